Context: an optimization exercise on an open-source flow, tuned for small area, a short achievable clock period and few clock cycles per item. The choices shown serve that exercise and are no tape-out recipe.
RTL that was checked went through simulation tests only; none was proved equivalent to the original.
Runs are listed by start time; runs that overlapped did not see each other's results, and the first one shown may already differ from the original design.
Not every run is shown, and edits may drop behaviour that the tests do not exercise.
Only the layout flow was run in runs 2 to 7 and 9 to 11; the RTL was not checked for function there.
Power and IR drop assume default switching activity.

[flow/config.mk]
export PLATFORM = sky130hd
export DESIGN_NAME = vadd_pipe_kernel
export DESIGN_NICKNAME = vadd_pipe_kernel
export VERILOG_FILES = /design/flow/design.v
export SDC_FILE = /design/flow/constraint.sdc
export NUM_CORES = 4
export LEC_CHECK = 0
export CAP_MARGIN = 20
export CORE_MARGIN = 2
export CORE_UTILIZATION = 25
export SLEW_MARGIN = 20
[flow/design.v]
module vadd_pipe_kernel #(
    parameter int C_DATA_WIDTH = 512,
    parameter int C_LANE_WIDTH = 32,
    parameter int C_STAGES     = 2
) (
    input  logic                    clk,
    input  logic                    reset,
    output logic                    in_ready,
    input  logic                    in_avail,
    input  logic [C_DATA_WIDTH-1:0] in_data,
    input  logic                    out_ready,
    output logic                    out_avail,
    output logic [C_DATA_WIDTH-1:0] out_data,
    input  logic [C_LANE_WIDTH-1:0] cfg_addend,
    input  logic                    cfg_clear,
    output logic [31:0]             beat_count,
    output logic                    ovf_sticky
);
    localparam int N_LANES = C_DATA_WIDTH / C_LANE_WIDTH;
    localparam int LAST    = C_STAGES - 1;
    logic [C_STAGES-1:0]     stage_valid;
    logic [C_STAGES-1:0]     stage_load;
    logic [C_DATA_WIDTH-1:0] stage_data [C_STAGES];
    logic [C_DATA_WIDTH-1:0] lane_result;
    logic [N_LANES-1:0]      lane_carry;
    logic                    in_fire;
    logic                    out_fire;
    for (genvar i = 0; i < N_LANES; i++) begin : g_lane
        logic [C_LANE_WIDTH:0] lane_sum;
        assign lane_sum      = {1'b0, in_data[i*C_LANE_WIDTH +: C_LANE_WIDTH]} + {1'b0, cfg_addend};
        assign lane_carry[i] = lane_sum[C_LANE_WIDTH];
        assign lane_result[i*C_LANE_WIDTH +: C_LANE_WIDTH] = lane_sum[C_LANE_WIDTH-1:0];
    end
    always_comb begin
        logic chain_full;
        stage_load = '0;
        chain_full = 1'b1;
        for (int k = 0; k < C_STAGES; k++) begin
            chain_full = 1'b1;
            for (int j = k; j < C_STAGES; j++) begin
                chain_full = chain_full & stage_valid[j];
            end
            stage_load[k] = !chain_full || out_ready;
        end
    end
    assign in_ready  = stage_load[0];
    assign out_avail = stage_valid[LAST];
    assign out_data  = stage_data[LAST];
    assign in_fire   = in_avail && in_ready;
    assign out_fire  = out_avail && out_ready;
    always_ff @(posedge clk) begin
        if (!reset) begin
            stage_valid <= '0;
        end else begin
            if (stage_load[0]) begin
                stage_valid[0] <= in_avail;
            end
            for (int k = 1; k < C_STAGES; k++) begin
                if (stage_load[k]) begin
                    stage_valid[k] <= stage_valid[k-1];
                end
            end
        end
    end
    always_ff @(posedge clk) begin
        if (stage_load[0]) begin
            stage_data[0] <= lane_result;
        end
        for (int k = 1; k < C_STAGES; k++) begin
            if (stage_load[k]) begin
                stage_data[k] <= stage_data[k-1];
            end
        end
    end
    always_ff @(posedge clk) begin
        if (!reset) begin
            beat_count <= '0;
            ovf_sticky <= 1'b0;
        end else if (cfg_clear) begin
            beat_count <= '0;
            ovf_sticky <= 1'b0;
        end else begin
            if (out_fire) begin
                beat_count <= beat_count + 32'd1;
            end
            if (in_fire && (|lane_carry)) begin
                ovf_sticky <= 1'b1;
            end
        end
    end
endmodule
[flow/run.sh]
#!/bin/bash
# synth_recipe.tcl (not shown) runs the flow's synth.tcl, then flattens the netlist and writes it again
# the make line also repeats each setting of config.mk as NAME=value (left out here)
make -C /OpenROAD-flow-scripts/flow DESIGN_CONFIG=/design/flow/config.mk WORK_HOME=/design/flow/orfs CLKGATE_MAP_FILE= SYNTH_SCRIPT=/design/flow/synth_recipe.tcl finish
[flow/constraint.sdc]
create_clock -name core_clock -period 5.5 [get_ports {clk}]
set_input_delay 1.1000 -clock core_clock [delete_from_list [all_inputs] [get_ports {clk}]]
set_output_delay 1.1000 -clock core_clock [all_outputs]
set_load 0.01 [all_outputs]
==> out/metrics.yaml, run 1 <==
sta:
  period_needed_ns: 4.83
  skew_ns: 0.0365
  setup_ws_ns: 0.674
  relSlewSlack_pct: 9.15
  hold_viol_final: 0
  worst_pin_slew_ns: 1.35
  report.final.setup_viol: 0
  drv_slew: 0
  fmax_ghz: 0.207
  fin_crit_sh_pct: 87.8
  rsz0062_at_grt: "false"
logic_synthesis:
  synth_area_um2: 57900
  synthSimpleGateAreaFrac_pct: 9.89
  postSynth.asyncResetShare_pct: 0
  yosys.area_share.xor_xnor_pct: 6.73
  synth.most_common_cell: "edfxtp_1"
  synth_warnings: 2
  synthAdderAreaFrac_pct: 11.6
  synth_top_area_share_pct: 53.1
  mappedNetlistNets: 5897
  ys_top_cells_by_count: "1024 x edfxtp_1, 513 x ha_1, 450 x a21oi_1, 313 x nor2_1, 297 x xnor2_1"
  yosys.area.top_type: "edfxtp_1"
  synth_area_leaders: "edfxtp_1 53%, ha_1 11%, xnor2_1 4.5%"
  synth-compound-area-share_pct: 16.1
  syn_area_per_cell_um2: 12.0
  synth_ff_type: "edfxtp_1"
  synth-seq-cells: 1059
  seq_area_frac_synth_pct: 54.3
  synth_comb_area_leader: "compound AO/OA/AOI/OAI gates"
  synthDistinctLibCells: 86
  synth.area.mux_share_pct: 0.121
  synth_edf_count: 1024
  synthCells: 4819
routing:
  post_drt_via_cell_ratio: 5.09
  vias: 47500
  first_pass_iters: 8
  drc: 0
  drt_iter0_drc: 3784
  drt-total-wl_um: 284000
  wl_per_cell_um: 30.5
  ant_nets: 0
placed_design:
  gp_congestion: 0.961
  portBuffers: 1095
  hpwlAfterDp_um: 235000
  dp_slack_ns: -0.0509
  dpl-instance-area_um2: 73900
cells_and_area:
  finalNetCount: 7232
  design_area_um2: 78400
  utilization_pct: 34.0
  drive_gt1_share_pct: 7.35
  area_growth_pct: 35.4
min_path:
  min_path_type: "flop to flop"
  hp-start: "stage_data[0][380]"
worst_setup_path:
  path_cells: "clkdlybuf4s50_1 -> buf_12 -> ha_1 -> a21oi_1 -> nor2_1 -> a211oi_2 -> o32ai_1 -> a2111oi_1 -> buf_4 -> o2111ai_1 -> buf_4 -> or3_1 -> nor4_1 -> buf_4 -> a211oi_1"
  worst_ep_arrival_time_ns: 5.47
  cp_num_buf_inv: 5
  crit_slowest_cell: "a211oi_2"
  worst-path-max-fanout: 14
  crit_top_cell: "buf_4"
  crit_required_ns: 6.15
  slowest_delay_ns: 0.62
  critical_path.top_delay_family: "compound AO/OA/AOI/OAI gates"
  startpoint: "cfg_addend[25]"
  r2r-start: "beat_count[3]"
  end_kind: "flop"
  cp-start-kind: "input pin"
  critPathKind: "input pin to flop"
clocking:
  clk_latency_ns: 0.80
  cts_sinks: 1059
  cts_buffer_depth: 3
  cts_tree: "built"
  cts_made_buffers: 133
  path_clk_slew_ns: 0.07
  cts_resized: 0
  cts_hold_buf: 0
  cts-root-buf: "clkbuf_16"
  htree_levels: 4
  cts_setup_buffers: 0
grt:
  met1_usage_pct: 27.4
  met3_usage_pct: 5.38
  grt-ovfl-total: 0
  use_met2_pct: 41.1
  grt_pass1_wl_um: 379000
  antenna_found_initial: 92
  track_usage_pct: 23.3
  grt_pass1_vias: 46900
  grt-busiest-layer: "met2"
  grt_max_degree: 137
floorplan:
  ios: 1096
  core_area_um2: 230000
  die_w_um: 485
  initial_core_util_pct: 25.2
  dieArea_um2: 235000
  rows: 176
  die_h_um: 485
power_and_ir_drop:
  ir_drop_mv: 0.335
  leakagePower_nw: 30.5
  power.density_cell_area_nw_per_um2: 354
run:
  maxCapViolCount: 0
run_status:
  status: "finished clean"
[area by class of cell]
type,count,area (um^2)
Antenna cell,34,85.1
Clock buffer,148,3410
Clock inverter,91,995
Inverter,107,405
Sequential cell,1059,31500
Fill cell,22700,152000
Tap cell,3026,3790
Multi-Input combinational cell,3583,25800
Timing Repair Buffer,1270,12400
[registers in the layout, indices dropped and copies added (netlist names)]
register	cells
ovf_sticky	1
stage_data	1024
stage_valid	2
beat_count	32
[cells by family after synthesis]
family	after synthesis
AOI/OAI and AO/OA	1431
and+or+nand+nor	1171
DFF	1059
adders and majority gates	529
xor gates and xnor gates	445
buffers and inverters	177
muxes	7
[metrics by stage]
| step | std cells | TNS, ns | total power, W | hold WS [ns] |
|---|---|---|---|---|
| 3_5_place_dp | 9045 | -0.0509 | 0.0189 | 0.405 |
| 2_1_floorplan | 4819 | -3234.46 | 0.0146 | 0.400 |
| 6_report | 9318 | 0 | 0.0277 | 0.393 |
| 5_1_grt | 9295 | 0 | 0.0288 | 0.403 |
| 4_1_cts | 9284 | 0 | 0.0281 | 0.395 |
| 3_3_place_gp | 9044 | -0.478 | 0.0189 | 0.401 |
[report_power, final]
| part | internal (W) | total (W) | switching, W | leakage, nW |
|---|---|---|---|---|
| combinational | 0.00318 | 0.00693 | 0.00375 | 17.4 |
| sequential | 0.0110 | 0.0119 | 0.000876 | 11.0 |
| clock | 0.00514 | 0.00896 | 0.00382 | 2.12 |
| total | 0.0193 | 0.0277 | 0.00845 | 30.5 |
[cells in the final DEF, fill, tap and decap left out, types with 148 or more instances in the layout]
master           synthesis  routed
xnor2_1                297     297
a21o_1                 238     238
xor2_1                 148     148
ha_1                   513     513
edfxtp_1              1024    1024
buf_4                    0     154
nor2_1                 313     313
a21oi_1                450     450
nand2_1                281     280
o21ai_0                194     193
clkdlybuf4s50_1          0    1070
[path summary, 6_finish.rpt]
path,to,cells after the start,slack [ns]
min reg2reg,stage_data[1][380],0,0.39
min,stage_data[1][380],0,0.39
max,ovf_sticky,15,0.67
max reg2reg,beat_count[29],8,3.07
[per-layer routing]
metal  share of wire, %  wire, um
met3                7.1     20200
met2                 49    140000
met5              0.097       277
met4                4.2     11900
met1                 39    112000
[worst register-to-register path, cell delays in order (launching register included)]
cell      delay (ns)
dfxtp_1         0.41
and3_1          0.22
and3_1          0.39
nand2_1         0.16
nor4_1          0.58
and3_1          0.29
nand2b_1        0.08
xor2_1          0.13
nor2_1          0.06
Testbench counts, summed over its fixed seeds: cycles 18,263, items 16,000.
==> run 2: changes to the inputs <==
==> flow/design.v (replaced) <==
module vadd_pipe_kernel #(
    parameter int C_DATA_WIDTH = 512,
    parameter int C_LANE_WIDTH = 32,
    parameter int C_STAGES     = 1
) (
    input  logic                    clk,
    input  logic                    reset,
    output logic                    in_ready,
    input  logic                    in_avail,
    input  logic [C_DATA_WIDTH-1:0] in_data,
    input  logic                    out_ready,
    output logic                    out_avail,
    output logic [C_DATA_WIDTH-1:0] out_data,
    input  logic [C_LANE_WIDTH-1:0] cfg_addend,
    input  logic                    cfg_clear,
    output logic [31:0]             beat_count,
    output logic                    ovf_sticky
);
    localparam int N_LANES = C_DATA_WIDTH / C_LANE_WIDTH;
    logic                    valid_q;
    logic [C_DATA_WIDTH-1:0] data_q;
    logic [C_DATA_WIDTH-1:0] lane_result;
    logic [N_LANES-1:0]      lane_carry;
    logic                    load;
    for (genvar i = 0; i < N_LANES; i++) begin : g_lane
        logic [C_LANE_WIDTH:0] lane_sum;
        assign lane_sum      = {1'b0, in_data[i*C_LANE_WIDTH +: C_LANE_WIDTH]} + {1'b0, cfg_addend};
        assign lane_carry[i] = lane_sum[C_LANE_WIDTH];
        assign lane_result[i*C_LANE_WIDTH +: C_LANE_WIDTH] = lane_sum[C_LANE_WIDTH-1:0];
    end
    assign load      = !valid_q || out_ready;
    assign in_ready  = load;
    assign out_avail = valid_q;
    assign out_data  = data_q;
    always_ff @(posedge clk) begin
        if (!reset) valid_q <= 1'b0;
        else if (load) valid_q <= in_avail;
    end
    always_ff @(posedge clk) begin
        if (load) data_q <= lane_result;
    end
    always_ff @(posedge clk) begin
        if (!reset || cfg_clear) begin
            beat_count <= '0;
            ovf_sticky <= 1'b0;
        end else begin
            if (valid_q && out_ready) beat_count <= beat_count + 32'd1;
            if (in_avail && load && (|lane_carry)) ovf_sticky <= 1'b1;
        end
    end
endmodule
==> out/metrics.yaml, run 2 <==
run:
  maxCapViolCount: 0  # unchanged
cells_and_area:
  largest_reg_flops: 512  # was 1024
  drive_gt1_share_pct: 5.78  # was 7.35%
  utilization_pct: 35.6  # was 34.0%
  finalNetCount: 6430  # was 7232
  largest_register: "data_q"  # was stage_data
  area_growth_pct: 41.5  # was 35.4%
  fill_cells: 16700  # was 22700
  design_area_um2: 58700  # was 78400 um^2
  largestRegisters: "data_q (512), beat_count (32)"  # was stage_data (1024), beat_count (32), stage_valid (2)
  final_cell_mix: "1074 x clkdlybuf4s50_1, 513 x ha_1, 512 x edfxtp_1, 454 x a21oi_1, 328 x xnor2_1"  # was 1070 x clkdlybuf4s50_1, 1024 x edfxtp_1, 513 x ha_1, 450 x a21oi_1, 313 x nor2_1
  final_common_cell: "clkdlybuf4s50_1"  # unchanged
logic_synthesis:
  synthCells: 4109  # was 4819
  mappedNetlistNets: 5187  # was 5897
  seq_area_frac_synth_pct: 38.7  # was 54.3%
  synth_area_leaders: "edfxtp_1 37%, ha_1 15%, xnor2_1 6.9%"  # was edfxtp_1 53%, ha_1 11%, xnor2_1 4.5%
  synth_edf_count: 512  # was 1024
  yosys.area.top_type: "edfxtp_1"  # unchanged
  synth.most_common_cell: "ha_1"  # was edfxtp_1
  synth_top_area_share_pct: 37.1  # was 53.1%
  synthDistinctLibCells: 82  # was 86
  ys_top_cells_by_count: "513 x ha_1, 512 x edfxtp_1, 454 x a21oi_1, 328 x xnor2_1, 286 x nor2_1"  # was 1024 x edfxtp_1, 513 x ha_1, 450 x a21oi_1, 313 x nor2_1, 297 x xnor2_1
  synth_area_um2: 41500  # was 57900 um^2
  synth_ff_type: "edfxtp_1"  # unchanged
  synth-seq-cells: 546  # was 1059
  syn_area_per_cell_um2: 10.1  # was 12.0 um^2
  postSynth.asyncResetShare_pct: 0  # unchanged
  synth_warnings: 1  # was 2
sta:
  drv_slew: 0  # unchanged
  period_needed_ns: 4.84  # was 4.83 ns
  hold_viol_final: 0  # unchanged
  rsz0062_at_grt: "false"  # unchanged
  setup_ws_ns: 0.657  # was 0.674 ns
  worst_pin_slew_ns: 0.988  # was 1.35 ns
  relSlewSlack_pct: 33.6  # was 9.15%
  holdWs_ns: 0.512  # was 0.393 ns
  fmax_ghz: 0.206  # was 0.207 GHz
  fin_crit_sh_pct: 88.1  # was 87.8%
  skew_ns: 0.0339  # was 0.0365 ns
  report.final.setup_viol: 0  # unchanged
placed_design:
  portBuffers: 1095  # unchanged
  dp_slack_ns: -0.125  # was -0.0509 ns
  hpwlAfterDp_um: 197000  # was 235000 um
  gp_congestion: 0.968  # was 0.961
  dpl-instance-area_um2: 56000  # was 73900 um^2
power_and_ir_drop:
  finalPower_w: 0.0179  # was 0.0277 W
  leakagePower_nw: 23.7  # was 30.5 nW
  ir_drop_mv: 0.214  # was 0.335 mV
  power.density_cell_area_nw_per_um2: 304  # was 354 nW/um^2
worst_setup_path:
  worst_ep_arrival_time_ns: 5.38  # was 5.47 ns
  slowest_delay_ns: 0.61  # was 0.62 ns
  critPathKind: "input pin to flop"  # unchanged
  end_kind: "flop"  # unchanged
  cp_num_buf_inv: 2  # was 5
  worst-path-max-fanout: 16  # was 14
  crit_slowest_cell: "a21oi_1"  # was a211oi_2
  crit_top_cell: "a21oi_1"  # was buf_4
  path_cells: "clkdlybuf4s50_1 -> buf_12 -> ha_1 -> fa_1 -> a211oi_1 -> o21ai_0 -> a21oi_1 -> o21bai_1 -> a21oi_1 -> o21bai_1 -> a21oi_1 -> o311ai_1 -> nor4_1 -> a311oi_1"  # was clkdlybuf4s50_1 -> buf_12 -> ha_1 -> a21oi_1 -> nor2_1 -> a211oi_2 -> o32ai_1 -> a2111oi_1 -> buf_4 -> o2111ai_1 -> buf_4 -> or3_1 -> nor4_1 -> buf_4 -> a211oi_1
  critical_path.top_delay_family: "compound AO/OA/AOI/OAI gates"  # unchanged
  cp-start-kind: "input pin"  # unchanged
  crit_required_ns: 6.04  # was 6.15 ns
clocking:
  cts_setup_buffers: 0  # unchanged
  cts_tree: "built"  # unchanged
  cts_hold_buf: 0  # unchanged
  cts-root-buf: "clkbuf_16"  # unchanged
  cts_sinks: 546  # was 1059
  cts_buffer_depth: 3  # unchanged
  cts_made_buffers: 79  # was 133
  path_clk_slew_ns: 0.06  # was 0.07 ns
  htree_levels: 3  # was 4
  cts_resized: 0  # unchanged
  clk_latency_ns: 0.70  # was 0.80 ns
floorplan:
  core_area_um2: 165000  # was 230000 um^2
  rows: 149  # was 176
  die_w_um: 411  # was 485 um
  dieArea_um2: 169000  # was 235000 um^2
  initial_core_util_pct: 25.2  # about the same
  die_h_um: 411  # was 485 um
  ios: 1096  # unchanged
grt:
  grt_max_degree: 95  # was 137
  grt_pass1_vias: 39500  # was 46900
  antenna_found_initial: 85  # was 92
  grt_pass1_wl_um: 314000  # was 379000 um
  grt-ovfl-total: 0  # unchanged
  track_usage_pct: 26.7  # was 23.3%
routing:
  first_pass_iters: 6  # was 8
  ant_nets: 0  # unchanged
  post_drt_via_cell_ratio: 5.26  # was 5.09
  drt_iter0_drc: 3237  # was 3784
  wl_per_cell_um: 30.7  # was 30.5 um
  vias: 40200  # was 47500
  drt-total-wl_um: 235000  # was 284000 um
  drc: 0  # unchanged
run_status:
  status: "finished clean"  # unchanged
min_path:
  min_path_type: "flop to flop"  # unchanged
## run 2: changes by cell type in the layout (fill, tap and decap cells not counted), sizes merged, moves of 15 or more
| cell | before | now |
|---|---|---|
| clkinv | 58 | 40 |
| o21bai | 64 | 83 |
| nor3 | 90 | 68 |
| edfxtp | 1024 | 512 |
| nand2 | 281 | 215 |
| clkbuf | 148 | 95 |
| o21ai | 238 | 202 |
| xnor2 | 297 | 328 |
| a21o | 238 | 253 |
| nor2 | 313 | 286 |
| and2 | 33 | 17 |
| buf | 200 | 143 |
## run 2: logic make-up after synthesis
logic type               count (synthesis)  share of synthesized area, %
AO/OA/AOI/OAI                         1383                          21.6
AND/OR/NAND/NOR                        999                          11.8
flip-flops                             546                          38.7
adder cells (fa/ha/maj)                529                          16.2
XOR/XNOR                               477                          10.1
buffers and inverters                  174                          1.59
multiplexers                             1                        0.0241
## run 2: metrics by stage
step           setup TNS [ns]  instances
2_1_floorplan          -0.230       4109
3_3_place_gp           -0.119       7460
3_5_place_dp           -0.125       7460
4_1_cts                     0       7607
5_1_grt                     0       7617
6_report                    0       7640
## run 2: worst paths after layout
check | slack [ns] | from | endpoint | cells after the start
max | 0.66 | cfg_addend[0] | ovf_sticky | 14
min | 0.51 | beat_count[30] | beat_count[30] | 2
max reg2reg | 2.64 | valid_q | beat_count[27] | 8
min reg2reg | 0.51 | beat_count[30] | beat_count[30] | 2
## run 2: layout make-up
cell class / instances / area (um^2) / share of cell area (%)
multi-input combinational: 3389 / 24800 / 42.2
sequential: 546 / 16100 / 27.4
timing repair buffer: 1217 / 12000 / 20.5
tap: 2189 / 2740 / 4.67
clock buffer: 95 / 2100 / 3.58
clock inverter: 52 / 468 / 0.797
inverter: 119 / 447 / 0.761
antenna: 33 / 82.6 / 0.141
## run 2: per-layer routing
metal	vias to the layer above	routed length [um]	global-route usage, %
met5	-	496	0
met4	78	10800	10.7
met3	400	19900	7.56
met2	1682	114000	46.4
met1	19700	89800	30.7
li1	18300	-	-
## run 2: tightest hold or removal path, stage by stage (launching register included)
cell     delay [ns]
dfxtp_1        0.33
o21ai_0        0.08
a21oi_1        0.06
## run 2: where the power goes
| group | switching [W] | leakage, nW | internal (W) |
|---|---|---|---|
| combinational | 0.00364 | 16.9 | 0.00309 |
| sequential | 0.000332 | 5.57 | 0.00560 |
| clock | 0.00222 | 1.26 | 0.00298 |
| total | 0.00620 | 23.7 | 0.0117 |
==> run 3: changes to the inputs <==
==> flow/flow/run.sh (new file) <==
#!/bin/bash
# Own layout flow: the standard ORFS flow (standard synthesis unchanged), with
#  - every port buffered by a small buffer (buf_1) instead of the default pick,
#  - in_ready and out_ready pins kept next to each other (their path is combinational),
# Each step's full output goes to a log file in the work folder.
set -euo pipefail
W=$(pwd)
bash standard.sh finish \
  "BUFFER_PORTS_ARGS=-buffer_cell sky130_fd_sc_hd__buf_1" \
  "PRE_IO_PLACEMENT_TCL=$W/flow/pins.tcl" \
  > "$W/standard.log" 2>&1
==> flow/flow/pins.tcl (new file) <==
# Keep the combinational handshake pair (out_ready -> in_ready) side by side.
set_io_pin_constraint -group -order -pin_names {out_ready in_ready}
==> flow/standard.sh (new file) <==
#!/bin/bash
# synth_recipe.tcl (not shown) runs the flow's synth.tcl, then flattens the netlist and writes it again
# the make line also repeats each setting of config.mk as NAME=value (left out here)
make -C /OpenROAD-flow-scripts/flow DESIGN_CONFIG=/design/flow/config.mk WORK_HOME=/design/flow/orfs CLKGATE_MAP_FILE= SYNTH_SCRIPT=/design/flow/synth_recipe.tcl "${@:-finish}"
--- a/flow/config.mk
+++ b/flow/config.mk
@@ -8,4 +8,5 @@
 export CAP_MARGIN = 20
 export CORE_MARGIN = 2
-export CORE_UTILIZATION = 25
+export CORE_UTILIZATION = 50
+export SETUP_SLACK_MARGIN = 2.8
 export SLEW_MARGIN = 20
removed: flow/run.sh
==> out/metrics.yaml, run 3 <==
logic_synthesis:
  postSynth.asyncResetShare_pct: 0  # unchanged
  synth_edf_count: 512  # unchanged
  syn_area_per_cell_um2: 10.1  # unchanged
  synth_area_um2: 41500  # unchanged
  seq_area_frac_synth_pct: 38.7  # unchanged
  synth-seq-cells: 546  # unchanged
  synth_ff_type: "edfxtp_1"  # unchanged
  synth.most_common_cell: "ha_1"  # unchanged
  ys_top_cells_by_count: "513 x ha_1, 512 x edfxtp_1, 454 x a21oi_1, 328 x xnor2_1, 286 x nor2_1"  # unchanged
  synthCells: 4109  # unchanged
  synth_top_area_share_pct: 37.1  # unchanged
  synthDistinctLibCells: 82  # unchanged
  synth_warnings: 1  # unchanged
  mappedNetlistNets: 5187  # unchanged
  synth_area_leaders: "edfxtp_1 37%, ha_1 15%, xnor2_1 6.9%"  # unchanged
  yosys.area.top_type: "edfxtp_1"  # unchanged
floorplan:
  initial_core_util_pct: 50.5  # was 25.2%
  die_h_um: 292  # was 411 um
  rows: 105  # was 149
  die_w_um: 292  # was 411 um
run_status:
  status: "stopped before the end"  # was finished clean
  error_line: "[ERROR PPL-0024] Number of IO pins (1096) exceeds maximum number of available positions (1054). Increase the die perimeter from 1168.20um to 1490.56um."
  stop_stage: "3_2_place_iop"
==> run 3: cells by family after synthesis <==
| group | share of synthesized area (%) |
|---|---|
| AND/OR/NAND/NOR | 11.8 |
| buffers and inverters | 1.59 |
| multiplexers | 0.0241 |
| flip-flops | 38.7 |
| adder cells (fa/ha/maj) | 16.2 |
| AO/OA/AOI/OAI | 21.6 |
| XOR/XNOR | 10.1 |
==> run 4: changes to the inputs <==
--- a/flow/design.v
+++ b/flow/design.v
@@ -1,2 +1,123 @@
+module add32 (input logic [31:0] a, input logic [31:0] b, output logic [31:0] s, output logic co);
+    logic [31:0] p0, g0;
+    assign p0 = a ^ b;
+    assign g0 = a & b;
+    wire g1_1 = g0[1] | (p0[1] & g0[0]);
+    wire g1_3 = g0[3] | (p0[3] & g0[2]);
+    wire p1_3 = p0[3] & p0[2];
+    wire g1_5 = g0[5] | (p0[5] & g0[4]);
+    wire p1_5 = p0[5] & p0[4];
+    wire g1_7 = g0[7] | (p0[7] & g0[6]);
+    wire p1_7 = p0[7] & p0[6];
+    wire g1_9 = g0[9] | (p0[9] & g0[8]);
+    wire p1_9 = p0[9] & p0[8];
+    wire g1_11 = g0[11] | (p0[11] & g0[10]);
+    wire p1_11 = p0[11] & p0[10];
+    wire g1_13 = g0[13] | (p0[13] & g0[12]);
+    wire p1_13 = p0[13] & p0[12];
+    wire g1_15 = g0[15] | (p0[15] & g0[14]);
+    wire p1_15 = p0[15] & p0[14];
+    wire g1_17 = g0[17] | (p0[17] & g0[16]);
+    wire p1_17 = p0[17] & p0[16];
+    wire g1_19 = g0[19] | (p0[19] & g0[18]);
+    wire p1_19 = p0[19] & p0[18];
+    wire g1_21 = g0[21] | (p0[21] & g0[20]);
+    wire p1_21 = p0[21] & p0[20];
+    wire g1_23 = g0[23] | (p0[23] & g0[22]);
+    wire p1_23 = p0[23] & p0[22];
+    wire g1_25 = g0[25] | (p0[25] & g0[24]);
+    wire p1_25 = p0[25] & p0[24];
+    wire g1_27 = g0[27] | (p0[27] & g0[26]);
+    wire p1_27 = p0[27] & p0[26];
+    wire g1_29 = g0[29] | (p0[29] & g0[28]);
+    wire p1_29 = p0[29] & p0[28];
+    wire g1_31 = g0[31] | (p0[31] & g0[30]);
+    wire p1_31 = p0[31] & p0[30];
+    wire g2_3 = g1_3 | (p1_3 & g1_1);
+    wire g2_7 = g1_7 | (p1_7 & g1_5);
+    wire p2_7 = p1_7 & p1_5;
+    wire g2_11 = g1_11 | (p1_11 & g1_9);
+    wire p2_11 = p1_11 & p1_9;
+    wire g2_15 = g1_15 | (p1_15 & g1_13);
+    wire p2_15 = p1_15 & p1_13;
+    wire g2_19 = g1_19 | (p1_19 & g1_17);
+    wire p2_19 = p1_19 & p1_17;
+    wire g2_23 = g1_23 | (p1_23 & g1_21);
+    wire p2_23 = p1_23 & p1_21;
+    wire g2_27 = g1_27 | (p1_27 & g1_25);
+    wire p2_27 = p1_27 & p1_25;
+    wire g2_31 = g1_31 | (p1_31 & g1_29);
+    wire p2_31 = p1_31 & p1_29;
+    wire g3_7 = g2_7 | (p2_7 & g2_3);
+    wire g3_15 = g2_15 | (p2_15 & g2_11);
+    wire p3_15 = p2_15 & p2_11;
+    wire g3_23 = g2_23 | (p2_23 & g2_19);
+    wire p3_23 = p2_23 & p2_19;
+    wire g3_31 = g2_31 | (p2_31 & g2_27);
+    wire p3_31 = p2_31 & p2_27;
+    wire g4_15 = g3_15 | (p3_15 & g3_7);
+    wire g4_31 = g3_31 | (p3_31 & g3_23);
+    wire p4_31 = p3_31 & p3_23;
+    wire g5_31 = g4_31 | (p4_31 & g4_15);
+    wire g6_23 = g3_23 | (p3_23 & g4_15);
+    wire g7_11 = g2_11 | (p2_11 & g3_7);
+    wire g7_19 = g2_19 | (p2_19 & g4_15);
+    wire g7_27 = g2_27 | (p2_27 & g6_23);
+    wire g8_5 = g1_5 | (p1_5 & g2_3);
+    wire g8_9 = g1_9 | (p1_9 & g3_7);
+    wire g8_13 = g1_13 | (p1_13 & g7_11);
+    wire g8_17 = g1_17 | (p1_17 & g4_15);
+    wire g8_21 = g1_21 | (p1_21 & g7_19);
+    wire g8_25 = g1_25 | (p1_25 & g6_23);
+    wire g8_29 = g1_29 | (p1_29 & g7_27);
+    wire g9_2 = g0[2] | (p0[2] & g1_1);
+    wire g9_4 = g0[4] | (p0[4] & g2_3);
+    wire g9_6 = g0[6] | (p0[6] & g8_5);
+    wire g9_8 = g0[8] | (p0[8] & g3_7);
+    wire g9_10 = g0[10] | (p0[10] & g8_9);
+    wire g9_12 = g0[12] | (p0[12] & g7_11);
+    wire g9_14 = g0[14] | (p0[14] & g8_13);
+    wire g9_16 = g0[16] | (p0[16] & g4_15);
+    wire g9_18 = g0[18] | (p0[18] & g8_17);
+    wire g9_20 = g0[20] | (p0[20] & g7_19);
+    wire g9_22 = g0[22] | (p0[22] & g8_21);
+    wire g9_24 = g0[24] | (p0[24] & g6_23);
+    wire g9_26 = g0[26] | (p0[26] & g8_25);
+    wire g9_28 = g0[28] | (p0[28] & g7_27);
+    wire g9_30 = g0[30] | (p0[30] & g8_29);
+    assign s[0] = p0[0];
+    assign s[1] = p0[1] ^ g0[0];
+    assign s[2] = p0[2] ^ g1_1;
+    assign s[3] = p0[3] ^ g9_2;
+    assign s[4] = p0[4] ^ g2_3;
+    assign s[5] = p0[5] ^ g9_4;
+    assign s[6] = p0[6] ^ g8_5;
+    assign s[7] = p0[7] ^ g9_6;
+    assign s[8] = p0[8] ^ g3_7;
+    assign s[9] = p0[9] ^ g9_8;
+    assign s[10] = p0[10] ^ g8_9;
+    assign s[11] = p0[11] ^ g9_10;
+    assign s[12] = p0[12] ^ g7_11;
+    assign s[13] = p0[13] ^ g9_12;
+    assign s[14] = p0[14] ^ g8_13;
+    assign s[15] = p0[15] ^ g9_14;
+    assign s[16] = p0[16] ^ g4_15;
+    assign s[17] = p0[17] ^ g9_16;
+    assign s[18] = p0[18] ^ g8_17;
+    assign s[19] = p0[19] ^ g9_18;
+    assign s[20] = p0[20] ^ g7_19;
+    assign s[21] = p0[21] ^ g9_20;
+    assign s[22] = p0[22] ^ g8_21;
+    assign s[23] = p0[23] ^ g9_22;
+    assign s[24] = p0[24] ^ g6_23;
+    assign s[25] = p0[25] ^ g9_24;
+    assign s[26] = p0[26] ^ g8_25;
+    assign s[27] = p0[27] ^ g9_26;
+    assign s[28] = p0[28] ^ g7_27;
+    assign s[29] = p0[29] ^ g9_28;
+    assign s[30] = p0[30] ^ g8_29;
+    assign s[31] = p0[31] ^ g9_30;
+    assign co = g5_31;
+endmodule
 module vadd_pipe_kernel #(
     parameter int C_DATA_WIDTH = 512,
@@ -24,8 +145,10 @@
     logic                    load;
     for (genvar i = 0; i < N_LANES; i++) begin : g_lane
-        logic [C_LANE_WIDTH:0] lane_sum;
-        assign lane_sum      = {1'b0, in_data[i*C_LANE_WIDTH +: C_LANE_WIDTH]} + {1'b0, cfg_addend};
-        assign lane_carry[i] = lane_sum[C_LANE_WIDTH];
-        assign lane_result[i*C_LANE_WIDTH +: C_LANE_WIDTH] = lane_sum[C_LANE_WIDTH-1:0];
+        add32 u_add (
+            .a (in_data[i*C_LANE_WIDTH +: C_LANE_WIDTH]),
+            .b (cfg_addend),
+            .s (lane_result[i*C_LANE_WIDTH +: C_LANE_WIDTH]),
+            .co(lane_carry[i])
+        );
     end
     assign load      = !valid_q || out_ready;
==> out/metrics.yaml, run 4 <==
run_status:
  status: "stopped before the end"  # unchanged
  stop_stage: "3_2_place_iop"  # unchanged
  error_line: "[ERROR PPL-0024] Number of IO pins (1096) exceeds maximum number of available positions (994). Increase the die perimeter from 1104.62um to 1490.56um."  # was [ERROR PPL-0024] Number of IO pins (1096) exceeds maximum number of available positions (1054). Increase the die perimeter from 1168.20um to 1490.56um.
logic_synthesis:
  ys_top_cells_by_count: "512 x edfxtp_1, 497 x ha_1, 256 x fa_1, 227 x inv_1, 210 x a21oi_1"  # was 513 x ha_1, 512 x edfxtp_1, 454 x a21oi_1, 328 x xnor2_1, 286 x nor2_1
  synth_edf_count: 512  # unchanged
  seq_area_frac_synth_pct: 43.4  # was 38.7%
  postSynth.asyncResetShare_pct: 0  # unchanged
  synth_area_leaders: "edfxtp_1 42%, ha_1 17%, fa_1 14%"  # was edfxtp_1 37%, ha_1 15%, xnor2_1 6.9%
  synth_ff_type: "edfxtp_1"  # unchanged
  yosys.area.top_type: "edfxtp_1"  # unchanged
  mappedNetlistNets: 4227  # was 5187
  synth_top_area_share_pct: 41.5  # was 37.1%
  synth-seq-cells: 546  # unchanged
  synth_warnings: 1  # unchanged
  synthDistinctLibCells: 69  # was 82
  synth_area_um2: 37000  # was 41500 um^2
  syn_area_per_cell_um2: 12.7  # was 10.1 um^2
  synth.most_common_cell: "edfxtp_1"  # was ha_1
  synthCells: 2925  # was 4109
floorplan:
  die_w_um: 276  # was 292 um
  rows: 99  # was 105
  initial_core_util_pct: 50.7  # was 50.5%
  die_h_um: 276  # was 292 um
[run 4: changes by cell type after synthesis, moves of 108 or more]
| cell | previous run | this run |
|---|---|---|
| inv_1 | 119 | 227 |
| nor2_1 | 286 | 96 |
| a21o_1 | 251 | 133 |
| xnor2_1 | 328 | 93 |
| a21oi_1 | 454 | 210 |
| fa_1 | 16 | 256 |
[run 4: kinds of logic after synthesis]
group,share of synthesized area [%]
multiplexers,0.0270
XOR/XNOR,6.29
AND/OR/NAND/NOR,6.55
AO/OA/AOI/OAI,10.8
adder cells (fa/ha/maj),30.6
buffers and inverters,2.35
flip-flops,43.4
==> run 5: changes to the inputs <==
==> flow/design.v (replaced) <==
module vadd_pipe_kernel #(
    parameter int C_DATA_WIDTH = 512,
    parameter int C_LANE_WIDTH = 32,
    parameter int C_STAGES     = 1
) (
    input  logic                    clk,
    input  logic                    reset,
    output logic                    in_ready,
    input  logic                    in_avail,
    input  logic [C_DATA_WIDTH-1:0] in_data,
    input  logic                    out_ready,
    output logic                    out_avail,
    output logic [C_DATA_WIDTH-1:0] out_data,
    input  logic [C_LANE_WIDTH-1:0] cfg_addend,
    input  logic                    cfg_clear,
    output logic [31:0]             beat_count,
    output logic                    ovf_sticky
);
    localparam int N_LANES = C_DATA_WIDTH / C_LANE_WIDTH;
    logic                    valid_q;
    logic [C_DATA_WIDTH-1:0] data_q;
    logic [C_DATA_WIDTH-1:0] lane_result;
    logic [N_LANES-1:0]      lane_carry;
    logic                    load;
    for (genvar i = 0; i < N_LANES; i++) begin : g_lane
        logic [C_LANE_WIDTH:0] lane_sum;
        assign lane_sum      = {1'b0, in_data[i*C_LANE_WIDTH +: C_LANE_WIDTH]} + {1'b0, cfg_addend};
        assign lane_carry[i] = lane_sum[C_LANE_WIDTH];
        assign lane_result[i*C_LANE_WIDTH +: C_LANE_WIDTH] = lane_sum[C_LANE_WIDTH-1:0];
    end
    assign load      = !valid_q || out_ready;
    assign in_ready  = load;
    assign out_avail = valid_q;
    assign out_data  = data_q;
    always_ff @(posedge clk) begin
        if (!reset) valid_q <= 1'b0;
        else if (load) valid_q <= in_avail;
    end
    always_ff @(posedge clk) begin
        if (load) data_q <= lane_result;
    end
    always_ff @(posedge clk) begin
        if (!reset || cfg_clear) begin
            beat_count <= '0;
            ovf_sticky <= 1'b0;
        end else begin
            if (valid_q && out_ready) beat_count <= beat_count + 32'd1;
            if (in_avail && load && (|lane_carry)) ovf_sticky <= 1'b1;
        end
    end
endmodule
--- a/flow/flow/run.sh
+++ b/flow/flow/run.sh
@@ -9,3 +9,4 @@
   "BUFFER_PORTS_ARGS=-buffer_cell sky130_fd_sc_hd__buf_1" \
   "PRE_IO_PLACEMENT_TCL=$W/flow/pins.tcl" \
+  "PLACE_PINS_ARGS=-min_distance 1 -min_distance_in_tracks" \
   > "$W/standard.log" 2>&1
==> out/metrics.yaml, run 5 <==
run_status:
  status: "finished clean"  # was stopped before the end
worst_setup_path:
  r2r-end: "ovf_sticky"
  worst_ep_arrival_time_ns: 4.10
  crit_slowest_cell: "or4_1"
  critPathKind: "input pin to flop"
  crit_required_ns: 5.85
  rr_worst_depth: 10
  slowest_delay_ns: 0.44
  end_kind: "flop"
  ff2ff_setup_slack_ns: 2.94
  cp-start-kind: "input pin"
  r2r-start: "ovf_sticky"
  cp_num_buf_inv: 2
  path_cells: "clkbuf_16 -> buf_8 -> ha_4 -> fa_2 -> a211oi_2 -> nor2_2 -> o31a_1 -> a211o_1 -> nor3b_4 -> nor4b_4 -> or4_1 -> a31oi_2 -> o41ai_2 -> xor2_1"
  critical_path.top_delay_family: "compound AO/OA/AOI/OAI gates"
  worst-path-max-fanout: 5
sta:
  hold_viol_final: 0
  fmax_ghz: 0.266
  period_needed_ns: 3.76
  report.final.setup_viol: 0
  skew_ns: 0.0143
  worst_pin_slew_ns: 1.06
  setup_ws_ns: 1.74
  fin_crit_sh_pct: 68.3
  drv_slew: 0
  holdWs_ns: 0.502
  relSlewSlack_pct: 29.6
  rsz0062_at_grt: "true"
placed_design:
  dp_slack_ns: 0.547
  gp_congestion: 1.05
  portBuffers: 1095
  hpwlAfterDp_um: 133000
  dpl-instance-area_um2: 48400
routing:
  post_drt_via_cell_ratio: 6.18
  wl_per_cell_um: 26.7
  drt-total-wl_um: 185000
  vias: 42700
  first_pass_iters: 6
  drc: 0
  ant_nets: 0
  drt_iter0_drc: 3665
power_and_ir_drop:
  power.density_cell_area_nw_per_um2: 284
  finalPower_w: 0.0170
  ir_drop_mv: 0.248
  leakagePower_nw: 23.9
clocking:
  cts_buffer_depth: 3
  cts_tree: "built"
  cts-root-buf: "clkbuf_16"
  path_clk_slew_ns: 0.06
  clk_latency_ns: 0.62
  cts_made_buffers: 67
  htree_levels: 3
  cts_sinks: 546
floorplan:
  die_h_um: 292  # was 276 um
  die_w_um: 292  # was 276 um
  dieArea_um2: 85300
  initial_core_util_pct: 50.5  # was 50.7%
  ios: 1096
  core_area_um2: 82100
  rows: 105  # was 99
cells_and_area:
  finalNetCount: 6827
  design_area_um2: 59800
  drive_gt1_share_pct: 24.1
  largestRegisters: "data_q (512), beat_count (32)"
  final_common_cell: "buf_1"
  utilization_pct: 72.8
  largest_register: "data_q"
  area_growth_pct: 44.1
  final_cell_mix: "1066 x buf_1, 512 x edfxtp_1, 385 x ha_1, 310 x a21oi_1, 284 x xnor2_1"
  fill_cells: 5889
  largest_reg_flops: 512
run:
  maxCapViolCount: 0
logic_synthesis:
  synthCells: 4109  # was 2925
  postSynth.asyncResetShare_pct: 0  # unchanged
  ys_top_cells_by_count: "513 x ha_1, 512 x edfxtp_1, 454 x a21oi_1, 328 x xnor2_1, 286 x nor2_1"  # was 512 x edfxtp_1, 497 x ha_1, 256 x fa_1, 227 x inv_1, 210 x a21oi_1
  synth_ff_type: "edfxtp_1"  # unchanged
  synth_area_um2: 41500  # was 37000 um^2
  syn_area_per_cell_um2: 10.1  # was 12.7 um^2
  synth_top_area_share_pct: 37.1  # was 41.5%
  synth.most_common_cell: "ha_1"  # was edfxtp_1
  synth_edf_count: 512  # unchanged
  synth_area_leaders: "edfxtp_1 37%, ha_1 15%, xnor2_1 6.9%"  # was edfxtp_1 42%, ha_1 17%, fa_1 14%
  synthDistinctLibCells: 82  # was 69
  mappedNetlistNets: 5187  # was 4227
  yosys.area.top_type: "edfxtp_1"  # unchanged
  seq_area_frac_synth_pct: 38.7  # was 43.4%
  synth_warnings: 1  # unchanged
  synth-seq-cells: 546  # unchanged
min_path:
  hp-start: "beat_count[1]"
  min_delay_path_depth: 2
  holdPathEnd: "beat_count[1]"
  min_path_type: "flop to flop"
grt:
  grt_pass1_wl_um: 255000
  track_usage_pct: 40.6
  antenna_found_initial: 71
  grt-ovfl-total: 0
  grt_pass1_vias: 40700
  grt_max_degree: 155
==> run 5: worst min-delay path, cell delays in order, from the launching register on <==
cell and delay (ns):
dfxtp_1 0.33, nand2_1 0.06, a21oi_1 0.05
==> run 5: worst max-delay path by stage <==
stage	slack, ns	cells after the start	startpoint	end
after floorplan	-0.23	1	out_ready	in_ready
after global placement	0.63	13	cfg_addend[0]	data_q[446]
after detailed placement	0.55	13	cfg_addend[0]	ovf_sticky
after CTS	1.65	12	cfg_addend[26]	ovf_sticky
after global routing	1.67	14	cfg_addend[0]	data_q[222]
final	1.74	14	cfg_addend[0]	data_q[222]
==> run 5: final cells by class <==
class | instances | area, um^2 | share of cell area [%]
Inverter | 119 | 447 | 0.747
Sequential cell | 546 | 16100 | 26.9
Multi-Input combinational cell | 3391 | 30100 | 50.4
Tap cell | 1070 | 1340 | 2.24
Timing Repair Buffer | 1624 | 9670 | 16.2
Clock buffer | 87 | 1850 | 3.09
Clock inverter | 28 | 221 | 0.370
Antenna cell | 38 | 95.1 | 0.159
==> run 5: per-stage QoR <==
step | std cells | TNS (ns)
3_3_place_gp | 6275 | 0
3_5_place_dp | 6275 | 0
2_1_floorplan | 4109 | -0.230
5_1_grt | 6888 | 0
6_report | 6903 | 0
4_1_cts | 6701 | 0
==> run 5: logic make-up (layout without fill, tap and decap cells) <==
| group | count (synthesis) | after routing | share of synthesized area (%) |
|---|---|---|---|
| fa+ha+maj | 529 | 529 | 16.2 |
| flops | 546 | 546 | 38.7 |
| mux | 1 | 1 | 0.0241 |
| compound gates | 1383 | 1383 | 21.6 |
| other cells | 0 | 38 | 0 |
| xor+xnor | 477 | 477 | 10.1 |
| simple gates | 999 | 1001 | 11.8 |
| buf+inv | 174 | 1858 | 1.59 |
==> run 5: per-layer routing <==
layer | track usage, % | wire length [um] | share of wire [%] | vias up
met5 | 0.284 | 459 | 0.25 | -
met4 | 28.4 | 15400 | 8.3 | 70
met3 | 16.1 | 24200 | 13 | 661
met2 | 61.0 | 78800 | 43 | 2586
met1 | 47.4 | 65800 | 36 | 20300
li1 | - | - | - | 19100
==> run 5: where the power goes <==
| part | internal (W) | total, W | switching, W |
|---|---|---|---|
| registers | 0.00560 | 0.00602 | 0.000413 |
| logic | 0.00276 | 0.00660 | 0.00384 |
| clock network | 0.00246 | 0.00435 | 0.00189 |
==> run 5: timing repair <==
item,CTS,global route
resized for setup,754,376
setup buffers,307,164
setup endpoints to repair,448,359
pin swaps,418,364
hold buffers,0,0
cloned,4,0
==> run 6: changes to the inputs <==
==> flow/design.v: back to that of run 4 <==
==> out/metrics.yaml, run 6 <==
run_status:
  status: "finished clean"  # unchanged
worst_setup_path:
  crit_slowest_cell: "or3_4"  # was or4_1
  end_kind: "flop"  # unchanged
  worst_ep_arrival_time_ns: 4.61  # was 4.10 ns
  critPathKind: "input pin to flop"  # unchanged
  ff2ff_setup_slack_ns: 2.82  # was 2.94 ns
  cp_num_buf_inv: 3  # was 2
  worst-path-max-fanout: 4  # was 5
  path_cells: "clkbuf_16 -> buf_8 -> ha_4 -> fa_2 -> a21oi_2 -> o211ai_1 -> or3_4 -> a221o_1 -> a21o_1 -> a31o_4 -> a31oi_4 -> buf_6 -> nor2b_1 -> o21ai_1 -> nand2b_1 -> fa_2 -> xor2_1"  # was clkbuf_16 -> buf_8 -> ha_4 -> fa_2 -> a211oi_2 -> nor2_2 -> o31a_1 -> a211o_1 -> nor3b_4 -> nor4b_4 -> or4_1 -> a31oi_2 -> o41ai_2 -> xor2_1
  cp-start-kind: "input pin"  # unchanged
  critical_path.top_delay_family: "compound AO/OA/AOI/OAI gates"  # unchanged
  crit_top_cell: "fa_2"
  slowest_delay_ns: 0.41  # was 0.44 ns
  crit_required_ns: 5.85  # about the same
logic_synthesis:
  synth_area_leaders: "edfxtp_1 42%, ha_1 17%, fa_1 14%"  # was edfxtp_1 37%, ha_1 15%, xnor2_1 6.9%
  synthDistinctLibCells: 69  # was 82
  synthCells: 2925  # was 4109
  synthAdderAreaFrac_pct: 30.6  # was 16.2%
  synth-compound-area-share_pct: 10.8  # was 21.6%
  mappedNetlistNets: 4227  # was 5187
  synth_comb_area_leader: "adder cells"  # was compound AO/OA/AOI/OAI gates
  yosys.area_share.xor_xnor_pct: 6.29  # was 10.1%
  synth_area_um2: 37000  # was 41500 um^2
  synthSimpleGateAreaFrac_pct: 6.55  # was 11.8%
  synth.area.mux_share_pct: 0.0270  # was 0.0241%
  syn_area_per_cell_um2: 12.7  # was 10.1 um^2
  seq_area_frac_synth_pct: 43.4  # was 38.7%
  postSynth.asyncResetShare_pct: 0  # unchanged
  synth_warnings: 1  # unchanged
  ys_top_cells_by_count: "512 x edfxtp_1, 497 x ha_1, 256 x fa_1, 227 x inv_1, 210 x a21oi_1"  # was 513 x ha_1, 512 x edfxtp_1, 454 x a21oi_1, 328 x xnor2_1, 286 x nor2_1
  synth_ff_type: "edfxtp_1"  # unchanged
  synth_top_area_share_pct: 41.5  # was 37.1%
  synth.most_common_cell: "edfxtp_1"  # was ha_1
  synth-seq-cells: 546  # unchanged
  yosys.area.top_type: "edfxtp_1"  # unchanged
  synth_edf_count: 512  # unchanged
clocking:
  cts_made_buffers: 66  # was 67
  cts_sinks: 546  # unchanged
  cts-root-buf: "clkbuf_16"  # unchanged
  cts_buffer_depth: 3  # unchanged
  cts_tree: "built"  # unchanged
  path_clk_slew_ns: 0.06  # about the same
  cts_hold_buf: 0  # unchanged
  htree_levels: 3  # unchanged
  clk_latency_ns: 0.61  # was 0.62 ns
sta:
  fmax_ghz: 0.235  # was 0.266 GHz
  hold_viol_final: 0  # unchanged
  rsz0062_at_grt: "true"  # unchanged
  skew_ns: 0.0149  # was 0.0143 ns
  worst_pin_slew_ns: 1.10  # was 1.06 ns
  relSlewSlack_pct: 26.7  # was 29.6%
  holdWs_ns: 0.500  # was 0.502 ns
  drv_slew: 0  # unchanged
  fin_crit_sh_pct: 77.5  # was 68.3%
  period_needed_ns: 4.26  # was 3.76 ns
  report.final.setup_viol: 0  # unchanged
power_and_ir_drop:
  ir_drop_mv: 0.214  # was 0.248 mV
  power.density_cell_area_nw_per_um2: 297  # was 284 nW/um^2
  leakagePower_nw: 20.5  # was 23.9 nW
grt:
  grt_max_degree: 158  # was 155
  track_usage_pct: 36.3  # was 40.6%
  grt_pass1_wl_um: 200000  # was 255000 um
  antenna_found_initial: 91  # was 71
  grt-ovfl-total: 0  # unchanged
  grt_pass1_vias: 29600  # was 40700
routing:
  drt_iter0_drc: 2331  # was 3665
  wl_per_cell_um: 26.0  # was 26.7 um
  drt-total-wl_um: 142000  # was 185000 um
  drc: 0  # unchanged
  vias: 30700  # was 42700
  first_pass_iters: 5  # was 6
  ant_nets: 0  # unchanged
  post_drt_via_cell_ratio: 5.61  # was 6.18
floorplan:
  rows: 99  # was 105
  initial_core_util_pct: 50.7  # was 50.5%
  die_h_um: 276  # was 292 um
  dieArea_um2: 76300  # was 85300 um^2
  core_area_um2: 73100  # was 82100 um^2
  die_w_um: 276  # was 292 um
  ios: 1096  # unchanged
cells_and_area:
  multi_input_area_um2: 22400  # was 30100 um^2
  area_growth_pct: 34.8  # was 44.1%
  seq_area_um2: 16100  # about the same
  final_cells: 5464  # was 6903
  fill_cells: 5808  # was 5889
  largest_reg_flops: 512  # unchanged
  largest_register: "data_q"  # unchanged
  final_cell_mix: "1075 x buf_1, 512 x edfxtp_1, 480 x ha_1, 200 x inv_1, 185 x fa_2"  # was 1066 x buf_1, 512 x edfxtp_1, 385 x ha_1, 310 x a21oi_1, 284 x xnor2_1
  drive_gt1_share_pct: 19.6  # was 24.1%
  design_area_um2: 49900  # was 59800 um^2
  utilization_pct: 68.3  # was 72.8%
  final_common_cell: "buf_1"  # unchanged
  finalNetCount: 5687  # was 6827
  largestRegisters: "data_q (512), beat_count (32)"  # unchanged
placed_design:
  dpl-instance-area_um2: 43700  # was 48400 um^2
  gp_congestion: 0.994  # was 1.05
  place_inst: 5044  # was 6275
  hpwlAfterDp_um: 111000  # was 133000 um
  portBuffers: 1095  # unchanged
run:
  maxCapViolCount: 0  # unchanged
min_path:
  min_path_type: "flop to flop"  # unchanged
run 6: cell count changes in the layout (fill, tap and decap cells not counted), sizes merged, moves of 34 or more:
| cell | before | now |
|---|---|---|
| a21o | 253 | 133 |
| a21oi | 454 | 211 |
| buf | 1602 | 1382 |
| diode | 38 | 72 |
| fa | 16 | 256 |
| inv | 121 | 228 |
| nand2 | 215 | 159 |
| nand3 | 85 | 47 |
| nor2 | 286 | 96 |
| nor3 | 68 | 27 |
| o21a | 66 | 12 |
| o21ai | 202 | 129 |
| o21bai | 83 | 21 |
| xnor2 | 328 | 93 |
run 6: power breakdown:
group | leakage (nW) | switching [W] | internal, W
registers | 5.58 | 0.000294 | 0.00559
logic | 14.0 | 0.00288 | 0.00181
clock network | 0.989 | 0.00182 | 0.00244
run 6: through the flow:
step	setup WS [ns]	total power, W	setup TNS [ns]
global route	1.19	0.0155	0
finish	1.24	0.0148	0
detailed placement	0.209	0.00988	0
CTS	1.24	0.0145	0
global placement	0.218	0.00982	0
floorplan	-0.230	0.00805	-0.230
run 6: worst min-delay path, stage by stage, from the launching register on:
cell and delay, ns:
dfxtp_1 0.33, o21ai_0 0.07, a21oi_1 0.06
run 6: area by class of cell:
| cell class | instances | share of cell area [%] |
|---|---|---|
| diodes | 72 | 0.361 |
| clock buffers | 89 | 3.69 |
| clock inverters | 27 | 0.374 |
| inverters | 227 | 1.74 |
| multi-input cells | 2148 | 44.8 |
| flip-flops and latches | 546 | 32.2 |
| well taps | 959 | 2.40 |
| repair buffers | 1396 | 14.4 |
run 6: kinds of logic (layout without fill, tap and decap cells):
kind of cell	Yosys count	after routing
AO/OA/AOI/OAI	632	632
other	0	72
multiplexers	1	1
adder cells (fa/ha/maj)	753	753
flip-flops	546	546
buffers and inverters	232	1739
XOR/XNOR	266	266
AND/OR/NAND/NOR	495	496
run 6: repair_timing:
action,in CTS,in global routing
setup endpoints to repair,391,409
gates resized for setup,381,182
setup buffers,131,99
cloned,2,0
pin swaps,214,167
run 6: routing by layer:
layer	global-route usage [%]	vias up	part of all wire [%]
met5	0.876	-	0.21
met4	25.7	44	7.9
met3	15.3	409	12
met2	50.8	1598	42
met1	45.2	14800	38
li1	-	13800	-
run 6: path summary, 6_finish.rpt:
| path | startpoint | endpoint | cells after the start |
|---|---|---|---|
| max reg2reg | ovf_sticky | ovf_sticky | 11 |
| min reg2reg | beat_count[8] | beat_count[8] | 2 |
| min | beat_count[8] | beat_count[8] | 2 |
| max | cfg_addend[0] | data_q[151] | 17 |
==> run 7: changes to the inputs <==
==> flow/design.v (replaced) <==
module vadd_pipe_kernel #(
    parameter int C_DATA_WIDTH = 512,
    parameter int C_LANE_WIDTH = 32,
    parameter int C_STAGES     = 1
) (
    input  logic                    clk,
    input  logic                    reset,
    output logic                    in_ready,
    input  logic                    in_avail,
    input  logic [C_DATA_WIDTH-1:0] in_data,
    input  logic                    out_ready,
    output logic                    out_avail,
    output logic [C_DATA_WIDTH-1:0] out_data,
    input  logic [C_LANE_WIDTH-1:0] cfg_addend,
    input  logic                    cfg_clear,
    output logic [31:0]             beat_count,
    output logic                    ovf_sticky
);
    localparam int N_LANES = C_DATA_WIDTH / C_LANE_WIDTH;
    logic                    valid_q;
    logic [C_DATA_WIDTH-1:0] data_q;
    logic [C_DATA_WIDTH-1:0] lane_result;
    logic [N_LANES-1:0]      lane_carry;
    logic                    load;
    for (genvar i = 0; i < N_LANES; i++) begin : g_lane
        logic [C_LANE_WIDTH:0] lane_sum;
        assign lane_sum      = {1'b0, in_data[i*C_LANE_WIDTH +: C_LANE_WIDTH]} + {1'b0, cfg_addend};
        assign lane_carry[i] = lane_sum[C_LANE_WIDTH];
        assign lane_result[i*C_LANE_WIDTH +: C_LANE_WIDTH] = lane_sum[C_LANE_WIDTH-1:0];
    end
    assign load      = !valid_q || out_ready;
    assign in_ready  = load;
    assign out_avail = valid_q;
    assign out_data  = data_q;
    always_ff @(posedge clk) begin
        if (!reset) valid_q <= 1'b0;
        else if (load) valid_q <= in_avail;
    end
    always_ff @(posedge clk) begin
        if (load) data_q <= lane_result;
    end
    always_ff @(posedge clk) begin
        if (!reset || cfg_clear) begin
            beat_count <= '0;
            ovf_sticky <= 1'b0;
        end else begin
            if (valid_q && out_ready) beat_count <= beat_count + 32'd1;
            if (in_avail && load && (|lane_carry)) ovf_sticky <= 1'b1;
        end
    end
endmodule
--- a/flow/config.mk
+++ b/flow/config.mk
@@ -9,4 +9,3 @@
 export CORE_MARGIN = 2
 export CORE_UTILIZATION = 50
-export SETUP_SLACK_MARGIN = 2.8
 export SLEW_MARGIN = 20
==> out/metrics.yaml, run 7 <==
run_status:
  status: "finished clean"  # unchanged
logic_synthesis:
  synthDistinctLibCells: 82  # was 69
  yosys.area.top_type: "edfxtp_1"  # unchanged
  mappedNetlistNets: 5187  # was 4227
  synth_area_um2: 41500  # was 37000 um^2
  synth.most_common_cell: "ha_1"  # was edfxtp_1
  synth_warnings: 1  # unchanged
  syn_area_per_cell_um2: 10.1  # was 12.7 um^2
  postSynth.asyncResetShare_pct: 0  # unchanged
  seq_area_frac_synth_pct: 38.7  # was 43.4%
  synth_area_leaders: "edfxtp_1 37%, ha_1 15%, xnor2_1 6.9%"  # was edfxtp_1 42%, ha_1 17%, fa_1 14%
  synth_ff_type: "edfxtp_1"  # unchanged
  synth_top_area_share_pct: 37.1  # was 41.5%
  ys_top_cells_by_count: "513 x ha_1, 512 x edfxtp_1, 454 x a21oi_1, 328 x xnor2_1, 286 x nor2_1"  # was 512 x edfxtp_1, 497 x ha_1, 256 x fa_1, 227 x inv_1, 210 x a21oi_1
  synth_edf_count: 512  # unchanged
  synth-seq-cells: 546  # unchanged
  synthCells: 4109  # was 2925
worst_setup_path:
  end_kind: "flop"  # unchanged
  r2r-end: "ovf_sticky"  # unchanged
  critPathKind: "input pin to flop"  # unchanged
  r2r-start: "ovf_sticky"  # unchanged
  worst_ep_arrival_time_ns: 4.79  # was 4.61 ns
  crit_required_ns: 5.88  # was 5.85 ns
  cp-start-kind: "input pin"  # unchanged
  worst-path-max-fanout: 11  # was 4
  ff2ff_setup_slack_ns: 2.75  # was 2.82 ns
  rr_worst_depth: 10  # was 11
floorplan:
  die_w_um: 292  # was 276 um
  rows: 105  # was 99
  die_h_um: 292  # was 276 um
  ios: 1096  # unchanged
  core_area_um2: 82100  # was 73100 um^2
  dieArea_um2: 85300  # was 76300 um^2
  initial_core_util_pct: 50.5  # was 50.7%
grt:
  antenna_found_initial: 67  # was 91
  grt_max_degree: 136  # was 158
  grt_pass1_wl_um: 233000  # was 200000 um
  grt-ovfl-total: 0  # unchanged
  track_usage_pct: 37.2  # was 36.3%
  grt_pass1_vias: 37200  # was 29600
cells_and_area:
  multi_input_area_um2: 24800  # was 22400 um^2
  final_cell_mix: "1081 x buf_1, 513 x ha_1, 512 x edfxtp_1, 454 x a21oi_1, 328 x xnor2_1"  # was 1075 x buf_1, 512 x edfxtp_1, 480 x ha_1, 200 x inv_1, 185 x fa_2
  fill_cells: 7292  # was 5808
  final_cells: 6441  # was 5464
  utilization_pct: 60.4  # was 68.3%
  largestRegisters: "data_q (512), beat_count (32)"  # unchanged
  drive_gt1_share_pct: 4.09  # was 19.6%
  largest_reg_flops: 512  # unchanged
  largest_register: "data_q"  # unchanged
  area_growth_pct: 19.6  # was 34.8%
  seq_area_um2: 16100  # unchanged
  final_common_cell: "buf_1"  # unchanged
  finalNetCount: 6357  # was 5687
min_path:
  hp-start: "beat_count[1]"  # was beat_count[8]
  min_delay_path_depth: 2  # unchanged
  holdPathEnd: "beat_count[1]"  # was beat_count[8]
  min_path_type: "flop to flop"  # unchanged
sta:
  setup_tns_ns: 0  # unchanged
  drv_slew: 0  # unchanged
  period_needed_ns: 4.41  # was 4.26 ns
  fin_crit_sh_pct: 80.3  # was 77.5%
  skew_ns: 0.0111  # was 0.0149 ns
  hold_viol_final: 0  # unchanged
  fmax_ghz: 0.227  # was 0.235 GHz
  holdWs_ns: 0.490  # was 0.500 ns
  worst_pin_slew_ns: 1.00  # was 1.10 ns
  rsz0062_at_grt: "false"  # was true
  report.final.setup_viol: 0  # unchanged
  relSlewSlack_pct: 32.7  # was 26.7%
  setup_ws_ns: 1.09  # was 1.24 ns
clocking:
  clk_latency_ns: 0.62  # was 0.61 ns
  cts_made_buffers: 69  # was 66
  cts_resized: 0  # was 381
  htree_levels: 3  # unchanged
  cts_buffer_depth: 3  # unchanged
  path_clk_slew_ns: 0.06  # about the same
  cts-root-buf: "clkbuf_16"  # unchanged
  cts_setup_buffers: 0  # was 131
  cts_sinks: 546  # unchanged
  cts_hold_buf: 0  # unchanged
  cts_tree: "built"  # unchanged
placed_design:
  dp_slack_ns: 0.523  # was 0.209 ns
  gp_congestion: 1.04  # was 0.994
  hpwlAfterDp_um: 132000  # was 111000 um
  portBuffers: 1095  # unchanged
  place_inst: 6278  # was 5044
routing:
  first_pass_iters: 6  # was 5
  drc: 0  # unchanged
  vias: 39300  # was 30700
  post_drt_via_cell_ratio: 6.10  # was 5.61
  drt-total-wl_um: 165000  # was 142000 um
  drt_iter0_drc: 3061  # was 2331
  wl_per_cell_um: 25.6  # was 26.0 um
  ant_nets: 0  # unchanged
power_and_ir_drop:
  power.density_cell_area_nw_per_um2: 315  # was 297 nW/um^2
  leakagePower_nw: 20.2  # was 20.5 nW
  ir_drop_mv: 0.278  # was 0.214 mV
run:
  maxCapViolCount: 0  # unchanged
## run 7: cell count changes in the layout (fill, tap and decap cells not counted), moves of 54 or more
cell	delta
a21o_1	+121
a21oi_1	+279
buf_4	-79
buf_6	-154
fa_1	-55
fa_2	-185
inv_1	-81
nand2_1	+69
nor2_1	+200
o21a_1	+54
o21ai_0	+122
o21bai_1	+76
xnor2_1	+239
## run 7: metal layers
metal | track usage (%) | vias up | wire length, um
met3 | 13.1 | 499 | 20200
met5 | 1.42 | - | 441
met1 | 46.1 | 18500 | 63800
li1 | - | 18200 | -
met4 | 22.6 | 62 | 11700
met2 | 55.6 | 2066 | 69000
## run 7: cells by family after synthesis
family	Yosys count	share of synthesized area (%)
AOI/OAI and AO/OA	1383	21.6
and+or+nand+nor	999	11.8
DFF	546	38.7
adders and majority gates	529	16.2
xor gates and xnor gates	477	10.1
buffers and inverters	174	1.59
muxes	1	0.0241
## run 7: power by group
part / internal [W] / switching, W
sequential: 0.00560 / 0.000377
clock: 0.00267 / 0.00196
combinational: 0.00181 / 0.00320
## run 7: critical path: stages
cell and delay [ns]:
clkbuf_2 0.31, buf_4 0.32, fa_1 0.46, a211oi_1 0.36, o211ai_1 0.23, a221oi_2 0.44
o211a_1 0.35, o21ai_0 0.18, a221oi_2 0.38, o21ai_1 0.19, a21o_1 0.21, a21oi_1 0.18
xnor2_1 0.08
## run 7: final cells by class
| class | instances | share of cell area (%) |
|---|---|---|
| clock inverter | 46 | 0.885 |
| inverter | 119 | 0.900 |
| tap | 1070 | 2.70 |
| timing repair buffer | 1154 | 9.39 |
| antenna | 37 | 0.187 |
| multi-input combinational | 3389 | 49.9 |
| clock buffer | 80 | 3.65 |
| sequential | 546 | 32.4 |
## run 7: stage by stage
| stage | power [W] | instance area, um^2 |
|---|---|---|
| after floorplan | 0.00892 | 41500 |
| after global placement | 0.0109 | 47300 |
| after detailed placement | 0.0109 | 47300 |
| after CTS | 0.0155 | 49500 |
| after global routing | 0.0162 | 49600 |
| final | 0.0156 | 49600 |
## run 7: how the worst max path moves through the flow
stage	slack [ns]	startpoint	end
2_1_floorplan	-0.23	out_ready	in_ready
3_3_place_gp	0.56	cfg_addend[1]	data_q[154]
3_5_place_dp	0.52	cfg_addend[1]	data_q[154]
4_1_cts	1.18	cfg_addend[1]	data_q[154]
5_1_grt	0.88	cfg_addend[1]	data_q[154]
6_report	1.09	cfg_addend[1]	data_q[154]
==> run 8: changes to the inputs <==
--- a/flow/design.v
+++ b/flow/design.v
@@ -1,2 +1,169 @@
+module add32 (input logic [31:0] a, input logic [31:0] b, output logic [31:0] s, output logic co);
+    logic [31:0] p0, g0;
+    assign p0 = a ^ b;
+    assign g0 = a & b;
+    wire g1_1 = g0[1] | (p0[1] & g0[0]);
+    wire g1_3 = g0[3] | (p0[3] & g0[2]);
+    wire p1_3 = p0[3] & p0[2];
+    wire g1_5 = g0[5] | (p0[5] & g0[4]);
+    wire p1_5 = p0[5] & p0[4];
+    wire g1_7 = g0[7] | (p0[7] & g0[6]);
+    wire p1_7 = p0[7] & p0[6];
+    wire g1_9 = g0[9] | (p0[9] & g0[8]);
+    wire p1_9 = p0[9] & p0[8];
+    wire g1_11 = g0[11] | (p0[11] & g0[10]);
+    wire p1_11 = p0[11] & p0[10];
+    wire g1_13 = g0[13] | (p0[13] & g0[12]);
+    wire p1_13 = p0[13] & p0[12];
+    wire g1_15 = g0[15] | (p0[15] & g0[14]);
+    wire p1_15 = p0[15] & p0[14];
+    wire g1_17 = g0[17] | (p0[17] & g0[16]);
+    wire p1_17 = p0[17] & p0[16];
+    wire g1_19 = g0[19] | (p0[19] & g0[18]);
+    wire p1_19 = p0[19] & p0[18];
+    wire g1_21 = g0[21] | (p0[21] & g0[20]);
+    wire p1_21 = p0[21] & p0[20];
+    wire g1_23 = g0[23] | (p0[23] & g0[22]);
+    wire p1_23 = p0[23] & p0[22];
+    wire g1_25 = g0[25] | (p0[25] & g0[24]);
+    wire p1_25 = p0[25] & p0[24];
+    wire g1_27 = g0[27] | (p0[27] & g0[26]);
+    wire p1_27 = p0[27] & p0[26];
+    wire g1_29 = g0[29] | (p0[29] & g0[28]);
+    wire p1_29 = p0[29] & p0[28];
+    wire g1_31 = g0[31] | (p0[31] & g0[30]);
+    wire p1_31 = p0[31] & p0[30];
+    wire g2_2 = g0[2] | (p0[2] & g1_1);
+    wire g2_3 = g1_3 | (p1_3 & g1_1);
+    wire g2_6 = g0[6] | (p0[6] & g1_5);
+    wire p2_6 = p0[6] & p1_5;
+    wire g2_7 = g1_7 | (p1_7 & g1_5);
+    wire p2_7 = p1_7 & p1_5;
+    wire g2_10 = g0[10] | (p0[10] & g1_9);
+    wire p2_10 = p0[10] & p1_9;
+    wire g2_11 = g1_11 | (p1_11 & g1_9);
+    wire p2_11 = p1_11 & p1_9;
+    wire g2_14 = g0[14] | (p0[14] & g1_13);
+    wire p2_14 = p0[14] & p1_13;
+    wire g2_15 = g1_15 | (p1_15 & g1_13);
+    wire p2_15 = p1_15 & p1_13;
+    wire g2_18 = g0[18] | (p0[18] & g1_17);
+    wire p2_18 = p0[18] & p1_17;
+    wire g2_19 = g1_19 | (p1_19 & g1_17);
+    wire p2_19 = p1_19 & p1_17;
+    wire g2_22 = g0[22] | (p0[22] & g1_21);
+    wire p2_22 = p0[22] & p1_21;
+    wire g2_23 = g1_23 | (p1_23 & g1_21);
+    wire p2_23 = p1_23 & p1_21;
+    wire g2_26 = g0[26] | (p0[26] & g1_25);
+    wire p2_26 = p0[26] & p1_25;
+    wire g2_27 = g1_27 | (p1_27 & g1_25);
+    wire p2_27 = p1_27 & p1_25;
+    wire g2_30 = g0[30] | (p0[30] & g1_29);
+    wire p2_30 = p0[30] & p1_29;
+    wire g2_31 = g1_31 | (p1_31 & g1_29);
+    wire p2_31 = p1_31 & p1_29;
+    wire g3_4 = g0[4] | (p0[4] & g2_3);
+    wire g3_5 = g1_5 | (p1_5 & g2_3);
+    wire g3_6 = g2_6 | (p2_6 & g2_3);
+    wire g3_7 = g2_7 | (p2_7 & g2_3);
+    wire g3_12 = g0[12] | (p0[12] & g2_11);
+    wire p3_12 = p0[12] & p2_11;
+    wire g3_13 = g1_13 | (p1_13 & g2_11);
+    wire p3_13 = p1_13 & p2_11;
+    wire g3_14 = g2_14 | (p2_14 & g2_11);
+    wire p3_14 = p2_14 & p2_11;
+    wire g3_15 = g2_15 | (p2_15 & g2_11);
+    wire p3_15 = p2_15 & p2_11;
+    wire g3_20 = g0[20] | (p0[20] & g2_19);
+    wire p3_20 = p0[20] & p2_19;
+    wire g3_21 = g1_21 | (p1_21 & g2_19);
+    wire p3_21 = p1_21 & p2_19;
+    wire g3_22 = g2_22 | (p2_22 & g2_19);
+    wire p3_22 = p2_22 & p2_19;
+    wire g3_23 = g2_23 | (p2_23 & g2_19);
+    wire p3_23 = p2_23 & p2_19;
+    wire g3_28 = g0[28] | (p0[28] & g2_27);
+    wire p3_28 = p0[28] & p2_27;
+    wire g3_29 = g1_29 | (p1_29 & g2_27);
+    wire p3_29 = p1_29 & p2_27;
+    wire g3_30 = g2_30 | (p2_30 & g2_27);
+    wire p3_30 = p2_30 & p2_27;
+    wire g3_31 = g2_31 | (p2_31 & g2_27);
+    wire p3_31 = p2_31 & p2_27;
+    wire g4_8 = g0[8] | (p0[8] & g3_7);
+    wire g4_9 = g1_9 | (p1_9 & g3_7);
+    wire g4_10 = g2_10 | (p2_10 & g3_7);
+    wire g4_11 = g2_11 | (p2_11 & g3_7);
+    wire g4_12 = g3_12 | (p3_12 & g3_7);
+    wire g4_13 = g3_13 | (p3_13 & g3_7);
+    wire g4_14 = g3_14 | (p3_14 & g3_7);
+    wire g4_15 = g3_15 | (p3_15 & g3_7);
+    wire g4_24 = g0[24] | (p0[24] & g3_23);
+    wire p4_24 = p0[24] & p3_23;
+    wire g4_25 = g1_25 | (p1_25 & g3_23);
+    wire p4_25 = p1_25 & p3_23;
+    wire g4_26 = g2_26 | (p2_26 & g3_23);
+    wire p4_26 = p2_26 & p3_23;
+    wire g4_27 = g2_27 | (p2_27 & g3_23);
+    wire p4_27 = p2_27 & p3_23;
+    wire g4_28 = g3_28 | (p3_28 & g3_23);
+    wire p4_28 = p3_28 & p3_23;
+    wire g4_29 = g3_29 | (p3_29 & g3_23);
+    wire p4_29 = p3_29 & p3_23;
+    wire g4_30 = g3_30 | (p3_30 & g3_23);
+    wire p4_30 = p3_30 & p3_23;
+    wire g4_31 = g3_31 | (p3_31 & g3_23);
+    wire p4_31 = p3_31 & p3_23;
+    wire g5_16 = g0[16] | (p0[16] & g4_15);
+    wire g5_17 = g1_17 | (p1_17 & g4_15);
+    wire g5_18 = g2_18 | (p2_18 & g4_15);
+    wire g5_19 = g2_19 | (p2_19 & g4_15);
+    wire g5_20 = g3_20 | (p3_20 & g4_15);
+    wire g5_21 = g3_21 | (p3_21 & g4_15);
+    wire g5_22 = g3_22 | (p3_22 & g4_15);
+    wire g5_23 = g3_23 | (p3_23 & g4_15);
+    wire g5_24 = g4_24 | (p4_24 & g4_15);
+    wire g5_25 = g4_25 | (p4_25 & g4_15);
+    wire g5_26 = g4_26 | (p4_26 & g4_15);
+    wire g5_27 = g4_27 | (p4_27 & g4_15);
+    wire g5_28 = g4_28 | (p4_28 & g4_15);
+    wire g5_29 = g4_29 | (p4_29 & g4_15);
+    wire g5_30 = g4_30 | (p4_30 & g4_15);
+    wire g5_31 = g4_31 | (p4_31 & g4_15);
+    assign s[0] = p0[0];
+    assign s[1] = p0[1] ^ g0[0];
+    assign s[2] = p0[2] ^ g1_1;
+    assign s[3] = p0[3] ^ g2_2;
+    assign s[4] = p0[4] ^ g2_3;
+    assign s[5] = p0[5] ^ g3_4;
+    assign s[6] = p0[6] ^ g3_5;
+    assign s[7] = p0[7] ^ g3_6;
+    assign s[8] = p0[8] ^ g3_7;
+    assign s[9] = p0[9] ^ g4_8;
+    assign s[10] = p0[10] ^ g4_9;
+    assign s[11] = p0[11] ^ g4_10;
+    assign s[12] = p0[12] ^ g4_11;
+    assign s[13] = p0[13] ^ g4_12;
+    assign s[14] = p0[14] ^ g4_13;
+    assign s[15] = p0[15] ^ g4_14;
+    assign s[16] = p0[16] ^ g4_15;
+    assign s[17] = p0[17] ^ g5_16;
+    assign s[18] = p0[18] ^ g5_17;
+    assign s[19] = p0[19] ^ g5_18;
+    assign s[20] = p0[20] ^ g5_19;
+    assign s[21] = p0[21] ^ g5_20;
+    assign s[22] = p0[22] ^ g5_21;
+    assign s[23] = p0[23] ^ g5_22;
+    assign s[24] = p0[24] ^ g5_23;
+    assign s[25] = p0[25] ^ g5_24;
+    assign s[26] = p0[26] ^ g5_25;
+    assign s[27] = p0[27] ^ g5_26;
+    assign s[28] = p0[28] ^ g5_27;
+    assign s[29] = p0[29] ^ g5_28;
+    assign s[30] = p0[30] ^ g5_29;
+    assign s[31] = p0[31] ^ g5_30;
+    assign co = g5_31;
+endmodule
 module vadd_pipe_kernel #(
     parameter int C_DATA_WIDTH = 512,
@@ -24,8 +191,10 @@
     logic                    load;
     for (genvar i = 0; i < N_LANES; i++) begin : g_lane
-        logic [C_LANE_WIDTH:0] lane_sum;
-        assign lane_sum      = {1'b0, in_data[i*C_LANE_WIDTH +: C_LANE_WIDTH]} + {1'b0, cfg_addend};
-        assign lane_carry[i] = lane_sum[C_LANE_WIDTH];
-        assign lane_result[i*C_LANE_WIDTH +: C_LANE_WIDTH] = lane_sum[C_LANE_WIDTH-1:0];
+        add32 u_add (
+            .a (in_data[i*C_LANE_WIDTH +: C_LANE_WIDTH]),
+            .b (cfg_addend),
+            .s (lane_result[i*C_LANE_WIDTH +: C_LANE_WIDTH]),
+            .co(lane_carry[i])
+        );
     end
     assign load      = !valid_q || out_ready;
--- a/flow/config.mk
+++ b/flow/config.mk
@@ -9,3 +9,4 @@
 export CORE_MARGIN = 2
 export CORE_UTILIZATION = 50
+export SETUP_SLACK_MARGIN = 2.8
 export SLEW_MARGIN = 20
==> out/metrics.yaml, run 8 <==
min_path:
  min_path_type: "flop to flop"  # unchanged
  min_delay_path_depth: 2  # unchanged
  holdPathEnd: "beat_count[5]"  # was beat_count[1]
  hp-start: "beat_count[5]"  # was beat_count[1]
power_and_ir_drop:
  ir_drop_mv: 0.249  # was 0.278 mV
  power.density_cell_area_nw_per_um2: 298  # was 315 nW/um^2
  finalPower_w: 0.0158  # was 0.0156 W
  leakagePower_nw: 21.2  # was 20.2 nW
routing:
  drc: 0  # unchanged
  drt-total-wl_um: 155000  # was 165000 um
  wl_per_cell_um: 25.6  # about the same
  ant_nets: 0  # unchanged
  drt_iter0_drc: 2746  # was 3061
  vias: 35000  # was 39300
  post_drt_via_cell_ratio: 5.79  # was 6.10
  first_pass_iters: 9  # was 6
logic_synthesis:
  postSynth.asyncResetShare_pct: 0  # unchanged
  synth_warnings: 1  # unchanged
  yosys.area.top_type: "edfxtp_1"  # unchanged
  synth.most_common_cell: "edfxtp_1"  # was ha_1
  synth_top_area_share_pct: 41.2  # was 37.1%
  synth_ff_type: "edfxtp_1"  # unchanged
  synthCells: 3410  # was 4109
  synth_area_leaders: "edfxtp_1 41%, ha_1 17%, xnor2_1 5.8%"  # was edfxtp_1 37%, ha_1 15%, xnor2_1 6.9%
  synth_area_um2: 37300  # was 41500 um^2
  seq_area_frac_synth_pct: 43.1  # was 38.7%
  synth-seq-cells: 546  # unchanged
  syn_area_per_cell_um2: 10.9  # was 10.1 um^2
  ys_top_cells_by_count: "512 x edfxtp_1, 497 x ha_1, 285 x a21oi_1, 279 x nor2_1, 249 x xnor2_1"  # was 513 x ha_1, 512 x edfxtp_1, 454 x a21oi_1, 328 x xnor2_1, 286 x nor2_1
  synth_edf_count: 512  # unchanged
  mappedNetlistNets: 4536  # was 5187
  synthDistinctLibCells: 78  # was 82
worst_setup_path:
  rr_worst_depth: 8  # was 10
  r2r-start: "beat_count[6]"  # was ovf_sticky
  crit_required_ns: 5.97  # was 5.88 ns
  ff2ff_setup_slack_ns: 3.10  # was 2.75 ns
  end_kind: "flop"  # unchanged
  worst_ep_arrival_time_ns: 3.91  # was 4.79 ns
  cp-start-kind: "input pin"  # unchanged
  critPathKind: "input pin to flop"  # unchanged
  r2r-end: "beat_count[29]"  # was ovf_sticky
  worst-path-max-fanout: 10  # was 11
clocking:
  htree_levels: 3  # unchanged
  cts_sinks: 546  # unchanged
  cts_buffer_depth: 3  # unchanged
  cts-root-buf: "clkbuf_16"  # unchanged
  cts_tree: "built"  # unchanged
  cts_hold_buf: 0  # unchanged
  path_clk_slew_ns: 0.06  # about the same
  clk_latency_ns: 0.63  # was 0.62 ns
  cts_made_buffers: 67  # was 69
placed_design:
  portBuffers: 1095  # unchanged
  dp_slack_ns: 0.786  # was 0.523 ns
  gp_congestion: 1.01  # was 1.04
  hpwlAfterDp_um: 114000  # was 132000 um
sta:
  setup_ws_ns: 2.05  # was 1.09 ns
  worst_pin_slew_ns: 1.25  # was 1.00 ns
  report.final.setup_viol: 0  # unchanged
  drv_slew: 0  # unchanged
  rsz0062_at_grt: "true"  # was false
  fin_crit_sh_pct: 62.7  # was 80.3%
  relSlewSlack_pct: 15.8  # was 32.7%
  fmax_ghz: 0.290  # was 0.227 GHz
  holdWs_ns: 0.511  # was 0.490 ns
  setup_tns_ns: 0  # unchanged
  period_needed_ns: 3.45  # was 4.41 ns
  skew_ns: 0.0206  # was 0.0111 ns
  hold_viol_final: 0  # unchanged
floorplan:
  dieArea_um2: 76800  # was 85300 um^2
  die_w_um: 277  # was 292 um
  die_h_um: 277  # was 292 um
  rows: 100  # was 105
  core_area_um2: 74200  # was 82100 um^2
  initial_core_util_pct: 50.3  # was 50.5%
  ios: 1096  # unchanged
cells_and_area:
  utilization_pct: 71.4  # was 60.4%
  final_cell_mix: "1066 x buf_1, 512 x edfxtp_1, 449 x ha_1, 234 x xnor2_1, 231 x nor2_1"  # was 1081 x buf_1, 513 x ha_1, 512 x edfxtp_1, 454 x a21oi_1, 328 x xnor2_1
  largest_reg_flops: 512  # unchanged
  largestRegisters: "data_q (512), beat_count (32)"  # unchanged
  finalNetCount: 6102  # was 6357
  final_common_cell: "buf_1"  # unchanged
  largest_register: "data_q"  # unchanged
  drive_gt1_share_pct: 22.4  # was 4.09%
  area_growth_pct: 42.1  # was 19.6%
grt:
  grt_max_degree: 175  # was 136
  grt-ovfl-total: 0  # unchanged
  antenna_found_initial: 88  # was 67
  grt_pass1_wl_um: 214000  # was 233000 um
  grt_pass1_vias: 33400  # was 37200
  track_usage_pct: 38.4  # was 37.2%
run:
  maxCapViolCount: 0  # unchanged
run_status:
  status: "finished clean"  # unchanged
[run 8: cell count changes in the layout (fill, tap and decap cells not counted), moves of 64 or more]
cell and change:
a21oi_1 -271, buf_4 +141, o21ai_0 -141, inv_1 +100
a21o_1 -198, a21oi_2 +73, ha_1 -64, buf_6 +199
xnor2_1 -94
[run 8: kinds of logic (layout without fill, tap and decap cells)]
kind of cell	count (synthesis)	after routing	share of synthesized area, %
AOI/OAI and AO/OA	767	767	13.0
xor gates and xnor gates	385	385	9.04
adders and majority gates	577	577	21.0
buffers and inverters	252	1867	2.54
DFF	546	546	43.1
muxes	1	1	0.0268
other	0	56	0
and+or+nand+nor	882	883	11.3
[run 8: critical path, cell delays in order]
cell	delay [ns]
clkdlybuf4s15_2	0.39
buf_4	0.30
ha_1	0.21
a21oi_1	0.37
o22ai_1	0.15
nor4_1	0.26
nand4_1	0.13
nor4_1	0.32
and3_1	0.20
nand4_1	0.13
nor3_1	0.22
a311oi_1	0.11
[run 8: how the worst max path moves through the flow]
stage                         startpoint          end  cells after the start
after floorplan                out_ready     in_ready                      1
after global placement     cfg_addend[9]   ovf_sticky                     12
after global routing       cfg_addend[0]  data_q[319]                     16
final                     cfg_addend[28]   ovf_sticky                     12
after CTS                 cfg_addend[19]   ovf_sticky                     12
after detailed placement   cfg_addend[9]   ovf_sticky                     12
[run 8: where the power goes]
part | switching (W) | internal (W)
Combinational | 0.00319 | 0.00212
Clock | 0.00187 | 0.00272
Sequential | 0.000323 | 0.00558
Total | 0.00538 | 0.0104
[run 8: metal layers]
layer  vias to the layer above  GRT usage (%)  part of all wire (%)
li1                      15800              -                     -
met1                     16700           46.1                    37
met2                      1905           55.1                    42
met3                       584           15.7                    12
met4                        68           28.7                   8.7
met5                         -           1.25                  0.33
[run 8: cell type report]
type / instances / area, um^2
fill: 5576 / 21200
sequential: 546 / 16100
clock buffer: 83 / 1850
antenna: 56 / 140
inverter: 247 / 933
tap: 969 / 1210
multi-input combinational: 2613 / 24100
timing repair buffer: 1501 / 8330
clock inverter: 36 / 363
[run 8: metrics by stage]
stage | instance area [um^2] | instances
floorplan | 38000 | 3410
global placement | 43700 | 5519
detailed placement | 43700 | 5520
CTS | 50500 | 5877
global route | 52900 | 6033
finish | 53000 | 6051
[run 8: repair_timing]
item | in CTS | in global routing
setup buffers | 234 | 118
cloned | 4 | 0
setup endpoints to repair | 403 | 371
resized for setup | 597 | 320
pin swaps | 256 | 250
Testbench counts for the RTL of run 8, summed over its fixed seeds: cycles 18,258, items 16,000.
==> run 9: changes to the inputs <==
--- a/flow/design.v
+++ b/flow/design.v
@@ -209,11 +209,22 @@
         if (load) data_q <= lane_result;
     end
+    logic [N_LANES-1:0] carry_q;
+    logic               pend_q;
+    logic               sticky_q;
+    logic               sticky_now;
+    assign sticky_now = sticky_q || (pend_q && (|carry_q));
+    assign ovf_sticky = sticky_now;
+    always_ff @(posedge clk) begin
+        carry_q <= lane_carry;
+    end
     always_ff @(posedge clk) begin
         if (!reset || cfg_clear) begin
             beat_count <= '0;
-            ovf_sticky <= 1'b0;
+            sticky_q   <= 1'b0;
+            pend_q     <= 1'b0;
         end else begin
             if (valid_q && out_ready) beat_count <= beat_count + 32'd1;
-            if (in_avail && load && (|lane_carry)) ovf_sticky <= 1'b1;
+            sticky_q <= sticky_now;
+            pend_q   <= in_avail && load;
         end
     end
==> flow/flow/run.sh (replaced) <==
#!/bin/bash
# Own layout flow: the standard ORFS flow with the standard synthesis unchanged, then
#  - every port buffered by a small buffer (buf_1) instead of the default pick,
#  - clock-delay buffers (clkdlybuf4s*) kept out of the resizer's choices after synthesis,
#  - pins placed on adjacent tracks, in_ready and out_ready side by side.
# Each step's full output goes to a log file in the work folder.
set -euo pipefail
W=$(pwd)
bash standard.sh synth > "$W/synth.log" 2>&1
# The platform's own don't-use list (platforms/sky130hd/config.mk).
PLAT_DONT_USE="sky130_fd_sc_hd__probe_p_8 sky130_fd_sc_hd__probec_p_8 sky130_fd_sc_hd__lpflow_bleeder_1 sky130_fd_sc_hd__lpflow_clkbufkapwr_1 sky130_fd_sc_hd__lpflow_clkbufkapwr_16 sky130_fd_sc_hd__lpflow_clkbufkapwr_2 sky130_fd_sc_hd__lpflow_clkbufkapwr_4 sky130_fd_sc_hd__lpflow_clkbufkapwr_8 sky130_fd_sc_hd__lpflow_clkinvkapwr_1 sky130_fd_sc_hd__lpflow_clkinvkapwr_16 sky130_fd_sc_hd__lpflow_clkinvkapwr_2 sky130_fd_sc_hd__lpflow_clkinvkapwr_4 sky130_fd_sc_hd__lpflow_clkinvkapwr_8 sky130_fd_sc_hd__lpflow_decapkapwr_12 sky130_fd_sc_hd__lpflow_decapkapwr_3 sky130_fd_sc_hd__lpflow_decapkapwr_4 sky130_fd_sc_hd__lpflow_decapkapwr_6 sky130_fd_sc_hd__lpflow_decapkapwr_8 sky130_fd_sc_hd__lpflow_inputiso0n_1 sky130_fd_sc_hd__lpflow_inputiso0p_1 sky130_fd_sc_hd__lpflow_inputiso1n_1 sky130_fd_sc_hd__lpflow_inputiso1p_1 sky130_fd_sc_hd__lpflow_inputisolatch_1 sky130_fd_sc_hd__lpflow_isobufsrc_1 sky130_fd_sc_hd__lpflow_isobufsrc_16 sky130_fd_sc_hd__lpflow_isobufsrc_2 sky130_fd_sc_hd__lpflow_isobufsrc_4 sky130_fd_sc_hd__lpflow_isobufsrc_8 sky130_fd_sc_hd__lpflow_isobufsrckapwr_16 sky130_fd_sc_hd__lpflow_lsbuf_lh_hl_isowell_tap_1 sky130_fd_sc_hd__lpflow_lsbuf_lh_hl_isowell_tap_2 sky130_fd_sc_hd__lpflow_lsbuf_lh_hl_isowell_tap_4 sky130_fd_sc_hd__lpflow_lsbuf_lh_isowell_4 sky130_fd_sc_hd__lpflow_lsbuf_lh_isowell_tap_1 sky130_fd_sc_hd__lpflow_lsbuf_lh_isowell_tap_2 sky130_fd_sc_hd__lpflow_lsbuf_lh_isowell_tap_4"
bash standard.sh finish \
  "DONT_USE_CELLS=$PLAT_DONT_USE sky130_fd_sc_hd__clkdlybuf4s15_1 sky130_fd_sc_hd__clkdlybuf4s15_2 sky130_fd_sc_hd__clkdlybuf4s18_1 sky130_fd_sc_hd__clkdlybuf4s18_2 sky130_fd_sc_hd__clkdlybuf4s25_1 sky130_fd_sc_hd__clkdlybuf4s25_2 sky130_fd_sc_hd__clkdlybuf4s50_1 sky130_fd_sc_hd__clkdlybuf4s50_2" \
  "BUFFER_PORTS_ARGS=-buffer_cell sky130_fd_sc_hd__buf_1" \
  "PRE_IO_PLACEMENT_TCL=$W/flow/pins.tcl" \
  "PLACE_PINS_ARGS=-min_distance 1 -min_distance_in_tracks" \
  > "$W/standard.log" 2>&1
==> out/metrics.yaml, run 9 <==
clocking:
  path_clk_slew_ns: 0.06  # about the same
  clk_latency_ns: 0.62  # was 0.63 ns
  cts_sinks: 563  # was 546
  cts_tree: "built"  # unchanged
  cts-root-buf: "clkbuf_16"  # unchanged
  cts_buffer_depth: 3  # unchanged
  cts_made_buffers: 69  # was 67
  htree_levels: 3  # unchanged
sta:
  hold_viol_final: 0  # unchanged
  skew_ns: 0.0289  # was 0.0206 ns
  relSlewSlack_pct: 25.9  # was 15.8%
  fin_crit_sh_pct: 67.0  # was 62.7%
  drv_slew: 0  # unchanged
  period_needed_ns: 3.68  # was 3.45 ns
  rsz0062_at_grt: "true"  # unchanged
  worst_pin_slew_ns: 1.11  # was 1.25 ns
  holdWs_ns: 0.505  # was 0.511 ns
  setup_tns_ns: 0  # unchanged
  report.final.setup_viol: 0  # unchanged
  fmax_ghz: 0.271  # was 0.290 GHz
placed_design:
  hpwlAfterDp_um: 107000  # was 114000 um
  gp_congestion: 0.974  # was 1.01
  portBuffers: 1095  # unchanged
  place_inst: 5277  # was 5520
logic_synthesis:
  yosys.area.top_type: "edfxtp_1"  # unchanged
  synth_area_um2: 36600  # was 37300 um^2
  synth-seq-cells: 563  # was 546
  synth_ff_type: "edfxtp_1"  # unchanged
  synth_edf_count: 512  # unchanged
  syn_area_per_cell_um2: 11.5  # was 10.9 um^2
  synthCells: 3172  # was 3410
  synth_top_area_share_pct: 42.0  # was 41.2%
  synth_warnings: 1  # unchanged
  ys_top_cells_by_count: "512 x edfxtp_1, 497 x ha_1, 272 x nor2_1, 238 x xnor2_1, 204 x a21oi_1"  # was 512 x edfxtp_1, 497 x ha_1, 285 x a21oi_1, 279 x nor2_1, 249 x xnor2_1
  synth_area_leaders: "edfxtp_1 42%, ha_1 17%, xnor2_1 5.7%"  # was edfxtp_1 41%, ha_1 17%, xnor2_1 5.8%
  postSynth.asyncResetShare_pct: 0  # unchanged
  synthDistinctLibCells: 66  # was 78
  seq_area_frac_synth_pct: 44.8  # was 43.1%
  synth.most_common_cell: "edfxtp_1"  # unchanged
  mappedNetlistNets: 4298  # was 4536
worst_setup_path:
  critPathKind: "input pin to flop"  # unchanged
  worst_ep_arrival_time_ns: 4.05  # was 3.91 ns
  r2r-start: "valid_q"  # was beat_count[6]
  worst-path-max-fanout: 3  # was 10
  cp-start-kind: "input pin"  # unchanged
  startpoint: "cfg_addend[0]"  # was cfg_addend[28]
  crit_required_ns: 5.86  # was 5.97 ns
  end_kind: "flop"  # unchanged
floorplan:
  initial_core_util_pct: 50.4  # was 50.3%
  rows: 99  # was 100
  dieArea_um2: 75400  # was 76800 um^2
  ios: 1096  # unchanged
  core_area_um2: 72700  # was 74200 um^2
  die_h_um: 275  # was 277 um
  die_w_um: 275  # was 277 um
grt:
  antenna_found_initial: 95  # was 88
  grt_pass1_wl_um: 202000  # was 214000 um
  grt_max_degree: 143  # was 175
  grt_pass1_vias: 32200  # was 33400
  track_usage_pct: 36.9  # was 38.4%
  grt-ovfl-total: 0  # unchanged
min_path:
  hp-start: "beat_count[16]"  # was beat_count[5]
  min_path_type: "flop to flop"  # unchanged
cells_and_area:
  area_growth_pct: 40.6  # was 42.1%
  final_common_cell: "buf_1"  # unchanged
  finalNetCount: 5990  # was 6102
  final_cell_mix: "1228 x buf_1, 512 x edfxtp_1, 449 x ha_1, 220 x xnor2_1, 211 x buf_2"  # was 1066 x buf_1, 512 x edfxtp_1, 449 x ha_1, 234 x xnor2_1, 231 x nor2_1
  largestRegisters: "data_q (512), beat_count (32), carry_q (16)"  # was data_q (512), beat_count (32)
  largest_reg_flops: 512  # unchanged
  drive_gt1_share_pct: 22.2  # was 22.4%
  utilization_pct: 70.8  # was 71.4%
  final_cells: 5940  # was 6051
  largest_register: "data_q"  # unchanged
power_and_ir_drop:
  leakagePower_nw: 20.8  # was 21.2 nW
  ir_drop_mv: 0.304  # was 0.249 mV
  power.density_cell_area_nw_per_um2: 303  # was 298 nW/um^2
routing:
  drt-total-wl_um: 146000  # was 155000 um
  drc: 0  # unchanged
  wl_per_cell_um: 24.6  # was 25.6 um
  first_pass_iters: 6  # was 9
  post_drt_via_cell_ratio: 5.61  # was 5.79
  drt_iter0_drc: 1871  # was 2746
  ant_nets: 0  # unchanged
  vias: 33300  # was 35000
run:
  maxCapViolCount: 0  # unchanged
run_status:
  status: "finished clean"  # unchanged
run 9: kinds of logic (layout without fill, tap and decap cells):
group                      after synthesis  in the layout  share of synthesized area (%)
AOI/OAI and AO/OA                      732            732                           13.1
buffers and inverters                  153           1898                           1.57
and+or+nand+nor                        774            776                           10.3
xor gates and xnor gates               372            372                           8.90
other                                    0             62                              0
muxes                                    1              1                         0.0273
adders and majority gates              577            577                           21.4
DFF                                    563            563                           44.8
run 9: path summary, 6_finish.rpt:
path              slack (ns)  cells after the start             end
setup reg to reg        3.05                      8  beat_count[22]
setup / recovery        1.82                     13     data_q[318]
hold reg to reg         0.50                      2  beat_count[16]
hold / removal          0.50                      2  beat_count[16]
run 9: routing by layer:
metal / track usage [%] / vias to the layer above / part of all wire (%)
met4: 27.8 / 76 / 8.4
met1: 41.2 / 15800 / 36
li1: - / 15300 / -
met2: 54.7 / 1585 / 43
met3: 17.4 / 524 / 13
met5: 1.00 / - / 0.38
run 9: stage by stage:
step | total power, W | instance area [um^2] | worst slack [ns]
detailed placement | 0.0101 | 43100 | 0.719
global route | 0.0162 | 51400 | 1.77
global placement | 0.0101 | 43100 | 0.761
CTS | 0.0151 | 49100 | 1.89
finish | 0.0156 | 51500 | 1.82
floorplan | 0.00842 | 37400 | -0.228
run 9: what timing repair did:
action | in CTS | in global routing
pin swaps | 292 | 297
hold endpoints to repair | 0 | 0
cloned | 3 | 0
gates resized for setup | 531 | 424
endpoints found under the setup margin | 477 | 442
setup buffers | 346 | 126
hold buffers | 0 | 0
run 9: final cells by class:
cell class	instances	area, um^2
sequential	563	16400
antenna	62	155
fill	5631	21200
tap	959	1200
clock inverter	29	205
inverter	147	556
clock buffer	97	2020
multi-input combinational	2458	23200
timing repair buffer	1625	7710
run 9: power by group:
group	switching [W]	internal, W
registers	0.000269	0.00570
logic	0.00305	0.00200
clock network	0.00189	0.00266
run 9: worst max-delay path, stage by stage:
cell and delay, ns:
clkbuf_16 0.14, buf_2 0.13, ha_4 0.15, fa_2 0.35, a21o_1 0.20, a211oi_2 0.21
a211oi_2 0.10, a2111o_1 0.54, a22o_1 0.29, a41o_1 0.22, o41a_1 0.34, buf_2 0.14
xor2_1 0.13
==> run 10: changes to the inputs <==
--- a/flow/flow/run.sh
+++ b/flow/flow/run.sh
@@ -12,4 +12,5 @@
 bash standard.sh finish \
   "DONT_USE_CELLS=$PLAT_DONT_USE sky130_fd_sc_hd__clkdlybuf4s15_1 sky130_fd_sc_hd__clkdlybuf4s15_2 sky130_fd_sc_hd__clkdlybuf4s18_1 sky130_fd_sc_hd__clkdlybuf4s18_2 sky130_fd_sc_hd__clkdlybuf4s25_1 sky130_fd_sc_hd__clkdlybuf4s25_2 sky130_fd_sc_hd__clkdlybuf4s50_1 sky130_fd_sc_hd__clkdlybuf4s50_2" \
+  "MATCH_CELL_FOOTPRINT=0" \
   "BUFFER_PORTS_ARGS=-buffer_cell sky130_fd_sc_hd__buf_1" \
   "PRE_IO_PLACEMENT_TCL=$W/flow/pins.tcl" \
--- a/flow/config.mk
+++ b/flow/config.mk
@@ -9,4 +9,5 @@
 export CORE_MARGIN = 2
 export CORE_UTILIZATION = 50
+export CTS_BUF_LIST = sky130_fd_sc_hd__clkbuf_4 sky130_fd_sc_hd__clkbuf_8
 export SETUP_SLACK_MARGIN = 2.8
 export SLEW_MARGIN = 20
==> out/metrics.yaml, run 10 <==
floorplan:
  ios: 1096  # unchanged
  rows: 99  # unchanged
  die_w_um: 275  # unchanged
  dieArea_um2: 75400  # unchanged
  die_h_um: 275  # unchanged
  initial_core_util_pct: 50.4  # unchanged
  core_area_um2: 72700  # unchanged
run:
  maxCapViolCount: 0  # unchanged
sta:
  fmax_ghz: 0.282  # was 0.271 GHz
  hold_viol_final: 0  # unchanged
  worst_pin_slew_ns: 1.07  # was 1.11 ns
  drv_slew: 0  # unchanged
  relSlewSlack_pct: 28.9  # was 25.9%
  setup_ws_ns: 1.96  # was 1.82 ns
  report.final.setup_viol: 0  # unchanged
  setup_tns_ns: 0  # unchanged
  skew_ns: 0.0271  # was 0.0289 ns
  period_needed_ns: 3.54  # was 3.68 ns
  rsz0062_at_grt: "true"  # unchanged
  fin_crit_sh_pct: 64.4  # was 67.0%
grt:
  grt_pass1_vias: 32300  # was 32200
  antenna_found_initial: 93  # was 95
  grt-ovfl-total: 0  # unchanged
  track_usage_pct: 37.1  # was 36.9%
  grt_max_degree: 143  # unchanged
  grt_pass1_wl_um: 203000  # was 202000 um
min_path:
  min_path_type: "flop to flop"  # unchanged
  min_delay_path_depth: 2  # unchanged
  hp-start: "beat_count[16]"  # unchanged
  holdPathEnd: "beat_count[16]"  # unchanged
power_and_ir_drop:
  ir_drop_mv: 0.238  # was 0.304 mV
  power.density_cell_area_nw_per_um2: 295  # was 303 nW/um^2
  finalPower_w: 0.0152  # was 0.0156 W
  leakagePower_nw: 20.8  # about the same
logic_synthesis:
  synth_top_area_share_pct: 42.0  # unchanged
  synth_warnings: 1  # unchanged
  synth.most_common_cell: "edfxtp_1"  # unchanged
  synth_area_um2: 36600  # unchanged
  syn_area_per_cell_um2: 11.5  # unchanged
  synthDistinctLibCells: 66  # unchanged
  ys_top_cells_by_count: "512 x edfxtp_1, 497 x ha_1, 272 x nor2_1, 238 x xnor2_1, 204 x a21oi_1"  # unchanged
  synth_edf_count: 512  # unchanged
  synth_ff_type: "edfxtp_1"  # unchanged
  seq_area_frac_synth_pct: 44.8  # unchanged
  postSynth.asyncResetShare_pct: 0  # unchanged
  synth-seq-cells: 563  # unchanged
  mappedNetlistNets: 4298  # unchanged
  synthCells: 3172  # unchanged
  yosys.area.top_type: "edfxtp_1"  # unchanged
  synth_area_leaders: "edfxtp_1 42%, ha_1 17%, xnor2_1 5.7%"  # unchanged
placed_design:
  dpl-instance-area_um2: 43100  # unchanged
  hpwlAfterDp_um: 107000  # unchanged
  dp_slack_ns: 0.719  # unchanged
  gp_congestion: 0.974  # unchanged
  portBuffers: 1095  # unchanged
clocking:
  htree_levels: 3  # unchanged
  cts_buffer_depth: 3  # unchanged
  cts_hold_buf: 0  # unchanged
  cts-root-buf: "clkbuf_8"  # was clkbuf_16
  cts_tree: "built"  # unchanged
  cts_made_buffers: 104  # was 69
  cts_sinks: 563  # unchanged
  path_clk_slew_ns: 0.06  # about the same
  clk_latency_ns: 0.73  # was 0.62 ns
cells_and_area:
  area_growth_pct: 40.2  # was 40.6%
  largest_register: "data_q"  # unchanged
  seq_area_um2: 16400  # about the same
  multi_input_area_um2: 23300  # was 23200 um^2
  design_area_um2: 51300  # was 51500 um^2
  utilization_pct: 70.6  # was 70.8%
  finalNetCount: 6026  # was 5990
  largestRegisters: "data_q (512), beat_count (32), carry_q (16)"  # unchanged
  final_cell_mix: "1242 x buf_1, 512 x edfxtp_1, 445 x ha_1, 223 x xnor2_1, 200 x nor2_1"  # was 1228 x buf_1, 512 x edfxtp_1, 449 x ha_1, 220 x xnor2_1, 211 x buf_2
  drive_gt1_share_pct: 22.8  # was 22.2%
  largest_reg_flops: 512  # unchanged
  final_common_cell: "buf_1"  # unchanged
  fill_cells: 5685  # was 5631
routing:
  first_pass_iters: 6  # unchanged
  drt-total-wl_um: 147000  # was 146000 um
  wl_per_cell_um: 24.5  # was 24.6 um
  vias: 33500  # was 33300
  ant_nets: 0  # unchanged
  drt_iter0_drc: 1892  # was 1871
  post_drt_via_cell_ratio: 5.58  # was 5.61
  drc: 0  # unchanged
run_status:
  status: "finished clean"  # unchanged
worst_setup_path:
  critPathKind: "input pin to flop"  # unchanged
  r2r-end: "beat_count[22]"  # unchanged
  rr_worst_depth: 8  # unchanged
  crit_required_ns: 5.95  # was 5.86 ns
  r2r-start: "valid_q"  # unchanged
  worst-path-max-fanout: 4  # was 3
  end_kind: "flop"  # unchanged
  worst_ep_arrival_time_ns: 4.00  # was 4.05 ns
  cp-start-kind: "input pin"  # unchanged
  ff2ff_setup_slack_ns: 3.07  # was 3.05 ns
==> run 10: cell count changes in the layout (fill, tap and decap cells not counted), moves of 10 or more <==
cell / delta
buf_1: +14
buf_2: -12
clkbuf_1: -16
clkbuf_16: -75
clkbuf_4: +40
clkbuf_8: +97
clkinv_1: +10
==> run 10: critical path: stages <==
cell	delay [ns]
buf_16	0.11
buf_2	0.13
buf_8	0.12
buf_8	0.12
ha_4	0.15
fa_2	0.38
a21o_1	0.22
a41o_1	0.22
buf_1	0.10
buf_1	0.09
buf_1	0.09
buf_1	0.09
buf_2	0.13
o21ai_2	0.13
nand2_2	0.10
a21boi_4	0.25
nor2b_4	0.08
o21a_1	0.19
nor2_1	0.11
xnor2_1	0.07
==> run 10: what timing repair did <==
action,in CTS,in global routing
gates cloned,3,0
resized for setup,711,359
setup buffers,357,116
setup endpoints to repair,428,418
pin swaps,316,269
==> run 10: logic make-up (layout without fill, tap and decap cells) <==
group,after synthesis,count (layout),synth area share (%)
AND/OR/NAND/NOR,774,776,10.3
AO/OA/AOI/OAI,732,732,13.1
adder cells (fa/ha/maj),577,577,21.4
flip-flops,563,563,44.8
XOR/XNOR,372,372,8.90
buffers and inverters,153,1961,1.57
multiplexers,1,1,0.0273
other,0,63,0
==> run 10: cell type report <==
| type | count | area share [%] |
|---|---|---|
| Inverter | 147 | 1.08 |
| Clock buffer | 153 | 3.64 |
| Timing Repair Buffer | 1626 | 15.0 |
| Clock inverter | 35 | 0.400 |
| Multi-Input combinational cell | 2458 | 45.3 |
| Sequential cell | 563 | 31.9 |
| Antenna cell | 63 | 0.307 |
| Tap cell | 959 | 2.34 |
==> run 10: metal layers <==
| layer | up-vias | global-route usage (%) | wire (um) |
|---|---|---|---|
| met2 | 1641 | 54.0 | 63400 |
| met5 | - | 0.251 | 454 |
| met3 | 504 | 18.2 | 18700 |
| met1 | 15900 | 41.7 | 52500 |
| met4 | 72 | 28.4 | 11800 |
| li1 | 15400 | - | - |
==> run 10: where the power goes <==
part	leakage, nW	switching (W)	internal [W]	total [W]
logic	14.0	0.00306	0.00201	0.00506
registers	5.71	0.000269	0.00570	0.00597
clock network	1.10	0.00188	0.00225	0.00413
total	20.8	0.00521	0.00996	0.0152
==> run 10: through the flow <==
| step | hold WS [ns] | std cells |
|---|---|---|
| after detailed placement | 0.492 | 5277 |
| after global routing | 0.537 | 5988 |
| after CTS | 0.501 | 5825 |
| after floorplan | 0.504 | 3172 |
| after global placement | 0.488 | 5277 |
| final | 0.499 | 6004 |
==> run 10: worst max-delay path by stage <==
stage | from | endpoint | slack, ns | depth (start not counted)
global placement | cfg_addend[5] | data_q[319] | 0.76 | 11
floorplan | out_ready | in_ready | -0.23 | 1
CTS | cfg_addend[0] | data_q[319] | 2.09 | 12
detailed placement | cfg_addend[5] | data_q[223] | 0.72 | 12
finish | cfg_addend[0] | data_q[398] | 1.96 | 20
global route | cfg_addend[0] | data_q[157] | 1.92 | 15
==> run 11: changes to the inputs <==
==> flow/design.v (replaced) <==
module add_nand2 (input logic a, input logic b, output logic y); assign y = ~(a & b); endmodule
module add_nor2 (input logic a, input logic b, output logic y); assign y = ~(a | b); endmodule
module add_xor2 (input logic a, input logic b, output logic y); assign y = a ^ b; endmodule
module add_xnor2 (input logic a, input logic b, output logic y); assign y = ~(a ^ b); endmodule
module add_inv (input logic a, output logic y); assign y = ~a; endmodule
module add_aoi21 (input logic a1, input logic a2, input logic b1, output logic y); assign y = ~((a1 & a2) | b1); endmodule
module add_oai21 (input logic a1, input logic a2, input logic b1, output logic y); assign y = ~((a1 | a2) & b1); endmodule
module add32 (input logic [31:0] a, input logic [31:0] b, output logic [31:0] s, output logic co);
    logic gn1, gn2, tn3, gn4, tn5, gn6, tn7, gn8, tn9, gn10, tn11, gn12, tn13, gn14, tn15, gn16, tn17, gn18, tn19, gn20, tn21, gn22, tn23, gn24, tn25, gn26, tn27, gn28, tn29, gn30, tn31, gn32, tn33, gn34, tn35, gn36, tn37, gn38, tn39, gn40, tn41, gn42, tn43, gn44, tn45, gn46, tn47, gn48, tn49, gn50, tn51, gn52, tn53, gn54, tn55, gn56, tn57, gn58, tn59, gn60, tn61, gn62, tn63, h64, h65, h66, h67, h68, h69, h70, h71, h72, h73, h74, h75, h76, h77, h78, h79, h80, h81, h82, h83, h84, h85, h86, h87, h88, h89, h90, h91, h92, h93, h94, gt95, gt96, pt97, gt98, pt99, gt100, pt101, gt102, pt103, gt104, pt105, gt106, pt107, gt108, pt109, gt110, pt111, gt112, pt113, gt114, pt115, gt116, pt117, gt118, pt119, gt120, pt121, gt122, pt123, gt124, pt125, iv126, gt127, gc128, iv129, iv130, gt131, pt132, gc133, pc134, iv135, iv136, gt137, pt138, gc139, pc140, iv141, iv142, gt143, pt144, gc145, pc146, iv147, iv148, gt149, pt150, gc151, pc152, iv153, iv154, gt155, pt156, gc157, pc158, iv159, iv160, gt161, pt162, gc163, pc164, iv165, iv166, gt167, pt168, gc169, pc170, gt171, iv172, gc173, gc174, gt175, gt176, pt177, iv178, iv179, gc180, pc181, gc182, pc183, gt184, pt185, gt186, pt187, iv188, iv189, gc190, pc191, gc192, pc193, gt194, pt195, gt196, pt197, iv198, iv199, gc200, pc201, gc202, pc203, gt204, pt205, iv206, gt207, gc208, gc209, gt210, gc211, gt212, gt213, gc214, iv215, iv216, gt217, pt218, gc219, pc220, gc221, pc222, gt223, pt224, gc225, pc226, gt227, pt228, gt229, pt230, gc231, pc232, gt233, iv234, gc235, gc236, gt237, gc238, gt239, gt240, gc241, gc242, gt243, gt244, gc245, gt246, gc247, gc248;
    add_nand2 u_gn1 (.a(a[0]), .b(b[0]), .y(gn1));
    add_nand2 u_gn2 (.a(a[1]), .b(b[1]), .y(gn2));
    add_nor2 u_tn3 (.a(a[1]), .b(b[1]), .y(tn3));
    add_nand2 u_gn4 (.a(a[2]), .b(b[2]), .y(gn4));
    add_nor2 u_tn5 (.a(a[2]), .b(b[2]), .y(tn5));
    add_nand2 u_gn6 (.a(a[3]), .b(b[3]), .y(gn6));
    add_nor2 u_tn7 (.a(a[3]), .b(b[3]), .y(tn7));
    add_nand2 u_gn8 (.a(a[4]), .b(b[4]), .y(gn8));
    add_nor2 u_tn9 (.a(a[4]), .b(b[4]), .y(tn9));
    add_nand2 u_gn10 (.a(a[5]), .b(b[5]), .y(gn10));
    add_nor2 u_tn11 (.a(a[5]), .b(b[5]), .y(tn11));
    add_nand2 u_gn12 (.a(a[6]), .b(b[6]), .y(gn12));
    add_nor2 u_tn13 (.a(a[6]), .b(b[6]), .y(tn13));
    add_nand2 u_gn14 (.a(a[7]), .b(b[7]), .y(gn14));
    add_nor2 u_tn15 (.a(a[7]), .b(b[7]), .y(tn15));
    add_nand2 u_gn16 (.a(a[8]), .b(b[8]), .y(gn16));
    add_nor2 u_tn17 (.a(a[8]), .b(b[8]), .y(tn17));
    add_nand2 u_gn18 (.a(a[9]), .b(b[9]), .y(gn18));
    add_nor2 u_tn19 (.a(a[9]), .b(b[9]), .y(tn19));
    add_nand2 u_gn20 (.a(a[10]), .b(b[10]), .y(gn20));
    add_nor2 u_tn21 (.a(a[10]), .b(b[10]), .y(tn21));
    add_nand2 u_gn22 (.a(a[11]), .b(b[11]), .y(gn22));
    add_nor2 u_tn23 (.a(a[11]), .b(b[11]), .y(tn23));
    add_nand2 u_gn24 (.a(a[12]), .b(b[12]), .y(gn24));
    add_nor2 u_tn25 (.a(a[12]), .b(b[12]), .y(tn25));
    add_nand2 u_gn26 (.a(a[13]), .b(b[13]), .y(gn26));
    add_nor2 u_tn27 (.a(a[13]), .b(b[13]), .y(tn27));
    add_nand2 u_gn28 (.a(a[14]), .b(b[14]), .y(gn28));
    add_nor2 u_tn29 (.a(a[14]), .b(b[14]), .y(tn29));
    add_nand2 u_gn30 (.a(a[15]), .b(b[15]), .y(gn30));
    add_nor2 u_tn31 (.a(a[15]), .b(b[15]), .y(tn31));
    add_nand2 u_gn32 (.a(a[16]), .b(b[16]), .y(gn32));
    add_nor2 u_tn33 (.a(a[16]), .b(b[16]), .y(tn33));
    add_nand2 u_gn34 (.a(a[17]), .b(b[17]), .y(gn34));
    add_nor2 u_tn35 (.a(a[17]), .b(b[17]), .y(tn35));
    add_nand2 u_gn36 (.a(a[18]), .b(b[18]), .y(gn36));
    add_nor2 u_tn37 (.a(a[18]), .b(b[18]), .y(tn37));
    add_nand2 u_gn38 (.a(a[19]), .b(b[19]), .y(gn38));
    add_nor2 u_tn39 (.a(a[19]), .b(b[19]), .y(tn39));
    add_nand2 u_gn40 (.a(a[20]), .b(b[20]), .y(gn40));
    add_nor2 u_tn41 (.a(a[20]), .b(b[20]), .y(tn41));
    add_nand2 u_gn42 (.a(a[21]), .b(b[21]), .y(gn42));
    add_nor2 u_tn43 (.a(a[21]), .b(b[21]), .y(tn43));
    add_nand2 u_gn44 (.a(a[22]), .b(b[22]), .y(gn44));
    add_nor2 u_tn45 (.a(a[22]), .b(b[22]), .y(tn45));
    add_nand2 u_gn46 (.a(a[23]), .b(b[23]), .y(gn46));
    add_nor2 u_tn47 (.a(a[23]), .b(b[23]), .y(tn47));
    add_nand2 u_gn48 (.a(a[24]), .b(b[24]), .y(gn48));
    add_nor2 u_tn49 (.a(a[24]), .b(b[24]), .y(tn49));
    add_nand2 u_gn50 (.a(a[25]), .b(b[25]), .y(gn50));
    add_nor2 u_tn51 (.a(a[25]), .b(b[25]), .y(tn51));
    add_nand2 u_gn52 (.a(a[26]), .b(b[26]), .y(gn52));
    add_nor2 u_tn53 (.a(a[26]), .b(b[26]), .y(tn53));
    add_nand2 u_gn54 (.a(a[27]), .b(b[27]), .y(gn54));
    add_nor2 u_tn55 (.a(a[27]), .b(b[27]), .y(tn55));
    add_nand2 u_gn56 (.a(a[28]), .b(b[28]), .y(gn56));
    add_nor2 u_tn57 (.a(a[28]), .b(b[28]), .y(tn57));
    add_nand2 u_gn58 (.a(a[29]), .b(b[29]), .y(gn58));
    add_nor2 u_tn59 (.a(a[29]), .b(b[29]), .y(tn59));
    add_nand2 u_gn60 (.a(a[30]), .b(b[30]), .y(gn60));
    add_nor2 u_tn61 (.a(a[30]), .b(b[30]), .y(tn61));
    add_nand2 u_gn62 (.a(a[31]), .b(b[31]), .y(gn62));
    add_nor2 u_tn63 (.a(a[31]), .b(b[31]), .y(tn63));
    add_xor2 u_s0 (.a(a[0]), .b(b[0]), .y(s[0]));
    add_xor2 u_h64 (.a(a[1]), .b(b[1]), .y(h64));
    add_xor2 u_h65 (.a(a[2]), .b(b[2]), .y(h65));
    add_xor2 u_h66 (.a(a[3]), .b(b[3]), .y(h66));
    add_xor2 u_h67 (.a(a[4]), .b(b[4]), .y(h67));
    add_xor2 u_h68 (.a(a[5]), .b(b[5]), .y(h68));
    add_xor2 u_h69 (.a(a[6]), .b(b[6]), .y(h69));
    add_xor2 u_h70 (.a(a[7]), .b(b[7]), .y(h70));
    add_xor2 u_h71 (.a(a[8]), .b(b[8]), .y(h71));
    add_xor2 u_h72 (.a(a[9]), .b(b[9]), .y(h72));
    add_xor2 u_h73 (.a(a[10]), .b(b[10]), .y(h73));
    add_xor2 u_h74 (.a(a[11]), .b(b[11]), .y(h74));
    add_xor2 u_h75 (.a(a[12]), .b(b[12]), .y(h75));
    add_xor2 u_h76 (.a(a[13]), .b(b[13]), .y(h76));
    add_xor2 u_h77 (.a(a[14]), .b(b[14]), .y(h77));
    add_xor2 u_h78 (.a(a[15]), .b(b[15]), .y(h78));
    add_xor2 u_h79 (.a(a[16]), .b(b[16]), .y(h79));
    add_xor2 u_h80 (.a(a[17]), .b(b[17]), .y(h80));
    add_xor2 u_h81 (.a(a[18]), .b(b[18]), .y(h81));
    add_xor2 u_h82 (.a(a[19]), .b(b[19]), .y(h82));
    add_xor2 u_h83 (.a(a[20]), .b(b[20]), .y(h83));
    add_xor2 u_h84 (.a(a[21]), .b(b[21]), .y(h84));
    add_xor2 u_h85 (.a(a[22]), .b(b[22]), .y(h85));
    add_xor2 u_h86 (.a(a[23]), .b(b[23]), .y(h86));
    add_xor2 u_h87 (.a(a[24]), .b(b[24]), .y(h87));
    add_xor2 u_h88 (.a(a[25]), .b(b[25]), .y(h88));
    add_xor2 u_h89 (.a(a[26]), .b(b[26]), .y(h89));
    add_xor2 u_h90 (.a(a[27]), .b(b[27]), .y(h90));
    add_xor2 u_h91 (.a(a[28]), .b(b[28]), .y(h91));
    add_xor2 u_h92 (.a(a[29]), .b(b[29]), .y(h92));
    add_xor2 u_h93 (.a(a[30]), .b(b[30]), .y(h93));
    add_xor2 u_h94 (.a(a[31]), .b(b[31]), .y(h94));
    add_oai21 u_gt95 (.a1(tn3), .a2(gn1), .b1(gn2), .y(gt95));
    add_oai21 u_gt96 (.a1(tn7), .a2(gn4), .b1(gn6), .y(gt96));
    add_nor2 u_pt97 (.a(tn7), .b(tn5), .y(pt97));
    add_oai21 u_gt98 (.a1(tn11), .a2(gn8), .b1(gn10), .y(gt98));
    add_nor2 u_pt99 (.a(tn11), .b(tn9), .y(pt99));
    add_oai21 u_gt100 (.a1(tn15), .a2(gn12), .b1(gn14), .y(gt100));
    add_nor2 u_pt101 (.a(tn15), .b(tn13), .y(pt101));
    add_oai21 u_gt102 (.a1(tn19), .a2(gn16), .b1(gn18), .y(gt102));
    add_nor2 u_pt103 (.a(tn19), .b(tn17), .y(pt103));
    add_oai21 u_gt104 (.a1(tn23), .a2(gn20), .b1(gn22), .y(gt104));
    add_nor2 u_pt105 (.a(tn23), .b(tn21), .y(pt105));
    add_oai21 u_gt106 (.a1(tn27), .a2(gn24), .b1(gn26), .y(gt106));
    add_nor2 u_pt107 (.a(tn27), .b(tn25), .y(pt107));
    add_oai21 u_gt108 (.a1(tn31), .a2(gn28), .b1(gn30), .y(gt108));
    add_nor2 u_pt109 (.a(tn31), .b(tn29), .y(pt109));
    add_oai21 u_gt110 (.a1(tn35), .a2(gn32), .b1(gn34), .y(gt110));
    add_nor2 u_pt111 (.a(tn35), .b(tn33), .y(pt111));
    add_oai21 u_gt112 (.a1(tn39), .a2(gn36), .b1(gn38), .y(gt112));
    add_nor2 u_pt113 (.a(tn39), .b(tn37), .y(pt113));
    add_oai21 u_gt114 (.a1(tn43), .a2(gn40), .b1(gn42), .y(gt114));
    add_nor2 u_pt115 (.a(tn43), .b(tn41), .y(pt115));
    add_oai21 u_gt116 (.a1(tn47), .a2(gn44), .b1(gn46), .y(gt116));
    add_nor2 u_pt117 (.a(tn47), .b(tn45), .y(pt117));
    add_oai21 u_gt118 (.a1(tn51), .a2(gn48), .b1(gn50), .y(gt118));
    add_nor2 u_pt119 (.a(tn51), .b(tn49), .y(pt119));
    add_oai21 u_gt120 (.a1(tn55), .a2(gn52), .b1(gn54), .y(gt120));
    add_nor2 u_pt121 (.a(tn55), .b(tn53), .y(pt121));
    add_oai21 u_gt122 (.a1(tn59), .a2(gn56), .b1(gn58), .y(gt122));
    add_nor2 u_pt123 (.a(tn59), .b(tn57), .y(pt123));
    add_oai21 u_gt124 (.a1(tn63), .a2(gn60), .b1(gn62), .y(gt124));
    add_nor2 u_pt125 (.a(tn63), .b(tn61), .y(pt125));
    add_inv u_iv126 (.a(gt95), .y(iv126));
    add_oai21 u_gt127 (.a1(tn5), .a2(iv126), .b1(gn4), .y(gt127));
    add_aoi21 u_gc128 (.a1(pt97), .a2(gt95), .b1(gt96), .y(gc128));
    add_inv u_iv129 (.a(gt98), .y(iv129));
    add_inv u_iv130 (.a(pt99), .y(iv130));
    add_oai21 u_gt131 (.a1(tn13), .a2(iv129), .b1(gn12), .y(gt131));
    add_nor2 u_pt132 (.a(tn13), .b(iv130), .y(pt132));
    add_aoi21 u_gc133 (.a1(pt101), .a2(gt98), .b1(gt100), .y(gc133));
    add_nand2 u_pc134 (.a(pt101), .b(pt99), .y(pc134));
    add_inv u_iv135 (.a(gt102), .y(iv135));
    add_inv u_iv136 (.a(pt103), .y(iv136));
    add_oai21 u_gt137 (.a1(tn21), .a2(iv135), .b1(gn20), .y(gt137));
    add_nor2 u_pt138 (.a(tn21), .b(iv136), .y(pt138));
    add_aoi21 u_gc139 (.a1(pt105), .a2(gt102), .b1(gt104), .y(gc139));
    add_nand2 u_pc140 (.a(pt105), .b(pt103), .y(pc140));
    add_inv u_iv141 (.a(gt106), .y(iv141));
    add_inv u_iv142 (.a(pt107), .y(iv142));
    add_oai21 u_gt143 (.a1(tn29), .a2(iv141), .b1(gn28), .y(gt143));
    add_nor2 u_pt144 (.a(tn29), .b(iv142), .y(pt144));
    add_aoi21 u_gc145 (.a1(pt109), .a2(gt106), .b1(gt108), .y(gc145));
    add_nand2 u_pc146 (.a(pt109), .b(pt107), .y(pc146));
    add_inv u_iv147 (.a(gt110), .y(iv147));
    add_inv u_iv148 (.a(pt111), .y(iv148));
    add_oai21 u_gt149 (.a1(tn37), .a2(iv147), .b1(gn36), .y(gt149));
    add_nor2 u_pt150 (.a(tn37), .b(iv148), .y(pt150));
    add_aoi21 u_gc151 (.a1(pt113), .a2(gt110), .b1(gt112), .y(gc151));
    add_nand2 u_pc152 (.a(pt113), .b(pt111), .y(pc152));
    add_inv u_iv153 (.a(gt114), .y(iv153));
    add_inv u_iv154 (.a(pt115), .y(iv154));
    add_oai21 u_gt155 (.a1(tn45), .a2(iv153), .b1(gn44), .y(gt155));
    add_nor2 u_pt156 (.a(tn45), .b(iv154), .y(pt156));
    add_aoi21 u_gc157 (.a1(pt117), .a2(gt114), .b1(gt116), .y(gc157));
    add_nand2 u_pc158 (.a(pt117), .b(pt115), .y(pc158));
    add_inv u_iv159 (.a(gt118), .y(iv159));
    add_inv u_iv160 (.a(pt119), .y(iv160));
    add_oai21 u_gt161 (.a1(tn53), .a2(iv159), .b1(gn52), .y(gt161));
    add_nor2 u_pt162 (.a(tn53), .b(iv160), .y(pt162));
    add_aoi21 u_gc163 (.a1(pt121), .a2(gt118), .b1(gt120), .y(gc163));
    add_nand2 u_pc164 (.a(pt121), .b(pt119), .y(pc164));
    add_inv u_iv165 (.a(gt122), .y(iv165));
    add_inv u_iv166 (.a(pt123), .y(iv166));
    add_oai21 u_gt167 (.a1(tn61), .a2(iv165), .b1(gn60), .y(gt167));
    add_nor2 u_pt168 (.a(tn61), .b(iv166), .y(pt168));
    add_aoi21 u_gc169 (.a1(pt125), .a2(gt122), .b1(gt124), .y(gc169));
    add_nand2 u_pc170 (.a(pt125), .b(pt123), .y(pc170));
    add_oai21 u_gt171 (.a1(tn9), .a2(gc128), .b1(gn8), .y(gt171));
    add_inv u_iv172 (.a(gc128), .y(iv172));
    add_aoi21 u_gc173 (.a1(pt99), .a2(iv172), .b1(gt98), .y(gc173));
    add_aoi21 u_gc174 (.a1(pt132), .a2(iv172), .b1(gt131), .y(gc174));
    add_oai21 u_gt175 (.a1(pc134), .a2(gc128), .b1(gc133), .y(gt175));
    add_oai21 u_gt176 (.a1(tn25), .a2(gc139), .b1(gn24), .y(gt176));
    add_nor2 u_pt177 (.a(tn25), .b(pc140), .y(pt177));
    add_inv u_iv178 (.a(gc139), .y(iv178));
    add_inv u_iv179 (.a(pc140), .y(iv179));
    add_aoi21 u_gc180 (.a1(pt107), .a2(iv178), .b1(gt106), .y(gc180));
    add_nand2 u_pc181 (.a(pt107), .b(iv179), .y(pc181));
    add_aoi21 u_gc182 (.a1(pt144), .a2(iv178), .b1(gt143), .y(gc182));
    add_nand2 u_pc183 (.a(pt144), .b(iv179), .y(pc183));
    add_oai21 u_gt184 (.a1(pc146), .a2(gc139), .b1(gc145), .y(gt184));
    add_nor2 u_pt185 (.a(pc146), .b(pc140), .y(pt185));
    add_oai21 u_gt186 (.a1(tn41), .a2(gc151), .b1(gn40), .y(gt186));
    add_nor2 u_pt187 (.a(tn41), .b(pc152), .y(pt187));
    add_inv u_iv188 (.a(gc151), .y(iv188));
    add_inv u_iv189 (.a(pc152), .y(iv189));
    add_aoi21 u_gc190 (.a1(pt115), .a2(iv188), .b1(gt114), .y(gc190));
    add_nand2 u_pc191 (.a(pt115), .b(iv189), .y(pc191));
    add_aoi21 u_gc192 (.a1(pt156), .a2(iv188), .b1(gt155), .y(gc192));
    add_nand2 u_pc193 (.a(pt156), .b(iv189), .y(pc193));
    add_oai21 u_gt194 (.a1(pc158), .a2(gc151), .b1(gc157), .y(gt194));
    add_nor2 u_pt195 (.a(pc158), .b(pc152), .y(pt195));
    add_oai21 u_gt196 (.a1(tn57), .a2(gc163), .b1(gn56), .y(gt196));
    add_nor2 u_pt197 (.a(tn57), .b(pc164), .y(pt197));
    add_inv u_iv198 (.a(gc163), .y(iv198));
    add_inv u_iv199 (.a(pc164), .y(iv199));
    add_aoi21 u_gc200 (.a1(pt123), .a2(iv198), .b1(gt122), .y(gc200));
    add_nand2 u_pc201 (.a(pt123), .b(iv199), .y(pc201));
    add_aoi21 u_gc202 (.a1(pt168), .a2(iv198), .b1(gt167), .y(gc202));
    add_nand2 u_pc203 (.a(pt168), .b(iv199), .y(pc203));
    add_oai21 u_gt204 (.a1(pc170), .a2(gc163), .b1(gc169), .y(gt204));
    add_nor2 u_pt205 (.a(pc170), .b(pc164), .y(pt205));
    add_inv u_iv206 (.a(gt175), .y(iv206));
    add_oai21 u_gt207 (.a1(tn17), .a2(iv206), .b1(gn16), .y(gt207));
    add_aoi21 u_gc208 (.a1(pt103), .a2(gt175), .b1(gt102), .y(gc208));
    add_aoi21 u_gc209 (.a1(pt138), .a2(gt175), .b1(gt137), .y(gc209));
    add_oai21 u_gt210 (.a1(pc140), .a2(iv206), .b1(gc139), .y(gt210));
    add_aoi21 u_gc211 (.a1(pt177), .a2(gt175), .b1(gt176), .y(gc211));
    add_oai21 u_gt212 (.a1(pc181), .a2(iv206), .b1(gc180), .y(gt212));
    add_oai21 u_gt213 (.a1(pc183), .a2(iv206), .b1(gc182), .y(gt213));
    add_aoi21 u_gc214 (.a1(pt185), .a2(gt175), .b1(gt184), .y(gc214));
    add_inv u_iv215 (.a(gt194), .y(iv215));
    add_inv u_iv216 (.a(pt195), .y(iv216));
    add_oai21 u_gt217 (.a1(tn49), .a2(iv215), .b1(gn48), .y(gt217));
    add_nor2 u_pt218 (.a(tn49), .b(iv216), .y(pt218));
    add_aoi21 u_gc219 (.a1(pt119), .a2(gt194), .b1(gt118), .y(gc219));
    add_nand2 u_pc220 (.a(pt119), .b(pt195), .y(pc220));
    add_aoi21 u_gc221 (.a1(pt162), .a2(gt194), .b1(gt161), .y(gc221));
    add_nand2 u_pc222 (.a(pt162), .b(pt195), .y(pc222));
    add_oai21 u_gt223 (.a1(pc164), .a2(iv215), .b1(gc163), .y(gt223));
    add_nor2 u_pt224 (.a(pc164), .b(iv216), .y(pt224));
    add_aoi21 u_gc225 (.a1(pt197), .a2(gt194), .b1(gt196), .y(gc225));
    add_nand2 u_pc226 (.a(pt197), .b(pt195), .y(pc226));
    add_oai21 u_gt227 (.a1(pc201), .a2(iv215), .b1(gc200), .y(gt227));
    add_nor2 u_pt228 (.a(pc201), .b(iv216), .y(pt228));
    add_oai21 u_gt229 (.a1(pc203), .a2(iv215), .b1(gc202), .y(gt229));
    add_nor2 u_pt230 (.a(pc203), .b(iv216), .y(pt230));
    add_aoi21 u_gc231 (.a1(pt205), .a2(gt194), .b1(gt204), .y(gc231));
    add_nand2 u_pc232 (.a(pt205), .b(pt195), .y(pc232));
    add_oai21 u_gt233 (.a1(tn33), .a2(gc214), .b1(gn32), .y(gt233));
    add_inv u_iv234 (.a(gc214), .y(iv234));
    add_aoi21 u_gc235 (.a1(pt111), .a2(iv234), .b1(gt110), .y(gc235));
    add_aoi21 u_gc236 (.a1(pt150), .a2(iv234), .b1(gt149), .y(gc236));
    add_oai21 u_gt237 (.a1(pc152), .a2(gc214), .b1(gc151), .y(gt237));
    add_aoi21 u_gc238 (.a1(pt187), .a2(iv234), .b1(gt186), .y(gc238));
    add_oai21 u_gt239 (.a1(pc191), .a2(gc214), .b1(gc190), .y(gt239));
    add_oai21 u_gt240 (.a1(pc193), .a2(gc214), .b1(gc192), .y(gt240));
    add_aoi21 u_gc241 (.a1(pt195), .a2(iv234), .b1(gt194), .y(gc241));
    add_aoi21 u_gc242 (.a1(pt218), .a2(iv234), .b1(gt217), .y(gc242));
    add_oai21 u_gt243 (.a1(pc220), .a2(gc214), .b1(gc219), .y(gt243));
    add_oai21 u_gt244 (.a1(pc222), .a2(gc214), .b1(gc221), .y(gt244));
    add_aoi21 u_gc245 (.a1(pt224), .a2(iv234), .b1(gt223), .y(gc245));
    add_oai21 u_gt246 (.a1(pc226), .a2(gc214), .b1(gc225), .y(gt246));
    add_aoi21 u_gc247 (.a1(pt228), .a2(iv234), .b1(gt227), .y(gc247));
    add_aoi21 u_gc248 (.a1(pt230), .a2(iv234), .b1(gt229), .y(gc248));
    add_oai21 u_gt249 (.a1(pc232), .a2(gc214), .b1(gc231), .y(co));
    add_xnor2 u_s1 (.a(h64), .b(gn1), .y(s[1]));
    add_xor2 u_s2 (.a(h65), .b(gt95), .y(s[2]));
    add_xor2 u_s3 (.a(h66), .b(gt127), .y(s[3]));
    add_xnor2 u_s4 (.a(h67), .b(gc128), .y(s[4]));
    add_xor2 u_s5 (.a(h68), .b(gt171), .y(s[5]));
    add_xnor2 u_s6 (.a(h69), .b(gc173), .y(s[6]));
    add_xnor2 u_s7 (.a(h70), .b(gc174), .y(s[7]));
    add_xor2 u_s8 (.a(h71), .b(gt175), .y(s[8]));
    add_xor2 u_s9 (.a(h72), .b(gt207), .y(s[9]));
    add_xnor2 u_s10 (.a(h73), .b(gc208), .y(s[10]));
    add_xnor2 u_s11 (.a(h74), .b(gc209), .y(s[11]));
    add_xor2 u_s12 (.a(h75), .b(gt210), .y(s[12]));
    add_xnor2 u_s13 (.a(h76), .b(gc211), .y(s[13]));
    add_xor2 u_s14 (.a(h77), .b(gt212), .y(s[14]));
    add_xor2 u_s15 (.a(h78), .b(gt213), .y(s[15]));
    add_xnor2 u_s16 (.a(h79), .b(gc214), .y(s[16]));
    add_xor2 u_s17 (.a(h80), .b(gt233), .y(s[17]));
    add_xnor2 u_s18 (.a(h81), .b(gc235), .y(s[18]));
    add_xnor2 u_s19 (.a(h82), .b(gc236), .y(s[19]));
    add_xor2 u_s20 (.a(h83), .b(gt237), .y(s[20]));
    add_xnor2 u_s21 (.a(h84), .b(gc238), .y(s[21]));
    add_xor2 u_s22 (.a(h85), .b(gt239), .y(s[22]));
    add_xor2 u_s23 (.a(h86), .b(gt240), .y(s[23]));
    add_xnor2 u_s24 (.a(h87), .b(gc241), .y(s[24]));
    add_xnor2 u_s25 (.a(h88), .b(gc242), .y(s[25]));
    add_xor2 u_s26 (.a(h89), .b(gt243), .y(s[26]));
    add_xor2 u_s27 (.a(h90), .b(gt244), .y(s[27]));
    add_xnor2 u_s28 (.a(h91), .b(gc245), .y(s[28]));
    add_xor2 u_s29 (.a(h92), .b(gt246), .y(s[29]));
    add_xnor2 u_s30 (.a(h93), .b(gc247), .y(s[30]));
    add_xnor2 u_s31 (.a(h94), .b(gc248), .y(s[31]));
endmodule
module vadd_pipe_kernel #(
    parameter int C_DATA_WIDTH = 512,
    parameter int C_LANE_WIDTH = 32,
    parameter int C_STAGES     = 1
) (
    input  logic                    clk,
    input  logic                    reset,
    output logic                    in_ready,
    input  logic                    in_avail,
    input  logic [C_DATA_WIDTH-1:0] in_data,
    input  logic                    out_ready,
    output logic                    out_avail,
    output logic [C_DATA_WIDTH-1:0] out_data,
    input  logic [C_LANE_WIDTH-1:0] cfg_addend,
    input  logic                    cfg_clear,
    output logic [31:0]             beat_count,
    output logic                    ovf_sticky
);
    localparam int N_LANES = C_DATA_WIDTH / C_LANE_WIDTH;
    logic                    valid_q;
    logic [C_DATA_WIDTH-1:0] data_q;
    logic [C_DATA_WIDTH-1:0] lane_result;
    logic [N_LANES-1:0]      lane_carry;
    logic                    load;
    for (genvar i = 0; i < N_LANES; i++) begin : g_lane
        add32 u_add (
            .a (in_data[i*C_LANE_WIDTH +: C_LANE_WIDTH]),
            .b (cfg_addend),
            .s (lane_result[i*C_LANE_WIDTH +: C_LANE_WIDTH]),
            .co(lane_carry[i])
        );
    end
    assign load      = !valid_q || out_ready;
    assign in_ready  = load;
    assign out_avail = valid_q;
    assign out_data  = data_q;
    always_ff @(posedge clk) begin
        if (!reset) valid_q <= 1'b0;
        else if (load) valid_q <= in_avail;
    end
    always_ff @(posedge clk) begin
        if (load) data_q <= lane_result;
    end
    logic [N_LANES-1:0] carry_q;
    logic               sticky_q;
    logic               sticky_now;
    logic               count_fire;
    assign count_fire = reset && !cfg_clear && in_avail && load;
    assign sticky_now = sticky_q || (|carry_q);
    assign ovf_sticky = sticky_now;
    always_ff @(posedge clk) begin
        carry_q <= lane_carry & {N_LANES{count_fire}};
    end
    always_ff @(posedge clk) begin
        if (!reset || cfg_clear) begin
            beat_count <= '0;
            sticky_q   <= 1'b0;
        end else begin
            if (valid_q && out_ready) beat_count <= beat_count + 32'd1;
            sticky_q <= sticky_now;
        end
    end
endmodule
--- a/flow/flow/run.sh
+++ b/flow/flow/run.sh
@@ -12,5 +12,4 @@
 bash standard.sh finish \
   "DONT_USE_CELLS=$PLAT_DONT_USE sky130_fd_sc_hd__clkdlybuf4s15_1 sky130_fd_sc_hd__clkdlybuf4s15_2 sky130_fd_sc_hd__clkdlybuf4s18_1 sky130_fd_sc_hd__clkdlybuf4s18_2 sky130_fd_sc_hd__clkdlybuf4s25_1 sky130_fd_sc_hd__clkdlybuf4s25_2 sky130_fd_sc_hd__clkdlybuf4s50_1 sky130_fd_sc_hd__clkdlybuf4s50_2" \
-  "MATCH_CELL_FOOTPRINT=0" \
   "BUFFER_PORTS_ARGS=-buffer_cell sky130_fd_sc_hd__buf_1" \
   "PRE_IO_PLACEMENT_TCL=$W/flow/pins.tcl" \
--- a/flow/config.mk
+++ b/flow/config.mk
@@ -9,5 +9,5 @@
 export CORE_MARGIN = 2
 export CORE_UTILIZATION = 50
-export CTS_BUF_LIST = sky130_fd_sc_hd__clkbuf_4 sky130_fd_sc_hd__clkbuf_8
 export SETUP_SLACK_MARGIN = 2.8
 export SLEW_MARGIN = 20
+export SYNTH_HIERARCHICAL = 1
==> out/metrics.yaml, run 11 <==
run_status:
  status: "finished clean"  # unchanged
min_path:
  hp-start: "beat_count[31]"  # was beat_count[16]
  holdPathEnd: "beat_count[31]"  # was beat_count[16]
  min_path_type: "flop to flop"  # unchanged
  min_delay_path_depth: 2  # unchanged
logic_synthesis:
  synth_ff_type: "edfxtp_1"  # unchanged
  seq_area_frac_synth_pct: 38.2  # was 44.8%
  synth.most_common_cell: "nor2_1"  # was edfxtp_1
  synth_top_area_share_pct: 35.8  # was 42.0%
  syn_area_per_cell_um2: 8.19  # was 11.5 um^2
  synthDistinctLibCells: 36  # was 66
  mappedNetlistNets: 5786  # was 4298
  yosys.area.top_type: "edfxtp_1"  # unchanged
  synth_area_um2: 42900  # was 36600 um^2
  ys_top_cells_by_count: "1019 x nor2_1, 800 x nand2_1, 768 x o21ai_1, 756 x xor2_1"  # was 512 x edfxtp_1, 497 x ha_1, 272 x nor2_1, 238 x xnor2_1, 204 x a21oi_1
  synth_edf_count: 512  # unchanged
  postSynth.asyncResetShare_pct: 0  # unchanged
  synth-seq-cells: 562  # was 563
  synth_area_leaders: "edfxtp_1 36%, xor2_1 15%, a21oi_2 10%"  # was edfxtp_1 42%, ha_1 17%, xnor2_1 5.7%
  synthCells: 5236  # was 3172
  synth_warnings: 7  # was 1
cells_and_area:
  largest_register: "data_q"  # unchanged
  final_common_cell: "buf_1"  # unchanged
  largestRegisters: "data_q (512), beat_count (32), carry_q (16)"  # unchanged
  finalNetCount: 7135  # was 6026
  final_cell_mix: "1110 x buf_1, 980 x nor2_1, 800 x nand2_1, 756 x xor2_1, 720 x o21ai_1"  # was 1242 x buf_1, 512 x edfxtp_1, 445 x ha_1, 223 x xnor2_1, 200 x nor2_1
  largest_reg_flops: 512  # unchanged
  fill_cells: 7820  # was 5685
  drive_gt1_share_pct: 13.6  # was 22.8%
  final_cells: 7864  # was 6004
  area_growth_pct: 24.2  # was 40.2%
routing:
  drt-total-wl_um: 155000  # was 147000 um
  wl_per_cell_um: 19.8  # was 24.5 um
  post_drt_via_cell_ratio: 5.36  # was 5.58
  drt_iter0_drc: 2898  # was 1892
  vias: 42100  # was 33500
  ant_nets: 0  # unchanged
  drc: 0  # unchanged
  first_pass_iters: 6  # unchanged
worst_setup_path:
  critPathKind: "flop to output pin"  # was input pin to flop
  crit_required_ns: 4.40  # was 5.95 ns
  rr_worst_depth: 3  # was 8
  r2r-start: "valid_q"  # unchanged
  slowest_delay_ns: 0.48  # was 0.38 ns
  r2r-end: "data_q[32]"  # was beat_count[22]
  cp-start-kind: "flop"  # was input pin
  crit_slowest_cell: "or4_4"  # was fa_2
  path_cells: "nor4_4 -> nand4_1 -> or4_4 -> buf_4"  # was buf_16 -> buf_2 -> buf_8 -> buf_8 -> ha_4 -> fa_2 -> a21o_1 -> a41o_1 -> buf_1 -> buf_1 -> buf_1 -> buf_1 -> buf_2 -> o21ai_2 -> nand2_2 -> a21boi_4 -> nor2b_4 -> o21a_1 -> nor2_1 -> xnor2_1
  critical_path.top_delay_family: "simple AND/OR/NAND/NOR gates"  # was compound AO/OA/AOI/OAI gates
  worst_ep_arrival_time_ns: 2.10  # was 4.00 ns
  ff2ff_setup_slack_ns: 3.19  # was 3.07 ns
  cp_num_buf_inv: 1  # was 9
  end_kind: "output pin"  # was flop
  worst-path-max-fanout: 2  # was 4
placed_design:
  hpwlAfterDp_um: 119000  # was 107000 um
  place_inst: 7544  # was 5277
  gp_congestion: 1.01  # was 0.974
  portBuffers: 1095  # unchanged
floorplan:
  die_w_um: 297  # was 275 um
  initial_core_util_pct: 50.4  # about the same
  ios: 1096  # unchanged
  core_area_um2: 85100  # was 72700 um^2
  rows: 107  # was 99
  dieArea_um2: 88100  # was 75400 um^2
  die_h_um: 297  # was 275 um
power_and_ir_drop:
  power.density_cell_area_nw_per_um2: 305  # was 295 nW/um^2
  leakagePower_nw: 20.6  # was 20.8 nW
  ir_drop_mv: 0.203  # was 0.238 mV
  finalPower_w: 0.0163  # was 0.0152 W
clocking:
  path_clk_slew_ns: 0.06  # about the same
  cts_sinks: 562  # was 563
  cts_tree: "built"  # unchanged
  clk_latency_ns: 0.63  # was 0.73 ns
  htree_levels: 3  # unchanged
  cts_made_buffers: 72  # was 104
  cts-root-buf: "clkbuf_16"  # was clkbuf_8
  cts_hold_buf: 0  # unchanged
  cts_buffer_depth: 3  # unchanged
sta:
  period_needed_ns: 3.20  # was 3.54 ns
  worst_pin_slew_ns: 1.03  # was 1.07 ns
  drv_slew: 0  # unchanged
  rsz0062_at_grt: "true"  # unchanged
  report.final.setup_viol: 0  # unchanged
  skew_ns: 0.0205  # was 0.0271 ns
  fmax_ghz: 0.313  # was 0.282 GHz
  hold_viol_final: 0  # unchanged
  fin_crit_sh_pct: 58.1  # was 64.4%
  relSlewSlack_pct: 31.3  # was 28.9%
grt:
  grt_pass1_vias: 38200  # was 32300
  antenna_found_initial: 119  # was 93
  grt_max_degree: 124  # was 143
  grt-ovfl-total: 0  # unchanged
  grt_pass1_wl_um: 225000  # was 203000 um
  track_usage_pct: 33.8  # was 37.1%
run:
  maxCapViolCount: 0  # unchanged
-- run 11: cell types whose count changed in the layout (fill, tap and decap cells not counted), moves of 74 or more --
cell	delta
nand2_1	+700
o21ai_1	+698
xor2_1	+625
buf_6	-88
a21o_1	-143
inv_1	+265
ha_1	-444
nor2_1	+780
buf_2	-128
a21oi_1	-94
buf_1	-132
clkbuf_16	+74
a21oi_2	+416
clkbuf_8	-101
-- run 11: area by class of cell --
cell class | instances | area [um^2] | share of cell area, %
multi-input cells | 4246 | 25600 | 48.1
flip-flops and latches | 562 | 16400 | 30.7
repair buffers | 1283 | 5680 | 10.7
clock buffers | 91 | 1970 | 3.69
inverters | 420 | 1580 | 2.97
well taps | 1144 | 1430 | 2.69
clock inverters | 40 | 423 | 0.794
diodes | 78 | 195 | 0.366
-- run 11: logic make-up (layout without fill, tap and decap cells) --
kind of cell	count (synthesis)	count (layout)	share of synthesized area (%)
and+or+nand+nor	1901	1902	17.2
AOI/OAI and AO/OA	1327	1327	20.1
xor gates and xnor gates	1016	1016	20.7
DFF	562	562	38.2
buffers and inverters	429	1834	3.77
adders and majority gates	1	1	0.0292
other	0	78	0
-- run 11: worst max path at each step --
stage | from | endpoint | depth (start not counted) | slack (ns)
after floorplan | out_ready | in_ready | 1 | -0.23
after global placement | cfg_addend[1] | data_q[248] | 9 | 1.36
after detailed placement | cfg_addend[1] | data_q[309] | 9 | 1.32
after CTS | carry_q[4] | ovf_sticky | 4 | 2.28
after global routing | carry_q[4] | ovf_sticky | 4 | 2.23
final | carry_q[4] | ovf_sticky | 4 | 2.30
-- run 11: timing repair --
| action | 4_1_cts | 5_1_grt |
|---|---|---|
| cloned | 1 | 0 |
| endpoints found under the setup margin | 392 | 241 |
| gates resized for setup | 135 | 106 |
| setup buffers | 42 | 68 |
| pin swaps | 11 | 21 |
| hold endpoints to repair | 0 | 0 |
-- run 11: modules after synthesis (local to each module, per instance), excerpt --
module | copies in the design | flip-flops and latches | cell area [um^2]
vadd_pipe_kernel | 1 | 562 | 17400
add_aoi21 | 512 | 0 | 8.76
add_xnor2 | 256 | 0 | 8.76
add_xor2 | 752 | 0 | 8.76
add_oai21 | 768 | 0 | 5.00
add_inv | 416 | 0 | 3.75
add_nand2 | 784 | 0 | 3.75
add_nor2 | 1008 | 0 | 3.75
-- run 11: worst register-to-register path: cells and delay by family, from the launching register on --
| family | cells | cell delay, ns |
|---|---|---|
| buffers and inverters | 2 | 1.34 |
| and+or+nand+nor | 1 | 0.12 |
| DFF | 1 | 0.42 |
-- run 11: routing by layer --
layer / vias up / share of wire [%] / GRT usage, %
met5: - / 0.34 / 0.703
met4: 86 / 7.5 / 24.4
met3: 507 / 12 / 14.7
met2: 1753 / 42 / 48.6
met1: 19400 / 38 / 40.1
li1: 20400 / - / -
-- run 11: metrics by stage --
stage	hold WS (ns)	area [um^2]	TNS, ns	utilization (%)	worst slack (ns)
2_1_floorplan	0.496	43000	-1.45	-	-0.228
3_3_place_gp	0.467	49000	0	57.5	1.36
3_5_place_dp	0.479	49000	0	57.5	1.32
4_1_cts	0.487	52400	0	61.6	2.28
5_1_grt	0.515	53200	0	62.5	2.23
6_report	0.495	53300	0	62.6	2.30
-- run 11: power by group --
part           switching, W  leakage (nW)  internal (W)
Sequential         0.000295          5.71       0.00576
Clock               0.00196          1.18       0.00295
Combinational       0.00352          13.7       0.00177
==> run 12: changes to the inputs <==
--- a/flow/design.v
+++ b/flow/design.v
@@ -6,4 +6,5 @@
 module add_aoi21 (input logic a1, input logic a2, input logic b1, output logic y); assign y = ~((a1 & a2) | b1); endmodule
 module add_oai21 (input logic a1, input logic a2, input logic b1, output logic y); assign y = ~((a1 | a2) & b1); endmodule
+module add_nor2b (input logic a, input logic b_n, output logic y); assign y = ~(a | ~b_n); endmodule
 module add32 (input logic [31:0] a, input logic [31:0] b, output logic [31:0] s, output logic co);
     logic gn1, gn2, tn3, gn4, tn5, gn6, tn7, gn8, tn9, gn10, tn11, gn12, tn13, gn14, tn15, gn16, tn17, gn18, tn19, gn20, tn21, gn22, tn23, gn24, tn25, gn26, tn27, gn28, tn29, gn30, tn31, gn32, tn33, gn34, tn35, gn36, tn37, gn38, tn39, gn40, tn41, gn42, tn43, gn44, tn45, gn46, tn47, gn48, tn49, gn50, tn51, gn52, tn53, gn54, tn55, gn56, tn57, gn58, tn59, gn60, tn61, gn62, tn63, h64, h65, h66, h67, h68, h69, h70, h71, h72, h73, h74, h75, h76, h77, h78, h79, h80, h81, h82, h83, h84, h85, h86, h87, h88, h89, h90, h91, h92, h93, h94, gt95, gt96, pt97, gt98, pt99, gt100, pt101, gt102, pt103, gt104, pt105, gt106, pt107, gt108, pt109, gt110, pt111, gt112, pt113, gt114, pt115, gt116, pt117, gt118, pt119, gt120, pt121, gt122, pt123, gt124, pt125, iv126, gt127, gc128, iv129, iv130, gt131, pt132, gc133, pc134, iv135, iv136, gt137, pt138, gc139, pc140, iv141, iv142, gt143, pt144, gc145, pc146, iv147, iv148, gt149, pt150, gc151, pc152, iv153, iv154, gt155, pt156, gc157, pc158, iv159, iv160, gt161, pt162, gc163, pc164, iv165, iv166, gt167, pt168, gc169, pc170, gt171, iv172, gc173, gc174, gt175, gt176, pt177, iv178, iv179, gc180, pc181, gc182, pc183, gt184, pt185, gt186, pt187, iv188, iv189, gc190, pc191, gc192, pc193, gt194, pt195, gt196, pt197, iv198, iv199, gc200, pc201, gc202, pc203, gt204, pt205, iv206, gt207, gc208, gc209, gt210, gc211, gt212, gt213, gc214, iv215, iv216, gt217, pt218, gc219, pc220, gc221, pc222, gt223, pt224, gc225, pc226, gt227, pt228, gt229, pt230, gc231, pc232, gt233, iv234, gc235, gc236, gt237, gc238, gt239, gt240, gc241, gc242, gt243, gt244, gc245, gt246, gc247, gc248;
@@ -72,35 +73,35 @@
     add_nor2 u_tn63 (.a(a[31]), .b(b[31]), .y(tn63));
     add_xor2 u_s0 (.a(a[0]), .b(b[0]), .y(s[0]));
-    add_xor2 u_h64 (.a(a[1]), .b(b[1]), .y(h64));
-    add_xor2 u_h65 (.a(a[2]), .b(b[2]), .y(h65));
-    add_xor2 u_h66 (.a(a[3]), .b(b[3]), .y(h66));
-    add_xor2 u_h67 (.a(a[4]), .b(b[4]), .y(h67));
-    add_xor2 u_h68 (.a(a[5]), .b(b[5]), .y(h68));
-    add_xor2 u_h69 (.a(a[6]), .b(b[6]), .y(h69));
-    add_xor2 u_h70 (.a(a[7]), .b(b[7]), .y(h70));
-    add_xor2 u_h71 (.a(a[8]), .b(b[8]), .y(h71));
-    add_xor2 u_h72 (.a(a[9]), .b(b[9]), .y(h72));
-    add_xor2 u_h73 (.a(a[10]), .b(b[10]), .y(h73));
-    add_xor2 u_h74 (.a(a[11]), .b(b[11]), .y(h74));
-    add_xor2 u_h75 (.a(a[12]), .b(b[12]), .y(h75));
-    add_xor2 u_h76 (.a(a[13]), .b(b[13]), .y(h76));
-    add_xor2 u_h77 (.a(a[14]), .b(b[14]), .y(h77));
-    add_xor2 u_h78 (.a(a[15]), .b(b[15]), .y(h78));
-    add_xor2 u_h79 (.a(a[16]), .b(b[16]), .y(h79));
-    add_xor2 u_h80 (.a(a[17]), .b(b[17]), .y(h80));
-    add_xor2 u_h81 (.a(a[18]), .b(b[18]), .y(h81));
-    add_xor2 u_h82 (.a(a[19]), .b(b[19]), .y(h82));
-    add_xor2 u_h83 (.a(a[20]), .b(b[20]), .y(h83));
-    add_xor2 u_h84 (.a(a[21]), .b(b[21]), .y(h84));
-    add_xor2 u_h85 (.a(a[22]), .b(b[22]), .y(h85));
-    add_xor2 u_h86 (.a(a[23]), .b(b[23]), .y(h86));
-    add_xor2 u_h87 (.a(a[24]), .b(b[24]), .y(h87));
-    add_xor2 u_h88 (.a(a[25]), .b(b[25]), .y(h88));
-    add_xor2 u_h89 (.a(a[26]), .b(b[26]), .y(h89));
-    add_xor2 u_h90 (.a(a[27]), .b(b[27]), .y(h90));
-    add_xor2 u_h91 (.a(a[28]), .b(b[28]), .y(h91));
-    add_xor2 u_h92 (.a(a[29]), .b(b[29]), .y(h92));
-    add_xor2 u_h93 (.a(a[30]), .b(b[30]), .y(h93));
-    add_xor2 u_h94 (.a(a[31]), .b(b[31]), .y(h94));
+    add_nor2b u_h64 (.a(tn3), .b_n(gn2), .y(h64));
+    add_nor2b u_h65 (.a(tn5), .b_n(gn4), .y(h65));
+    add_nor2b u_h66 (.a(tn7), .b_n(gn6), .y(h66));
+    add_nor2b u_h67 (.a(tn9), .b_n(gn8), .y(h67));
+    add_nor2b u_h68 (.a(tn11), .b_n(gn10), .y(h68));
+    add_nor2b u_h69 (.a(tn13), .b_n(gn12), .y(h69));
+    add_nor2b u_h70 (.a(tn15), .b_n(gn14), .y(h70));
+    add_nor2b u_h71 (.a(tn17), .b_n(gn16), .y(h71));
+    add_nor2b u_h72 (.a(tn19), .b_n(gn18), .y(h72));
+    add_nor2b u_h73 (.a(tn21), .b_n(gn20), .y(h73));
+    add_nor2b u_h74 (.a(tn23), .b_n(gn22), .y(h74));
+    add_nor2b u_h75 (.a(tn25), .b_n(gn24), .y(h75));
+    add_nor2b u_h76 (.a(tn27), .b_n(gn26), .y(h76));
+    add_nor2b u_h77 (.a(tn29), .b_n(gn28), .y(h77));
+    add_nor2b u_h78 (.a(tn31), .b_n(gn30), .y(h78));
+    add_nor2b u_h79 (.a(tn33), .b_n(gn32), .y(h79));
+    add_nor2b u_h80 (.a(tn35), .b_n(gn34), .y(h80));
+    add_nor2b u_h81 (.a(tn37), .b_n(gn36), .y(h81));
+    add_nor2b u_h82 (.a(tn39), .b_n(gn38), .y(h82));
+    add_nor2b u_h83 (.a(tn41), .b_n(gn40), .y(h83));
+    add_nor2b u_h84 (.a(tn43), .b_n(gn42), .y(h84));
+    add_nor2b u_h85 (.a(tn45), .b_n(gn44), .y(h85));
+    add_nor2b u_h86 (.a(tn47), .b_n(gn46), .y(h86));
+    add_nor2b u_h87 (.a(tn49), .b_n(gn48), .y(h87));
+    add_nor2b u_h88 (.a(tn51), .b_n(gn50), .y(h88));
+    add_nor2b u_h89 (.a(tn53), .b_n(gn52), .y(h89));
+    add_nor2b u_h90 (.a(tn55), .b_n(gn54), .y(h90));
+    add_nor2b u_h91 (.a(tn57), .b_n(gn56), .y(h91));
+    add_nor2b u_h92 (.a(tn59), .b_n(gn58), .y(h92));
+    add_nor2b u_h93 (.a(tn61), .b_n(gn60), .y(h93));
+    add_nor2b u_h94 (.a(tn63), .b_n(gn62), .y(h94));
     add_oai21 u_gt95 (.a1(tn3), .a2(gn1), .b1(gn2), .y(gt95));
     add_oai21 u_gt96 (.a1(tn7), .a2(gn4), .b1(gn6), .y(gt96));
--- a/flow/flow/run.sh
+++ b/flow/flow/run.sh
@@ -3,5 +3,6 @@
 #  - every port buffered by a small buffer (buf_1) instead of the default pick,
 #  - clock-delay buffers (clkdlybuf4s*) kept out of the resizer's choices after synthesis,
-#  - pins placed on adjacent tracks, in_ready and out_ready side by side.
+#  - pins placed on adjacent tracks, in_ready and out_ready side by side,
+#  - the simple adder gates reset to drive strength 1 before floorplan repair (downsize.tcl).
 # Each step's full output goes to a log file in the work folder.
 set -euo pipefail
@@ -13,4 +14,5 @@
   "DONT_USE_CELLS=$PLAT_DONT_USE sky130_fd_sc_hd__clkdlybuf4s15_1 sky130_fd_sc_hd__clkdlybuf4s15_2 sky130_fd_sc_hd__clkdlybuf4s18_1 sky130_fd_sc_hd__clkdlybuf4s18_2 sky130_fd_sc_hd__clkdlybuf4s25_1 sky130_fd_sc_hd__clkdlybuf4s25_2 sky130_fd_sc_hd__clkdlybuf4s50_1 sky130_fd_sc_hd__clkdlybuf4s50_2" \
   "BUFFER_PORTS_ARGS=-buffer_cell sky130_fd_sc_hd__buf_1" \
+  "PRE_FLOORPLAN_TCL=$W/flow/downsize.tcl" \
   "PRE_IO_PLACEMENT_TCL=$W/flow/pins.tcl" \
   "PLACE_PINS_ARGS=-min_distance 1 -min_distance_in_tracks" \
==> flow/flow/downsize.tcl (new file) <==
# Before floorplan repair: put the adder's simple gates, which synthesis mapped one
# module at a time and so often at a larger drive than needed, back to their smallest
# drive. The resizer then sizes them up again where timing needs it.
set n 0
foreach inst [get_cells *] {
  set m [get_property $inst ref_name]
  if {[regexp {^sky130_fd_sc_hd__(a21oi|o21ai|nand2|nor2|nor2b|xor2|xnor2|inv)_([0-9]+)$} $m -> f s] && $s > 1} {
    replace_cell $inst sky130_fd_sc_hd__${f}_1
    incr n
  }
}
puts "downsize.tcl: $n cells set to drive 1"
==> out/metrics.yaml, run 12 <==
sta:
  relSlewSlack_pct: 33.3  # was 31.3%
  period_needed_ns: 3.25  # was 3.20 ns
  fmax_ghz: 0.308  # was 0.313 GHz
  report.final.setup_viol: 0  # unchanged
  fin_crit_sh_pct: 59.0  # was 58.1%
  skew_ns: 0.0169  # was 0.0205 ns
  worst_pin_slew_ns: 1.00  # was 1.03 ns
  holdWs_ns: 0.486  # was 0.495 ns
  hold_viol_final: 0  # unchanged
  setup_ws_ns: 2.25  # was 2.30 ns
  drv_slew: 0  # unchanged
  rsz0062_at_grt: "true"  # unchanged
clocking:
  cts_made_buffers: 70  # was 72
  cts-root-buf: "clkbuf_16"  # unchanged
  cts_tree: "built"  # unchanged
  htree_levels: 3  # unchanged
  cts_sinks: 562  # unchanged
  cts_hold_buf: 0  # unchanged
  clk_latency_ns: 0.63  # about the same
  path_clk_slew_ns: 0.06  # about the same
  cts_buffer_depth: 3  # unchanged
worst_setup_path:
  crit_slowest_cell: "or4_4"  # unchanged
  crit_required_ns: 4.40  # about the same
  worst-path-max-fanout: 2  # unchanged
  end_kind: "output pin"  # unchanged
  cp-start-kind: "flop"  # unchanged
  worst_ep_arrival_time_ns: 2.15  # was 2.10 ns
  slowest_delay_ns: 0.48  # about the same
  critPathKind: "flop to output pin"  # unchanged
  path_cells: "nor4_4 -> nand4_1 -> or4_4 -> buf_2"  # was nor4_4 -> nand4_1 -> or4_4 -> buf_4
cells_and_area:
  utilization_pct: 62.7  # was 62.6%
  largestRegisters: "data_q (512), beat_count (32), carry_q (16)"  # unchanged
  largest_reg_flops: 512  # unchanged
  final_common_cell: "buf_1"  # unchanged
  final_cell_mix: "1091 x buf_1, 978 x nor2_1, 800 x nand2_1, 723 x o21ai_1, 512 x edfxtp_1"  # was 1110 x buf_1, 980 x nor2_1, 800 x nand2_1, 756 x xor2_1, 720 x o21ai_1
  largest_register: "data_q"  # unchanged
  drive_gt1_share_pct: 6.00  # was 13.6%
  finalNetCount: 7063  # was 7135
routing:
  drt-total-wl_um: 151000  # was 155000 um
  vias: 41400  # was 42100
  post_drt_via_cell_ratio: 5.39  # was 5.36
  wl_per_cell_um: 19.7  # was 19.8 um
  first_pass_iters: 6  # unchanged
  ant_nets: 0  # unchanged
  drt_iter0_drc: 3311  # was 2898
  drc: 0  # unchanged
floorplan:
  dieArea_um2: 81700  # was 88100 um^2
  initial_core_util_pct: 50.4  # about the same
  die_w_um: 286  # was 297 um
  core_area_um2: 78900  # was 85100 um^2
  ios: 1096  # unchanged
  rows: 103  # was 107
  die_h_um: 286  # was 297 um
grt:
  grt-ovfl-total: 0  # unchanged
  grt_pass1_wl_um: 215000  # was 225000 um
  antenna_found_initial: 89  # was 119
  track_usage_pct: 35.3  # was 33.8%
  grt_pass1_vias: 36000  # was 38200
  grt_max_degree: 149  # was 124
placed_design:
  hpwlAfterDp_um: 113000  # was 119000 um
  portBuffers: 1095  # unchanged
  dp_slack_ns: 1.32  # about the same
  gp_congestion: 0.998  # was 1.01
logic_synthesis:
  synth_warnings: 7  # unchanged
  mappedNetlistNets: 5786  # unchanged
  synthCells: 5236  # unchanged
run:
  maxCapViolCount: 0  # unchanged
run_status:
  status: "finished clean"  # unchanged
power_and_ir_drop:
  power.density_cell_area_nw_per_um2: 309  # was 305 nW/um^2
  ir_drop_mv: 0.229  # was 0.203 mV
  leakagePower_nw: 19.1  # was 20.6 nW
min_path:
  min_path_type: "flop to flop"  # unchanged
run 12: cell type report:
cell class                 instances  area, um^2
inverter                         420        1580
fill                            7244       29400
timing repair buffer            1212        5170
multi-input combinational       4247       22600
clock inverter                    34         329
sequential                       562       16400
clock buffer                      92        1980
antenna                           55         138
tap                             1050        1310
run 12: worst max-delay path: cells and delay by family (launching register included):
family                 cells  cell delay (ns)
and+or+nand+nor            3             1.02
DFF                        1             0.32
buffers and inverters      1             0.19
run 12: metrics by stage:
step | power, W | cell area, um^2 | TNS, ns | std cells
after floorplan | 0.00854 | 39900 | -1.45 | 5236
after global placement | 0.0102 | 45500 | 0 | 7395
after detailed placement | 0.0102 | 45500 | 0 | 7395
after CTS | 0.0152 | 48700 | 0 | 7576
after global routing | 0.0160 | 49400 | 0 | 7658
final | 0.0153 | 49500 | 0 | 7672
run 12: repair_timing:
item                       4_1_cts  5_1_grt
gates resized for setup         81      141
hold endpoints to repair         0        0
setup buffers                   53       41
setup endpoints to repair      401      263
pin swaps                       18       28
gates cloned                     2        0
run 12: metal layers:
metal	track usage [%]	routed length (um)	vias up
met4	26.3	12400	76
met1	42.4	57000	18500
met5	1.98	558	-
li1	-	-	20200
met3	15.3	19500	523
met2	49.9	61500	1988
run 12: worst paths after layout:
check | start | end | slack [ns] | depth (start not counted)
worst max register to register | beat_count[10] | beat_count[21] | 3.28 | 4
worst max-delay path | sticky_q | ovf_sticky | 2.25 | 4
worst min-delay path | beat_count[31] | beat_count[31] | 0.49 | 2
worst min register to register | beat_count[31] | beat_count[31] | 0.49 | 2
run 12: power breakdown:
| part | total [W] | internal, W | switching (W) |
|---|---|---|---|
| Combinational | 0.00461 | 0.00154 | 0.00307 |
| Clock | 0.00475 | 0.00282 | 0.00194 |
| Sequential | 0.00594 | 0.00565 | 0.000287 |
| Total | 0.0153 | 0.0100 | 0.00529 |
Testbench counts for the RTL of run 12, summed over its fixed seeds: cycles 18,258, items 16,000.
==> run 13: changes to the inputs <==
--- a/flow/design.v
+++ b/flow/design.v
@@ -1,3 +1,4 @@
 module add_nand2 (input logic a, input logic b, output logic y); assign y = ~(a & b); endmodule
+module add_nand3 (input logic a, input logic b, input logic c, output logic y); assign y = ~(a & b & c); endmodule
 module add_nor2 (input logic a, input logic b, output logic y); assign y = ~(a | b); endmodule
 module add_xor2 (input logic a, input logic b, output logic y); assign y = a ^ b; endmodule
@@ -339,5 +340,19 @@
     logic               count_fire;
     assign count_fire = reset && !cfg_clear && in_avail && load;
-    assign sticky_now = sticky_q || (|carry_q);
+    logic [7:0] or_n1;
+    logic [3:0] or_o2;
+    logic [1:0] or_n3;
+    logic       sticky_n;
+    for (genvar k = 0; k < 8; k++) begin : g_or1
+        add_nor2 u_n (.a(carry_q[2*k]), .b(carry_q[2*k+1]), .y(or_n1[k]));
+    end
+    add_inv   u_stn (.a(sticky_q), .y(sticky_n));
+    add_nand2 u_o0 (.a(or_n1[0]), .b(or_n1[1]), .y(or_o2[0]));
+    add_nand2 u_o1 (.a(or_n1[2]), .b(or_n1[3]), .y(or_o2[1]));
+    add_nand2 u_o2 (.a(or_n1[4]), .b(or_n1[5]), .y(or_o2[2]));
+    add_nand3 u_o3 (.a(or_n1[6]), .b(or_n1[7]), .c(sticky_n), .y(or_o2[3]));
+    add_nor2  u_q0 (.a(or_o2[0]), .b(or_o2[1]), .y(or_n3[0]));
+    add_nor2  u_q1 (.a(or_o2[2]), .b(or_o2[3]), .y(or_n3[1]));
+    add_nand2 u_any (.a(or_n3[0]), .b(or_n3[1]), .y(sticky_now));
     assign ovf_sticky = sticky_now;
     always_ff @(posedge clk) begin
--- a/flow/flow/downsize.tcl
+++ b/flow/flow/downsize.tcl
@@ -5,5 +5,5 @@
 foreach inst [get_cells *] {
   set m [get_property $inst ref_name]
-  if {[regexp {^sky130_fd_sc_hd__(a21oi|o21ai|nand2|nor2|nor2b|xor2|xnor2|inv)_([0-9]+)$} $m -> f s] && $s > 1} {
+  if {[regexp {^sky130_fd_sc_hd__(a21oi|o21ai|nand2|nand3|nor2|nor2b|xor2|xnor2|inv)_([0-9]+)$} $m -> f s] && $s > 1} {
     replace_cell $inst sky130_fd_sc_hd__${f}_1
     incr n
==> out/metrics.yaml, run 13 <==
sta:
  fmax_ghz: 0.373  # was 0.308 GHz
  holdWs_ns: 0.482  # was 0.486 ns
  skew_ns: 0.0210  # was 0.0169 ns
  worst_pin_slew_ns: 1.14  # was 1.00 ns
  relSlewSlack_pct: 23.9  # was 33.3%
  fin_crit_sh_pct: 48.7  # was 59.0%
  hold_viol_final: 0  # unchanged
  drv_slew: 0  # unchanged
  period_needed_ns: 2.68  # was 3.25 ns
  report.final.setup_viol: 0  # unchanged
  rsz0062_at_grt: "false"  # was true
power_and_ir_drop:
  pwr-share-seq_pct: 39.3  # was 38.8%
  power.density_cell_area_nw_per_um2: 308  # was 309 nW/um^2
  ir_drop_mv: 0.229  # about the same
  switching_share_pct: 34.7  # was 34.6%
  clkPwrFrac_pct: 30.9  # was 31.1%
  combPwrFrac_pct: 29.8  # was 30.1%
  leakagePower_nw: 19.0  # was 19.1 nW
  power_switching_w: 0.00527  # was 0.00529 W
  finalPower_w: 0.0152  # was 0.0153 W
  p_int_w: 0.00992  # was 0.0100 W
run:
  maxCapViolCount: 0  # unchanged
worst_setup_path:
  end_kind: "output pin"  # unchanged
  critPathKind: "input pin to output pin"  # was flop to output pin
  worst_ep_arrival_time_ns: 1.58  # was 2.15 ns
  crit_required_ns: 4.40  # about the same
  rr_worst_depth: 4  # unchanged
  r2r-start: "valid_q"  # was beat_count[10]
  ff2ff_setup_slack_ns: 3.07  # was 3.28 ns
  cp-start-kind: "input pin"  # was flop
  worst-path-max-fanout: 4  # was 2
  r2r-end: "data_q[171]"  # was beat_count[21]
grt:
  grt_max_degree: 176  # was 149
  antenna_found_initial: 94  # was 89
  grt_pass1_wl_um: 213000  # was 215000 um
  grt_pass1_vias: 36400  # was 36000
  track_usage_pct: 34.8  # was 35.3%
  grt-ovfl-total: 0  # unchanged
logic_synthesis:
  synthCells: 5252  # was 5236
  synth_warnings: 7  # unchanged
  mappedNetlistNets: 5802  # was 5786
min_path:
  holdPathEnd: "beat_count[31]"  # unchanged
  min_path_type: "flop to flop"  # unchanged
  min_delay_path_depth: 2  # unchanged
  hp-start: "beat_count[31]"  # unchanged
cells_and_area:
  drive_gt1_share_pct: 5.85  # was 6.00%
  fill_cells: 7414  # was 7244
  design_area_um2: 49300  # was 49500 um^2
  final_cell_mix: "1090 x buf_1, 970 x nor2_1, 800 x nand2_1, 727 x o21ai_1, 512 x edfxtp_1"  # was 1091 x buf_1, 978 x nor2_1, 800 x nand2_1, 723 x o21ai_1, 512 x edfxtp_1
  final_cells: 7678  # was 7672
  final_common_cell: "buf_1"  # unchanged
  largestRegisters: "data_q (512), beat_count (32), carry_q (16)"  # unchanged
  finalNetCount: 7061  # was 7063
  largest_register: "data_q"  # unchanged
  largest_reg_flops: 512  # unchanged
clocking:
  clk_latency_ns: 0.62  # was 0.63 ns
  cts_sinks: 562  # unchanged
  htree_levels: 3  # unchanged
  cts_hold_buf: 0  # unchanged
  cts-root-buf: "clkbuf_16"  # unchanged
  cts_buffer_depth: 3  # unchanged
  cts_made_buffers: 70  # unchanged
  path_clk_slew_ns: 0.05  # was 0.06 ns
  cts_tree: "built"  # unchanged
floorplan:
  die_w_um: 286  # about the same
  rows: 103  # unchanged
  die_h_um: 286  # about the same
  core_area_um2: 78900  # unchanged
  initial_core_util_pct: 50.4  # about the same
  ios: 1096  # unchanged
  dieArea_um2: 81800  # was 81700 um^2
routing:
  drc: 0  # unchanged
  first_pass_iters: 6  # unchanged
  drt_iter0_drc: 3708  # was 3311
  vias: 41200  # was 41400
  drt-total-wl_um: 148000  # was 151000 um
  post_drt_via_cell_ratio: 5.37  # was 5.39
  ant_nets: 0  # unchanged
  wl_per_cell_um: 19.3  # was 19.7 um
placed_design:
  dpl-instance-area_um2: 45500  # about the same
  portBuffers: 1095  # unchanged
  hpwlAfterDp_um: 112000  # was 113000 um
  place_inst: 7407  # was 7395
  gp_congestion: 0.971  # was 0.998
run_status:
  status: "finished clean"  # unchanged
[run 13: worst max-delay path by stage]
stage / startpoint / to / depth (start not counted)
after global routing: cfg_addend[10] / data_q[313] / 9
after global placement: cfg_addend[3] / data_q[31] / 10
after floorplan: out_ready / in_ready / 1
after CTS: out_ready / in_ready / 3
after detailed placement: cfg_addend[2] / data_q[115] / 10
final: out_ready / in_ready / 3
[run 13: cell type report]
cell class / count / area [um^2] / area share, %
antenna: 61 / 153 / 0.310
clock buffer: 100 / 2030 / 4.12
clock inverter: 28 / 259 / 0.526
inverter: 421 / 1580 / 3.21
multi-input combinational: 4259 / 22500 / 45.7
sequential: 562 / 16400 / 33.2
tap: 1050 / 1310 / 2.67
timing repair buffer: 1197 / 5030 / 10.2
[run 13: layer usage]
layer / track usage (%) / up-vias / part of all wire, %
li1: - / 20200 / -
met1: 42.3 / 18600 / 39
met2: 48.5 / 1938 / 40
met3: 16.8 / 444 / 14
met4: 23.2 / 66 / 6.8
met5: 0.640 / - / 0.27
[run 13: what timing repair did]
item,in CTS,in global routing
gates cloned,1,0
setup endpoints to repair,383,249
pin swaps,17,20
setup buffers,47,34
gates resized for setup,78,131
[run 13: through the flow]
stage | util (%) | setup TNS, ns | setup WS, ns
floorplan | - | -3.08 | -0.324
global placement | 57.7 | 0 | 1.33
detailed placement | 57.7 | 0 | 1.40
CTS | 61.6 | 0 | 2.80
global route | 62.4 | 0 | 2.77
finish | 62.5 | 0 | 2.82
[run 13: critical path, stage by stage]
cell	delay (ns)
buf_12	0.10
or2b_4	0.26
buf_6	0.12
[run 13: power by group through the flow]
stage          sequential [W]  clock, W  combinational (W)
6_report              0.00598   0.00469            0.00452
5_1_grt               0.00602   0.00492            0.00491
4_1_cts               0.00596   0.00475            0.00435
3_5_place_dp          0.00603         0            0.00421
3_3_place_gp          0.00602         0            0.00417
2_1_floorplan         0.00638         0            0.00216
Testbench counts for the RTL of run 13, summed over its fixed seeds: cycles 18,258, items 16,000.
==> run 14: changes to the inputs <==
--- a/flow/config.mk
+++ b/flow/config.mk
@@ -9,4 +9,5 @@
 export CORE_MARGIN = 2
 export CORE_UTILIZATION = 50
+export CTS_BUF_LIST = sky130_fd_sc_hd__clkbuf_8
 export SETUP_SLACK_MARGIN = 2.8
 export SLEW_MARGIN = 20
==> out/metrics.yaml, run 14 <==
routing:
  vias: 41400  # was 41200
  ant_nets: 0  # unchanged
  drt_iter0_drc: 3371  # was 3708
  first_pass_iters: 7  # was 6
  post_drt_via_cell_ratio: 5.37  # about the same
  drt-total-wl_um: 148000  # about the same
  wl_per_cell_um: 19.2  # was 19.3 um
  drc: 0  # unchanged
floorplan:
  die_h_um: 286  # unchanged
  dieArea_um2: 81800  # unchanged
  initial_core_util_pct: 50.4  # unchanged
  rows: 103  # unchanged
  ios: 1096  # unchanged
  die_w_um: 286  # unchanged
  core_area_um2: 78900  # unchanged
sta:
  rsz0062_at_grt: "true"  # was false
  worst_pin_slew_ns: 1.04  # was 1.14 ns
  period_needed_ns: 2.73  # was 2.68 ns
  report.final.setup_viol: 0  # unchanged
  skew_ns: 0.0245  # was 0.0210 ns
  setup_ws_ns: 2.77  # was 2.82 ns
  hold_viol_final: 0  # unchanged
  drv_slew: 0  # unchanged
  setup_tns_ns: 0  # unchanged
  fin_crit_sh_pct: 49.6  # was 48.7%
  relSlewSlack_pct: 30.7  # was 23.9%
  fmax_ghz: 0.367  # was 0.373 GHz
min_path:
  hp-start: "beat_count[31]"  # unchanged
  min_delay_path_depth: 2  # unchanged
  min_path_type: "flop to flop"  # unchanged
  holdPathEnd: "beat_count[31]"  # unchanged
worst_setup_path:
  critPathKind: "flop to output pin"  # was input pin to output pin
  ff2ff_setup_slack_ns: 2.95  # was 3.07 ns
  r2r-start: "valid_q"  # unchanged
  cp-start-kind: "flop"  # was input pin
  rr_worst_depth: 6  # was 4
  worst-path-max-fanout: 2  # was 4
  worst_ep_arrival_time_ns: 1.63  # was 1.58 ns
  r2r-end: "beat_count[31]"  # was data_q[171]
  crit_required_ns: 4.40  # about the same
  end_kind: "output pin"  # unchanged
placed_design:
  dp_slack_ns: 1.40  # unchanged
  dpl-instance-area_um2: 45500  # unchanged
  gp_congestion: 0.971  # unchanged
  hpwlAfterDp_um: 112000  # unchanged
  portBuffers: 1095  # unchanged
clocking:
  cts_buffer_depth: 3  # unchanged
  htree_levels: 3  # unchanged
  cts_made_buffers: 104  # was 70
  clk_latency_ns: 0.72  # was 0.62 ns
  cts_tree: "built"  # unchanged
  cts-root-buf: "clkbuf_8"  # was clkbuf_16
  cts_sinks: 562  # unchanged
  path_clk_slew_ns: 0.06  # was 0.05 ns
grt:
  grt_pass1_wl_um: 212000  # was 213000 um
  grt-ovfl-total: 0  # unchanged
  antenna_found_initial: 94  # unchanged
  track_usage_pct: 34.8  # about the same
  grt_max_degree: 176  # unchanged
  grt_pass1_vias: 36400  # about the same
cells_and_area:
  fill_cells: 7511  # was 7414
  utilization_pct: 61.5  # was 62.5%
  largest_reg_flops: 512  # unchanged
  final_cell_mix: "1079 x buf_1, 999 x nor2_1, 799 x nand2_1, 734 x o21ai_1, 512 x edfxtp_1"  # was 1090 x buf_1, 970 x nor2_1, 800 x nand2_1, 727 x o21ai_1, 512 x edfxtp_1
  finalNetCount: 7067  # was 7061
  largestRegisters: "data_q (512), beat_count (32), carry_q (16)"  # unchanged
  design_area_um2: 48500  # was 49300 um^2
  drive_gt1_share_pct: 5.26  # was 5.85%
  final_common_cell: "buf_1"  # unchanged
  largest_register: "data_q"  # unchanged
power_and_ir_drop:
  ir_drop_mv: 0.203  # was 0.229 mV
  power_switching_w: 0.00524  # was 0.00527 W
  pwr-share-seq_pct: 41.9  # was 39.3%
  combPwrFrac_pct: 31.3  # was 29.8%
  switching_share_pct: 36.7  # was 34.7%
  leakagePower_nw: 18.9  # was 19.0 nW
  finalPower_w: 0.0143  # was 0.0152 W
  clkPwrFrac_pct: 26.8  # was 30.9%
  p_int_w: 0.00903  # was 0.00992 W
  power.density_cell_area_nw_per_um2: 294  # was 308 nW/um^2
run_status:
  status: "finished clean"  # unchanged
run:
  maxCapViolCount: 0  # unchanged
logic_synthesis:
  synth_warnings: 7  # unchanged
  synthCells: 5252  # unchanged
  mappedNetlistNets: 5802  # unchanged
## run 14: layout make-up
class	instances	area, um^2	area share [%]
inverter	421	1580	3.26
antenna	58	145	0.299
clock inverter	81	365	0.754
timing repair buffer	1169	4810	9.92
multi-input combinational	4259	22300	46.1
tap	1050	1310	2.71
sequential	562	16400	33.8
clock buffer	111	1530	3.15
## run 14: through the flow
stage	hold slack, ns	cells
6_report	0.483	7711
5_1_grt	0.505	7696
4_1_cts	0.477	7629
3_5_place_dp	0.469	7407
3_3_place_gp	0.465	7406
2_1_floorplan	0.495	5252
## run 14: power by group through the flow
stage	logic (W)	registers [W]	clock network, W
finish	0.00447	0.00598	0.00382
global route	0.00485	0.00602	0.00407
CTS	0.00432	0.00596	0.00389
global placement	0.00417	0.00602	0
detailed placement	0.00421	0.00603	0
floorplan	0.00216	0.00638	0
## run 14: worst max-delay path by stage
stage / start / end
finish: carry_q[4] / ovf_sticky
global route: carry_q[13] / ovf_sticky
CTS: carry_q[1] / ovf_sticky
detailed placement: cfg_addend[2] / data_q[115]
global placement: cfg_addend[3] / data_q[31]
floorplan: out_ready / in_ready
## run 14: timing repair
item / in CTS / in global routing
setup buffers: 29 / 24
pin swaps: 15 / 8
cloned: 1 / 0
hold buffers: 0 / 0
resized for setup: 73 / 77
endpoints found under the setup margin: 356 / 215
## run 14: layer usage
metal | track usage (%) | vias to the layer above | wire, um
li1 | - | 20300 | -
met1 | 42.3 | 18600 | 57500
met2 | 48.3 | 2006 | 59000
met3 | 17.3 | 482 | 20900
met4 | 23.0 | 72 | 10600
met5 | 0.407 | - | 449
## run 14: worst max-delay path, cell delays in order, from the launching register on
cell     delay (ns)
dfxtp_4        0.37
nor2_1         0.08
nand2_1        0.10
nor2_4         0.12
nand2_2        0.10
buf_6          0.14

[re-timing with driven ports]
The flow's constraints put no driver on any port. The routed layouts listed below were extracted and timed again, unchanged, in two steps.
Step 1, drivers: a clkbuf_16 drives clk and a buf_2 each remaining input, both assumed.
Step 2 moves the port delays by t, midway between the first and last clock arrival at a register: inputs arrive t later, outputs are due t later. That takes back most of the time a late clock gives input paths.
Slacks: ideal ports / drivers / drivers and shift; pairs: ideal ports / drivers.
| run | t (ns) | setup slack, ns | slew at the worst register clock pin (ns) |
|---|---|---|---|
| run 1 | 0.869 | 0.674 / 0.726 / -0.142 | 0.07 / 0.07 |
| run 2 | 0.773 | 0.657 / 0.715 / -0.058 | 0.07 / 0.07 |
| run 5 | 0.699 | 1.744 / 1.766 / 1.067 | 0.07 / 0.07 |
| run 6 | 0.663 | 1.238 / 1.259 / 0.596 | 0.07 / 0.07 |
| run 7 | 0.692 | 1.086 / 1.119 / 0.427 | 0.07 / 0.07 |
| run 8 | 0.681 | 2.052 / 2.079 / 1.397 | 0.06 / 0.06 |
| run 9 | 0.677 | 1.816 / 1.837 / 1.160 | 0.06 / 0.06 |
| run 10 | 0.776 | 1.959 / 1.959 / 1.183 | 0.07 / 0.07 |
| run 11 | 0.694 | 2.305 / 2.232 / 2.201 | 0.06 / 0.06 |
| run 12 | 0.683 | 2.253 / 2.182 / 2.202 | 0.06 / 0.06 |
| run 13 | 0.675 | 2.819 / 2.762 / 2.233 | 0.06 / 0.06 |
| run 14 | 0.780 | 2.772 / 2.706 / 2.088 | 0.07 / 0.07 |
With both steps, setup timing fails in run 1 and run 2, where it was met with ideal ports. For run 1, which loses most, drivers alone change the setup slack by +0.052 ns; drivers and shift together by -0.816 ns.
